This design comes from an exercise in tuning for a short achievable clock period and few clock cycles per item on the open sky130 flow, not from production work.
Where RTL was checked, it was by simulation tests only, not by an equivalence proof against the original.
Order is by start time. A run may have started before the one above it ended, and the first run may already hold edits.
Some runs may be left out. An edit can pass the tests and still lose a function that they never use.
No functional check of the RTL was part of runs 3 to 7.
No activity file was given, so power comes from the tool's default toggle rates.

$ cat flow/run.sh
#!/bin/bash
# synth_recipe.tcl (not shown) runs the flow's synth.tcl, then flattens the netlist and writes it again
# the make line also repeats each setting of config.mk as NAME=value (left out here)
make -C /OpenROAD-flow-scripts/flow DESIGN_CONFIG=/design/flow/config.mk WORK_HOME=/design/flow/orfs CLKGATE_MAP_FILE= SYNTH_SCRIPT=/design/flow/synth_recipe.tcl finish
$ cat flow/constraint.sdc
create_clock -name core_clock -period 7.5 [get_ports {i_hclk}]
set_input_delay 1.5000 -clock core_clock [delete_from_list [all_inputs] [get_ports {i_hclk}]]
set_output_delay 1.5000 -clock core_clock [all_outputs]
set_load 0.01 [all_outputs]
$ cat flow/config.mk
export PLATFORM = sky130hd
export DESIGN_NAME = dma_ahb_s4ch4
export DESIGN_NICKNAME = dma_ahb_s4ch4
export VERILOG_FILES = /design/flow/design.v
export SDC_FILE = /design/flow/constraint.sdc
export NUM_CORES = 4
export LEC_CHECK = 0
export CAP_MARGIN = 20
export CORE_MARGIN = 2
export CORE_UTILIZATION = 40
export PLACE_DENSITY = 0.6
export SLEW_MARGIN = 20
$ cat flow/design.v
`timescale 1ns/1ps
`default_nettype none
package dma_pkg;
    localparam int NUM_STREAMS = 4;
    localparam int REQ_LINES   = 4;
    localparam int DATA_W      = 32;
    localparam int STREAM_W    = 2;
    localparam int NDT_W       = 16;
    localparam int PL_W        = 2;
    localparam int CHSEL_W     = $clog2(REQ_LINES);
    localparam logic [3:0] REG_CR   = 4'h0;
    localparam logic [3:0] REG_NDTR = 4'h4;
    localparam logic [3:0] REG_PAR  = 4'h8;
    localparam logic [3:0] REG_MAR  = 4'hc;
    localparam int         STREAM_STRIDE = 'h10;
    localparam logic [7:0] REG_ISR       = 8'h40;
    localparam int CR_EN    = 0;
    localparam int CR_DIR   = 1;
    localparam int CR_PINC  = 2;
    localparam int CR_MINC  = 3;
    localparam int CR_CHSEL = 4;
    localparam int CR_PL    = 6;
    localparam int CR_TCIE  = 8;
    localparam int CR_TEIE  = 9;
    localparam int CR_W     = 10;
    localparam logic [1:0] HTRANS_IDLE   = 2'b00;
    localparam logic [1:0] HTRANS_NONSEQ = 2'b10;
    localparam logic [2:0] HSIZE_WORD    = 3'b010;
endpackage
`default_nettype wire
`timescale 1ns/1ps
`default_nettype none
module dma_ahb_s4ch4 (
    input  logic                       i_hclk,
    input  logic                       i_rst_n,
    input  logic                       i_s_hsel,
    input  logic [dma_pkg::DATA_W-1:0] i_s_haddr,
    input  logic                       i_s_hwrite,
    input  logic [1:0]                 i_s_htrans,
    input  logic                       i_s_hready,
    input  logic [dma_pkg::DATA_W-1:0] i_s_hwdata,
    output logic                       o_s_hreadyout,
    output logic                       o_s_hresp,
    output logic [dma_pkg::DATA_W-1:0] o_s_hrdata,
    output logic [dma_pkg::DATA_W-1:0] o_m_haddr,
    output logic                       o_m_hwrite,
    output logic [1:0]                 o_m_htrans,
    output logic [2:0]                 o_m_hsize,
    output logic [dma_pkg::DATA_W-1:0] o_m_hwdata,
    input  logic                       i_m_hready,
    input  logic                       i_m_hresp,
    input  logic [dma_pkg::DATA_W-1:0] i_m_hrdata,
    input  logic [dma_pkg::NUM_STREAMS*dma_pkg::REQ_LINES-1:0] i_req,
    output logic [dma_pkg::NUM_STREAMS-1:0] o_interrupt
);
localparam int NS = dma_pkg::NUM_STREAMS;
localparam int DW = dma_pkg::DATA_W;
localparam int NW = dma_pkg::NDT_W;
localparam int CW = dma_pkg::CR_W;
logic [NS-1:0][CW-1:0]   cr;
logic [NS-1:0][NW-1:0]   ndtr;
logic [NS-1:0][DW-1:0]   par;
logic [NS-1:0][DW-1:0]   mar;
logic [2*NS-1:0]         isr;
logic [NS-1:0]           irq_q;
logic                    dph_wr;
logic                    dph_rd;
logic [7:0]              dph_addr;
logic [DW-1:0]           rdata_q;
logic                    a_act;
logic                    a_wr;
logic                    a_last;
logic [1:0]              a_strm;
logic [DW-1:0]           haddr_q;
logic                    d_act;
logic                    d_wr;
logic                    d_last;
logic [NS-1:0]           d_oh;      
logic [NS-1:0]           dw_oh;     
logic [DW-1:0]           hwdata_q;
logic                    cur_v;
logic [1:0]              cur;
logic [DW-1:0]           rd_ptr;    
logic [DW-1:0]           wr_ptr;    
logic [NW-1:0]           rem;       
logic                    more;      
logic                    sinc;
logic                    dinc;
logic                    rinc_p;    
logic                    winc_p;    
logic                    win_v;
logic [NS-1:0]           win_oh;
logic [1:0]              win_id;
logic [NS-1:0]           rq_q;      
logic av;
assign av = i_s_hsel && i_s_hready && i_s_htrans[1];
always_ff @(posedge i_hclk or negedge i_rst_n) begin
    if (!i_rst_n) begin
        dph_wr <= 1'b0;
        dph_rd <= 1'b0;
    end else if (i_s_hready) begin
        dph_wr <= av && i_s_hwrite;
        dph_rd <= av && !i_s_hwrite;
    end
end
always_ff @(posedge i_hclk) begin
    if (av) begin
        dph_addr <= i_s_haddr[7:0];
    end
end
logic           wr_isr;
logic [NS-1:0]  wr_cr;
logic [NS-1:0]  wr_ndtr;
logic [NS-1:0]  wr_par;
logic [NS-1:0]  wr_mar;
always_comb begin
    wr_isr = dph_wr && dph_addr == dma_pkg::REG_ISR;
    for (int s = 0; s < NS; s++) begin
        logic hit;
        hit = dph_wr && dph_addr[7:6] == 2'b00 && dph_addr[5:4] == 2'(s);
        wr_cr[s]   = hit && dph_addr[3:0] == dma_pkg::REG_CR;
        wr_ndtr[s] = hit && dph_addr[3:0] == dma_pkg::REG_NDTR;
        wr_par[s]  = hit && dph_addr[3:0] == dma_pkg::REG_PAR;
        wr_mar[s]  = hit && dph_addr[3:0] == dma_pkg::REG_MAR;
    end
end
logic hrdy;
logic herr;
assign hrdy = i_m_hready;
assign herr = i_m_hresp && d_act;
logic [NS-1:0] wok;     
logic [NS-1:0] wfin;    
logic [NS-1:0] xfail;   
always_comb begin
    for (int s = 0; s < NS; s++) begin
        wok[s]   = hrdy && !i_m_hresp && dw_oh[s];
        wfin[s]  = wok[s] && d_last;
        xfail[s] = hrdy && i_m_hresp && d_oh[s];
    end
end
logic [NS-1:0][CW-1:0] cr_d;
logic [NS-1:0][NW-1:0] ndtr_d;
logic [NS-1:0][DW-1:0] par_d;
logic [NS-1:0][DW-1:0] mar_d;
logic [2*NS-1:0]       isr_d;
logic [NS-1:0]         irq_d;
always_comb begin
    logic [2*NS-1:0] set;
    logic [2*NS-1:0] clr;
    for (int s = 0; s < NS; s++) begin
        cr_d[s] = cr[s];
        if (wfin[s] || xfail[s]) begin
            cr_d[s][dma_pkg::CR_EN] = 1'b0;
        end
        if (wr_cr[s]) begin
            cr_d[s] = i_s_hwdata[CW-1:0];
        end
        if (wr_ndtr[s]) begin
            ndtr_d[s] = i_s_hwdata[NW-1:0];
        end else if (wok[s]) begin
            ndtr_d[s] = ndtr[s] - 1'b1;
        end else begin
            ndtr_d[s] = ndtr[s];
        end
        if (wr_par[s]) begin
            par_d[s] = i_s_hwdata;
        end else if (wok[s] && cr[s][dma_pkg::CR_PINC]) begin
            par_d[s] = par[s] + DW'(4);
        end else begin
            par_d[s] = par[s];
        end
        if (wr_mar[s]) begin
            mar_d[s] = i_s_hwdata;
        end else if (wok[s] && cr[s][dma_pkg::CR_MINC]) begin
            mar_d[s] = mar[s] + DW'(4);
        end else begin
            mar_d[s] = mar[s];
        end
        set[2*s]   = wfin[s];
        set[2*s+1] = xfail[s];
    end
    clr   = wr_isr ? i_s_hwdata[2*NS-1:0] : '0;
    isr_d = (isr & ~clr) | set;
    for (int s = 0; s < NS; s++) begin
        irq_d[s] = (isr_d[2*s] && cr_d[s][dma_pkg::CR_TCIE]) ||
                   (isr_d[2*s+1] && cr_d[s][dma_pkg::CR_TEIE]);
    end
end
always_ff @(posedge i_hclk or negedge i_rst_n) begin
    if (!i_rst_n) begin
        cr    <= '0;
        ndtr  <= '0;
        par   <= '0;
        mar   <= '0;
        isr   <= '0;
        irq_q <= '0;
    end else begin
        cr    <= cr_d;
        ndtr  <= ndtr_d;
        par   <= par_d;
        mar   <= mar_d;
        isr   <= isr_d;
        irq_q <= irq_d;
    end
end
assign o_interrupt = irq_q;
logic          rd_n;
logic [7:0]    ra_n;
logic [DW-1:0] rmux;
assign rd_n = i_s_hready ? (av && !i_s_hwrite) : dph_rd;
assign ra_n = av ? i_s_haddr[7:0] : dph_addr;
always_comb begin
    rmux = '0;
    if (ra_n == dma_pkg::REG_ISR) begin
        rmux = DW'(isr_d);
    end else if (ra_n[7:6] == 2'b00) begin
        case (ra_n[3:0])
            dma_pkg::REG_CR:   rmux = DW'(cr_d[ra_n[5:4]]);
            dma_pkg::REG_NDTR: rmux = DW'(ndtr_d[ra_n[5:4]]);
            dma_pkg::REG_PAR:  rmux = par_d[ra_n[5:4]];
            dma_pkg::REG_MAR:  rmux = mar_d[ra_n[5:4]];
            default:           rmux = '0;
        endcase
    end
end
always_ff @(posedge i_hclk or negedge i_rst_n) begin
    if (!i_rst_n) begin
        rdata_q <= '0;
    end else begin
        rdata_q <= rd_n ? rmux : '0;
    end
end
assign o_s_hreadyout = 1'b1;
assign o_s_hresp     = 1'b0;
assign o_s_hrdata    = rdata_q;
logic [NS-1:0][NS-1:0] hp;
logic [NS-1:0]         pre;
logic [NS-1:0]         rs;
logic [NS-1:0]         el;
logic [NS-1:0]         w;
always_comb begin
    for (int a = 0; a < NS; a++) begin
        for (int b = 0; b < NS; b++) begin
            logic [1:0] pa;
            logic [1:0] pb;
            pa = cr[a][dma_pkg::CR_PL +: dma_pkg::PL_W];
            pb = cr[b][dma_pkg::CR_PL +: dma_pkg::PL_W];
            hp[a][b] = (a != b) && ((pa > pb) || (pa == pb && a < b));
        end
    end
    for (int s = 0; s < NS; s++) begin
        pre[s] = cr[s][dma_pkg::CR_EN] && (ndtr[s] != '0) && !(cur_v && cur == 2'(s));
        rs[s]  = i_req[s*dma_pkg::REQ_LINES + cr[s][dma_pkg::CR_CHSEL +: dma_pkg::CHSEL_W]];
        el[s]  = pre[s] && rs[s];
    end
    for (int s = 0; s < NS; s++) begin
        w[s] = el[s];
        for (int t = 0; t < NS; t++) begin
            if (el[t] && hp[t][s]) begin
                w[s] = 1'b0;
            end
        end
    end
end
always_ff @(posedge i_hclk or negedge i_rst_n) begin
    if (!i_rst_n) begin
        win_v  <= 1'b0;
        win_oh <= '0;
        win_id <= '0;
        rq_q   <= '0;
    end else begin
        win_v  <= |el;
        win_oh <= w;
        win_id <= {w[3] | w[2], w[3] | w[1]};
        rq_q   <= rs;
    end
end
logic [DW-1:0] w_src;
logic [DW-1:0] w_dst;
logic [NW-1:0] w_cnt;
logic          w_sinc;
logic          w_dinc;
always_comb begin
    w_src  = '0;
    w_dst  = '0;
    w_cnt  = '0;
    w_sinc = 1'b0;
    w_dinc = 1'b0;
    for (int s = 0; s < NS; s++) begin
        if (win_oh[s]) begin
            if (cr[s][dma_pkg::CR_DIR]) begin
                w_src  = w_src | mar[s];
                w_dst  = w_dst | par[s];
                w_sinc = w_sinc | cr[s][dma_pkg::CR_MINC];
                w_dinc = w_dinc | cr[s][dma_pkg::CR_PINC];
            end else begin
                w_src  = w_src | par[s];
                w_dst  = w_dst | mar[s];
                w_sinc = w_sinc | cr[s][dma_pkg::CR_PINC];
                w_dinc = w_dinc | cr[s][dma_pkg::CR_MINC];
            end
            w_cnt = w_cnt | ndtr[s];
        end
    end
end
logic adv;        
logic a_isr;      
logic cont_ok;    
logic wr_pend;    
logic start_ok;   
logic do_w;
logic do_cont;
logic do_start;
logic more_now;
assign adv      = !a_act || hrdy;
assign a_isr    = a_act && !a_wr;
assign more_now = rinc_p ? (rem != NW'(1)) : more;
assign cont_ok  = cur_v && more && rq_q[cur] && !(win_v && hp[win_id][cur]);
assign wr_pend  = (a_act && a_wr) || (d_act && d_wr && !hrdy);
assign start_ok = win_v && !wr_pend && !(cur_v && win_id == cur);
assign do_w     = !herr && adv && a_isr;
assign do_cont  = !herr && adv && !a_isr && cont_ok;
assign do_start = !herr && adv && !a_isr && !cont_ok && start_ok;
always_ff @(posedge i_hclk or negedge i_rst_n) begin
    if (!i_rst_n) begin
        a_act  <= 1'b0;
        a_wr   <= 1'b0;
        a_last <= 1'b0;
        a_strm <= '0;
        d_act  <= 1'b0;
        d_wr   <= 1'b0;
        d_last <= 1'b0;
        d_oh   <= '0;
        dw_oh  <= '0;
        cur_v  <= 1'b0;
        cur    <= '0;
        rinc_p <= 1'b0;
        winc_p <= 1'b0;
    end else begin
        if (herr) begin
            a_act <= 1'b0;
        end else if (adv) begin
            a_act  <= do_w || do_cont || do_start;
            a_wr   <= do_w;
            a_last <= !more_now;
            a_strm <= do_start ? win_id : cur;
        end
        if (hrdy) begin
            d_act  <= a_act && !herr;
            d_wr   <= a_wr;
            d_last <= a_last;
            for (int s = 0; s < NS; s++) begin
                d_oh[s]  <= a_act && !herr && a_strm == 2'(s);
                dw_oh[s] <= a_act && !herr && a_wr && a_strm == 2'(s);
            end
        end
        if (do_start) begin
            cur_v <= 1'b1;
            cur   <= win_id;
        end else if (hrdy && i_m_hresp && d_act) begin
            cur_v <= 1'b0;
        end else if (hrdy && !i_m_hresp && d_act && d_wr && d_last) begin
            cur_v <= 1'b0;
        end
        rinc_p <= do_start || do_cont;
        winc_p <= do_w;
    end
end
always_ff @(posedge i_hclk) begin
    if (!herr && adv) begin
        haddr_q <= do_w ? wr_ptr : (do_cont ? rd_ptr : w_src);
    end
    if (do_start) begin
        rd_ptr <= w_src;
        wr_ptr <= w_dst;
        rem    <= w_cnt;
        sinc   <= w_sinc;
        dinc   <= w_dinc;
    end else begin
        if (rinc_p) begin
            rd_ptr <= rd_ptr + (sinc ? DW'(4) : DW'(0));
            rem    <= rem - 1'b1;
            more   <= rem != NW'(1);
        end
        if (winc_p) begin
            wr_ptr <= wr_ptr + (dinc ? DW'(4) : DW'(0));
        end
    end
    if (d_act && !d_wr) begin
        hwdata_q <= i_m_hrdata;
    end
end
assign o_m_haddr  = haddr_q;
assign o_m_hwrite = a_wr;
assign o_m_htrans = a_act ? dma_pkg::HTRANS_NONSEQ : dma_pkg::HTRANS_IDLE;
assign o_m_hsize  = dma_pkg::HSIZE_WORD;
assign o_m_hwdata = hwdata_q;
endmodule
`default_nettype wire
==> qor.txt, run 1 <==
Crit Path Max Fanout -> 34
fin. max-slew vios -> 0
cells after synthesis -> 4262
Int Power -> 8430 µW
Clock power frac -> 0.259
Post-CTS Hold Buffers -> 0
min Tclk post-route -> 5.08 ns
Rel. slew slack -> 0.203
Crit Path Class -> in -> reg
Area growth syn-to-layout -> 14.6%
Switching Share -> 0.395
clk latency of the worst-skew pair -> 0.65 ns
status -> no timing/DRC/antenna violations
Starting Density -> 0.402
standard-cell rows -> 113
number of synthesized flops with an enable pin -> 147
antenna violations before repair -> 9
vias -> 34941
clock root cell -> clkbuf_16
Clock Pin Slew Worst Setup and Hold Paths -> 0.06 ns
total track usage -> 0.313
top-count cell post-synth -> nand2_1
Worst-Margin Slew -> 1.19 ns
dominant synthesized flop cell -> dfrtp_1
Die Height -> 313 µm
iteration count of the initial detailed-routing pass -> 6
Psw -> 5500 µW
port buffer count -> 197
Async S/R FF share, synth -> 0.739
MaxCap Viol Count -> 0
synthesized area per cell -> 8.94 µm²
Synth top area share -> 0.288
top cells by area, synth -> dfrtp_1 (29%), edfxtp_1 (12%), mux2_2 (8.3%)
H-tree depth -> 3
Worst R2R Path Depth -> 8
Combinational Power Share -> 0.359
reg2reg setup slack -> 3.19 ns
post-CTS resize count -> 0
Vias per Instance -> 6.19
Initial DRC Count -> 5003
Core Footprint -> 94700 µm²
cell taking the most area after synthesis -> dfrtp_1
design area -> 43600 µm²
Hold Path Class -> reg -> reg
antenna viol nets, final -> 0
Final Hold Viols -> 0
Yosys cell types -> 93
Seq cells post-synth -> 593
Worst Hold Depth -> 2
Num CTS Buffers -> 71
Critical Path End Type -> flip-flop
first-pass GRT wire length -> 225 mm
Post-CTS Setup Bufs -> 0
share of cells above drive strength 1 -> 0.128
IO Count -> 229
final WL -> 157 mm
sequential fraction of the synthesis area -> 0.408
Worst EP arrival -> 5.52 ns
fin crit share -> 0.678
Setup TNS -> 0 ns
number of fill cells -> 9124
die area -> 97700 µm²
Worst EP required -> 7.93 ns
die width -> 313 µm
Final Setup Violations -> 0
CTS tree -> done
most frequent cells after synthesis -> nand2_1 (475), nor2_1 (439), dfrtp_1 (438)
vias in the first global route -> 32007
mapped cell area -> 38100 µm²
Sink Count -> 593
final routed DRC violation total -> 0
Final HPWL DP -> 115 mm
Max clock buf depth -> 3
GP Congestion -> 0.992
largest net degree at the start of global routing -> 145
global-route congestion overflow total -> 0
Reg power frac -> 0.382
pwr dens -> 319 nW/µm²
CP startpoint kind -> input port
Synth Warn # -> 1
drt wl/cell -> 27.8 µm
nets@finish -> 4470
leakage -> 0.0163 µW
DP Area -> 41300 µm²
RSZ-0062 raised after global routing -> no
Achievable Freq -> 197 MHz
VDD IR max -> 0.000215 V
Post-Route Skew -> 0.0347 ns
## cell type report
type,count,area [µm²],area share
Antenna cell,2,5.00,0.000115
Clock buffer,102,2130,0.0488
Clock inverter,26,244,0.00559
Inverter,80,300,0.00688
Multi-Input combinational cell,3283,21100,0.484
Sequential cell,593,15500,0.356
Tap cell,1265,1580,0.0363
Timing Repair Buffer,290,2720,0.0622
## metal layers
| layer | global-route usage | wire, µm |
|---|---|---|
| met3 | 0.120 | 22900 |
| met1 | 0.459 | 67700 |
| met4 | 0.106 | 5510 |
| met5 | 0 | 77 |
| met2 | 0.415 | 60900 |
## critical path, cell delays in order
cell	delay [ns]
clkdlybuf4s50_1	0.70
buf_4	0.41
and3b_1	0.59
nand2_1	0.30
nor3_1	0.45
nand2_1	0.14
xor2_1	0.16
a21oi_1	0.20
a21boi_0	0.15
o31ai_1	0.89
## stage by stage
stage          setup slack, ns  std cells   util  total power, µW  hold WS, ns
2_1_floorplan             3.37       4266      -             8180        0.444
3_3_place_gp              2.03       5511  0.436            10100        0.468
3_5_place_dp              2.10       5511  0.436            10200        0.475
4_1_cts                   2.74       5639  0.461            13800        0.488
5_1_grt                   2.43       5639  0.461            14600        0.539
6_report                  2.42       5641  0.461            13900        0.479
## power groups by stage
stage | registers, µW | logic, µW | clock network (µW)
detailed placement | 5330 | 4840 | 0
global route | 5420 | 5390 | 3760
global placement | 5310 | 4800 | 0
CTS | 5280 | 4880 | 3630
floorplan | 5060 | 3130 | 0
finish | 5320 | 5010 | 3610
## logic make-up (layout without fill, tap and decap cells)
group / after synthesis / count (layout) / synth area share
adders and majority gates: 30 / 30 / 0.00985
buffers and inverters: 390 / 498 / 0.0411
AOI/OAI and AO/OA: 994 / 994 / 0.164
and+or+nand+nor: 1581 / 1581 / 0.200
xor gates and xnor gates: 346 / 346 / 0.0795
muxes: 326 / 326 / 0.0975
DFF: 593 / 593 / 0.408
other: 2 / 8 / 0.000197
## final timing paths
path                                         end               start
max                        rdata_q[13]$_DFF_PN0_           i_m_hresp
min                           a_last$_DFFE_PN0P_  a_last$_DFFE_PN0P_
max reg2reg                rdata_q[13]$_DFF_PN0_  dph_wr$_DFFE_PN0P_
min reg2reg                   a_last$_DFFE_PN0P_  a_last$_DFFE_PN0P_
max in group asynchronous       cr[21]$_DFF_PN0_             i_rst_n
min in group asynchronous     par[124]$_DFF_PN0_             i_rst_n
## registers in the layout, indices dropped and copies added, names as in the netlist, 8 cells and up
| signal | count |
|---|---|
| mar | 128 |
| rem | 16 |
| isr | 8 |
| rdata_q | 32 |
| par | 128 |
| ndtr | 64 |
| dph_addr | 8 |
| wr_ptr | 32 |
| haddr_q | 32 |
| cr | 40 |
| rd_ptr | 32 |
| hwdata_q | 32 |
## cells in the final DEF (no fill, tap or decap), drive strengths merged, types with 167 or more instances in the layout
cell           count
xnor2            179
nor2             440
xor2             167
a21oi            251
nand2            476
dfrtp            438
a22oi            172
o21ai            270
mux2             282
clkdlybuf4s50    194
Testbench counts, summed over its fixed seeds: cycles 46,983, words 14,473.
==> inputs of run 2 (changes only) <==
--- a/flow/config.mk
+++ b/flow/config.mk
@@ -7,2 +7,3 @@
 export LEC_CHECK = 0
+export ABC_CLOCK_PERIOD_IN_PS = 2500
 export CAP_MARGIN = 20
@@ -11,2 +12,4 @@
 export PLACE_DENSITY = 0.6
+export SETUP_SLACK_MARGIN = 5
 export SLEW_MARGIN = 20
+export TNS_END_PERCENT = 100
==> run 2 against run 1 <==
- global-route usage up 3.8 points
- clock skew down 0.0093 ns
- synthesized cell count unchanged
- routed wire length up 14%
- non-clock buffer count up 399
- core utilization up 11 points
- clock power down 3%
- largest cell class unchanged
- highest routed layer is now met4
==> qor.txt, run 2 <==
Crit Path Class -> in -> reg (unchanged)
Psw -> 6860 µW (was 5500 µW)
standard-cell rows -> 113 (unchanged)
Achievable Freq -> 283 MHz (was 197 MHz)
dpl cells -> 5494 (was 5511)
status -> no timing/DRC/antenna violations (unchanged)
Reg2Reg Capture Point -> rdata_q[7]$_DFF_PN0_ (was rdata_q[13]$_DFF_PN0_)
CP startpoint kind -> input port (unchanged)
drt wl/cell -> 29.5 µm (was 27.8 µm)
Critical Path End Type -> flip-flop (unchanged)
leakage -> 0.0212 µW (was 0.0163 µW)
Clock Pin Slew Worst Setup and Hold Paths -> 0.06 ns (about the same)
most common cell after layout, fill and taps aside -> dfrtp_1 (was nand2_1)
number of synthesized flops with an enable pin -> 147 (unchanged)
RSZ-0062 raised after global routing -> yes (was no)
synthesized area per cell -> 8.94 µm² (unchanged)
Post-CTS Hold Buffers -> 0 (unchanged)
final WL -> 179 mm (was 157 mm)
Synth Warn # -> 1 (unchanged)
first-pass GRT wire length -> 251 mm (was 225 mm)
Rel. slew slack -> 0.210 (was 0.203)
fin. max-slew vios -> 0 (unchanged)
Setup TNS -> 0 ns (unchanged)
VDD IR max -> 0.000173 V (was 0.000215 V)
share of cells above drive strength 1 -> 0.394 (was 0.128)
most frequent cells after synthesis -> nand2_1 (475), nor2_1 (439), dfrtp_1 (438) (unchanged)
Crit Path Max Fanout -> 5 (was 34)
Top Registers -> mar (128), par (128), ndtr (64) (unchanged)
CP Cell Sequence -> buf_16 -> buf_12 -> buf_16 -> and3b_4 -> nand4_1 -> or3_4 -> a31oi_4 -> o22ai_1 -> a32o_1 -> or4_4 -> o31ai_1 (was clkdlybuf4s50_1 -> buf_4 -> and3b_1 -> nand2_1 -> nor3_1 -> nand2_1 -> xor2_1 -> a21oi_1 -> a21boi_0 -> o31ai_1)
antenna viol nets, final -> 0 (unchanged)
IO Count -> 229 (unchanged)
Buf/Inv on CP -> 3 (was 2)
Hold WS -> 0.496 ns (was 0.479 ns)
Worst R2R Path Depth -> 9 (was 8)
Worst EP arrival -> 4.08 ns (was 5.52 ns)
fin crit share -> 0.472 (was 0.678)
H-tree depth -> 3 (unchanged)
Reg power frac -> 0.328 (was 0.382)
Final Hold Viols -> 0 (unchanged)
critical path's slowest cell -> or4_4 (was o31ai_1)
iteration count of the initial detailed-routing pass -> 9 (was 6)
cell taking the most area after synthesis -> dfrtp_1 (unchanged)
dominant synthesized flop cell -> dfrtp_1 (unchanged)
global-route congestion overflow total -> 0 (unchanged)
Max clock buf depth -> 3 (unchanged)
Async S/R FF share, synth -> 0.739 (unchanged)
Hold Crit Start -> a_last$_DFFE_PN0P_ (unchanged)
Worst EP required -> 8.04 ns (was 7.93 ns)
final routed DRC violation total -> 0 (unchanged)
top cells by area, synth -> dfrtp_1 (29%), edfxtp_1 (12%), mux2_2 (8.3%) (unchanged)
mapped cell area -> 38100 µm² (unchanged)
Clock power frac -> 0.212 (was 0.259)
CP max stage delay -> 0.48 ns (was 0.89 ns)
min Tclk post-route -> 3.54 ns (was 5.08 ns)
antenna violations before repair -> 3 (was 9)
Seq cells post-synth -> 593 (unchanged)
port buffer count -> 197 (unchanged)
Worst-Margin Slew -> 1.19 ns (about the same)
Sink Count -> 593 (unchanged)
Combinational Power Share -> 0.460 (was 0.359)
Worst Hold Depth -> 2 (unchanged)
hold worst-path end -> a_last$_DFFE_PN0P_ (unchanged)
die width -> 313 µm (unchanged)
nets@finish -> 4891 (was 4470)
Initial DRC Count -> 5248 (was 5003)
Hold Path Class -> reg -> reg (unchanged)
vias -> 38314 (was 34941)
pwr dens -> 307 nW/µm² (was 319 nW/µm²)
Final Setup Violations -> 0 (unchanged)
Vias per Instance -> 6.32 (was 6.19)
cells after synthesis -> 4262 (unchanged)
reg2reg setup slack -> 4.09 ns (was 3.19 ns)
Area growth syn-to-layout -> 41.3% (was 14.6%)
CTS tree -> done (unchanged)
clock root cell -> clkbuf_16 (unchanged)
Yosys cell types -> 93 (unchanged)
Int Power -> 9660 µW (was 8430 µW)
Post-Route Skew -> 0.0254 ns (was 0.0347 ns)
Core Footprint -> 94700 µm² (unchanged)
Num CTS Buffers -> 71 (unchanged)
top-count cell post-synth -> nand2_1 (unchanged)
Die Height -> 313 µm (unchanged)
Switching Share -> 0.415 (was 0.395)
MaxCap Viol Count -> 0 (unchanged)
r2r startpoint -> dph_addr[2]$_DFF_P_ (was dph_wr$_DFFE_PN0P_)
total track usage -> 0.350 (was 0.313)
largest net degree at the start of global routing -> 132 (was 145)
vias in the first global route -> 35708 (was 32007)
sequential fraction of the synthesis area -> 0.408 (unchanged)
GP Congestion -> 1.01 (was 0.992)
Synth top area share -> 0.288 (unchanged)
most used cell, CP -> buf_16 (was nand2_1)
clk latency of the worst-skew pair -> 0.65 ns (about the same)
Final Total Pwr -> 16500 µW (was 13900 µW)
Final Instance Count excl. Fillers -> 6066 (was 5641)
Setup crit start -> i_m_hresp (unchanged)
Final HPWL DP -> 115 mm (about the same)
crit-path leading delay family -> simple AND/OR/NAND/NOR gates (unchanged)
die area -> 97700 µm² (unchanged)
most frequent cells in the layout -> dfrtp_1 (424), nand2_1 (408), nor2_1 (353) (was nand2_1 (474), nor2_1 (437), dfrtp_1 (430))
Starting Density -> 0.402 (unchanged)
[run 2: cell count changes in the layout (fill, tap and decap cells not counted), sizes merged, moves of 2 or more]
cell / delta
buf: +497
clkbuf: +12
clkinvlp: +3
nand2: +2
dlygate4sd2: +13
bufbuf: +8
or2: +13
clkdlybuf4s50: -122
bufinv: -4
[run 2: power groups by stage]
stage | combinational, µW | sequential (µW) | clock (µW)
after floorplan | 3440 | 5080 | 0
after global placement | 5000 | 5340 | 0
after detailed placement | 5040 | 5360 | 0
after CTS | 6640 | 5320 | 3510
after global routing | 7950 | 5510 | 3640
final | 7600 | 5420 | 3500
[run 2: area by class of cell]
| type | count | area, µm² |
|---|---|---|
| Antenna cell | 2 | 5.00 |
| Clock buffer | 112 | 2170 |
| Clock inverter | 20 | 108 |
| Fill cell | 8013 | 40900 |
| Inverter | 80 | 382 |
| Multi-Input combinational cell | 3300 | 26500 |
| Sequential cell | 593 | 15600 |
| Tap cell | 1265 | 1580 |
| Timing Repair Buffer | 689 | 7460 |
| Timing Repair inverter | 5 | 57.6 |
[run 2: kinds of logic after synthesis]
family | count (synthesis) | synth area share
AOI/OAI and AO/OA | 994 | 0.164
xor gates and xnor gates | 346 | 0.0795
adders and majority gates | 30 | 0.00985
buffers and inverters | 390 | 0.0411
DFF | 593 | 0.408
muxes | 326 | 0.0975
other | 2 | 0.000197
and+or+nand+nor | 1581 | 0.200
[run 2: how the worst max path moves through the flow]
stage	cells past startpoint	endpoint
final	11	rdata_q[15]$_DFF_PN0_
after global routing	12	rdata_q[31]$_DFF_PN0_
after CTS	9	rdata_q[31]$_DFF_PN0_
after detailed placement	10	rdata_q[2]$_DFF_PN0_
after global placement	10	rdata_q[2]$_DFF_PN0_
after floorplan	10	rdata_q[31]$_DFF_PN0_
[run 2: worst register-to-register path, delay by kind of cell, from the launching register on]
family	cells	cell delay (ns)
AO/OA/AOI/OAI	3	0.65
flip-flops	1	0.56
AND/OR/NAND/NOR	4	1.42
buffers and inverters	2	0.64
[run 2: metal layers]
metal / up-vias / global-route usage / share of wire
met5: - / 0 / 0
met4: 0 / 0.165 / 0.060
met3: 562 / 0.136 / 0.15
met2: 2513 / 0.481 / 0.40
met1: 18712 / 0.481 / 0.39
li1: 16527 / - / -
[run 2: stage by stage]
stage	worst slack, ns	instance area, µm²	util
5_1_grt	3.94	53800	0.568
6_report	3.96	53900	0.569
3_5_place_dp	2.19	42400	0.448
3_3_place_gp	2.18	42400	0.448
4_1_cts	4.04	50800	0.537
2_1_floorplan	3.81	40100	-
[run 2: repair_timing]
item	4_1_cts	5_1_grt
setup buffers	278	107
cloned	50	3
endpoints found under the setup margin	696	555
pin swaps	214	281
resized for setup	1219	431
==> inputs of run 3 (changes only) <==
--- a/flow/design.v
+++ b/flow/design.v
@@ -65,2 +65,4 @@
 logic [NS-1:0]           irq_q;
+logic [NS-1:0]           fin_q;     
+logic [NS-1:0]           fail_q;    
 logic                    dph_wr;
@@ -178,4 +180,4 @@
         end
-        set[2*s]   = wfin[s];
-        set[2*s+1] = xfail[s];
+        set[2*s]   = fin_q[s];
+        set[2*s+1] = fail_q[s];
     end
@@ -196,3 +198,7 @@
         irq_q <= '0;
+        fin_q <= '0;
+        fail_q <= '0;
     end else begin
+        fin_q <= wfin;
+        fail_q <= xfail;
         cr    <= cr_d;
@@ -211,2 +217,14 @@
 assign ra_n = av ? i_s_haddr[7:0] : dph_addr;
+logic          fwd;
+logic [DW-1:0] fwd_val;
+assign fwd = dph_wr && dph_addr[7:6] == 2'b00 && ra_n == dph_addr;
+always_comb begin
+    case (dph_addr[3:0])
+        dma_pkg::REG_CR:   fwd_val = DW'(i_s_hwdata[CW-1:0]);
+        dma_pkg::REG_NDTR: fwd_val = DW'(i_s_hwdata[NW-1:0]);
+        dma_pkg::REG_PAR:  fwd_val = i_s_hwdata;
+        dma_pkg::REG_MAR:  fwd_val = i_s_hwdata;
+        default:           fwd_val = '0;
+    endcase
+end
 always_comb begin
@@ -217,8 +235,11 @@
         case (ra_n[3:0])
-            dma_pkg::REG_CR:   rmux = DW'(cr_d[ra_n[5:4]]);
-            dma_pkg::REG_NDTR: rmux = DW'(ndtr_d[ra_n[5:4]]);
-            dma_pkg::REG_PAR:  rmux = par_d[ra_n[5:4]];
-            dma_pkg::REG_MAR:  rmux = mar_d[ra_n[5:4]];
+            dma_pkg::REG_CR:   rmux = DW'(cr[ra_n[5:4]]);
+            dma_pkg::REG_NDTR: rmux = DW'(ndtr[ra_n[5:4]]);
+            dma_pkg::REG_PAR:  rmux = par[ra_n[5:4]];
+            dma_pkg::REG_MAR:  rmux = mar[ra_n[5:4]];
             default:           rmux = '0;
         endcase
+        if (fwd) begin
+            rmux = fwd_val;
+        end
     end
@@ -305,7 +326,8 @@
 end
-logic adv;        
 logic a_isr;      
 logic cont_ok;    
-logic wr_pend;    
-logic start_ok;   
+logic same;       
+logic more_now;
+logic c1, s1;     
+logic c0, s0;     
 logic do_w;
@@ -313,4 +335,5 @@
 logic do_start;
-logic more_now;
-assign adv      = !a_act || hrdy;
+logic [DW-1:0] nra;      
+logic [DW-1:0] addr1;
+logic [DW-1:0] addr0;
 assign a_isr    = a_act && !a_wr;
@@ -318,7 +341,13 @@
 assign cont_ok  = cur_v && more && rq_q[cur] && !(win_v && hp[win_id][cur]);
-assign wr_pend  = (a_act && a_wr) || (d_act && d_wr && !hrdy);
-assign start_ok = win_v && !wr_pend && !(cur_v && win_id == cur);
-assign do_w     = !herr && adv && a_isr;
-assign do_cont  = !herr && adv && !a_isr && cont_ok;
-assign do_start = !herr && adv && !a_isr && !cont_ok && start_ok;
+assign same     = cur_v && win_id == cur;
+assign c1 = !a_isr && cont_ok;
+assign s1 = !a_isr && !cont_ok && win_v && !same && !(a_act && a_wr);
+assign c0 = !a_act && cont_ok;
+assign s0 = !a_act && !cont_ok && win_v && !same && !(d_act && d_wr);
+assign do_w     = hrdy && a_isr;
+assign do_cont  = hrdy ? c1 : c0;
+assign do_start = hrdy ? s1 : s0;
+assign nra   = cont_ok ? rd_ptr : w_src;
+assign addr1 = a_isr ? wr_ptr : nra;
+assign addr0 = a_act ? haddr_q : nra;
 always_ff @(posedge i_hclk or negedge i_rst_n) begin
@@ -341,7 +370,14 @@
             a_act <= 1'b0;
-        end else if (adv) begin
-            a_act  <= do_w || do_cont || do_start;
-            a_wr   <= do_w;
+        end else if (hrdy) begin
+            a_act <= a_isr || c1 || s1;
+        end else begin
+            a_act <= a_act || c0 || s0;
+        end
+        if (hrdy) begin
+            a_wr   <= a_isr;
             a_last <= !more_now;
-            a_strm <= do_start ? win_id : cur;
+            a_strm <= s1 ? win_id : cur;
+        end else if (!a_act) begin
+            a_wr   <= 1'b0;
+            a_strm <= s0 ? win_id : cur;
         end
@@ -356,8 +392,10 @@
         end
-        if (do_start) begin
+        if (herr) begin
+            if (hrdy) begin
+                cur_v <= 1'b0;
+            end
+        end else if (do_start) begin
             cur_v <= 1'b1;
             cur   <= win_id;
-        end else if (hrdy && i_m_hresp && d_act) begin
-            cur_v <= 1'b0;
-        end else if (hrdy && !i_m_hresp && d_act && d_wr && d_last) begin
+        end else if (hrdy && d_act && d_wr && d_last) begin
             cur_v <= 1'b0;
@@ -369,5 +407,3 @@
 always_ff @(posedge i_hclk) begin
-    if (!herr && adv) begin
-        haddr_q <= do_w ? wr_ptr : (do_cont ? rd_ptr : w_src);
-    end
+    haddr_q <= hrdy ? addr1 : addr0;
     if (do_start) begin
==> run 3 against run 2 <==
- first-iteration DRC count shrank 24%
- global-route usage down 3.3 points
- final area is 2.8% lower
- setup slack better by 0.38 ns
- critical path depth did not move
- cell count decreased by 4.9%
- synthesized area grew 1.8%
- critical path type is now reg -> reg
- highest routed layer is now met5
- critical endpoint is now wr_ptr[19]$_DFFE_PP_
- largest cell class unchanged
==> qor.txt, run 3 <==
standard-cell rows -> 114 (was 113)
Async S/R FF share, synth -> 0.742 (was 0.739)
mapped cell area -> 38800 µm² (was 38100 µm²)
Vias per Instance -> 6.17 (was 6.32)
Worst Hold Depth -> 2 (unchanged)
Seq cells post-synth -> 601 (was 593)
Sink Count -> 601 (was 593)
IO Count -> 229 (unchanged)
Final Setup Violations -> 0 (unchanged)
top-count cell post-synth -> nand2_1 (unchanged)
Area growth syn-to-layout -> 34.9% (was 41.3%)
Worst-Margin Slew -> 1.28 ns (was 1.19 ns)
Hold Crit Start -> fail_q[3]$_DFF_PN0_ (was a_last$_DFFE_PN0P_)
Post-CTS Hold Buffers -> 0 (unchanged)
Initial DRC Count -> 4000 (was 5248)
die width -> 315 µm (was 313 µm)
Crit Path Class -> reg -> reg (was in -> reg)
Worst R2R Path Depth -> 11 (was 9)
RSZ-0062 raised after global routing -> yes (unchanged)
sequential fraction of the synthesis area -> 0.406 (was 0.408)
clk latency of the worst-skew pair -> 0.68 ns (was 0.65 ns)
fin. max-slew vios -> 0 (unchanged)
most common cell after layout, fill and taps aside -> nand2_1 (was dfrtp_1)
fin crit share -> 0.421 (was 0.472)
pwr dens -> 292 nW/µm² (was 307 nW/µm²)
Rel. slew slack -> 0.143 (was 0.210)
final WL -> 163 mm (was 179 mm)
antenna violations before repair -> 7 (was 3)
MaxCap Viol Count -> 0 (unchanged)
share of cells above drive strength 1 -> 0.338 (was 0.394)
synthesized area per cell -> 9.56 µm² (was 8.94 µm²)
port buffer count -> 197 (unchanged)
cell taking the most area after synthesis -> dfrtp_1 (unchanged)
antenna viol nets, final -> 0 (unchanged)
Final Hold Viols -> 0 (unchanged)
drt wl/cell -> 28.2 µm (was 29.5 µm)
Num CTS Buffers -> 76 (was 71)
r2r startpoint -> cr[27]$_DFFE_PN0P_ (was dph_addr[2]$_DFF_P_)
Worst EP arrival -> 3.56 ns (was 4.08 ns)
Clock Pin Slew Worst Setup and Hold Paths -> 0.07 ns (was 0.06 ns)
most frequent cells after synthesis -> nand2_1 (484), dfrtp_1 (446), mux2_2 (294) (was nand2_1 (475), nor2_1 (439), dfrtp_1 (438))
Synth Warn # -> 1 (unchanged)
Reg2Reg Capture Point -> wr_ptr[19]$_DFFE_PP_ (was rdata_q[7]$_DFF_PN0_)
Combinational Power Share -> 0.390 (was 0.460)
iteration count of the initial detailed-routing pass -> 6 (was 9)
VDD IR max -> 0.000192 V (was 0.000173 V)
GP Congestion -> 0.901 (was 1.01)
dominant synthesized flop cell -> dfrtp_1 (unchanged)
Clock power frac -> 0.255 (was 0.212)
leakage -> 0.0221 µW (was 0.0212 µW)
Setup TNS -> 0 ns (unchanged)
CTS tree -> done (unchanged)
status -> no timing/DRC/antenna violations (unchanged)
die area -> 99400 µm² (was 97700 µm²)
Synth top area share -> 0.288 (about the same)
reg2reg setup slack -> 4.34 ns (was 4.09 ns)
Max clock buf depth -> 3 (unchanged)
Yosys cell types -> 86 (was 93)
global-route congestion overflow total -> 0 (unchanged)
Top Registers -> mar (128), par (128), ndtr (64) (unchanged)
Hold WS -> 0.497 ns (was 0.496 ns)
Core Footprint -> 96400 µm² (was 94700 µm²)
Worst EP required -> 7.90 ns (was 8.04 ns)
Die Height -> 315 µm (was 313 µm)
Crit Path Max Fanout -> 7 (was 5)
Achievable Freq -> 317 MHz (was 283 MHz)
Switching Share -> 0.386 (was 0.415)
cells after synthesis -> 4055 (was 4262)
total track usage -> 0.318 (was 0.350)
first-pass GRT wire length -> 234 mm (was 251 mm)
Reg power frac -> 0.355 (was 0.328)
vias in the first global route -> 33969 (was 35708)
number of synthesized flops with an enable pin -> 147 (unchanged)
CP startpoint kind -> flip-flop (was input port)
Psw -> 5910 µW (was 6860 µW)
vias -> 35580 (was 38314)
final routed DRC violation total -> 0 (unchanged)
Final HPWL DP -> 95.0 mm (was 115 mm)
Critical Path End Type -> flip-flop (unchanged)
min Tclk post-route -> 3.16 ns (was 3.54 ns)
clock root cell -> clkbuf_16 (unchanged)
nets@finish -> 4578 (was 4891)
Int Power -> 9380 µW (was 9660 µW)
H-tree depth -> 3 (unchanged)
largest net degree at the start of global routing -> 152 (was 132)
most frequent cells in the layout -> nand2_1 (442), dfrtp_1 (425), mux2_2 (289) (was dfrtp_1 (424), nand2_1 (408), nor2_1 (353))
hold worst-path end -> isr[7]$_DFF_PN0_ (was a_last$_DFFE_PN0P_)
top cells by area, synth -> dfrtp_1 (29%), edfxtp_1 (11%), mux2_2 (8.5%) (was dfrtp_1 (29%), edfxtp_1 (12%), mux2_2 (8.3%))
Hold Path Class -> reg -> reg (unchanged)
Starting Density -> 0.402 (about the same)
Post-Route Skew -> 0.0365 ns (was 0.0254 ns)
==> run 3: per-layer routing <==
metal  vias up  part of all wire  GRT usage
met5         -           0.00020          0
li1      15451                 -          -
met4         4             0.072      0.204
met2      1988              0.45      0.484
met3       509             0.096     0.0755
met1     17628              0.38      0.406
==> run 3: repair_timing <==
| action | 4_1_cts | 5_1_grt |
|---|---|---|
| setup buffers | 202 | 88 |
| gates resized for setup | 961 | 296 |
| pin swaps | 171 | 151 |
| cloned | 57 | 7 |
| setup endpoints to repair | 740 | 578 |
==> run 3: worst max-delay path by stage <==
| stage | startpoint | to | cells past startpoint |
|---|---|---|---|
| 2_1_floorplan | i_m_hresp | mar[59]$_DFFE_PN0P_ | 8 |
| 3_3_place_gp | i_s_hready | rdata_q[8]$_DFF_PN0_ | 7 |
| 3_5_place_dp | i_s_hready | rdata_q[8]$_DFF_PN0_ | 7 |
| 4_1_cts | cr[27]$_DFFE_PN0P_ | wr_ptr[27]$_DFFE_PP_ | 11 |
| 5_1_grt | cr[27]$_DFFE_PN0P_ | wr_ptr[19]$_DFFE_PP_ | 11 |
| 6_report | cr[27]$_DFFE_PN0P_ | wr_ptr[19]$_DFFE_PP_ | 11 |
==> run 3: final cells by class <==
class / instances / area (µm²)
fillers: 8375 / 44100
inverters: 93 / 397
repair buffers: 576 / 6810
clock inverters: 35 / 463
clock buffers: 105 / 2140
repair inverters: 3 / 47.5
diodes: 4 / 10.0
multi-input cells: 3076 / 25100
well taps: 1276 / 1600
flip-flops and latches: 601 / 15800
==> run 3: stage by stage <==
step / utilization / instance area, µm² / setup slack (ns) / power [µW] / std cells
2_1_floorplan: - / 40500 / 4.30 / 8460 / 4059
3_3_place_gp: 0.444 / 42800 / 1.99 / 10000 / 5271
3_5_place_dp: 0.444 / 42800 / 2.02 / 10100 / 5271
4_1_cts: 0.519 / 50100 / 4.39 / 14800 / 5670
5_1_grt: 0.543 / 52300 / 4.31 / 15900 / 5766
6_report: 0.543 / 52300 / 4.34 / 15300 / 5769
==> run 3: cells by family (layout without fill, tap and decap cells) <==
family / after synthesis / count (layout) / share of synthesized area
muxes: 573 / 585 / 0.171
and+or+nand+nor: 1270 / 1281 / 0.157
buffers and inverters: 405 / 812 / 0.0436
xor gates and xnor gates: 367 / 367 / 0.0829
DFF: 601 / 601 / 0.406
AOI/OAI and AO/OA: 807 / 807 / 0.130
other: 2 / 10 / 0.000194
adders and majority gates: 30 / 30 / 0.00968
==> run 3: power groups by stage <==
stage / logic, µW / clock network, µW / registers [µW]
floorplan: 3410 / 0 / 5050
detailed placement: 4740 / 0 / 5390
CTS: 5530 / 3940 / 5360
global placement: 4680 / 0 / 5370
finish: 5960 / 3900 / 5430
global route: 6280 / 4080 / 5520
==> run 3: worst max-delay path, stage by stage (launching register included) <==
cell and delay, ns:
dfrtp_2 0.47, ha_4 0.23, nor2b_4 0.12, o21a_1 0.21, o221a_4 0.28, o311a_4 0.33
buf_12 0.13, o31ai_4 0.30, buf_12 0.21, buf_12 0.13, buf_16 0.13, mux2_4 0.30
==> inputs of run 4 (changes only) <==
--- a/flow/design.v
+++ b/flow/design.v
@@ -67,2 +67,5 @@
 logic [NS-1:0]           fail_q;    
+logic [NS-1:0]           wok_q;     
+logic [NS-1:0]           fin_q2;    
+logic [NS-1:0]           fail_q2;   
 logic                    dph_wr;
@@ -95,3 +98,4 @@
 logic [1:0]              win_id;
-logic [NS-1:0]           rq_q;      
+logic                    rq_cur;    
+logic                    wbc;       
 logic av;
@@ -148,2 +152,9 @@
 logic [NS-1:0]         irq_d;
+logic [NS-1:0][NW-1:0] ndtr_s;
+logic [NS-1:0][DW-1:0] par_s;
+logic [NS-1:0][DW-1:0] mar_s;
+logic [NS-1:0][CW-1:0] cr_w;
+logic [NS-1:0][NW-1:0] ndtr_w;
+logic [NS-1:0][DW-1:0] par_w;
+logic [NS-1:0][DW-1:0] mar_w;
 always_comb begin
@@ -159,25 +170,14 @@
         end
-        if (wr_ndtr[s]) begin
-            ndtr_d[s] = i_s_hwdata[NW-1:0];
-        end else if (wok[s]) begin
-            ndtr_d[s] = ndtr[s] - 1'b1;
-        end else begin
-            ndtr_d[s] = ndtr[s];
-        end
-        if (wr_par[s]) begin
-            par_d[s] = i_s_hwdata;
-        end else if (wok[s] && cr[s][dma_pkg::CR_PINC]) begin
-            par_d[s] = par[s] + DW'(4);
-        end else begin
-            par_d[s] = par[s];
-        end
-        if (wr_mar[s]) begin
-            mar_d[s] = i_s_hwdata;
-        end else if (wok[s] && cr[s][dma_pkg::CR_MINC]) begin
-            mar_d[s] = mar[s] + DW'(4);
-        end else begin
-            mar_d[s] = mar[s];
-        end
-        set[2*s]   = fin_q[s];
-        set[2*s+1] = fail_q[s];
+        ndtr_s[s] = wok_q[s] ? ndtr[s] - 1'b1 : ndtr[s];
+        par_s[s]  = (wok_q[s] && cr[s][dma_pkg::CR_PINC]) ? par[s] + DW'(4) : par[s];
+        mar_s[s]  = (wok_q[s] && cr[s][dma_pkg::CR_MINC]) ? mar[s] + DW'(4) : mar[s];
+        cr_w[s]   = wr_cr[s]   ? i_s_hwdata[CW-1:0] : cr[s];
+        ndtr_w[s] = wr_ndtr[s] ? i_s_hwdata[NW-1:0] : ndtr[s];
+        par_w[s]  = wr_par[s]  ? i_s_hwdata : par[s];
+        mar_w[s]  = wr_mar[s]  ? i_s_hwdata : mar[s];
+        ndtr_d[s] = wr_ndtr[s] ? i_s_hwdata[NW-1:0] : ndtr_s[s];
+        par_d[s]  = wr_par[s]  ? i_s_hwdata : par_s[s];
+        mar_d[s]  = wr_mar[s]  ? i_s_hwdata : mar_s[s];
+        set[2*s]   = fin_q2[s];
+        set[2*s+1] = fail_q2[s];
     end
@@ -200,2 +200,5 @@
         fail_q <= '0;
+        wok_q <= '0;
+        fin_q2 <= '0;
+        fail_q2 <= '0;
     end else begin
@@ -203,2 +206,5 @@
         fail_q <= xfail;
+        wok_q <= wok;
+        fin_q2 <= fin_q;
+        fail_q2 <= fail_q;
         cr    <= cr_d;
@@ -212,33 +218,23 @@
 assign o_interrupt = irq_q;
-logic          rd_n;
-logic [7:0]    ra_n;
-logic [DW-1:0] rmux;
-assign rd_n = i_s_hready ? (av && !i_s_hwrite) : dph_rd;
-assign ra_n = av ? i_s_haddr[7:0] : dph_addr;
-logic          fwd;
-logic [DW-1:0] fwd_val;
-assign fwd = dph_wr && dph_addr[7:6] == 2'b00 && ra_n == dph_addr;
-always_comb begin
-    case (dph_addr[3:0])
-        dma_pkg::REG_CR:   fwd_val = DW'(i_s_hwdata[CW-1:0]);
-        dma_pkg::REG_NDTR: fwd_val = DW'(i_s_hwdata[NW-1:0]);
-        dma_pkg::REG_PAR:  fwd_val = i_s_hwdata;
-        dma_pkg::REG_MAR:  fwd_val = i_s_hwdata;
-        default:           fwd_val = '0;
-    endcase
-end
-always_comb begin
-    rmux = '0;
-    if (ra_n == dma_pkg::REG_ISR) begin
-        rmux = DW'(isr_d);
-    end else if (ra_n[7:6] == 2'b00) begin
-        case (ra_n[3:0])
-            dma_pkg::REG_CR:   rmux = DW'(cr[ra_n[5:4]]);
-            dma_pkg::REG_NDTR: rmux = DW'(ndtr[ra_n[5:4]]);
-            dma_pkg::REG_PAR:  rmux = par[ra_n[5:4]];
-            dma_pkg::REG_MAR:  rmux = mar[ra_n[5:4]];
-            default:           rmux = '0;
-        endcase
-        if (fwd) begin
-            rmux = fwd_val;
+logic [1:0][7:0]    ra;
+logic [1:0][DW-1:0] rmux;
+logic               rd_h1;
+assign ra[1] = i_s_haddr[7:0];
+assign ra[0] = dph_addr;
+assign rd_h1 = i_s_hsel && i_s_htrans[1] && !i_s_hwrite;
+for (genvar k = 0; k < 2; k++) begin : g_rmux
+    logic [7:0] a;
+    assign a = ra[k];
+    always_comb begin
+        rmux[k] = '0;
+        if (a == dma_pkg::REG_ISR) begin
+            rmux[k] = DW'(isr_d);
+        end else if (a[7:6] == 2'b00) begin
+            case (a[3:0])
+                dma_pkg::REG_CR:   rmux[k] = DW'(cr_w[a[5:4]]);
+                dma_pkg::REG_NDTR: rmux[k] = DW'(ndtr_w[a[5:4]]);
+                dma_pkg::REG_PAR:  rmux[k] = par_w[a[5:4]];
+                dma_pkg::REG_MAR:  rmux[k] = mar_w[a[5:4]];
+                default:           rmux[k] = '0;
+            endcase
         end
@@ -249,4 +245,6 @@
         rdata_q <= '0;
+    end else if (i_s_hready) begin
+        rdata_q <= rd_h1 ? rmux[1] : '0;
     end else begin
-        rdata_q <= rd_n ? rmux : '0;
+        rdata_q <= dph_rd ? rmux[0] : '0;
     end
@@ -261,2 +259,3 @@
 logic [NS-1:0]         w;
+logic [NS-1:0]         hp_cur;
 always_comb begin
@@ -277,2 +276,5 @@
     for (int s = 0; s < NS; s++) begin
+        hp_cur[s] = hp[s][cur];
+    end
+    for (int s = 0; s < NS; s++) begin
         w[s] = el[s];
@@ -290,3 +292,4 @@
         win_id <= '0;
-        rq_q   <= '0;
+        rq_cur <= 1'b0;
+        wbc    <= 1'b0;
     end else begin
@@ -295,3 +298,4 @@
         win_id <= {w[3] | w[2], w[3] | w[1]};
-        rq_q   <= rs;
+        rq_cur <= rs[cur];
+        wbc    <= |(w & hp_cur);
     end
@@ -328,3 +332,2 @@
 logic cont_ok;    
-logic same;       
 logic more_now;
@@ -340,8 +343,7 @@
 assign more_now = rinc_p ? (rem != NW'(1)) : more;
-assign cont_ok  = cur_v && more && rq_q[cur] && !(win_v && hp[win_id][cur]);
-assign same     = cur_v && win_id == cur;
+assign cont_ok  = cur_v && more && rq_cur && !wbc;
 assign c1 = !a_isr && cont_ok;
-assign s1 = !a_isr && !cont_ok && win_v && !same && !(a_act && a_wr);
+assign s1 = !a_isr && !cont_ok && win_v && !(a_act && a_wr);
 assign c0 = !a_act && cont_ok;
-assign s0 = !a_act && !cont_ok && win_v && !same && !(d_act && d_wr);
+assign s0 = !a_act && !cont_ok && win_v && !(d_act && d_wr);
 assign do_w     = hrdy && a_isr;
--- a/flow/config.mk
+++ b/flow/config.mk
@@ -7,7 +7,7 @@
 export LEC_CHECK = 0
-export ABC_CLOCK_PERIOD_IN_PS = 2500
+export ABC_CLOCK_PERIOD_IN_PS = 2000
 export CAP_MARGIN = 20
 export CORE_MARGIN = 2
-export CORE_UTILIZATION = 40
-export PLACE_DENSITY = 0.6
+export CORE_UTILIZATION = 65
+export PLACE_DENSITY = 0.8
 export SETUP_SLACK_MARGIN = 5
==> run 4 against run 3 <==
- synthesized area increased by 18%
- synthesized cell count increased by 31%
- the flow now stops in global routing
==> qor.txt, run 4 <==
cell taking the most area after synthesis -> dfrtp_1 (unchanged)
largest net degree at the start of global routing -> 159
synthesized area per cell -> 8.63 µm² (was 9.56 µm²)
sequential fraction of the synthesis area -> 0.351 (was 0.406)
dominant synthesized flop cell -> dfrtp_1 (unchanged)
dpl cells -> 6054 (was 5271)
status -> stopped before the end (was no timing/DRC/antenna violations)
mapped cell area -> 45800 µm² (was 38800 µm²)
most frequent cells after synthesis -> nand2_1 (555), dfrtp_1 (456), nor2_1 (448) (was nand2_1 (484), dfrtp_1 (446), mux2_2 (294))
GP Congestion -> 1.11 (was 0.901)
DP Area -> 48200 µm² (was 42800 µm²)
post-place setup slack -> 2.05 ns (was 2.02 ns)
Seq cells post-synth -> 611 (was 601)
Starting Density -> 0.655 (was 0.402)
port buffer count -> 197 (unchanged)
IO Count -> 229 (unchanged)
cells after synthesis -> 5307 (was 4055)
Stop stage -> global routing
top cells by area, synth -> dfrtp_1 (25%), edfxtp_1 (10%), mux2_2 (7.2%) (was dfrtp_1 (29%), edfxtp_1 (11%), mux2_2 (8.5%))
standard-cell rows -> 97 (was 114)
Max clock buf depth -> 3 (unchanged)
Yosys cell types -> 102 (was 86)
clock root cell -> clkbuf_16 (unchanged)
Final HPWL DP -> 145 mm (was 95.0 mm)
Synth Warn # -> 1 (unchanged)
total track usage -> 0.726
die width -> 269 µm (was 315 µm)
Num CTS Buffers -> 71 (was 76)
H-tree depth -> 3 (unchanged)
Die Height -> 269 µm (was 315 µm)
global-route congestion overflow total -> 39
Async S/R FF share, synth -> 0.746 (was 0.742)
Post-CTS Hold Buffers -> 0 (unchanged)
Synth top area share -> 0.249 (was 0.288)
number of synthesized flops with an enable pin -> 155 (was 147)
Sink Count -> 611 (was 601)
error that stopped the run -> [ERROR GRT-0232] Routing congestion too high. Check the congestion heatmap in the GUI.
top-count cell post-synth -> nand2_1 (unchanged)
## run 4: cell types whose count changed after synthesis, sizes merged, moves of 51 or more
cell,previous run,this run
o21ai,248,351
a21oi,201,272
nand2,484,555
mux2,352,292
a211oi,1,129
nor2,287,449
a22oi,153,204
clkbuf,211,382
nor3,68,122
xnor2,214,144
## run 4: timing repair
action                                  4_1_cts
pin swaps                                   114
setup buffers                               200
resized for setup                           998
cloned                                       40
endpoints found under the setup margin      711
## run 4: worst max path at each step
stage	from	to	slack, ns	depth (start not counted)
after CTS	i_s_haddr[0]	rdata_q[12]$_DFF_PN0_	4.39	9
after detailed placement	i_s_haddr[3]	rdata_q[12]$_DFF_PN0_	2.05	9
after global placement	i_s_haddr[3]	rdata_q[12]$_DFF_PN0_	2.09	9
after floorplan	i_s_haddr[1]	rdata_q[29]$_DFF_PN0_	3.98	9
## run 4: layer usage
layer | GRT usage | GRT overflow
met1 | 0.770 | 0
met2 | 0.882 | 13
met3 | 0.550 | 0
met4 | 0.663 | 26
met5 | 0.289 | 0
## run 4: power groups by stage
| stage | logic (µW) | registers, µW | clock network, µW |
|---|---|---|---|
| after global placement | 4230 | 5510 | 0 |
| after floorplan | 2930 | 5000 | 0 |
| after CTS | 4610 | 5490 | 3630 |
| after detailed placement | 4350 | 5550 | 0 |
## run 4: cell families after synthesis
| family | Yosys count | share of synthesized area |
|---|---|---|
| and+or+nand+nor | 1716 | 0.178 |
| AOI/OAI and AO/OA | 1502 | 0.218 |
| buffers and inverters | 628 | 0.0554 |
| DFF | 611 | 0.351 |
| muxes | 513 | 0.131 |
| xor gates and xnor gates | 305 | 0.0584 |
| adders and majority gates | 30 | 0.00820 |
| other | 2 | 0.000164 |
## run 4: per-stage QoR
step / util / power [µW]
after CTS: 0.781 / 13700
after detailed placement: 0.689 / 9900
after global placement: 0.689 / 9740
after floorplan: - / 7930
==> inputs of run 5 (changes only) <==
--- a/flow/design.v
+++ b/flow/design.v
@@ -59,2 +59,11 @@
 localparam int CW = dma_pkg::CR_W;
+localparam int NR = 4 * NS + 1;    
+function automatic logic [NR-1:0] slot_of(input logic [7:0] a);
+    slot_of = '0;
+    if (a == dma_pkg::REG_ISR) begin
+        slot_of[NR-1] = 1'b1;
+    end else if (a[7:6] == 2'b00 && a[1:0] == 2'b00) begin
+        slot_of[{a[5:4], a[3:2]}] = 1'b1;
+    end
+endfunction
 logic [NS-1:0][CW-1:0]   cr;
@@ -65,10 +74,7 @@
 logic [NS-1:0]           irq_q;
-logic [NS-1:0]           fin_q;     
+logic [NS-1:0]           wpre_q;    
 logic [NS-1:0]           fail_q;    
-logic [NS-1:0]           wok_q;     
-logic [NS-1:0]           fin_q2;    
 logic [NS-1:0]           fail_q2;   
-logic                    dph_wr;
-logic                    dph_rd;
-logic [7:0]              dph_addr;
+logic [NR-1:0]           wsel;      
+logic [NR-1:0]           rsel;      
 logic [DW-1:0]           rdata_q;
@@ -95,5 +101,7 @@
 logic                    winc_p;    
-logic                    win_v;
+logic                    win_v;     
+logic                    win_req;   
 logic [NS-1:0]           win_oh;
 logic [1:0]              win_id;
+logic [3:0]              win_line;  
 logic                    rq_cur;    
@@ -104,12 +112,7 @@
     if (!i_rst_n) begin
-        dph_wr <= 1'b0;
-        dph_rd <= 1'b0;
+        wsel <= '0;
+        rsel <= '0;
     end else if (i_s_hready) begin
-        dph_wr <= av && i_s_hwrite;
-        dph_rd <= av && !i_s_hwrite;
-    end
-end
-always_ff @(posedge i_hclk) begin
-    if (av) begin
-        dph_addr <= i_s_haddr[7:0];
+        wsel <= (av && i_s_hwrite) ? slot_of(i_s_haddr[7:0]) : '0;
+        rsel <= (av && !i_s_hwrite) ? slot_of(i_s_haddr[7:0]) : '0;
     end
@@ -122,10 +125,8 @@
 always_comb begin
-    wr_isr = dph_wr && dph_addr == dma_pkg::REG_ISR;
+    wr_isr = wsel[NR-1];
     for (int s = 0; s < NS; s++) begin
-        logic hit;
-        hit = dph_wr && dph_addr[7:6] == 2'b00 && dph_addr[5:4] == 2'(s);
-        wr_cr[s]   = hit && dph_addr[3:0] == dma_pkg::REG_CR;
-        wr_ndtr[s] = hit && dph_addr[3:0] == dma_pkg::REG_NDTR;
-        wr_par[s]  = hit && dph_addr[3:0] == dma_pkg::REG_PAR;
-        wr_mar[s]  = hit && dph_addr[3:0] == dma_pkg::REG_MAR;
+        wr_cr[s]   = wsel[4*s];
+        wr_ndtr[s] = wsel[4*s+1];
+        wr_par[s]  = wsel[4*s+2];
+        wr_mar[s]  = wsel[4*s+3];
     end
@@ -136,3 +137,2 @@
 assign herr = i_m_hresp && d_act;
-logic [NS-1:0] wok;     
 logic [NS-1:0] wfin;    
@@ -141,4 +141,3 @@
     for (int s = 0; s < NS; s++) begin
-        wok[s]   = hrdy && !i_m_hresp && dw_oh[s];
-        wfin[s]  = wok[s] && d_last;
+        wfin[s]  = hrdy && !i_m_hresp && dw_oh[s] && d_last;
         xfail[s] = hrdy && i_m_hresp && d_oh[s];
@@ -152,9 +151,2 @@
 logic [NS-1:0]         irq_d;
-logic [NS-1:0][NW-1:0] ndtr_s;
-logic [NS-1:0][DW-1:0] par_s;
-logic [NS-1:0][DW-1:0] mar_s;
-logic [NS-1:0][CW-1:0] cr_w;
-logic [NS-1:0][NW-1:0] ndtr_w;
-logic [NS-1:0][DW-1:0] par_w;
-logic [NS-1:0][DW-1:0] mar_w;
 always_comb begin
@@ -163,4 +155,23 @@
     for (int s = 0; s < NS; s++) begin
-        cr_d[s] = cr[s];
-        if (wfin[s] || xfail[s]) begin
+        logic pinc;
+        logic minc;
+        pinc = cr[s][dma_pkg::CR_PINC];
+        minc = cr[s][dma_pkg::CR_MINC];
+        ndtr_d[s] = ndtr[s];
+        par_d[s]  = par[s];
+        mar_d[s]  = mar[s];
+        cr_d[s]   = cr[s];
+        if (wpre_q[s]) begin
+            ndtr_d[s] = ndtr[s] - 1'b1;
+            par_d[s]  = pinc ? par[s] + DW'(4) : par[s];
+            mar_d[s]  = minc ? mar[s] + DW'(4) : mar[s];
+            if (ndtr[s] == NW'(1)) begin
+                cr_d[s][dma_pkg::CR_EN] = 1'b0;
+            end
+        end else if (fail_q[s]) begin
+            ndtr_d[s] = ndtr[s] + 1'b1;
+            par_d[s]  = pinc ? par[s] - DW'(4) : par[s];
+            mar_d[s]  = minc ? mar[s] - DW'(4) : mar[s];
+        end
+        if (xfail[s]) begin
             cr_d[s][dma_pkg::CR_EN] = 1'b0;
@@ -170,13 +181,12 @@
         end
-        ndtr_s[s] = wok_q[s] ? ndtr[s] - 1'b1 : ndtr[s];
-        par_s[s]  = (wok_q[s] && cr[s][dma_pkg::CR_PINC]) ? par[s] + DW'(4) : par[s];
-        mar_s[s]  = (wok_q[s] && cr[s][dma_pkg::CR_MINC]) ? mar[s] + DW'(4) : mar[s];
-        cr_w[s]   = wr_cr[s]   ? i_s_hwdata[CW-1:0] : cr[s];
-        ndtr_w[s] = wr_ndtr[s] ? i_s_hwdata[NW-1:0] : ndtr[s];
-        par_w[s]  = wr_par[s]  ? i_s_hwdata : par[s];
-        mar_w[s]  = wr_mar[s]  ? i_s_hwdata : mar[s];
-        ndtr_d[s] = wr_ndtr[s] ? i_s_hwdata[NW-1:0] : ndtr_s[s];
-        par_d[s]  = wr_par[s]  ? i_s_hwdata : par_s[s];
-        mar_d[s]  = wr_mar[s]  ? i_s_hwdata : mar_s[s];
-        set[2*s]   = fin_q2[s];
+        if (wr_ndtr[s]) begin
+            ndtr_d[s] = i_s_hwdata[NW-1:0];
+        end
+        if (wr_par[s]) begin
+            par_d[s] = i_s_hwdata;
+        end
+        if (wr_mar[s]) begin
+            mar_d[s] = i_s_hwdata;
+        end
+        set[2*s]   = wfin[s];
         set[2*s+1] = fail_q2[s];
@@ -192,25 +202,19 @@
     if (!i_rst_n) begin
-        cr    <= '0;
-        ndtr  <= '0;
-        par   <= '0;
-        mar   <= '0;
-        isr   <= '0;
-        irq_q <= '0;
-        fin_q <= '0;
-        fail_q <= '0;
-        wok_q <= '0;
-        fin_q2 <= '0;
+        cr      <= '0;
+        ndtr    <= '0;
+        par     <= '0;
+        mar     <= '0;
+        isr     <= '0;
+        irq_q   <= '0;
+        fail_q  <= '0;
         fail_q2 <= '0;
     end else begin
-        fin_q <= wfin;
-        fail_q <= xfail;
-        wok_q <= wok;
-        fin_q2 <= fin_q;
+        cr      <= cr_d;
+        ndtr    <= ndtr_d;
+        par     <= par_d;
+        mar     <= mar_d;
+        isr     <= isr_d;
+        irq_q   <= irq_d;
+        fail_q  <= xfail;
         fail_q2 <= fail_q;
-        cr    <= cr_d;
-        ndtr  <= ndtr_d;
-        par   <= par_d;
-        mar   <= mar_d;
-        isr   <= isr_d;
-        irq_q <= irq_d;
     end
@@ -218,24 +222,20 @@
 assign o_interrupt = irq_q;
-logic [1:0][7:0]    ra;
-logic [1:0][DW-1:0] rmux;
-logic               rd_h1;
-assign ra[1] = i_s_haddr[7:0];
-assign ra[0] = dph_addr;
-assign rd_h1 = i_s_hsel && i_s_htrans[1] && !i_s_hwrite;
-for (genvar k = 0; k < 2; k++) begin : g_rmux
-    logic [7:0] a;
-    assign a = ra[k];
-    always_comb begin
-        rmux[k] = '0;
-        if (a == dma_pkg::REG_ISR) begin
-            rmux[k] = DW'(isr_d);
-        end else if (a[7:6] == 2'b00) begin
-            case (a[3:0])
-                dma_pkg::REG_CR:   rmux[k] = DW'(cr_w[a[5:4]]);
-                dma_pkg::REG_NDTR: rmux[k] = DW'(ndtr_w[a[5:4]]);
-                dma_pkg::REG_PAR:  rmux[k] = par_w[a[5:4]];
-                dma_pkg::REG_MAR:  rmux[k] = mar_w[a[5:4]];
-                default:           rmux[k] = '0;
-            endcase
-        end
+logic [NR-1:0][DW-1:0] rval;
+logic [NR-1:0]         rsel1;
+logic [DW-1:0]         rmux1;
+logic [DW-1:0]         rmux0;
+always_comb begin
+    for (int s = 0; s < NS; s++) begin
+        rval[4*s]   = DW'(wr_cr[s]   ? i_s_hwdata[CW-1:0] : cr[s]);
+        rval[4*s+1] = DW'(wr_ndtr[s] ? i_s_hwdata[NW-1:0] : ndtr[s]);
+        rval[4*s+2] = wr_par[s] ? i_s_hwdata : par[s];
+        rval[4*s+3] = wr_mar[s] ? i_s_hwdata : mar[s];
+    end
+    rval[NR-1] = DW'(isr_d);
+    rsel1 = (i_s_hsel && i_s_htrans[1] && !i_s_hwrite) ? slot_of(i_s_haddr[7:0]) : '0;
+    rmux1 = '0;
+    rmux0 = '0;
+    for (int i = 0; i < NR; i++) begin
+        rmux1 = rmux1 | (rsel1[i] ? rval[i] : '0);
+        rmux0 = rmux0 | (rsel[i] ? rval[i] : '0);
     end
@@ -245,6 +245,4 @@
         rdata_q <= '0;
-    end else if (i_s_hready) begin
-        rdata_q <= rd_h1 ? rmux[1] : '0;
     end else begin
-        rdata_q <= dph_rd ? rmux[0] : '0;
+        rdata_q <= i_s_hready ? rmux1 : rmux0;
     end
@@ -258,3 +256,4 @@
 logic [NS-1:0]         el;
-logic [NS-1:0]         w;
+logic [NS-1:0]         w;       
+logic [NS-1:0]         p;       
 logic [NS-1:0]         hp_cur;
@@ -271,7 +270,5 @@
     for (int s = 0; s < NS; s++) begin
-        pre[s] = cr[s][dma_pkg::CR_EN] && (ndtr[s] != '0) && !(cur_v && cur == 2'(s));
-        rs[s]  = i_req[s*dma_pkg::REQ_LINES + cr[s][dma_pkg::CR_CHSEL +: dma_pkg::CHSEL_W]];
-        el[s]  = pre[s] && rs[s];
-    end
-    for (int s = 0; s < NS; s++) begin
+        pre[s]    = cr[s][dma_pkg::CR_EN] && (ndtr[s] != '0) && !(cur_v && cur == 2'(s));
+        rs[s]     = i_req[s*dma_pkg::REQ_LINES + cr[s][dma_pkg::CR_CHSEL +: dma_pkg::CHSEL_W]];
+        el[s]     = pre[s] && rs[s];
         hp_cur[s] = hp[s][cur];
@@ -280,2 +277,3 @@
         w[s] = el[s];
+        p[s] = pre[s];
         for (int t = 0; t < NS; t++) begin
@@ -284,2 +282,5 @@
             end
+            if (pre[t] && hp[t][s]) begin
+                p[s] = 1'b0;
+            end
         end
@@ -287,28 +288,39 @@
 end
+logic [NS-1:0] win_n;
+assign win_n = (|el) ? w : p;
 always_ff @(posedge i_hclk or negedge i_rst_n) begin
     if (!i_rst_n) begin
-        win_v  <= 1'b0;
-        win_oh <= '0;
-        win_id <= '0;
-        rq_cur <= 1'b0;
-        wbc    <= 1'b0;
+        win_v    <= 1'b0;
+        win_req  <= 1'b0;
+        win_oh   <= '0;
+        win_id   <= '0;
+        win_line <= '0;
+        rq_cur   <= 1'b0;
+        wbc      <= 1'b0;
     end else begin
-        win_v  <= |el;
-        win_oh <= w;
-        win_id <= {w[3] | w[2], w[3] | w[1]};
-        rq_cur <= rs[cur];
-        wbc    <= |(w & hp_cur);
+        win_v    <= |pre;
+        win_req  <= |el;
+        win_oh   <= win_n;
+        win_id   <= {win_n[3] | win_n[2], win_n[3] | win_n[1]};
+        win_line <= '0;
+        for (int s = 0; s < NS; s++) begin
+            if (win_n[s]) begin
+                win_line <= {2'(s), cr[s][dma_pkg::CR_CHSEL +: dma_pkg::CHSEL_W]};
+            end
+        end
+        rq_cur   <= rs[cur];
+        wbc      <= |(w & hp_cur);
     end
 end
-logic [DW-1:0] w_src;
-logic [DW-1:0] w_dst;
-logic [NW-1:0] w_cnt;
-logic          w_sinc;
-logic          w_dinc;
+logic [DW-1:0] nx_src;
+logic [DW-1:0] nx_dst;
+logic [NW-1:0] nx_cnt;
+logic          nx_sinc;
+logic          nx_dinc;
 always_comb begin
-    w_src  = '0;
-    w_dst  = '0;
-    w_cnt  = '0;
-    w_sinc = 1'b0;
-    w_dinc = 1'b0;
+    nx_src  = '0;
+    nx_dst  = '0;
+    nx_cnt  = '0;
+    nx_sinc = 1'b0;
+    nx_dinc = 1'b0;
     for (int s = 0; s < NS; s++) begin
@@ -316,13 +328,13 @@
             if (cr[s][dma_pkg::CR_DIR]) begin
-                w_src  = w_src | mar[s];
-                w_dst  = w_dst | par[s];
-                w_sinc = w_sinc | cr[s][dma_pkg::CR_MINC];
-                w_dinc = w_dinc | cr[s][dma_pkg::CR_PINC];
+                nx_src  = nx_src | mar[s];
+                nx_dst  = nx_dst | par[s];
+                nx_sinc = nx_sinc | cr[s][dma_pkg::CR_MINC];
+                nx_dinc = nx_dinc | cr[s][dma_pkg::CR_PINC];
             end else begin
-                w_src  = w_src | par[s];
-                w_dst  = w_dst | mar[s];
-                w_sinc = w_sinc | cr[s][dma_pkg::CR_PINC];
-                w_dinc = w_dinc | cr[s][dma_pkg::CR_MINC];
+                nx_src  = nx_src | par[s];
+                nx_dst  = nx_dst | mar[s];
+                nx_sinc = nx_sinc | cr[s][dma_pkg::CR_PINC];
+                nx_dinc = nx_dinc | cr[s][dma_pkg::CR_MINC];
             end
-            w_cnt = w_cnt | ndtr[s];
+            nx_cnt = nx_cnt | ndtr[s];
         end
@@ -333,2 +345,3 @@
 logic more_now;
+logic go;         
 logic c1, s1;     
@@ -337,6 +350,5 @@
 logic do_cont;
+logic do_load;    
 logic do_start;
 logic [DW-1:0] nra;      
-logic [DW-1:0] addr1;
-logic [DW-1:0] addr0;
 assign a_isr    = a_act && !a_wr;
@@ -344,12 +356,12 @@
 assign cont_ok  = cur_v && more && rq_cur && !wbc;
+assign go       = win_req || i_req[win_line];
 assign c1 = !a_isr && cont_ok;
-assign s1 = !a_isr && !cont_ok && win_v && !(a_act && a_wr);
+assign s1 = !a_isr && !cont_ok && win_v && (win_req || !cur_v) && !(a_act && a_wr);
 assign c0 = !a_act && cont_ok;
-assign s0 = !a_act && !cont_ok && win_v && !(d_act && d_wr);
+assign s0 = !a_act && !cont_ok && win_v && (win_req || !cur_v) && !(d_act && d_wr);
 assign do_w     = hrdy && a_isr;
 assign do_cont  = hrdy ? c1 : c0;
-assign do_start = hrdy ? s1 : s0;
-assign nra   = cont_ok ? rd_ptr : w_src;
-assign addr1 = a_isr ? wr_ptr : nra;
-assign addr0 = a_act ? haddr_q : nra;
+assign do_load  = hrdy ? s1 : s0;
+assign do_start = do_load && go;
+assign nra = cont_ok ? rd_ptr : nx_src;
 always_ff @(posedge i_hclk or negedge i_rst_n) begin
@@ -369,2 +381,3 @@
         winc_p <= 1'b0;
+        wpre_q <= '0;
     end else begin
@@ -373,5 +386,5 @@
         end else if (hrdy) begin
-            a_act <= a_isr || c1 || s1;
+            a_act <= a_isr || c1 || (s1 && go);
         end else begin
-            a_act <= a_act || c0 || s0;
+            a_act <= a_act || c0 || (s0 && go);
         end
@@ -406,2 +419,5 @@
         winc_p <= do_w;
+        for (int s = 0; s < NS; s++) begin
+            wpre_q[s] <= do_w && cur == 2'(s);
+        end
     end
@@ -409,9 +425,13 @@
 always_ff @(posedge i_hclk) begin
-    haddr_q <= hrdy ? addr1 : addr0;
-    if (do_start) begin
-        rd_ptr <= w_src;
-        wr_ptr <= w_dst;
-        rem    <= w_cnt;
-        sinc   <= w_sinc;
-        dinc   <= w_dinc;
+    if (hrdy) begin
+        haddr_q <= a_isr ? wr_ptr : nra;
+    end else if (!a_act) begin
+        haddr_q <= nra;
+    end
+    if (do_load) begin
+        rd_ptr <= nx_src;
+        wr_ptr <= nx_dst;
+        rem    <= nx_cnt;
+        sinc   <= nx_sinc;
+        dinc   <= nx_dinc;
     end else begin
--- a/flow/config.mk
+++ b/flow/config.mk
@@ -7,7 +7,7 @@
 export LEC_CHECK = 0
-export ABC_CLOCK_PERIOD_IN_PS = 2000
+export ABC_CLOCK_PERIOD_IN_PS = 2500
 export CAP_MARGIN = 20
 export CORE_MARGIN = 2
-export CORE_UTILIZATION = 65
-export PLACE_DENSITY = 0.8
+export CORE_UTILIZATION = 40
+export PLACE_DENSITY = 0.6
 export SETUP_SLACK_MARGIN = 5
==> run 5 against run 4 <==
- now clean on timing, DRC and antenna
- synthesized area increased by 14%
- synthesized cell count increased by 20%
==> qor.txt, run 5 <==
Max clock buf depth -> 3 (unchanged)
Achievable Freq -> 270 MHz
final routed DRC violation total -> 0
Combinational Power Share -> 0.615
leakage -> 0.0286 µW
CP startpoint kind -> flip-flop
Starting Density -> 0.403 (was 0.655)
most common cell after layout, fill and taps aside -> nand2_1
share of cells above drive strength 1 -> 0.332
Final Hold Viols -> 0
total track usage -> 0.428
Psw -> 13400 µW
Worst EP required -> 8.15 ns
sequential fraction of the synthesis area -> 0.316 (was 0.351)
nets@finish -> 7420
design area -> 73300 µm²
Clock power frac -> 0.154
Crit Path Max Fanout -> 4
top-count cell post-synth -> nand2_1 (unchanged)
drt wl/cell -> 33.6 µm
Crit Path Class -> reg -> reg
Rel. slew slack -> 0.144
most frequent cells in the layout -> nand2_1 (683), dfrtp_1 (430), o21ai_0 (422)
fin crit share -> 0.495
fin. max-slew vios -> 0
Sink Count -> 631 (was 611)
Vias per Instance -> 6.68
GP Congestion -> 1.07 (was 1.11)
cell taking the most area after synthesis -> dfrtp_1 (unchanged)
DP Area -> 57400 µm² (was 48200 µm²)
port buffer count -> 197 (unchanged)
status -> no timing/DRC/antenna violations (was stopped before the end)
die width -> 365 µm (was 269 µm)
Reg power frac -> 0.231
Num CTS Buffers -> 82 (was 71)
number of synthesized flops with an enable pin -> 147 (was 155)
final WL -> 297 mm
Top Registers -> mar (128), par (128), ndtr (64)
vias -> 59089
MaxCap Viol Count -> 0
antenna violations before repair -> 23
pwr dens -> 382 nW/µm²
Core Footprint -> 130000 µm²
H-tree depth -> 3 (unchanged)
Hold Path Class -> reg -> reg
Initial DRC Count -> 8199
global-route congestion overflow total -> 0
Int Power -> 14700 µW
Switching Share -> 0.477
top cells by area, synth -> dfrtp_1 (23%), edfxtp_1 (8.4%), o21ai_0 (6.7%) (was dfrtp_1 (25%), edfxtp_1 (10%), mux2_2 (7.2%))
standard-cell rows -> 132 (was 97)
first-pass GRT wire length -> 406 mm
Final HPWL DP -> 195 mm (was 145 mm)
Final Setup Violations -> 0
iteration count of the initial detailed-routing pass -> 9
largest net degree at the start of global routing -> 150
min Tclk post-route -> 3.71 ns
Setup TNS -> 0 ns
IO Count -> 229 (unchanged)
VDD IR max -> 0.000259 V
Async S/R FF share, synth -> 0.767 (was 0.746)
Post-Route Skew -> 0.0410 ns
Critical Path End Type -> flip-flop
mapped cell area -> 52300 µm² (was 45800 µm²)
Clock Pin Slew Worst Setup and Hold Paths -> 0.06 ns
synthesized area per cell -> 8.18 µm² (was 8.63 µm²)
Worst-Margin Slew -> 1.27 ns
CTS tree -> done
Yosys cell types -> 104 (was 102)
antenna viol nets, final -> 0
Area growth syn-to-layout -> 40.3%
number of fill cells -> 11326
Die Height -> 365 µm (was 269 µm)
Worst EP arrival -> 4.36 ns
Synth Warn # -> 1 (unchanged)
die area -> 134000 µm²
Seq cells post-synth -> 631 (was 611)
vias in the first global route -> 54243
clock root cell -> clkbuf_16 (unchanged)
most frequent cells after synthesis -> nand2_1 (764), o21ai_0 (699), dfrtp_1 (484) (was nand2_1 (555), dfrtp_1 (456), nor2_1 (448))
clk latency of the worst-skew pair -> 0.75 ns
dominant synthesized flop cell -> dfrtp_1 (unchanged)
cells after synthesis -> 6392 (was 5307)
Synth top area share -> 0.232 (was 0.249)
RSZ-0062 raised after global routing -> yes
==> run 5: cells by family (layout without fill, tap and decap cells) <==
family,count (synthesis),count (layout),synth area share
compound gates,2340,2340,0.287
simple gates,1811,1823,0.157
buf+inv,699,1389,0.0508
flops,631,631,0.316
mux,359,359,0.0768
xor+xnor,280,280,0.0469
fa+ha+maj,270,270,0.0658
other cells,2,11,0.000144
==> run 5: final cells by class <==
class                           instances  area (µm²)  share of cell area
Tap cell                             1742        2180              0.0297
Inverter                              274        1140              0.0155
Timing Repair inverter                  7         124             0.00169
Sequential cell                       631       16600               0.227
Multi-Input combinational cell       5078       40300               0.550
Antenna cell                            5        12.5            0.000171
Clock buffer                          118        2430              0.0332
Clock inverter                         35         427             0.00582
Timing Repair Buffer                  955       10100               0.137
==> run 5: metrics by stage <==
stage | hold WS (ns) | worst slack, ns | util | power (µW) | instances
global route | 0.475 | 3.74 | 0.565 | 29100 | 8841
floorplan | 0.400 | 3.54 | - | 14200 | 6396
finish | 0.473 | 3.79 | 0.565 | 28000 | 8845
global placement | 0.450 | 2.41 | 0.443 | 18300 | 8014
detailed placement | 0.440 | 2.38 | 0.443 | 18500 | 8014
CTS | 0.460 | 3.98 | 0.533 | 25600 | 8646
==> run 5: worst max-delay path, cell delays in order (launching register included) <==
cell	delay [ns]
dfrtp_1	0.37
buf_12	0.12
clkinvlp_4	0.10
buf_4	0.14
buf_4	0.13
buf_8	0.13
ha_4	0.25
a21o_1	0.12
a21oi_2	0.07
o211ai_1	0.40
nand3_2	0.22
a211oi_4	0.26
buf_6	0.17
o21ai_2	0.07
o311a_4	0.41
xnor2_1	0.14
or3_1	0.32
a31oi_1	0.18
==> run 5: path summary, 6_finish.rpt <==
path	from	endpoint	slack (ns)	depth (start not counted)
max	wpre_q[2]$_DFF_PN0_	mar[95]$_DFFE_PN0P_	3.79	17
min	fail_q[0]$_DFF_PN0_	fail_q2[0]$_DFF_PN0_	0.47	0
max reg2reg	wpre_q[2]$_DFF_PN0_	mar[95]$_DFFE_PN0P_	3.79	17
min reg2reg	fail_q[0]$_DFF_PN0_	fail_q2[0]$_DFF_PN0_	0.47	0
max in group asynchronous	i_rst_n	wsel[3]$_DFFE_PN0P_	5.36	2
min in group asynchronous	i_rst_n	win_req$_DFF_PN0_	0.76	1
==> run 5: metal layers <==
metal,up-vias,routed length [µm],GRT usage
met5,-,112,0
met4,12,34300,0.396
met3,1242,36500,0.157
met2,4082,120000,0.602
met1,28701,106000,0.503
li1,25052,-,-
==> run 5: power groups by stage <==
stage,registers (µW),logic (µW),clock network [µW]
2_1_floorplan,5740,8470,0
3_3_place_gp,6350,11900,0
3_5_place_dp,6390,12100,0
4_1_cts,6330,15000,4350
5_1_grt,6550,18100,4470
6_report,6460,17200,4330
==> run 5: repair_timing <==
| item | in CTS | in global routing |
|---|---|---|
| hold buffers | 0 | 0 |
| cloned | 39 | 10 |
| pin swaps | 413 | 414 |
| setup buffers | 440 | 179 |
| setup endpoints to repair | 667 | 681 |
| gates resized for setup | 1683 | 563 |
==> inputs of run 6 (changes only) <==
--- a/flow/design.v
+++ b/flow/design.v
@@ -171,5 +171,5 @@
         end else if (fail_q[s]) begin
-            ndtr_d[s] = ndtr[s] + 1'b1;
-            par_d[s]  = pinc ? par[s] - DW'(4) : par[s];
-            mar_d[s]  = minc ? mar[s] - DW'(4) : mar[s];
+            ndtr_d[s] = ~(~ndtr[s] - 1'b1);
+            par_d[s]  = pinc ? ~(~par[s] + DW'(4)) : par[s];
+            mar_d[s]  = minc ? ~(~mar[s] + DW'(4)) : mar[s];
         end
@@ -438,3 +438,5 @@
         if (rinc_p) begin
-            rd_ptr <= rd_ptr + (sinc ? DW'(4) : DW'(0));
+            if (sinc) begin
+                rd_ptr <= rd_ptr + DW'(4);
+            end
             rem    <= rem - 1'b1;
@@ -443,3 +445,5 @@
         if (winc_p) begin
-            wr_ptr <= wr_ptr + (dinc ? DW'(4) : DW'(0));
+            if (dinc) begin
+                wr_ptr <= wr_ptr + DW'(4);
+            end
         end
==> run 6 against run 5 <==
- synthesized cell count fell by 6.2%
- total power shrank 42%
- sequential power down 13%
- die area decreased by 5.7%
- fmax grew 20%
- first-iteration DRC count fell by 0.13%
- synthesized area shrank 5.7%
- critical path depth decreased by 5
==> qor.txt, run 6 <==
Simple-Gate Fraction of Synth Area -> 0.207 (was 0.157)
H-tree depth -> 3 (unchanged)
clock root cell -> clkbuf_16 (unchanged)
sequential fraction of the synthesis area -> 0.335 (was 0.316)
most frequent cells in the layout -> nand2_1 (612), nor2_1 (409), o21ai_0 (409) (was nand2_1 (683), dfrtp_1 (430), o21ai_0 (422))
GP Congestion -> 1.02 (was 1.07)
Clock Pin Slew Worst Setup and Hold Paths -> 0.06 ns (about the same)
Crit Path Max Fanout -> 7 (was 4)
Critical Path End Type -> flip-flop (unchanged)
Worst EP required -> 8.03 ns (was 8.15 ns)
number of fill cells -> 11283 (was 11326)
most common cell after layout, fill and taps aside -> nand2_1 (unchanged)
Sink Count -> 631 (unchanged)
standard-cell rows -> 128 (was 132)
clk latency of the worst-skew pair -> 0.71 ns (was 0.75 ns)
Die Height -> 355 µm (was 365 µm)
Synth top area share -> 0.246 (was 0.232)
top-count cell post-synth -> nand2_1 (unchanged)
Starting Density -> 0.404 (was 0.403)
die width -> 355 µm (was 365 µm)
Achievable Freq -> 323 MHz (was 270 MHz)
top cells by area, synth -> dfrtp_1 (25%), edfxtp_1 (9.0%), mux2_2 (8.9%) (was dfrtp_1 (23%), edfxtp_1 (8.4%), o21ai_0 (6.7%))
Post-Route Skew -> 0.0258 ns (was 0.0410 ns)
first-pass GRT wire length -> 362 mm (was 406 mm)
drt wl/cell -> 33.3 µm (was 33.6 µm)
Final HPWL DP -> 177 mm (was 195 mm)
dominant synthesized flop cell -> dfrtp_1 (unchanged)
Vias per Instance -> 6.79 (was 6.68)
Rel. slew slack -> 0.163 (was 0.144)
post-synthesis compound-gate area fraction -> 0.228 (was 0.287)
pwr dens -> 257 nW/µm² (was 382 nW/µm²)
die area -> 126000 µm² (was 134000 µm²)
Max clock buf depth -> 3 (unchanged)
final routed DRC violation total -> 0 (unchanged)
VDD IR max -> 0.000231 V (was 0.000259 V)
Final Hold Viols -> 0 (unchanged)
multiplexer area fraction after synthesis -> 0.114 (was 0.0768)
register area -> 16700 µm² (was 16600 µm²)
CP startpoint kind -> input port (was flip-flop)
Synth Warn # -> 1 (unchanged)
share of cells above drive strength 1 -> 0.302 (was 0.332)
final WL -> 264 mm (was 297 mm)
CTS tree -> done (unchanged)
antenna violations before repair -> 22 (was 23)
Final Setup Violations -> 0 (unchanged)
mapped cell area -> 49300 µm² (was 52300 µm²)
synthesized area per cell -> 8.22 µm² (was 8.18 µm²)
antenna viol nets, final -> 0 (unchanged)
fin crit share -> 0.413 (was 0.495)
Worst EP arrival -> 3.63 ns (was 4.36 ns)
MaxCap Viol Count -> 0 (unchanged)
largest family of logic cells by synthesized area -> compound AO/OA/AOI/OAI gates (unchanged)
port buffer count -> 197 (unchanged)
Hold Path Class -> reg -> reg (unchanged)
Crit Path Class -> in -> reg (was reg -> reg)
min Tclk post-route -> 3.10 ns (was 3.71 ns)
iteration count of the initial detailed-routing pass -> 10 (was 9)
area of the multi-input gates -> 33600 µm² (was 40300 µm²)
most frequent cells after synthesis -> nand2_1 (658), clkbuf_1 (510), o21ai_0 (507) (was nand2_1 (764), o21ai_0 (699), dfrtp_1 (484))
Core Footprint -> 122000 µm² (was 130000 µm²)
Seq cells post-synth -> 631 (unchanged)
cell taking the most area after synthesis -> dfrtp_1 (unchanged)
largest net degree at the start of global routing -> 122 (was 150)
total track usage -> 0.398 (was 0.428)
Top Registers -> mar (128), par (128), ndtr (64) (unchanged)
vias -> 53707 (was 59089)
Num CTS Buffers -> 82 (unchanged)
Area growth syn-to-layout -> 28.8% (was 40.3%)
RSZ-0062 raised after global routing -> yes (unchanged)
Worst-Margin Slew -> 1.24 ns (was 1.27 ns)
nets@finish -> 6377 (was 7420)
Yosys cell types -> 103 (was 104)
leakage -> 0.0240 µW (was 0.0286 µW)
xor-xnor portion of the synthesized cell area -> 0.0405 (was 0.0469)
Final Total Pwr -> 16300 µW (was 28000 µW)
number of synthesized flops with an enable pin -> 147 (unchanged)
Initial DRC Count -> 8188 (was 8199)
cells after synthesis -> 5996 (was 6392)
Async S/R FF share, synth -> 0.767 (unchanged)
post-synthesis adder-cell area fraction -> 0.0122 (was 0.0658)
vias in the first global route -> 48455 (was 54243)
fin. max-slew vios -> 0 (unchanged)
global-route congestion overflow total -> 0 (unchanged)
IO Count -> 229 (unchanged)
Setup TNS -> 0 ns (unchanged)
status -> no timing/DRC/antenna violations (unchanged)
Post-CTS Hold Buffers -> 0 (unchanged)
[run 6: cell count changes after synthesis, sizes merged, moves of 41 or more]
cell	change
o21ai	-187
ha	-214
inv	-70
nand3	+67
mux2	+153
a21o	-105
a21oi	-255
nor4	+41
clkbuf	+140
a21boi	-51
nand2	-106
nor3	+132
a311oi	+42
[run 6: through the flow]
| step | setup WS [ns] | hold WS [ns] | utilization | instances | area [µm²] |
|---|---|---|---|---|---|
| final | 4.40 | 0.515 | 0.520 | 7908 | 63400 |
| after global routing | 4.41 | 0.518 | 0.520 | 7905 | 63400 |
| after CTS | 4.53 | 0.503 | 0.495 | 7759 | 60400 |
| after detailed placement | 2.16 | 0.485 | 0.429 | 7345 | 52400 |
| after global placement | 2.20 | 0.487 | 0.429 | 7345 | 52400 |
| after floorplan | 4.15 | 0.352 | - | 6000 | 50100 |
[run 6: cell families after synthesis]
group | count (synthesis)
AND/OR/NAND/NOR | 2100
AO/OA/AOI/OAI | 1686
buffers and inverters | 800
flip-flops | 631
multiplexers | 501
XOR/XNOR | 228
adder cells (fa/ha/maj) | 48
other | 2
[run 6: final timing paths]
check | from | endpoint | slack (ns) | depth (start not counted)
hold / removal | a_last$_DFFE_PN0P_ | d_last$_DFFE_PN0P_ | 0.51 | 1
hold reg to reg | a_last$_DFFE_PN0P_ | d_last$_DFFE_PN0P_ | 0.51 | 1
setup / recovery | i_s_haddr[5] | rdata_q[1]$_DFF_PN0_ | 4.40 | 12
min in group asynchronous | i_rst_n | mar[28]$_DFFE_PN0P_ | 0.81 | 1
max in group asynchronous | i_rst_n | mar[37]$_DFFE_PN0P_ | 5.30 | 2
setup reg to reg | wpre_q[2]$_DFF_PN0_ | mar[90]$_DFFE_PN0P_ | 4.59 | 9
[run 6: where the power goes]
| part | total (µW) | leakage, µW | switching [µW] | internal (µW) |
|---|---|---|---|---|
| clock | 4280 | 0.00136 | 1820 | 2460 |
| combinational | 6400 | 0.0156 | 4030 | 2380 |
| sequential | 5630 | 0.00707 | 1170 | 4460 |
| total | 16300 | 0.0240 | 7020 | 9290 |
[run 6: repair_timing]
| item | CTS | global route |
|---|---|---|
| setup endpoints to repair | 636 | 456 |
| setup buffers | 227 | 131 |
| gates cloned | 35 | 10 |
| gates resized for setup | 1275 | 432 |
| pin swaps | 198 | 194 |
[run 6: area by class of cell]
cell class | instances | area share
flip-flops and latches | 631 | 0.263
multi-input cells | 4578 | 0.529
repair buffers | 707 | 0.118
repair inverters | 3 | 0.000631
well taps | 1625 | 0.0321
diodes | 7 | 0.000276
clock inverters | 46 | 0.00955
clock buffers | 106 | 0.0344
inverters | 205 | 0.0132
[run 6: critical path, stage by stage]
cell       delay [ns]
buf_12           0.11
or4_4            0.57
nand4_1          0.14
buf_6            0.14
buf_6            0.13
nor2_4           0.05
buf_6            0.12
buf_6            0.13
a22oi_2          0.15
nand2_2          0.09
a2111oi_4        0.31
a41oi_2          0.18
[run 6: metal layers]
metal / routed length (µm) / GRT usage / share of wire
met5: 519 / 0.0121 / 0.0020
met4: 16900 / 0.200 / 0.064
met3: 41200 / 0.163 / 0.16
met2: 104000 / 0.545 / 0.40
met1: 101000 / 0.533 / 0.38
==> inputs of run 7 (changes only) <==
--- a/flow/design.v
+++ b/flow/design.v
@@ -107,2 +107,3 @@
 logic                    rq_cur;    
+logic [3:0]              cur_line;  
 logic                    wbc;       
@@ -145,2 +146,20 @@
 end
+logic [NW-1:0] ndtr_dn;
+logic [NW-1:0] ndtr_bk;
+logic [DW-1:0] par_up;
+logic [DW-1:0] par_bk;
+logic [DW-1:0] mar_up;
+logic [DW-1:0] mar_bk;
+logic          ndtr_one;
+always_ff @(posedge i_hclk) begin
+    ndtr_dn  <= ndtr[cur] - 1'b1;
+    par_up   <= par[cur] + DW'(4);
+    mar_up   <= mar[cur] + DW'(4);
+    ndtr_one <= ndtr[cur] == NW'(1);
+    if (|wpre_q) begin
+        ndtr_bk <= ndtr[cur];
+        par_bk  <= par[cur];
+        mar_bk  <= mar[cur];
+    end
+end
 logic [NS-1:0][CW-1:0] cr_d;
@@ -164,6 +183,6 @@
         if (wpre_q[s]) begin
-            ndtr_d[s] = ndtr[s] - 1'b1;
-            par_d[s]  = pinc ? par[s] + DW'(4) : par[s];
-            mar_d[s]  = minc ? mar[s] + DW'(4) : mar[s];
-            if (ndtr[s] == NW'(1)) begin
+            ndtr_d[s] = ndtr_dn;
+            par_d[s]  = pinc ? par_up : par[s];
+            mar_d[s]  = minc ? mar_up : mar[s];
+            if (ndtr_one) begin
                 cr_d[s][dma_pkg::CR_EN] = 1'b0;
@@ -171,5 +190,5 @@
         end else if (fail_q[s]) begin
-            ndtr_d[s] = ~(~ndtr[s] - 1'b1);
-            par_d[s]  = pinc ? ~(~par[s] + DW'(4)) : par[s];
-            mar_d[s]  = minc ? ~(~mar[s] + DW'(4)) : mar[s];
+            ndtr_d[s] = ndtr_bk;
+            par_d[s]  = pinc ? par_bk : par[s];
+            mar_d[s]  = minc ? mar_bk : mar[s];
         end
@@ -223,3 +242,3 @@
 logic [NR-1:0][DW-1:0] rval;
-logic [NR-1:0]         rsel1;
+logic [NS-1:0][DW-1:0] grp;
 logic [DW-1:0]         rmux1;
@@ -234,7 +253,15 @@
     rval[NR-1] = DW'(isr_d);
-    rsel1 = (i_s_hsel && i_s_htrans[1] && !i_s_hwrite) ? slot_of(i_s_haddr[7:0]) : '0;
+    for (int s = 0; s < NS; s++) begin
+        grp[s] = rval[{2'(s), i_s_haddr[3:2]}];
+    end
     rmux1 = '0;
+    if (i_s_hsel && i_s_htrans[1] && !i_s_hwrite) begin
+        if (i_s_haddr[7:0] == dma_pkg::REG_ISR) begin
+            rmux1 = rval[NR-1];
+        end else if (i_s_haddr[7:6] == 2'b00 && i_s_haddr[1:0] == 2'b00) begin
+            rmux1 = grp[i_s_haddr[5:4]];
+        end
+    end
     rmux0 = '0;
     for (int i = 0; i < NR; i++) begin
-        rmux1 = rmux1 | (rsel1[i] ? rval[i] : '0);
         rmux0 = rmux0 | (rsel[i] ? rval[i] : '0);
@@ -259,14 +286,23 @@
 logic [NS-1:0]         hp_cur;
-always_comb begin
-    for (int a = 0; a < NS; a++) begin
-        for (int b = 0; b < NS; b++) begin
-            logic [1:0] pa;
-            logic [1:0] pb;
-            pa = cr[a][dma_pkg::CR_PL +: dma_pkg::PL_W];
-            pb = cr[b][dma_pkg::CR_PL +: dma_pkg::PL_W];
-            hp[a][b] = (a != b) && ((pa > pb) || (pa == pb && a < b));
+logic [NS-1:0]         act;     
+always_ff @(posedge i_hclk or negedge i_rst_n) begin
+    if (!i_rst_n) begin
+        hp  <= '0;
+        act <= '0;
+    end else begin
+        for (int a = 0; a < NS; a++) begin
+            for (int b = 0; b < NS; b++) begin
+                logic [1:0] pa;
+                logic [1:0] pb;
+                pa = cr_d[a][dma_pkg::CR_PL +: dma_pkg::PL_W];
+                pb = cr_d[b][dma_pkg::CR_PL +: dma_pkg::PL_W];
+                hp[a][b] <= (a != b) && ((pa > pb) || (pa == pb && a < b));
+            end
+            act[a] <= cr_d[a][dma_pkg::CR_EN] && (ndtr_d[a] != '0);
         end
     end
+end
+always_comb begin
     for (int s = 0; s < NS; s++) begin
-        pre[s]    = cr[s][dma_pkg::CR_EN] && (ndtr[s] != '0) && !(cur_v && cur == 2'(s));
+        pre[s]    = act[s] && !(cur_v && cur == 2'(s));
         rs[s]     = i_req[s*dma_pkg::REQ_LINES + cr[s][dma_pkg::CR_CHSEL +: dma_pkg::CHSEL_W]];
@@ -310,3 +346,3 @@
         end
-        rq_cur   <= rs[cur];
+        rq_cur   <= i_req[cur_line];
         wbc      <= |(w & hp_cur);
@@ -379,2 +415,3 @@
         cur    <= '0;
+        cur_line <= '0;
         rinc_p <= 1'b0;
@@ -412,4 +449,5 @@
         end else if (do_start) begin
-            cur_v <= 1'b1;
-            cur   <= win_id;
+            cur_v    <= 1'b1;
+            cur      <= win_id;
+            cur_line <= win_line;
         end else if (hrdy && d_act && d_wr && d_last) begin
--- a/flow/config.mk
+++ b/flow/config.mk
@@ -10,4 +10,4 @@
 export CORE_MARGIN = 2
-export CORE_UTILIZATION = 40
-export PLACE_DENSITY = 0.6
+export CORE_UTILIZATION = 50
+export PLACE_DENSITY = 0.65
 export SETUP_SLACK_MARGIN = 5
==> run 7 against run 6 <==
- sequential cell count up 180
- global-route usage up 8.5 points
- combinational power up 100%
- clock skew up 0.0087 ns
- critical path type unchanged
- setup slack better by 0.076 ns
- still clean
- total power up 70%
- final area up 4.8%
- cell count down 1.9%
==> qor.txt, run 7 <==
dominant synthesized flop cell -> dfrtp_1 (unchanged)
cells after synthesis -> 6036 (was 5996)
fin crit share -> 0.403 (was 0.413)
Setup TNS -> 0 ns (unchanged)
global-route congestion overflow total -> 0 (unchanged)
Achievable Freq -> 331 MHz (was 323 MHz)
Async S/R FF share, synth -> 0.620 (was 0.767)
antenna violations before repair -> 18 (was 22)
cell taking the most area after synthesis -> dfrtp_1 (unchanged)
H-tree depth -> 3 (unchanged)
Max clock buf depth -> 3 (unchanged)
Num CTS Buffers -> 95 (was 82)
top cells by area, synth -> dfrtp_1 (24%), edfxtp_1 (13%), mux2i_1 (7.5%) (was dfrtp_1 (25%), edfxtp_1 (9.0%), mux2_2 (8.9%))
Yosys cell types -> 93 (was 103)
Worst Hold Depth -> 1 (unchanged)
share of cells above drive strength 1 -> 0.230 (was 0.302)
synthesized area per cell -> 8.85 µm² (was 8.22 µm²)
leakage -> 0.0253 µW (was 0.0240 µW)
Crit Path Class -> in -> reg (unchanged)
top-count cell post-synth -> o21ai_0 (was nand2_1)
Seq cells post-synth -> 811 (was 631)
RSZ-0062 raised after global routing -> yes (unchanged)
critical path's slowest cell -> or4_4 (unchanged)
Worst EP required -> 8.10 ns (was 8.03 ns)
die width -> 331 µm (was 355 µm)
Synth top area share -> 0.236 (was 0.246)
iteration count of the initial detailed-routing pass -> 14 (was 10)
most frequent cells in the layout -> o21ai_0 (634), nand2_1 (625), nor2_1 (520) (was nand2_1 (612), nor2_1 (409), o21ai_0 (409))
drt wl/cell -> 35.1 µm (was 33.3 µm)
vias -> 56203 (was 53707)
Rel. slew slack -> 0.242 (was 0.163)
Area growth syn-to-layout -> 24.4% (was 28.8%)
dpl cells -> 7197 (was 7345)
Final Setup Violations -> 0 (unchanged)
crit-path leading delay family -> simple AND/OR/NAND/NOR gates (unchanged)
nets@finish -> 6414 (was 6377)
clock root cell -> clkbuf_16 (unchanged)
Crit Path Max Fanout -> 5 (was 7)
Final Instance Count excl. Fillers -> 7756 (was 7908)
Die Height -> 331 µm (was 355 µm)
VDD IR max -> 0.000298 V (was 0.000231 V)
mapped cell area -> 53400 µm² (was 49300 µm²)
MaxCap Viol Count -> 0 (unchanged)
vias in the first global route -> 51174 (was 48455)
pwr dens -> 418 nW/µm² (was 257 nW/µm²)
Initial DRC Count -> 10175 (was 8188)
Worst-Margin Slew -> 1.14 ns (was 1.24 ns)
Worst EP arrival -> 3.62 ns (was 3.63 ns)
Vias per Instance -> 7.25 (was 6.79)
fin. max-slew vios -> 0 (unchanged)
Final WS setup -> 4.48 ns (was 4.40 ns)
CP startpoint kind -> input port (unchanged)
post-place setup slack -> 2.98 ns (was 2.16 ns)
most common cell after layout, fill and taps aside -> o21ai_0 (was nand2_1)
Post-Route Skew -> 0.0345 ns (was 0.0258 ns)
Final HPWL DP -> 157 mm (was 177 mm)
Sink Count -> 811 (was 631)
die area -> 109000 µm² (was 126000 µm²)
Worst R2R Path Depth -> 7 (was 9)
CTS tree -> done (unchanged)
final routed DRC violation total -> 0 (unchanged)
GP Congestion -> 1.02 (about the same)
Starting Density -> 0.506 (was 0.404)
port buffer count -> 197 (unchanged)
Crit. path cell count -> 7 (was 12)
Core Footprint -> 106000 µm² (was 122000 µm²)
DP Area -> 56500 µm² (was 52400 µm²)
Final Hold Viols -> 0 (unchanged)
Hold Path Class -> reg -> reg (unchanged)
Critical Path End Type -> flip-flop (unchanged)
first-pass GRT wire length -> 376 mm (was 362 mm)
CP max stage delay -> 0.59 ns (was 0.57 ns)
total track usage -> 0.482 (was 0.398)
Clock Pin Slew Worst Setup and Hold Paths -> 0.06 ns (about the same)
Synth Warn # -> 1 (unchanged)
largest net degree at the start of global routing -> 137 (was 122)
status -> no timing/DRC/antenna violations (unchanged)
sequential fraction of the synthesis area -> 0.394 (was 0.335)
design area -> 66500 µm² (was 63400 µm²)
Buf/Inv on CP -> 1 (was 5)
CP Cell Sequence -> buf_6 -> mux4_2 -> and3_4 -> or4_4 -> o31ai_4 -> nor3b_1 -> a211oi_2 (was buf_12 -> or4_4 -> nand4_1 -> buf_6 -> buf_6 -> nor2_4 -> buf_6 -> buf_6 -> a22oi_2 -> nand2_2 -> a2111oi_4 -> a41oi_2)
standard-cell rows -> 119 (was 128)
most frequent cells after synthesis -> o21ai_0 (731), nand2_1 (658), nor2_1 (560) (was nand2_1 (658), clkbuf_1 (510), o21ai_0 (507))
IO Count -> 229 (unchanged)
antenna viol nets, final -> 0 (unchanged)
min Tclk post-route -> 3.02 ns (was 3.10 ns)
final WL -> 272 mm (was 264 mm)
Top Registers -> mar (128), par (128), ndtr (64) (unchanged)
number of synthesized flops with an enable pin -> 227 (was 147)
clk latency of the worst-skew pair -> 0.74 ns (was 0.71 ns)
run 7: changes by cell type after synthesis, moves of 87 or more:
cell,delta
a21oi_1,+235
mux2_2,-207
a21boi_0,+87
o22ai_1,+105
mux4_2,+103
nand3_1,-112
o21ai_0,+224
nor3_1,-199
nor2_1,+112
mux2i_1,+298
run 7: what timing repair did:
item | 4_1_cts | 5_1_grt
gates resized for setup | 1143 | 227
hold buffers | 0 | 0
pin swaps | 104 | 118
gates cloned | 26 | 5
setup endpoints to repair | 818 | 373
setup buffers | 227 | 108
run 7: routing by layer:
metal	part of all wire	vias to the layer above	GRT usage
met1	0.34	26389	0.582
met5	0.00018	-	0.000870
met3	0.16	1805	0.197
met4	0.12	8	0.412
met2	0.39	5429	0.665
li1	-	22572	-
run 7: logic make-up after synthesis:
family | Yosys count | share of synthesized area
AO/OA/AOI/OAI | 1988 | 0.226
XOR/XNOR | 139 | 0.0228
adder cells (fa/ha/maj) | 24 | 0.00562
buffers and inverters | 784 | 0.0580
flip-flops | 811 | 0.394
multiplexers | 701 | 0.164
other | 2 | 0.000141
AND/OR/NAND/NOR | 1587 | 0.130
run 7: worst paths after layout:
check                               startpoint               endpoint  slack (ns)
max in group asynchronous              i_rst_n     cr[21]$_DFFE_PN0P_        5.21
min                        d_oh[2]$_DFFE_PN0P_    d_oh[2]$_DFFE_PN0P_        0.49
max                                   i_req[3]  win_line[1]$_DFF_PN0_        4.48
max reg2reg                 cur[1]$_DFFE_PN0P_  win_line[1]$_DFF_PN0_        4.62
min reg2reg                d_oh[2]$_DFFE_PN0P_    d_oh[2]$_DFFE_PN0P_        0.49
min in group asynchronous              i_rst_n    par[21]$_DFFE_PN0P_        0.79
run 7: through the flow:
step           total power, µW   util  hold slack [ns]
6_report                 27800  0.630            0.494
5_1_grt                  28700  0.629            0.504
4_1_cts                  26400  0.609            0.495
3_5_place_dp             20200  0.535            0.480
3_3_place_gp             19900  0.535            0.465
2_1_floorplan            16100      -            0.352
run 7: final cells by class:
type                    count  area (µm²)
diodes                     15        37.5
clock buffers             142        2780
clock inverters            36         435
fillers                  8749       39100
inverters                 249         993
multi-input cells        4449       31800
flip-flops and latches    811       21100
well taps                1391        1740
repair buffers            663        7550
run 7: power breakdown:
group,switching (µW),internal (µW)
logic,7490,5500
registers,2970,6950
clock network,2050,2870
==> inputs of run 8 (changes only) <==
--- a/flow/design.v
+++ b/flow/design.v
@@ -78,3 +78,3 @@
 logic [NR-1:0]           wsel;      
-logic [NR-1:0]           rsel;      
+logic                    dph_rd;    
 logic [DW-1:0]           rdata_q;
@@ -114,6 +114,6 @@
         wsel <= '0;
-        rsel <= '0;
+        dph_rd <= 1'b0;
     end else if (i_s_hready) begin
         wsel <= (av && i_s_hwrite) ? slot_of(i_s_haddr[7:0]) : '0;
-        rsel <= (av && !i_s_hwrite) ? slot_of(i_s_haddr[7:0]) : '0;
+        dph_rd <= av && !i_s_hwrite;
     end
@@ -244,3 +244,2 @@
 logic [DW-1:0]         rmux1;
-logic [DW-1:0]         rmux0;
 always_comb begin
@@ -264,6 +263,2 @@
     end
-    rmux0 = '0;
-    for (int i = 0; i < NR; i++) begin
-        rmux0 = rmux0 | (rsel[i] ? rval[i] : '0);
-    end
 end
@@ -273,3 +268,3 @@
     end else begin
-        rdata_q <= i_s_hready ? rmux1 : rmux0;
+        rdata_q <= i_s_hready ? rmux1 : (dph_rd ? rdata_q : '0);
     end
==> run 8 against run 7 <==
- still clean
- die area decreased by 9.1%
- first-iteration DRC count decreased by 32%
- sequential cell count decreased by 16
- worst hold slack got worse by 0.015 ns
- sequential share of layout area increased by 2.5 points
- sequential power decreased by 7.4%
- via count decreased by 17%
- core utilization decreased by 0.22 points
- clock-buffer cell count decreased by 17
- critical path depth increased by 4
- cell count decreased by 13%
- setup slack improved by 0.12 ns
- critical path type is now reg -> reg
- largest power group unchanged
==> qor.txt, run 8 <==
Final Setup Violations -> 0 (unchanged)
final routed DRC violation total -> 0 (unchanged)
Setup TNS -> 0 ns (unchanged)
Worst EP arrival -> 3.47 ns (was 3.62 ns)
Sink Count -> 795 (was 811)
Vias per Instance -> 6.95 (was 7.25)
fin crit share -> 0.387 (was 0.403)
top cells by area, synth -> dfrtp_1 (25%), edfxtp_1 (14%), mux2i_1 (7.6%) (was dfrtp_1 (24%), edfxtp_1 (13%), mux2i_1 (7.5%))
Final Instance Count excl. Fillers -> 6718 (was 7756)
Area growth syn-to-layout -> 24.8% (was 24.4%)
Core Util, Final -> 0.627 (was 0.630)
Core Footprint -> 96400 µm² (was 106000 µm²)
Max clock buf depth -> 3 (unchanged)
Synth top area share -> 0.251 (was 0.236)
vias -> 46675 (was 56203)
Final HPWL DP -> 116 mm (was 157 mm)
most frequent cells after synthesis -> nor2_1 (608), nand2_1 (541), dfrtp_1 (487) (was o21ai_0 (731), nand2_1 (658), nor2_1 (560))
Clock Pin Slew Worst Setup and Hold Paths -> 0.06 ns (about the same)
RSZ-0062 raised after global routing -> yes (unchanged)
Post-CTS Hold Buffers -> 0 (unchanged)
pwr dens -> 430 nW/µm² (was 418 nW/µm²)
total track usage -> 0.418 (was 0.482)
Hold WS -> 0.479 ns (was 0.494 ns)
H-tree depth -> 3 (unchanged)
Die Height -> 315 µm (was 331 µm)
Final Hold Viols -> 0 (unchanged)
top-count cell post-synth -> nor2_1 (was o21ai_0)
share of cells above drive strength 1 -> 0.277 (was 0.230)
Async S/R FF share, synth -> 0.613 (was 0.620)
Initial DRC Count -> 6952 (was 10175)
antenna viol nets, final -> 0 (unchanged)
IO Count -> 229 (unchanged)
Synth Warn # -> 1 (unchanged)
Seq cells post-synth -> 795 (was 811)
status -> no timing/DRC/antenna violations (unchanged)
cell taking the most area after synthesis -> dfrtp_1 (unchanged)
min Tclk post-route -> 2.90 ns (was 3.02 ns)
Crit Path Class -> reg -> reg (was in -> reg)
port buffer count -> 197 (unchanged)
largest net degree at the start of global routing -> 144 (was 137)
Worst EP required -> 8.07 ns (was 8.10 ns)
mapped cell area -> 48500 µm² (was 53400 µm²)
Starting Density -> 0.503 (was 0.506)
final WL -> 218 mm (was 272 mm)
leakage -> 0.0229 µW (was 0.0253 µW)
synthesized area per cell -> 9.53 µm² (was 8.85 µm²)
Rel. slew slack -> 0.275 (was 0.242)
Post-Route Skew -> 0.0341 ns (was 0.0345 ns)
standard-cell rows -> 114 (was 119)
GP Congestion -> 0.921 (was 1.02)
vias in the first global route -> 43671 (was 51174)
met2 usage -> 0.605 (was 0.665)
M1 GR Usage -> 0.512 (was 0.582)
Crit Path Max Fanout -> 6 (was 5)
reg2reg setup slack -> 4.60 ns (was 4.62 ns)
met3 Use GR -> 0.141 (was 0.197)
MaxCap Viol Count -> 0 (unchanged)
Hold Path Class -> reg -> reg (unchanged)
Top Registers -> mar (128), par (128), ndtr (64) (unchanged)
CP startpoint kind -> flip-flop (was input port)
clk latency of the worst-skew pair -> 0.71 ns (was 0.74 ns)
Worst-Margin Slew -> 1.09 ns (was 1.14 ns)
dpl cells -> 6202 (was 7197)
iteration count of the initial detailed-routing pass -> 8 (was 14)
fin. max-slew vios -> 0 (unchanged)
antenna violations before repair -> 17 (was 18)
sequential fraction of the synthesis area -> 0.425 (was 0.394)
drt wl/cell -> 32.5 µm (was 35.1 µm)
Yosys cell types -> 85 (was 93)
Critical Path End Type -> flip-flop (unchanged)
Achievable Freq -> 345 MHz (was 331 MHz)
most common cell after layout, fill and taps aside -> nor2_1 (was o21ai_0)
most frequent cells in the layout -> nor2_1 (569), nand2_1 (510), dfrtp_1 (452) (was o21ai_0 (634), nand2_1 (625), nor2_1 (520))
VDD IR max -> 0.000270 V (was 0.000298 V)
die width -> 315 µm (was 331 µm)
nets@finish -> 5503 (was 6414)
die area -> 99500 µm² (was 109000 µm²)
CTS tree -> done (unchanged)
cells after synthesis -> 5086 (was 6036)
first-pass GRT wire length -> 302 mm (was 376 mm)
GRT busiest layer -> met2 (unchanged)
dominant synthesized flop cell -> dfrtp_1 (unchanged)
global-route congestion overflow total -> 0 (unchanged)
clock root cell -> clkbuf_16 (unchanged)
Num CTS Buffers -> 90 (was 95)
number of synthesized flops with an enable pin -> 227 (unchanged)
-- run 8: worst paths after layout --
kind | from | endpoint | cells past startpoint
min in group asynchronous | i_rst_n | par[115]$_DFFE_PN0P_ | 1
worst min register to register | rdata_q[25]$_DFFE_PN0P_ | rdata_q[25]$_DFFE_PN0P_ | 2
worst min-delay path | rdata_q[25]$_DFFE_PN0P_ | rdata_q[25]$_DFFE_PN0P_ | 2
worst max register to register | cur[0]$_DFFE_PN0P_ | mar_up[27]$_DFF_P_ | 11
worst max-delay path | cur[0]$_DFFE_PN0P_ | mar_up[27]$_DFF_P_ | 11
max in group asynchronous | i_rst_n | wsel[7]$_DFFE_PN0P_ | 2
-- run 8: area by class of cell --
type,count,area (µm²)
Fill cell,7725,35900
Multi-Input combinational cell,3786,27900
Tap cell,1276,1600
Inverter,72,310
Antenna cell,8,20.0
Clock inverter,43,418
Sequential cell,795,20700
Clock buffer,125,2590
Timing Repair Buffer,613,6980
-- run 8: routing by layer --
| layer | up-vias | share of wire |
|---|---|---|
| met5 | - | 0.00054 |
| met4 | 16 | 0.10 |
| met3 | 1256 | 0.14 |
| met2 | 3872 | 0.42 |
| met1 | 22294 | 0.34 |
| li1 | 19237 | - |
-- run 8: timing repair --
item	CTS	global route
pin swaps	84	116
setup endpoints to repair	782	281
cloned	34	10
setup buffers	199	97
gates resized for setup	993	232
-- run 8: worst max-delay path, stage by stage, from the launching register on --
cell	delay [ns]
dfrtp_4	0.51
buf_12	0.18
buf_6	0.13
buf_12	0.13
mux4_2	0.36
nand4_1	0.24
buf_4	0.24
nor4_4	0.20
buf_4	0.20
and2_4	0.29
nand3_4	0.11
xnor2_2	0.14
-- run 8: metrics by stage --
step | instance area [µm²] | worst slack (ns) | total power, µW
after floorplan | 49600 | 4.27 | 15300
after global placement | 51600 | 2.65 | 18500
after detailed placement | 51600 | 2.63 | 18800
after CTS | 58400 | 4.69 | 24600
after global routing | 60500 | 4.64 | 26900
final | 60500 | 4.60 | 26000
-- run 8: logic make-up (layout without fill, tap and decap cells) --
group | Yosys count | after routing | share of synthesized area
mux | 784 | 784 | 0.198
buf+inv | 517 | 853 | 0.0434
flops | 795 | 795 | 0.425
xor+xnor | 139 | 139 | 0.0251
fa+ha+maj | 24 | 24 | 0.00619
compound gates | 1380 | 1381 | 0.172
other cells | 2 | 14 | 0.000155
simple gates | 1445 | 1452 | 0.129
-- run 8: report_power, final --
part / internal [µW] / total [µW] / leakage, µW / switching [µW]
logic: 5410 / 12200 / 0.0126 / 6820
clock network: 2630 / 4610 / 0.00148 / 1990
registers: 6860 / 9180 / 0.00883 / 2330
total: 14900 / 26000 / 0.0229 / 11100
Testbench counts for the RTL of run 8, summed over its fixed seeds: cycles 46,926, words 14,473.
==> inputs of run 9 (changes only) <==
--- a/flow/design.v
+++ b/flow/design.v
@@ -93,2 +93,3 @@
 logic [1:0]              cur;
+logic [NS-1:0]           cur_oh;    
 logic [DW-1:0]           rd_ptr;    
@@ -153,11 +154,42 @@
 logic          ndtr_one;
+logic [NW-1:0] ndtr_dn_n;
+logic [DW-1:0] par_up_n;
+logic [DW-1:0] mar_up_n;
+logic          ndtr_one_n;
+logic [NW-1:0] ndtr_c;
+logic [DW-1:0] par_c;
+logic [DW-1:0] mar_c;
+always_comb begin
+    ndtr_dn_n  = '0;
+    par_up_n   = '0;
+    mar_up_n   = '0;
+    ndtr_one_n = 1'b0;
+    ndtr_c     = '0;
+    par_c      = '0;
+    mar_c      = '0;
+    for (int s = 0; s < NS; s++) begin
+        logic [NW-1:0] nd;
+        logic [DW-1:0] pu;
+        logic [DW-1:0] mu;
+        nd = ndtr[s] - 1'b1;
+        pu = par[s] + DW'(4);
+        mu = mar[s] + DW'(4);
+        ndtr_dn_n  = ndtr_dn_n | (cur_oh[s] ? nd : '0);
+        par_up_n   = par_up_n | (cur_oh[s] ? pu : '0);
+        mar_up_n   = mar_up_n | (cur_oh[s] ? mu : '0);
+        ndtr_one_n = ndtr_one_n | (cur_oh[s] && ndtr[s] == NW'(1));
+        ndtr_c     = ndtr_c | (cur_oh[s] ? ndtr[s] : '0);
+        par_c      = par_c | (cur_oh[s] ? par[s] : '0);
+        mar_c      = mar_c | (cur_oh[s] ? mar[s] : '0);
+    end
+end
 always_ff @(posedge i_hclk) begin
-    ndtr_dn  <= ndtr[cur] - 1'b1;
-    par_up   <= par[cur] + DW'(4);
-    mar_up   <= mar[cur] + DW'(4);
-    ndtr_one <= ndtr[cur] == NW'(1);
+    ndtr_dn  <= ndtr_dn_n;
+    par_up   <= par_up_n;
+    mar_up   <= mar_up_n;
+    ndtr_one <= ndtr_one_n;
     if (|wpre_q) begin
-        ndtr_bk <= ndtr[cur];
-        par_bk  <= par[cur];
-        mar_bk  <= mar[cur];
+        ndtr_bk <= ndtr_c;
+        par_bk  <= par_c;
+        mar_bk  <= mar_c;
     end
@@ -264,8 +296,4 @@
 end
-always_ff @(posedge i_hclk or negedge i_rst_n) begin
-    if (!i_rst_n) begin
-        rdata_q <= '0;
-    end else begin
-        rdata_q <= i_s_hready ? rmux1 : (dph_rd ? rdata_q : '0);
-    end
+always_ff @(posedge i_hclk) begin
+    rdata_q <= i_s_hready ? rmux1 : (dph_rd ? rdata_q : '0);
 end
@@ -301,3 +329,3 @@
     for (int s = 0; s < NS; s++) begin
-        pre[s]    = act[s] && !(cur_v && cur == 2'(s));
+        pre[s]    = act[s] && !(cur_v && cur_oh[s]);
         rs[s]     = i_req[s*dma_pkg::REQ_LINES + cr[s][dma_pkg::CR_CHSEL +: dma_pkg::CHSEL_W]];
@@ -319,28 +347,38 @@
 end
-logic [NS-1:0] win_n;
-assign win_n = (|el) ? w : p;
+logic [NS-1:0] w_oh;
+logic          w_any;
+logic [NS-1:0] p_oh;
+logic          p_any;
+logic [3:0]    p_line;
 always_ff @(posedge i_hclk or negedge i_rst_n) begin
     if (!i_rst_n) begin
-        win_v    <= 1'b0;
-        win_req  <= 1'b0;
-        win_oh   <= '0;
-        win_id   <= '0;
-        win_line <= '0;
-        rq_cur   <= 1'b0;
-        wbc      <= 1'b0;
+        w_oh   <= '0;
+        w_any  <= 1'b0;
+        p_oh   <= '0;
+        p_any  <= 1'b0;
+        p_line <= '0;
+        rq_cur <= 1'b0;
+        wbc    <= 1'b0;
     end else begin
-        win_v    <= |pre;
-        win_req  <= |el;
-        win_oh   <= win_n;
-        win_id   <= {win_n[3] | win_n[2], win_n[3] | win_n[1]};
-        win_line <= '0;
+        w_oh   <= w;
+        w_any  <= |el;
+        p_oh   <= p;
+        p_any  <= |pre;
+        p_line <= '0;
         for (int s = 0; s < NS; s++) begin
-            if (win_n[s]) begin
-                win_line <= {2'(s), cr[s][dma_pkg::CR_CHSEL +: dma_pkg::CHSEL_W]};
+            if (p[s]) begin
+                p_line <= {2'(s), cr[s][dma_pkg::CR_CHSEL +: dma_pkg::CHSEL_W]};
             end
         end
-        rq_cur   <= i_req[cur_line];
-        wbc      <= |(w & hp_cur);
+        rq_cur <= i_req[cur_line];
+        wbc    <= |(w & hp_cur);
     end
 end
+always_comb begin
+    win_v   = p_any;
+    win_req = w_any;
+    win_oh  = w_any ? w_oh : p_oh;
+    win_id  = {win_oh[3] | win_oh[2], win_oh[3] | win_oh[1]};
+    win_line = {win_id, cr[win_id][dma_pkg::CR_CHSEL +: dma_pkg::CHSEL_W]};
+end
 logic [DW-1:0] nx_src;
@@ -387,3 +425,3 @@
 assign cont_ok  = cur_v && more && rq_cur && !wbc;
-assign go       = win_req || i_req[win_line];
+assign go       = win_req || i_req[p_line];
 assign c1 = !a_isr && cont_ok;
@@ -410,2 +448,3 @@
         cur    <= '0;
+        cur_oh <= '0;
         cur_line <= '0;
@@ -446,2 +485,3 @@
             cur      <= win_id;
+            cur_oh   <= win_oh;
             cur_line <= win_line;
@@ -453,3 +493,3 @@
         for (int s = 0; s < NS; s++) begin
-            wpre_q[s] <= do_w && cur == 2'(s);
+            wpre_q[s] <= do_w && cur_oh[s];
         end
==> run 9 against run 8 <==
- sequential power grew 18%
- largest power group unchanged
- total power grew 11%
- register-to-register slack better by 0.20 ns
- largest cell class unchanged
- synthesized cell count is 25% higher
==> qor.txt, run 9 <==
iteration count of the initial detailed-routing pass -> 19 (was 8)
dominant synthesized flop cell -> dfrtp_1 (unchanged)
Crit Path Class -> reg -> out (was reg -> reg)
share of cells above drive strength 1 -> 0.182 (was 0.277)
number of fill cells -> 9395 (was 7725)
hold worst-path end -> isr[3]$_DFF_PN0_ (was rdata_q[25]$_DFFE_PN0P_)
Crit Path Max Fanout -> 1 (was 6)
nets@finish -> 6428 (was 5503)
Setup TNS -> 0 ns (unchanged)
VDD IR max -> 0.000239 V (was 0.000270 V)
critical path's slowest cell -> edfxtp_1 (was dfrtp_4)
Clock Pin Slew Worst Setup and Hold Paths -> 0.06 ns (about the same)
Vias per Instance -> 7.21 (was 6.95)
Sink Count -> 801 (was 795)
Max clock buf depth -> 3 (unchanged)
RSZ-0062 raised after global routing -> yes (unchanged)
clock root cell -> clkbuf_16 (unchanged)
Worst EP arrival -> 1.53 ns (was 3.47 ns)
sequential fraction of the synthesis area -> 0.378 (was 0.425)
CP startpoint kind -> flip-flop (unchanged)
final WL -> 264 mm (was 218 mm)
mapped cell area -> 55400 µm² (was 48500 µm²)
die area -> 113000 µm² (was 99500 µm²)
first-pass GRT wire length -> 367 mm (was 302 mm)
clk latency of the worst-skew pair -> 0.74 ns (was 0.71 ns)
Critical Path End Type -> primary output (was flip-flop)
Rel. slew slack -> 0.297 (was 0.275)
leakage -> 0.0252 µW (was 0.0229 µW)
fin crit share -> 0.404 (was 0.387)
cells after synthesis -> 6359 (was 5086)
Area growth syn-to-layout -> 18.7% (was 24.8%)
Top Registers -> mar (128), par (128), ndtr (64) (unchanged)
vias -> 56724 (was 46675)
Hold WS -> 0.462 ns (was 0.479 ns)
MaxCap Viol Count -> 0 (unchanged)
port buffer count -> 197 (unchanged)
IO Count -> 229 (unchanged)
Buf/Inv on CP -> 1 (was 5)
Final Setup Violations -> 0 (unchanged)
most frequent cells in the layout -> nand2_1 (706), mux2i_1 (657), nor2_1 (417) (was nor2_1 (569), nand2_1 (510), dfrtp_1 (452))
CTS tree -> done (unchanged)
Async S/R FF share, synth -> 0.576 (was 0.613)
Worst EP required -> 6.00 ns (was 8.07 ns)
top-count cell post-synth -> nand2_1 (was nor2_1)
GP Congestion -> 1.03 (was 0.921)
largest net degree at the start of global routing -> 138 (was 144)
most frequent cells after synthesis -> nand2_1 (722), mux2i_1 (679), clkbuf_1 (543) (was nor2_1 (608), nand2_1 (541), dfrtp_1 (487))
CP Cell Sequence -> buf_2 (was buf_12 -> buf_6 -> buf_12 -> mux4_2 -> nand4_1 -> buf_4 -> nor4_4 -> buf_4 -> and2_4 -> nand3_4 -> xnor2_2)
total track usage -> 0.445 (was 0.418)
CP max stage delay -> 0.59 ns (was 0.51 ns)
drt wl/cell -> 33.6 µm (was 32.5 µm)
Hold Path Class -> reg -> reg (unchanged)
most common cell after layout, fill and taps aside -> nand2_1 (was nor2_1)
Worst-Margin Slew -> 1.05 ns (was 1.09 ns)
vias in the first global route -> 51866 (was 43671)
die width -> 337 µm (was 315 µm)
Core Footprint -> 110000 µm² (was 96400 µm²)
cell taking the most area after synthesis -> dfrtp_1 (unchanged)
min Tclk post-route -> 3.03 ns (was 2.90 ns)
status -> no timing/DRC/antenna violations (unchanged)
Hold Crit Start -> fail_q2[1]$_DFF_PN0_ (was rdata_q[25]$_DFFE_PN0P_)
Reg2Reg Capture Point -> act[1]$_DFF_PN0_ (was mar_up[27]$_DFF_P_)
antenna violations before repair -> 24 (was 17)
final routed DRC violation total -> 0 (unchanged)
Post-Route Skew -> 0.0307 ns (was 0.0341 ns)
r2r startpoint -> fail_q[1]$_DFF_PN0_ (was cur[0]$_DFFE_PN0P_)
number of synthesized flops with an enable pin -> 259 (was 227)
Achievable Freq -> 330 MHz (was 345 MHz)
Seq cells post-synth -> 801 (was 795)
Initial DRC Count -> 9972 (was 6952)
top cells by area, synth -> dfrtp_1 (21%), edfxtp_1 (14%), mux2i_1 (12%) (was dfrtp_1 (25%), edfxtp_1 (14%), mux2i_1 (7.6%))
antenna viol nets, final -> 0 (unchanged)
crit-path leading delay family -> flip-flops (was buffers and inverters)
reg2reg setup slack -> 4.80 ns (was 4.60 ns)
H-tree depth -> 3 (unchanged)
Starting Density -> 0.502 (was 0.503)
Yosys cell types -> 82 (was 85)
Final Hold Viols -> 0 (unchanged)
fin. max-slew vios -> 0 (unchanged)
Post-CTS Hold Buffers -> 0 (unchanged)
Worst Hold Depth -> 2 (unchanged)
standard-cell rows -> 122 (was 114)
Worst R2R Path Depth -> 7 (was 11)
Synth top area share -> 0.208 (was 0.251)
global-route congestion overflow total -> 0 (unchanged)
Num CTS Buffers -> 92 (was 90)
synthesized area per cell -> 8.71 µm² (was 9.53 µm²)
Die Height -> 337 µm (was 315 µm)
Final HPWL DP -> 154 mm (was 116 mm)
pwr dens -> 441 nW/µm² (was 430 nW/µm²)
Synth Warn # -> 1 (unchanged)
==> run 9: cell types whose count changed after synthesis, sizes merged, moves of 68 or more <==
| cell | delta |
|---|---|
| o21ai | +123 |
| a21boi | +105 |
| a22oi | +150 |
| xnor2 | +138 |
| o22ai | +77 |
| nor2 | -154 |
| mux2i | +310 |
| clkbuf | +229 |
| and3 | +68 |
| nand3 | +85 |
| mux2 | -252 |
| nand2 | +180 |
==> run 9: per-stage QoR <==
step	power [µW]	area (µm²)	utilization	cells	setup slack (ns)
2_1_floorplan	17600	56900	-	6363	4.40
3_3_place_gp	21700	58100	0.527	7447	2.68
3_5_place_dp	22000	58100	0.527	7447	2.61
4_1_cts	27500	64100	0.581	7751	4.50
5_1_grt	29900	65800	0.596	7852	4.51
6_report	29000	65800	0.596	7868	4.47
==> run 9: report_power, final <==
group	total, µW	leakage, µW	internal [µW]	switching, µW
combinational	13400	0.0149	5360	8030
sequential	10800	0.00875	6900	3940
clock	4780	0.00151	2690	2090
total	29000	0.0252	14900	14100
==> run 9: kinds of logic (layout without fill, tap and decap cells) <==
| family | count (synthesis) | after routing | synth area share |
|---|---|---|---|
| buffers and inverters | 838 | 821 | 0.0601 |
| AOI/OAI and AO/OA | 1744 | 1744 | 0.194 |
| other | 2 | 35 | 0.000136 |
| adders and majority gates | 36 | 36 | 0.00813 |
| muxes | 790 | 790 | 0.157 |
| and+or+nand+nor | 1804 | 1809 | 0.149 |
| DFF | 801 | 801 | 0.378 |
| xor gates and xnor gates | 344 | 344 | 0.0544 |
==> run 9: cell type report <==
type | instances | area, µm² | share of cell area
Antenna cell | 29 | 72.6 | 0.00110
Sequential cell | 801 | 21100 | 0.321
Timing Repair inverter | 4 | 33.8 | 0.000513
Inverter | 127 | 573 | 0.00871
Timing Repair Buffer | 516 | 5790 | 0.0881
Clock buffer | 137 | 2660 | 0.0404
Tap cell | 1488 | 1860 | 0.0283
Multi-Input combinational cell | 4729 | 33200 | 0.505
Clock inverter | 37 | 477 | 0.00725
==> run 9: what timing repair did <==
| action | 4_1_cts | 5_1_grt |
|---|---|---|
| gates resized for setup | 1016 | 240 |
| endpoints found under the setup margin | 774 | 530 |
| pin swaps | 28 | 42 |
| cloned | 31 | 10 |
| setup buffers | 99 | 78 |
==> run 9: worst max path at each step <==
stage | from | endpoint | cells past startpoint
6_report | rdata_q[31]$_SDFFCE_PP0P_ | o_s_hrdata[31] | 1
3_3_place_gp | i_s_hready | rdata_q[29]$_SDFFCE_PP0P_ | 5
4_1_cts | rdata_q[31]$_SDFFCE_PP0P_ | o_s_hrdata[31] | 1
3_5_place_dp | i_s_hready | rdata_q[29]$_SDFFCE_PP0P_ | 5
2_1_floorplan | i_s_hwdata[10] | act[1]$_DFF_PN0_ | 5
5_1_grt | rdata_q[31]$_SDFFCE_PP0P_ | o_s_hrdata[31] | 1
==> run 9: layer usage <==
metal | vias to the layer above | track usage | share of wire
met5 | - | 0.0315 | 0.0025
met4 | 16 | 0.277 | 0.081
met3 | 1469 | 0.216 | 0.18
met2 | 5262 | 0.606 | 0.39
met1 | 27023 | 0.558 | 0.35
li1 | 22954 | - | -
Testbench counts for the RTL of run 9, summed over its fixed seeds: cycles 46,926, words 14,473.
==> inputs of run 10 (changes only) <==
--- a/flow/design.v
+++ b/flow/design.v
@@ -78,3 +78,3 @@
 logic [NR-1:0]           wsel;      
-logic                    dph_rd;    
+logic [NR-1:0]           rsel;      
 logic [DW-1:0]           rdata_q;
@@ -115,6 +115,6 @@
         wsel <= '0;
-        dph_rd <= 1'b0;
+        rsel <= '0;
     end else if (i_s_hready) begin
         wsel <= (av && i_s_hwrite) ? slot_of(i_s_haddr[7:0]) : '0;
-        dph_rd <= av && !i_s_hwrite;
+        rsel <= (av && !i_s_hwrite) ? slot_of(i_s_haddr[7:0]) : '0;
     end
@@ -276,2 +276,3 @@
 logic [DW-1:0]         rmux1;
+logic [DW-1:0]         rmux0;
 always_comb begin
@@ -295,5 +296,9 @@
     end
+    rmux0 = '0;
+    for (int i = 0; i < NR; i++) begin
+        rmux0 = rmux0 | (rsel[i] ? rval[i] : '0);
+    end
 end
 always_ff @(posedge i_hclk) begin
-    rdata_q <= i_s_hready ? rmux1 : (dph_rd ? rdata_q : '0);
+    rdata_q <= i_s_hready ? rmux1 : rmux0;
 end
==> run 10 against run 9 <==
- first-iteration DRC count is 33% higher
- total power decreased by 10%
- fmax is 4.8% higher
- largest power group unchanged
==> qor.txt, run 10 <==
status -> no timing/DRC/antenna violations (unchanged)
Achievable Freq -> 346 MHz (was 330 MHz)
Final Instance Count excl. Fillers -> 8864 (was 7868)
nets@finish -> 7371 (was 6428)
Seq cells post-synth -> 817 (was 801)
design area -> 72600 µm² (was 65800 µm²)
final WL -> 340 mm (was 264 mm)
pwr dens -> 358 nW/µm² (was 441 nW/µm²)
Yosys cell types -> 83 (was 82)
Synth top area share -> 0.201 (was 0.208)
post-place setup slack -> 2.63 ns (was 2.61 ns)
Crit Path Class -> reg -> reg (was reg -> out)
Max clock buf depth -> 3 (unchanged)
Sink Count -> 817 (was 801)
die width -> 349 µm (was 337 µm)
CP startpoint kind -> flip-flop (unchanged)
sequential fraction of the synthesis area -> 0.353 (was 0.378)
dominant synthesized flop cell -> dfrtp_1 (unchanged)
die area -> 122000 µm² (was 113000 µm²)
RSZ-0062 raised after global routing -> yes (unchanged)
port buffer count -> 197 (unchanged)
standard-cell rows -> 126 (was 122)
min Tclk post-route -> 2.89 ns (was 3.03 ns)
most frequent cells after synthesis -> o21ai_0 (713), nand2_1 (692), mux2i_1 (667) (was nand2_1 (722), mux2i_1 (679), clkbuf_1 (543))
Worst EP arrival -> 3.57 ns (was 1.53 ns)
IO Count -> 229 (unchanged)
Critical Path End Type -> flip-flop (was primary output)
Num CTS Buffers -> 99 (was 92)
vias -> 67649 (was 56724)
top-count cell post-synth -> o21ai_0 (was nand2_1)
global-route congestion overflow total -> 0 (unchanged)
largest net degree at the start of global routing -> 149 (was 138)
leakage -> 0.0270 µW (was 0.0252 µW)
Final Setup Violations -> 0 (unchanged)
total track usage -> 0.529 (was 0.445)
Vias per Instance -> 7.63 (was 7.21)
top cells by area, synth -> dfrtp_1 (20%), edfxtp_1 (11%), mux2i_1 (11%) (was dfrtp_1 (21%), edfxtp_1 (14%), mux2i_1 (12%))
cells after synthesis -> 7177 (was 6359)
Clock Pin Slew Worst Setup and Hold Paths -> 0.06 ns (about the same)
Die Height -> 349 µm (was 337 µm)
Hold Path Class -> reg -> reg (unchanged)
drt wl/cell -> 38.3 µm (was 33.6 µm)
clock root cell -> clkbuf_16 (unchanged)
first-pass GRT wire length -> 460 mm (was 367 mm)
Final Hold Viols -> 0 (unchanged)
clk latency of the worst-skew pair -> 0.82 ns (was 0.74 ns)
CTS tree -> done (unchanged)
VDD IR max -> 0.000384 V (was 0.000239 V)
fin crit share -> 0.385 (was 0.404)
synthesized area per cell -> 8.29 µm² (was 8.71 µm²)
MaxCap Viol Count -> 0 (unchanged)
Top Registers -> mar (128), par (128), ndtr (64) (unchanged)
Crit Path Max Fanout -> 10 (was 1)
Worst EP required -> 8.18 ns (was 6.00 ns)
Final HPWL DP -> 204 mm (was 154 mm)
Core Footprint -> 118000 µm² (was 110000 µm²)
Area growth syn-to-layout -> 22.0% (was 18.7%)
Initial DRC Count -> 13262 (was 9972)
Final WS setup -> 4.61 ns (was 4.47 ns)
cell taking the most area after synthesis -> dfrtp_1 (unchanged)
Synth Warn # -> 1 (unchanged)
antenna viol nets, final -> 0 (unchanged)
share of cells above drive strength 1 -> 0.206 (was 0.182)
DP Area -> 62300 µm² (was 58100 µm²)
Worst-Margin Slew -> 1.20 ns (was 1.05 ns)
Setup TNS -> 0 ns (unchanged)
most frequent cells in the layout -> nand2_1 (668), mux2i_1 (644), o21ai_0 (644) (was nand2_1 (706), mux2i_1 (657), nor2_1 (417))
fin. max-slew vios -> 0 (unchanged)
most common cell after layout, fill and taps aside -> nand2_1 (unchanged)
vias in the first global route -> 61178 (was 51866)
antenna violations before repair -> 31 (was 24)
Core Util, Final -> 0.615 (was 0.596)
final routed DRC violation total -> 0 (unchanged)
iteration count of the initial detailed-routing pass -> 13 (was 19)
Rel. slew slack -> 0.198 (was 0.297)
GP Congestion -> 1.07 (was 1.03)
Starting Density -> 0.504 (was 0.502)
H-tree depth -> 3 (unchanged)
dpl cells -> 8260 (was 7447)
Post-Route Skew -> 0.0479 ns (was 0.0307 ns)
number of synthesized flops with an enable pin -> 227 (was 259)
mapped cell area -> 59500 µm² (was 55400 µm²)
Async S/R FF share, synth -> 0.584 (was 0.576)
[run 10: changes by cell type in the layout (fill, tap and decap cells not counted), moves of 38 or more]
cell and delta:
o21ai_0 +242, dfrtp_1 -52, and3_1 -58, buf_4 +174
inv_1 +135, or3_1 +42, nor2_1 +156, o21ai_1 -51
o22ai_1 +126, dfrtp_2 +55, nand2_1 -38, a22oi_1 -56
buf_6 +55
[run 10: final timing paths]
check,from,end,slack (ns),depth (start not counted)
worst max-delay path,rsel[13]$_DFFE_PN0P_,rdata_q[1]$_DFF_P_,4.61,7
worst min-delay path,dw_oh[0]$_DFFE_PN0P_,dw_oh[0]$_DFFE_PN0P_,0.49,1
worst max register to register,rsel[13]$_DFFE_PN0P_,rdata_q[1]$_DFF_P_,4.61,7
worst min register to register,dw_oh[0]$_DFFE_PN0P_,dw_oh[0]$_DFFE_PN0P_,0.49,1
max in group asynchronous,i_rst_n,par[66]$_DFFE_PN0P_,5.19,2
min in group asynchronous,i_rst_n,ndtr[30]$_DFF_PN0_,0.69,1
[run 10: logic make-up after synthesis]
group,share of synthesized area
flip-flops,0.353
buffers and inverters,0.0708
multiplexers,0.136
adder cells (fa/ha/maj),0.00757
AND/OR/NAND/NOR,0.147
XOR/XNOR,0.0484
AO/OA/AOI/OAI,0.237
other,0.000126
[run 10: what timing repair did]
item,in CTS,in global routing
endpoints found under the setup margin,720,462
gates cloned,33,7
resized for setup,1189,296
pin swaps,55,75
hold buffers,0,0
setup buffers,194,155
[run 10: stage by stage]
stage	total power, µW	hold WS, ns
finish	26000	0.495
global route	26400	0.515
CTS	24400	0.496
detailed placement	18600	0.474
global placement	18300	0.473
floorplan	14500	0.352
[run 10: area by class of cell]
| cell class | instances | area (µm²) |
|---|---|---|
| Tap cell | 1536 | 1920 |
| Antenna cell | 27 | 67.6 |
| Timing Repair inverter | 1 | 8.76 |
| Sequential cell | 817 | 21300 |
| Timing Repair Buffer | 725 | 7680 |
| Fill cell | 10302 | 45500 |
| Multi-Input combinational cell | 5307 | 37200 |
| Clock buffer | 140 | 2830 |
| Clock inverter | 48 | 547 |
| Inverter | 263 | 1080 |
[run 10: report_power, final]
group / total, µW / switching, µW / leakage (µW) / internal [µW]
Clock: 5170 / 2250 / 0.00164 / 2920
Sequential: 9740 / 3270 / 0.00878 / 6470
Combinational: 11100 / 6900 / 0.0165 / 4160
Total: 26000 / 12400 / 0.0270 / 13500
[run 10: worst max-delay path, cell delays in order (launching register included)]
cell and delay, ns:
dfrtp_1 0.60, inv_1 0.31, buf_4 0.41, o2bb2ai_4 0.07, or4_4 0.56, nor4b_4 0.29, o22ai_2 0.13, a211o_4 0.37
[run 10: metal layers]
layer | global-route usage | vias up | wire (µm)
met2 | 0.685 | 6943 | 126000
met3 | 0.307 | 1998 | 63100
met1 | 0.650 | 32286 | 118000
met5 | 0.0316 | - | 1750
met4 | 0.357 | 44 | 30700
li1 | - | 26378 | -
Testbench counts for the RTL of run 10, summed over its fixed seeds: cycles 46,926, words 14,473.
==> inputs of run 11 (changes only) <==
--- a/flow/config.mk
+++ b/flow/config.mk
@@ -7,7 +7,6 @@
 export LEC_CHECK = 0
-export ABC_CLOCK_PERIOD_IN_PS = 2500
 export CAP_MARGIN = 20
 export CORE_MARGIN = 2
-export CORE_UTILIZATION = 50
-export PLACE_DENSITY = 0.65
+export CORE_UTILIZATION = 45
+export PLACE_DENSITY = 0.62
 export SETUP_SLACK_MARGIN = 5
==> run 11 against run 10 <==
- global-route usage fell by 4.4 points
- clock-buffer cell count decreased by 4
- sequential power down 1%
- core utilization shrank 5.9 points
- critical path depth shrank 6
- fmax grew 1.4%
- routed wire length grew 2.6%
- setup slack improved by 0.039 ns
- clock skew is 0.024 ns higher
- sequential share of layout area fell by 0.16 points
- synthesized cell count is the same
- largest power group unchanged
==> qor.txt, run 11 <==
number of synthesized flops with an enable pin -> 227 (unchanged)
Core Footprint -> 131000 µm² (was 118000 µm²)
design area -> 73000 µm² (was 72600 µm²)
vias -> 67654 (was 67649)
clk latency of the worst-skew pair -> 0.82 ns (about the same)
fin. max-slew vios -> 0 (unchanged)
CP startpoint kind -> flip-flop (unchanged)
Top Registers -> mar (128), par (128), ndtr (64) (unchanged)
pwr dens -> 361 nW/µm² (was 358 nW/µm²)
VDD IR max -> 0.000270 V (was 0.000384 V)
Starting Density -> 0.453 (was 0.504)
Area growth syn-to-layout -> 22.7% (was 22.0%)
mapped cell area -> 59500 µm² (unchanged)
RSZ-0062 raised after global routing -> yes (unchanged)
most frequent cells in the layout -> nand2_1 (671), mux2i_1 (645), o21ai_0 (641) (was nand2_1 (668), mux2i_1 (644), o21ai_0 (644))
top cells by area, synth -> dfrtp_1 (20%), edfxtp_1 (11%), mux2i_1 (11%) (unchanged)
share of cells above drive strength 1 -> 0.209 (was 0.206)
Setup TNS -> 0 ns (unchanged)
Final Instance Count excl. Fillers -> 9057 (was 8864)
leakage -> 0.0269 µW (was 0.0270 µW)
cells after synthesis -> 7177 (unchanged)
number of fill cells -> 11914 (was 10302)
Worst EP required -> 6.00 ns (was 8.18 ns)
Worst-Margin Slew -> 1.21 ns (was 1.20 ns)
Crit Path Class -> reg -> out (was reg -> reg)
min Tclk post-route -> 2.85 ns (was 2.89 ns)
die width -> 368 µm (was 349 µm)
Hold WS -> 0.490 ns (was 0.495 ns)
Hold Crit Start -> d_oh[3]$_DFFE_PN0P_ (was dw_oh[0]$_DFFE_PN0P_)
Synth top area share -> 0.201 (unchanged)
total track usage -> 0.485 (was 0.529)
sequential fraction of the synthesis area -> 0.353 (unchanged)
IO Count -> 229 (unchanged)
dpl cells -> 8473 (was 8260)
global-route congestion overflow total -> 0 (unchanged)
status -> no timing/DRC/antenna violations (unchanged)
crit-path leading delay family -> flip-flops (was simple AND/OR/NAND/NOR gates)
H-tree depth -> 3 (unchanged)
CP max stage delay -> 0.43 ns (was 0.60 ns)
MaxCap Viol Count -> 0 (unchanged)
Final Setup Violations -> 0 (unchanged)
Hold Path Class -> reg -> reg (unchanged)
DP Area -> 62600 µm² (was 62300 µm²)
drt wl/cell -> 38.5 µm (was 38.3 µm)
die area -> 135000 µm² (was 122000 µm²)
Rel. slew slack -> 0.196 (was 0.198)
Synth Warn # -> 1 (unchanged)
Clock Pin Slew Worst Setup and Hold Paths -> 0.06 ns (about the same)
Die Height -> 368 µm (was 349 µm)
Async S/R FF share, synth -> 0.584 (unchanged)
antenna violations before repair -> 21 (was 31)
Setup crit start -> a_act$_DFF_PN0_ (was rsel[13]$_DFFE_PN0P_)
Initial DRC Count -> 13864 (was 13262)
clock root cell -> clkbuf_16 (unchanged)
nets@finish -> 7354 (was 7371)
largest net degree at the start of global routing -> 130 (was 149)
first-pass GRT wire length -> 469 mm (was 460 mm)
vias in the first global route -> 61476 (was 61178)
Post-Route Skew -> 0.0717 ns (was 0.0479 ns)
Critical Path End Type -> primary output (was flip-flop)
Max clock buf depth -> 3 (unchanged)
cell taking the most area after synthesis -> dfrtp_1 (unchanged)
CP Cell Sequence -> buf_6 (was inv_1 -> buf_4 -> o2bb2ai_4 -> or4_4 -> nor4b_4 -> o22ai_2 -> a211o_4)
Final Hold Viols -> 0 (unchanged)
Post-CTS Hold Buffers -> 0 (unchanged)
critical path's slowest cell -> dfrtp_2 (was dfrtp_1)
Sink Count -> 817 (unchanged)
Final HPWL DP -> 204 mm (about the same)
Worst EP arrival -> 1.35 ns (was 3.57 ns)
Crit Path Max Fanout -> 2 (was 10)
dominant synthesized flop cell -> dfrtp_1 (unchanged)
most common cell after layout, fill and taps aside -> nand2_1 (unchanged)
CTS tree -> done (unchanged)
Num CTS Buffers -> 100 (was 99)
fin crit share -> 0.380 (was 0.385)
Vias per Instance -> 7.47 (was 7.63)
Buf/Inv on CP -> 1 (was 2)
Seq cells post-synth -> 817 (unchanged)
top-count cell post-synth -> o21ai_0 (unchanged)
antenna viol nets, final -> 0 (unchanged)
Yosys cell types -> 83 (unchanged)
iteration count of the initial detailed-routing pass -> 12 (was 13)
GP Congestion -> 1.02 (was 1.07)
port buffer count -> 197 (unchanged)
standard-cell rows -> 133 (was 126)
Achievable Freq -> 351 MHz (was 346 MHz)
synthesized area per cell -> 8.29 µm² (unchanged)
r2r startpoint -> rsel[7]$_DFFE_PN0P_ (was rsel[13]$_DFFE_PN0P_)
final WL -> 348 mm (was 340 mm)
most frequent cells after synthesis -> o21ai_0 (713), nand2_1 (692), mux2i_1 (667) (unchanged)
final routed DRC violation total -> 0 (unchanged)
==> run 11: path summary, 6_finish.rpt <==
check	end	slack, ns	cells after the start
min reg2reg	d_oh[3]$_DFFE_PN0P_	0.49	1
max reg2reg	rdata_q[1]$_DFF_P_	4.73	6
max in group asynchronous	par[89]$_DFFE_PN0P_	5.20	2
min in group asynchronous	ndtr[62]$_DFF_PN0_	0.77	1
min	d_oh[3]$_DFFE_PN0P_	0.49	1
max	o_m_htrans[1]	4.65	1
==> run 11: what timing repair did <==
| action | in CTS | in global routing |
|---|---|---|
| gates resized for setup | 1224 | 269 |
| pin swaps | 80 | 96 |
| setup buffers | 202 | 129 |
| gates cloned | 37 | 9 |
| setup endpoints to repair | 741 | 463 |
==> run 11: kinds of logic (layout without fill, tap and decap cells) <==
logic type | Yosys count | in the layout | synth area share
compound gates | 2241 | 2241 | 0.237
simple gates | 1923 | 1932 | 0.147
buf+inv | 1066 | 1161 | 0.0708
flops | 817 | 817 | 0.353
mux | 763 | 763 | 0.136
xor+xnor | 329 | 329 | 0.0484
fa+ha+maj | 36 | 36 | 0.00757
other cells | 2 | 23 | 0.000126
==> run 11: layout make-up <==
type | instances | area, µm² | area share
repair inverters | 1 | 8.76 | 0.000120
flip-flops and latches | 817 | 21300 | 0.292
clock buffers | 136 | 2810 | 0.0385
diodes | 17 | 42.5 | 0.000583
clock inverters | 54 | 673 | 0.00922
repair buffers | 707 | 7670 | 0.105
inverters | 263 | 1040 | 0.0143
well taps | 1755 | 2200 | 0.0301
multi-input cells | 5307 | 37200 | 0.510
==> run 11: through the flow <==
| stage | worst slack [ns] | total power (µW) | util |
|---|---|---|---|
| final | 4.65 | 26300 | 0.556 |
| after global routing | 4.63 | 26800 | 0.556 |
| after CTS | 4.66 | 24700 | 0.539 |
| after detailed placement | 2.65 | 18600 | 0.477 |
| after global placement | 2.67 | 18400 | 0.477 |
| after floorplan | 4.28 | 14500 | - |
==> run 11: layer usage <==
layer  part of all wire  wire length, µm  track usage  vias up
met5             0.0034             1190       0.0356        -
met4              0.095            33000        0.339       38
met3               0.18            64000        0.263     2181
met2               0.37           130000        0.635     7056
met1               0.35           120000        0.595    32012
li1                   -                -            -    26367
==> run 11: report_power, final <==
group | leakage [µW] | internal, µW | switching [µW]
Combinational | 0.0165 | 4260 | 7170
Sequential | 0.00878 | 6470 | 3160
Clock | 0.00169 | 2990 | 2290
Total | 0.0269 | 13700 | 12600
==> inputs of run 12 (changes only) <==
--- a/flow/design.v
+++ b/flow/design.v
@@ -78,3 +78,3 @@
 logic [NR-1:0]           wsel;      
-logic [NR-1:0]           rsel;      
+logic                    dph_rd;    
 logic [DW-1:0]           rdata_q;
@@ -115,6 +115,6 @@
         wsel <= '0;
-        rsel <= '0;
+        dph_rd <= 1'b0;
     end else if (i_s_hready) begin
         wsel <= (av && i_s_hwrite) ? slot_of(i_s_haddr[7:0]) : '0;
-        rsel <= (av && !i_s_hwrite) ? slot_of(i_s_haddr[7:0]) : '0;
+        dph_rd <= av && !i_s_hwrite;
     end
@@ -276,3 +276,2 @@
 logic [DW-1:0]         rmux1;
-logic [DW-1:0]         rmux0;
 always_comb begin
@@ -296,9 +295,5 @@
     end
-    rmux0 = '0;
-    for (int i = 0; i < NR; i++) begin
-        rmux0 = rmux0 | (rsel[i] ? rval[i] : '0);
-    end
 end
 always_ff @(posedge i_hclk) begin
-    rdata_q <= i_s_hready ? rmux1 : rmux0;
+    rdata_q <= (i_s_hready ? rmux1 : '0) | (rdata_q & {DW{!i_s_hready && dph_rd}});
 end
--- a/flow/config.mk
+++ b/flow/config.mk
@@ -7,6 +7,7 @@
 export LEC_CHECK = 0
+export ABC_CLOCK_PERIOD_IN_PS = 2500
 export CAP_MARGIN = 20
 export CORE_MARGIN = 2
-export CORE_UTILIZATION = 45
-export PLACE_DENSITY = 0.62
+export CORE_UTILIZATION = 50
+export PLACE_DENSITY = 0.65
 export SETUP_SLACK_MARGIN = 5
==> run 12 against run 11 <==
- still clean
- critical path type unchanged
- largest power group unchanged
- synthesized area shrank 5.4%
- clock power fell by 8.3%
- clock skew fell by 0.034 ns
- global-route usage down 5.4 points
- non-clock buffer count down 147
==> qor.txt, run 12 <==
status -> no timing/DRC/antenna violations (unchanged)
Int Power -> 13100 µW (was 13700 µW)
final WL -> 267 mm (was 348 mm)
Hold Path Class -> reg -> reg (unchanged)
Psw -> 10900 µW (was 12600 µW)
first-pass GRT wire length -> 369 mm (was 469 mm)
IO Count -> 229 (unchanged)
standard-cell rows -> 123 (was 133)
Crit Path Max Fanout -> 2 (unchanged)
reg2reg setup slack -> 4.82 ns (was 4.73 ns)
share of cells above drive strength 1 -> 0.194 (was 0.209)
Final HPWL DP -> 161 mm (was 204 mm)
fin crit share -> 0.369 (was 0.380)
Reg power frac -> 0.353 (was 0.366)
Worst-Margin Slew -> 1.01 ns (was 1.21 ns)
cell taking the most area after synthesis -> dfrtp_1 (unchanged)
crit-path leading delay family -> flip-flops (unchanged)
Starting Density -> 0.502 (was 0.453)
most common cell after layout, fill and taps aside -> mux2i_1 (was nand2_1)
Final WS setup -> 4.73 ns (was 4.65 ns)
CP max stage delay -> 0.39 ns (was 0.43 ns)
Die Height -> 340 µm (was 368 µm)
GP Congestion -> 1.03 (was 1.02)
leakage -> 0.0242 µW (was 0.0269 µW)
Worst Hold Depth -> 2 (was 1)
critical path's slowest cell -> dfxtp_4 (was dfrtp_2)
Seq cells post-synth -> 801 (was 817)
die area -> 115000 µm² (was 135000 µm²)
number of synthesized flops with an enable pin -> 227 (unchanged)
Synth Warn # -> 1 (unchanged)
pwr dens -> 357 nW/µm² (was 361 nW/µm²)
Async S/R FF share, synth -> 0.576 (was 0.584)
Switching Share -> 0.453 (was 0.479)
antenna violations before repair -> 18 (was 21)
synthesized area per cell -> 8.56 µm² (was 8.29 µm²)
post-place setup slack -> 2.59 ns (was 2.65 ns)
most frequent cells after synthesis -> mux2i_1 (692), nand2_1 (669), clkbuf_1 (587) (was o21ai_0 (713), nand2_1 (692), mux2i_1 (667))
VDD IR max -> 0.000276 V (was 0.000270 V)
Worst EP required -> 6.00 ns (about the same)
Setup TNS -> 0 ns (unchanged)
clock root cell -> clkbuf_16 (unchanged)
Achievable Freq -> 361 MHz (was 351 MHz)
Clock power frac -> 0.202 (was 0.200)
total track usage -> 0.431 (was 0.485)
Critical Path End Type -> primary output (unchanged)
Clock Pin Slew Worst Setup and Hold Paths -> 0.06 ns (about the same)
r2r startpoint -> mar[76]$_DFFE_PN0P_ (was rsel[7]$_DFFE_PN0P_)
Initial DRC Count -> 10034 (was 13864)
vias -> 58361 (was 67654)
hold worst-path end -> rdata_q[23]$_DFF_P_ (was d_oh[3]$_DFFE_PN0P_)
CP Cell Sequence -> buf_6 (unchanged)
cells after synthesis -> 6575 (was 7177)
Reg2Reg Capture Point -> mar_up[31]$_DFF_P_ (was rdata_q[1]$_DFF_P_)
top cells by area, synth -> dfrtp_1 (20%), mux2i_1 (12%), edfxtp_1 (12%) (was dfrtp_1 (20%), edfxtp_1 (11%), mux2i_1 (11%))
CP startpoint kind -> flip-flop (unchanged)
iteration count of the initial detailed-routing pass -> 14 (was 12)
Worst EP arrival -> 1.27 ns (was 1.35 ns)
Vias per Instance -> 7.23 (was 7.47)
global-route congestion overflow total -> 0 (unchanged)
Area growth syn-to-layout -> 19.5% (was 22.7%)
H-tree depth -> 3 (unchanged)
fin. max-slew vios -> 0 (unchanged)
Synth top area share -> 0.205 (was 0.201)
top-count cell post-synth -> mux2i_1 (was o21ai_0)
die width -> 340 µm (was 368 µm)
Combinational Power Share -> 0.445 (was 0.434)
RSZ-0062 raised after global routing -> yes (unchanged)
Worst R2R Path Depth -> 6 (unchanged)
vias in the first global route -> 52844 (was 61476)
Final Hold Viols -> 0 (unchanged)
largest net degree at the start of global routing -> 157 (was 130)
final routed DRC violation total -> 0 (unchanged)
Rel. slew slack -> 0.325 (was 0.196)
Core Footprint -> 112000 µm² (was 131000 µm²)
nets@finish -> 6641 (was 7354)
most frequent cells in the layout -> mux2i_1 (670), nand2_1 (656), o21ai_0 (461) (was nand2_1 (671), mux2i_1 (645), o21ai_0 (641))
Sink Count -> 801 (was 817)
Hold Crit Start -> rdata_q[23]$_DFF_P_ (was d_oh[3]$_DFFE_PN0P_)
Top Registers -> mar (128), par (128), ndtr (64) (unchanged)
CTS tree -> done (unchanged)
Buf/Inv on CP -> 1 (unchanged)
Final Setup Violations -> 0 (unchanged)
dominant synthesized flop cell -> dfrtp_1 (unchanged)
Num CTS Buffers -> 92 (was 100)
clk latency of the worst-skew pair -> 0.74 ns (was 0.82 ns)
port buffer count -> 197 (unchanged)
min Tclk post-route -> 2.77 ns (was 2.85 ns)
antenna viol nets, final -> 0 (unchanged)
mapped cell area -> 56300 µm² (was 59500 µm²)
Yosys cell types -> 88 (was 83)
Max clock buf depth -> 3 (unchanged)
sequential fraction of the synthesis area -> 0.366 (was 0.353)
Final Total Pwr -> 24000 µW (was 26300 µW)
drt wl/cell -> 33.1 µm (was 38.5 µm)
Post-Route Skew -> 0.0376 ns (was 0.0717 ns)
Crit Path Class -> reg -> out (unchanged)
MaxCap Viol Count -> 0 (unchanged)
==> run 12: changes by cell type after synthesis, moves of 74 or more <==
| cell | change |
|---|---|
| a21oi_1 | -74 |
| a21boi_0 | -107 |
| o21ai_0 | -132 |
| o22ai_1 | -163 |
| xnor2_1 | -86 |
| inv_1 | -143 |
| nor2_1 | -124 |
| a22oi_1 | -86 |
==> run 12: power groups by stage <==
| stage | Clock, µW | Sequential, µW | Combinational, µW |
|---|---|---|---|
| 2_1_floorplan | 0 | 7040 | 6930 |
| 3_3_place_gp | 0 | 8360 | 8900 |
| 3_5_place_dp | 0 | 8410 | 9040 |
| 4_1_cts | 4830 | 8300 | 9690 |
| 5_1_grt | 5000 | 8540 | 11200 |
| 6_report | 4840 | 8480 | 10700 |
==> run 12: worst max path at each step <==
stage | endpoint | start | slack, ns | cells after the start
final | o_s_hrdata[12] | rdata_q[12]$_DFF_P_ | 4.73 | 1
after global routing | o_m_haddr[31] | haddr_q[31]$_DFFE_PP_ | 4.70 | 1
after CTS | o_m_haddr[31] | haddr_q[31]$_DFFE_PP_ | 4.70 | 1
after detailed placement | wr_ptr[10]$_DFFE_PP_ | i_m_hready | 2.59 | 7
after global placement | wr_ptr[14]$_DFFE_PP_ | i_m_hready | 2.59 | 7
after floorplan | rdata_q[4]$_DFF_P_ | i_s_haddr[2] | 4.64 | 10
==> run 12: metal layers <==
metal / vias up / wire length [µm] / track usage
li1: 24018 / - / -
met1: 27940 / 97300 / 0.567
met2: 5014 / 104000 / 0.586
met3: 1363 / 45800 / 0.185
met4: 26 / 20000 / 0.245
met5: - / 253 / 0
==> run 12: cells by family (layout without fill, tap and decap cells) <==
| family | after synthesis | in the layout | synth area share |
|---|---|---|---|
| DFF | 801 | 801 | 0.366 |
| muxes | 824 | 824 | 0.154 |
| buffers and inverters | 872 | 852 | 0.0609 |
| AOI/OAI and AO/OA | 1757 | 1758 | 0.200 |
| xor gates and xnor gates | 220 | 220 | 0.0342 |
| other | 2 | 13 | 0.000133 |
| adders and majority gates | 36 | 36 | 0.00800 |
| and+or+nand+nor | 2063 | 2067 | 0.177 |
==> run 12: timing repair <==
| item | CTS | global route |
|---|---|---|
| gates cloned | 26 | 14 |
| pin swaps | 29 | 60 |
| setup buffers | 81 | 122 |
| gates resized for setup | 925 | 288 |
| hold buffers | 0 | 0 |
| setup endpoints to repair | 656 | 373 |
==> run 12: area by class of cell <==
class | instances | area, µm²
fillers | 9613 | 44800
multi-input cells | 4911 | 34500
diodes | 7 | 17.5
well taps | 1500 | 1880
clock inverters | 53 | 659
repair inverters | 1 | 8.76
clock buffers | 121 | 2500
repair buffers | 560 | 6280
flip-flops and latches | 801 | 20900
inverters | 117 | 509
==> run 12: per-stage QoR <==
stage	hold WS, ns	area (µm²)	cells	utilization
after floorplan	0.352	57600	6579	-
after global placement	0.440	59100	7646	0.527
after detailed placement	0.445	59100	7647	0.527
after CTS	0.463	64900	7928	0.579
after global routing	0.478	67200	8064	0.600
final	0.460	67300	8071	0.600
Testbench counts for the RTL of run 12, summed over its fixed seeds: cycles 46,926, words 14,473.
==> inputs of run 13 (changes only) <==
--- a/flow/design.v
+++ b/flow/design.v
@@ -85,2 +85,4 @@
 logic [DW-1:0]           haddr_q;
+logic                    htrans_q;  
+logic                    hwrite_q;
 logic                    d_act;
@@ -497,8 +499,21 @@
 end
-always_ff @(posedge i_hclk) begin
-    if (hrdy) begin
-        haddr_q <= a_isr ? wr_ptr : nra;
-    end else if (!a_act) begin
-        haddr_q <= nra;
+always_ff @(posedge i_hclk or negedge i_rst_n) begin
+    if (!i_rst_n) begin
+        htrans_q <= 1'b0;
+    end else if (herr) begin
+        htrans_q <= 1'b0;
+    end else if (hrdy) begin
+        htrans_q <= a_isr || c1 || (s1 && go);
+    end else begin
+        htrans_q <= htrans_q || c0 || (s0 && go);
     end
+end
+always_ff @(posedge i_hclk) begin
+    hwrite_q <= (hrdy && a_isr) || (!hrdy && a_act && hwrite_q);
+    haddr_q  <= (hrdy ? (a_isr ? wr_ptr : nra) : (a_act ? '0 : nra))
+              | (haddr_q & {DW{!hrdy && a_act}});
+    hwdata_q <= ((d_act && !d_wr) ? i_m_hrdata : '0)
+              | (hwdata_q & {DW{!(d_act && !d_wr)}});
+end
+always_ff @(posedge i_hclk) begin
     if (do_load) begin
@@ -523,9 +538,6 @@
     end
-    if (d_act && !d_wr) begin
-        hwdata_q <= i_m_hrdata;
-    end
 end
 assign o_m_haddr  = haddr_q;
-assign o_m_hwrite = a_wr;
-assign o_m_htrans = a_act ? dma_pkg::HTRANS_NONSEQ : dma_pkg::HTRANS_IDLE;
+assign o_m_hwrite = hwrite_q;
+assign o_m_htrans = htrans_q ? dma_pkg::HTRANS_NONSEQ : dma_pkg::HTRANS_IDLE;
 assign o_m_hsize  = dma_pkg::HSIZE_WORD;
--- a/flow/config.mk
+++ b/flow/config.mk
@@ -7,7 +7,6 @@
 export LEC_CHECK = 0
-export ABC_CLOCK_PERIOD_IN_PS = 2500
 export CAP_MARGIN = 20
 export CORE_MARGIN = 2
-export CORE_UTILIZATION = 50
-export PLACE_DENSITY = 0.65
+export CORE_UTILIZATION = 45
+export PLACE_DENSITY = 0.62
 export SETUP_SLACK_MARGIN = 5
==> run 13 against run 12 <==
- sequential power decreased by 2%
- largest cell class unchanged
- register-to-register slack improved by 0.04 ns
- cell count increased by 1.2%
- first-iteration DRC count increased by 1.0%
- critical endpoint is now o_m_hwdata[14]
==> qor.txt, run 13 <==
largest net degree at the start of global routing -> 165 (was 157)
r2r startpoint -> wsel[10]$_DFFE_PN0P_ (was mar[76]$_DFFE_PN0P_)
Worst R2R Path Depth -> 6 (unchanged)
crit-path leading delay family -> flip-flops (unchanged)
Switching Share -> 0.444 (was 0.453)
VDD IR max -> 0.000306 V (was 0.000276 V)
Hold Crit Start -> rdata_q[27]$_DFF_P_ (was rdata_q[23]$_DFF_P_)
RSZ-0062 raised after global routing -> yes (unchanged)
CP Cell Sequence -> buf_2 (was buf_6)
Num CTS Buffers -> 92 (unchanged)
Async S/R FF share, synth -> 0.575 (was 0.576)
die area -> 127000 µm² (was 115000 µm²)
Synth top area share -> 0.206 (was 0.205)
Sink Count -> 803 (was 801)
Achievable Freq -> 359 MHz (was 361 MHz)
fin crit share -> 0.371 (was 0.369)
most frequent cells in the layout -> mux2i_1 (678), nand2_1 (626), nor2_1 (431) (was mux2i_1 (670), nand2_1 (656), o21ai_0 (461))
Rel. slew slack -> 0.279 (was 0.325)
cells after synthesis -> 6511 (was 6575)
top-count cell post-synth -> mux2i_1 (unchanged)
post-place setup slack -> 2.86 ns (was 2.59 ns)
area of the multi-input gates -> 34200 µm² (was 34500 µm²)
final routed DRC violation total -> 0 (unchanged)
Worst EP required -> 6.00 ns (about the same)
number of synthesized flops with an enable pin -> 195 (was 227)
Psw -> 10700 µW (was 10900 µW)
die width -> 357 µm (was 340 µm)
dominant synthesized flop cell -> dfrtp_1 (unchanged)
leakage -> 0.0246 µW (was 0.0242 µW)
Core Footprint -> 124000 µm² (was 112000 µm²)
Seq cells post-synth -> 803 (was 801)
pwr dens -> 355 nW/µm² (was 357 nW/µm²)
status -> no timing/DRC/antenna violations (unchanged)
Crit. path cell count -> 1 (unchanged)
clock root cell -> clkbuf_16 (unchanged)
fin. max-slew vios -> 0 (unchanged)
Starting Density -> 0.453 (was 0.502)
global-route congestion overflow total -> 0 (unchanged)
Synth Warn # -> 1 (unchanged)
clk latency of the worst-skew pair -> 0.74 ns (about the same)
final WL -> 275 mm (was 267 mm)
vias -> 58365 (was 58361)
port buffer count -> 197 (unchanged)
Worst EP arrival -> 1.28 ns (was 1.27 ns)
register area -> 20700 µm² (was 20900 µm²)
antenna viol nets, final -> 0 (unchanged)
H-tree depth -> 3 (unchanged)
Post-CTS Hold Buffers -> 0 (unchanged)
top cells by area, synth -> dfrtp_1 (21%), mux2i_1 (12%), edfxtp_1 (10%) (was dfrtp_1 (20%), mux2i_1 (12%), edfxtp_1 (12%))
MaxCap Viol Count -> 0 (unchanged)
CP Capture Point -> o_m_hwdata[14] (was o_s_hrdata[12])
CP startpoint kind -> flip-flop (unchanged)
Reg2Reg Capture Point -> rdata_q[15]$_DFF_P_ (was mar_up[31]$_DFF_P_)
CP max stage delay -> 0.39 ns (about the same)
Int Power -> 13300 µW (was 13100 µW)
reg2reg setup slack -> 4.86 ns (was 4.82 ns)
Post-Route Skew -> 0.0420 ns (was 0.0376 ns)
share of cells above drive strength 1 -> 0.201 (was 0.194)
Worst-Margin Slew -> 1.08 ns (was 1.01 ns)
Area growth syn-to-layout -> 20.5% (was 19.5%)
Clock power frac -> 0.208 (was 0.202)
vias in the first global route -> 52637 (was 52844)
Yosys cell types -> 84 (was 88)
Setup TNS -> 0 ns (unchanged)
Critical Path End Type -> primary output (unchanged)
Clock Pin Slew Worst Setup and Hold Paths -> 0.06 ns (about the same)
cell taking the most area after synthesis -> dfrtp_1 (unchanged)
Top Registers -> mar (128), par (128), ndtr (64) (unchanged)
first-pass GRT wire length -> 380 mm (was 369 mm)
Combinational Power Share -> 0.446 (was 0.445)
Crit Path Max Fanout -> 1 (was 2)
drt wl/cell -> 33.7 µm (was 33.1 µm)
sequential fraction of the synthesis area -> 0.363 (was 0.366)
Crit Path Class -> reg -> out (unchanged)
IO Count -> 229 (unchanged)
nets@finish -> 6600 (was 6641)
Vias per Instance -> 7.15 (was 7.23)
iteration count of the initial detailed-routing pass -> 10 (was 14)
Die Height -> 357 µm (was 340 µm)
min Tclk post-route -> 2.78 ns (was 2.77 ns)
mapped cell area -> 56000 µm² (was 56300 µm²)
GP Congestion -> 1.01 (was 1.03)
most frequent cells after synthesis -> mux2i_1 (699), nand2_1 (637), clkbuf_1 (619) (was mux2i_1 (692), nand2_1 (669), clkbuf_1 (587))
Final HPWL DP -> 163 mm (was 161 mm)
CTS tree -> done (unchanged)
Hold Path Class -> reg -> reg (unchanged)
critical path's slowest cell -> edfxtp_1 (was dfxtp_4)
Initial DRC Count -> 10138 (was 10034)
number of fill cells -> 10947 (was 9613)
Reg power frac -> 0.346 (was 0.353)
Final Total Pwr -> 24000 µW (about the same)
Max clock buf depth -> 3 (unchanged)
total track usage -> 0.408 (was 0.431)
Final Hold Viols -> 0 (unchanged)
standard-cell rows -> 129 (was 123)
Final WS setup -> 4.72 ns (was 4.73 ns)
most common cell after layout, fill and taps aside -> mux2i_1 (unchanged)
Buf/Inv on CP -> 1 (unchanged)
Final Setup Violations -> 0 (unchanged)
synthesized area per cell -> 8.60 µm² (was 8.56 µm²)
antenna violations before repair -> 16 (was 18)
## run 13: cell count changes after synthesis, sizes merged, moves of 26 or more
cell	change
clkbuf	+34
o21ai	-64
nand2	-32
nand3	-36
dfxtp	+33
a221o	+33
or4	+28
buf	-26
nor3	-26
edfxtp	-32
a21oi	+36
## run 13: worst register-to-register path, stage by stage (launching register included)
cell and delay [ns]:
dfrtp_4 0.76, buf_6 0.40, mux2_4 0.38, buf_4 0.20, a21oi_1 0.08, mux4_2 0.57
o21ai_2 0.17
## run 13: stage by stage
stage	area, µm²	utilization	hold WS [ns]	cells
floorplan	56800	-	0.352	6515
global placement	58700	0.474	0.438	7702
detailed placement	58700	0.474	0.447	7702
CTS	65700	0.531	0.461	8040
global route	67500	0.546	0.484	8161
finish	67500	0.546	0.460	8165
## run 13: final cells by class
class / instances / share of cell area
multi-input combinational: 4841 / 0.506
sequential: 803 / 0.306
timing repair buffer: 596 / 0.103
clock buffer: 115 / 0.0369
tap: 1637 / 0.0303
clock inverter: 58 / 0.0110
inverter: 109 / 0.00676
antenna: 6 / 0.000222
## run 13: cell families (layout without fill, tap and decap cells)
family | count (synthesis) | after routing | share of synthesized area
simple gates | 1975 | 1976 | 0.173
flops | 803 | 803 | 0.363
mux | 836 | 836 | 0.158
fa+ha+maj | 36 | 36 | 0.00804
buf+inv | 872 | 878 | 0.0605
compound gates | 1765 | 1765 | 0.203
xor+xnor | 222 | 222 | 0.0347
other cells | 2 | 12 | 0.000134
## run 13: layer usage
| layer | part of all wire | wire, µm | GRT usage |
|---|---|---|---|
| met5 | 0.0016 | 437 | 0.00926 |
| met4 | 0.078 | 21500 | 0.242 |
| met3 | 0.17 | 46100 | 0.175 |
| met2 | 0.39 | 108000 | 0.564 |
| met1 | 0.36 | 99500 | 0.527 |
## run 13: how the worst min path moves through the flow
stage,to,cells after the start
6_report,rdata_q[27]$_DFF_P_,2
4_1_cts,rdata_q[27]$_DFF_P_,2
3_3_place_gp,rdata_q[24]$_DFF_P_,2
5_1_grt,rdata_q[27]$_DFF_P_,2
2_1_floorplan,fail_q2[1]$_DFF_PN0_,0
3_5_place_dp,rdata_q[27]$_DFF_P_,2
## run 13: repair_timing
item / in CTS / in global routing
setup endpoints to repair: 701 / 313
gates cloned: 27 / 11
endpoints found under the hold margin: 0 / 0
pin swaps: 45 / 62
setup buffers: 138 / 108
resized for setup: 1083 / 221
## run 13: power groups by stage
stage	clock network, µW	logic [µW]	registers (µW)
floorplan	0	6530	6950
global placement	0	8610	8190
detailed placement	0	8730	8240
CTS	4960	9720	8130
global route	5140	11100	8370
finish	4980	10700	8300
Testbench counts for the RTL of run 13, summed over its fixed seeds: cycles 46,926, words 14,473.
==> inputs of run 14 (changes only) <==
--- a/flow/config.mk
+++ b/flow/config.mk
@@ -7,6 +7,7 @@
 export LEC_CHECK = 0
+export ABC_CLOCK_PERIOD_IN_PS = 2500
 export CAP_MARGIN = 20
 export CORE_MARGIN = 2
-export CORE_UTILIZATION = 45
-export PLACE_DENSITY = 0.62
+export CORE_UTILIZATION = 50
+export PLACE_DENSITY = 0.65
 export SETUP_SLACK_MARGIN = 5
==> run 14 against run 13 <==
- cell count is 1.9% lower
- total power is 0.37% lower
- sequential share of layout area is 0.27 points higher
- still clean on timing, DRC and antenna
- register-to-register slack hardly changed
==> qor.txt, run 14 <==
status -> no timing/DRC/antenna violations (unchanged)
Worst R2R Path Depth -> 4 (was 6)
Reg power frac -> 0.350 (was 0.346)
Clock Pin Slew Worst Setup and Hold Paths -> 0.06 ns (about the same)
standard-cell rows -> 122 (was 129)
drt wl/cell -> 34.4 µm (was 33.7 µm)
Crit. path cell count -> 1 (unchanged)
Final WS setup -> 4.72 ns (about the same)
Rel. slew slack -> 0.264 (was 0.279)
Starting Density -> 0.505 (was 0.453)
top-count cell post-synth -> mux2i_1 (unchanged)
MaxCap Viol Count -> 0 (unchanged)
IO Count -> 229 (unchanged)
clock root cell -> clkbuf_16 (unchanged)
port buffer count -> 197 (unchanged)
global-route congestion overflow total -> 0 (unchanged)
Area growth syn-to-layout -> 19.5% (was 20.5%)
DP Area -> 58500 µm² (was 58700 µm²)
vias in the first global route -> 52912 (was 52637)
Yosys cell types -> 84 (unchanged)
iteration count of the initial detailed-routing pass -> 13 (was 10)
dpl cells -> 7564 (was 7702)
largest net degree at the start of global routing -> 146 (was 165)
Switching Share -> 0.447 (was 0.444)
number of fill cells -> 9496 (was 10947)
most common cell after layout, fill and taps aside -> mux2i_1 (unchanged)
leakage -> 0.0245 µW (was 0.0246 µW)
most frequent cells in the layout -> mux2i_1 (676), nand2_1 (626), nor2_1 (436) (was mux2i_1 (678), nand2_1 (626), nor2_1 (431))
Worst Hold Depth -> 2 (unchanged)
first-pass GRT wire length -> 383 mm (was 380 mm)
synthesized area per cell -> 8.60 µm² (unchanged)
Max clock buf depth -> 3 (unchanged)
Final HPWL DP -> 165 mm (was 163 mm)
CP max stage delay -> 0.43 ns (was 0.39 ns)
fin. max-slew vios -> 0 (unchanged)
Worst EP arrival -> 1.28 ns (about the same)
most frequent cells after synthesis -> mux2i_1 (699), nand2_1 (637), clkbuf_1 (619) (unchanged)
Initial DRC Count -> 10595 (was 10138)
Num CTS Buffers -> 94 (was 92)
Crit Path Class -> reg -> out (unchanged)
Hold Crit Start -> rdata_q[28]$_DFF_P_ (was rdata_q[27]$_DFF_P_)
crit-path leading delay family -> flip-flops (unchanged)
Top Registers -> mar (128), par (128), ndtr (64) (unchanged)
Seq cells post-synth -> 803 (unchanged)
final routed DRC violation total -> 0 (unchanged)
top cells by area, synth -> dfrtp_1 (21%), mux2i_1 (12%), edfxtp_1 (10%) (unchanged)
Setup TNS -> 0 ns (unchanged)
Core Footprint -> 111000 µm² (was 124000 µm²)
Synth Warn # -> 1 (unchanged)
GP Congestion -> 1.03 (was 1.01)
Psw -> 10700 µW (about the same)
antenna violations before repair -> 19 (was 16)
Core Util, Final -> 0.603 (was 0.546)
Combinational Power Share -> 0.442 (was 0.446)
Worst-Margin Slew -> 1.10 ns (was 1.08 ns)
Sink Count -> 803 (unchanged)
total track usage -> 0.453 (was 0.408)
Final Setup Violations -> 0 (unchanged)
min Tclk post-route -> 2.78 ns (about the same)
CTS tree -> done (unchanged)
cells after synthesis -> 6511 (unchanged)
critical path's slowest cell -> dfxtp_4 (was edfxtp_1)
Achievable Freq -> 359 MHz (about the same)
share of cells above drive strength 1 -> 0.198 (was 0.201)
Post-Route Skew -> 0.0281 ns (was 0.0420 ns)
Synth top area share -> 0.206 (unchanged)
cell taking the most area after synthesis -> dfrtp_1 (unchanged)
final WL -> 275 mm (about the same)
Critical Path End Type -> primary output (unchanged)
clk latency of the worst-skew pair -> 0.73 ns (was 0.74 ns)
Clock power frac -> 0.208 (about the same)
r2r startpoint -> cur_oh[2]$_DFFE_PN0P_ (was wsel[10]$_DFFE_PN0P_)
vias -> 58603 (was 58365)
Buf/Inv on CP -> 1 (unchanged)
sequential fraction of the synthesis area -> 0.363 (unchanged)
pwr dens -> 357 nW/µm² (was 355 nW/µm²)
Crit Path Max Fanout -> 2 (was 1)
fin crit share -> 0.371 (about the same)
number of synthesized flops with an enable pin -> 195 (unchanged)
CP startpoint kind -> flip-flop (unchanged)
dominant synthesized flop cell -> dfrtp_1 (unchanged)
Hold Path Class -> reg -> reg (unchanged)
Setup crit start -> rdata_q[13]$_DFF_P_
die width -> 339 µm (was 357 µm)
VDD IR max -> 0.000224 V (was 0.000306 V)
H-tree depth -> 3 (unchanged)
nets@finish -> 6588 (was 6600)
post-place setup slack -> 2.81 ns (was 2.86 ns)
RSZ-0062 raised after global routing -> yes (unchanged)
Int Power -> 13200 µW (was 13300 µW)
mapped cell area -> 56000 µm² (unchanged)
Final Instance Count excl. Fillers -> 8009 (was 8165)
Vias per Instance -> 7.32 (was 7.15)
Final Hold Viols -> 0 (unchanged)
CP Cell Sequence -> buf_6 (was buf_2)
design area -> 67000 µm² (was 67500 µm²)
antenna viol nets, final -> 0 (unchanged)
Async S/R FF share, synth -> 0.575 (unchanged)
Post-CTS Hold Buffers -> 0 (unchanged)
Worst EP required -> 6.00 ns (about the same)
Die Height -> 339 µm (was 357 µm)
die area -> 115000 µm² (was 127000 µm²)
==> run 14: what timing repair did <==
item | in CTS | in global routing
setup buffers | 126 | 100
pin swaps | 36 | 54
setup endpoints to repair | 697 | 418
cloned | 24 | 9
resized for setup | 1057 | 252
==> run 14: path summary, 6_finish.rpt <==
path	slack, ns	to
worst max-delay path	4.72	o_s_hrdata[13]
worst min-delay path	0.46	rdata_q[28]$_DFF_P_
worst max register to register	4.86	mar_up[13]$_DFF_P_
worst min register to register	0.46	rdata_q[28]$_DFF_P_
max in group asynchronous	5.34	mar[71]$_DFFE_PN0P_
min in group asynchronous	0.74	ndtr[44]$_DFF_PN0_
==> run 14: kinds of logic after synthesis <==
logic type,share of synthesized area
AND/OR/NAND/NOR,0.173
AO/OA/AOI/OAI,0.203
buffers and inverters,0.0605
multiplexers,0.158
flip-flops,0.363
XOR/XNOR,0.0347
adder cells (fa/ha/maj),0.00804
other,0.000134
==> run 14: power by group through the flow <==
stage	Clock, µW	Combinational, µW	Sequential [µW]
4_1_cts	4950	9600	8180
5_1_grt	5150	10900	8420
3_5_place_dp	0	8780	8260
3_3_place_gp	0	8670	8230
6_report	4970	10500	8360
2_1_floorplan	0	6530	6950
==> run 14: per-stage QoR <==
stage                     hold WS (ns)  total power, µW
final                            0.456            23900
after global routing             0.476            24500
after CTS                        0.460            22700
after detailed placement         0.445            17000
after global placement           0.438            16900
after floorplan                  0.352            13500
==> run 14: area by class of cell <==
type | count | area, µm² | area share
Multi-Input combinational cell | 4842 | 34000 | 0.508
Timing Repair Buffer | 581 | 6660 | 0.0995
Clock buffer | 120 | 2610 | 0.0390
Antenna cell | 9 | 22.5 | 0.000336
Clock inverter | 57 | 661 | 0.00987
Inverter | 109 | 455 | 0.00680
Sequential cell | 803 | 20700 | 0.309
Tap cell | 1488 | 1860 | 0.0278
==> run 14: per-layer routing <==
metal,part of all wire,global-route usage,vias up
li1,-,-,23935
met2,0.38,0.606,5413
met3,0.18,0.224,1280
met1,0.36,0.590,27949
met4,0.073,0.246,26
met5,0.0012,0.00583,-
==> run 14: worst reg2reg max path: cells and delay by family (launching register included) <==
kind | cells | cell delay (ns)
AO/OA/AOI/OAI | 2 | 0.56
buffers and inverters | 2 | 1.12
flip-flops | 1 | 0.81
==> inputs of run 15 (changes only) <==
--- a/flow/design.v
+++ b/flow/design.v
@@ -85,4 +85,2 @@
 logic [DW-1:0]           haddr_q;
-logic                    htrans_q;  
-logic                    hwrite_q;
 logic                    d_act;
@@ -499,21 +497,8 @@
 end
-always_ff @(posedge i_hclk or negedge i_rst_n) begin
-    if (!i_rst_n) begin
-        htrans_q <= 1'b0;
-    end else if (herr) begin
-        htrans_q <= 1'b0;
-    end else if (hrdy) begin
-        htrans_q <= a_isr || c1 || (s1 && go);
-    end else begin
-        htrans_q <= htrans_q || c0 || (s0 && go);
-    end
-end
-always_ff @(posedge i_hclk) begin
-    hwrite_q <= (hrdy && a_isr) || (!hrdy && a_act && hwrite_q);
-    haddr_q  <= (hrdy ? (a_isr ? wr_ptr : nra) : (a_act ? '0 : nra))
-              | (haddr_q & {DW{!hrdy && a_act}});
-    hwdata_q <= ((d_act && !d_wr) ? i_m_hrdata : '0)
-              | (hwdata_q & {DW{!(d_act && !d_wr)}});
-end
 always_ff @(posedge i_hclk) begin
+    if (hrdy) begin
+        haddr_q <= a_isr ? wr_ptr : nra;
+    end else if (!a_act) begin
+        haddr_q <= nra;
+    end
     if (do_load) begin
@@ -538,6 +523,9 @@
     end
+    if (d_act && !d_wr) begin
+        hwdata_q <= i_m_hrdata;
+    end
 end
 assign o_m_haddr  = haddr_q;
-assign o_m_hwrite = hwrite_q;
-assign o_m_htrans = htrans_q ? dma_pkg::HTRANS_NONSEQ : dma_pkg::HTRANS_IDLE;
+assign o_m_hwrite = a_wr;
+assign o_m_htrans = a_act ? dma_pkg::HTRANS_NONSEQ : dma_pkg::HTRANS_IDLE;
 assign o_m_hsize  = dma_pkg::HSIZE_WORD;
--- a/flow/config.mk
+++ b/flow/config.mk
@@ -7,7 +7,6 @@
 export LEC_CHECK = 0
-export ABC_CLOCK_PERIOD_IN_PS = 2500
 export CAP_MARGIN = 20
 export CORE_MARGIN = 2
-export CORE_UTILIZATION = 50
-export PLACE_DENSITY = 0.65
+export CORE_UTILIZATION = 45
+export PLACE_DENSITY = 0.62
 export SETUP_SLACK_MARGIN = 5
==> run 15 against run 14 <==
- critical endpoint is now o_m_hwdata[12]
- fmax down 0.76%
- largest cell class unchanged
- clock skew about the same
- sequential share of layout area grew 0.093 points
- final area up 0.69%
- sequential power increased by 1%
==> qor.txt, run 15 <==
IO Count -> 229 (unchanged)
Clock Pin Slew Worst Setup and Hold Paths -> 0.06 ns (about the same)
GP Congestion -> 0.990 (was 1.03)
Sink Count -> 801 (was 803)
Final Setup Violations -> 0 (unchanged)
Crit Path Max Fanout -> 1 (was 2)
Rel. slew slack -> 0.193 (was 0.264)
mapped cell area -> 56300 µm² (was 56000 µm²)
Synth Warn # -> 1 (unchanged)
Num CTS Buffers -> 94 (unchanged)
Final Instance Count excl. Fillers -> 8188 (was 8009)
synthesized area per cell -> 8.56 µm² (was 8.60 µm²)
CTS tree -> done (unchanged)
sequential fraction of the synthesis area -> 0.366 (was 0.363)
crit-path leading delay family -> flip-flops (unchanged)
die width -> 358 µm (was 339 µm)
top cells by area, synth -> dfrtp_1 (20%), mux2i_1 (12%), edfxtp_1 (12%) (was dfrtp_1 (21%), mux2i_1 (12%), edfxtp_1 (10%))
Final HPWL DP -> 166 mm (was 165 mm)
Buf/Inv on CP -> 1 (unchanged)
first-pass GRT wire length -> 381 mm (was 383 mm)
Crit. path cell count -> 1 (unchanged)
Initial DRC Count -> 10105 (was 10595)
Worst R2R Path Depth -> 10 (was 4)
Core Footprint -> 124000 µm² (was 111000 µm²)
CP Cell Sequence -> buf_2 (was buf_6)
antenna violations before repair -> 8 (was 19)
Top Registers -> mar (128), par (128), ndtr (64) (unchanged)
Worst Hold Depth -> 2 (unchanged)
clk latency of the worst-skew pair -> 0.75 ns (was 0.73 ns)
Synth top area share -> 0.205 (was 0.206)
vias in the first global route -> 52777 (was 52912)
Final Hold Viols -> 0 (unchanged)
min Tclk post-route -> 2.81 ns (was 2.78 ns)
Setup crit start -> hwdata_q[12]$_DFFE_PP_ (was rdata_q[13]$_DFF_P_)
most common cell after layout, fill and taps aside -> mux2i_1 (unchanged)
standard-cell rows -> 129 (was 122)
Critical Path End Type -> primary output (unchanged)
total track usage -> 0.408 (was 0.453)
port buffer count -> 197 (unchanged)
Max clock buf depth -> 3 (unchanged)
VDD IR max -> 0.000219 V (was 0.000224 V)
pwr dens -> 358 nW/µm² (was 357 nW/µm²)
largest net degree at the start of global routing -> 143 (was 146)
Post-Route Skew -> 0.0276 ns (was 0.0281 ns)
Seq cells post-synth -> 801 (was 803)
share of cells above drive strength 1 -> 0.193 (was 0.198)
most frequent cells in the layout -> mux2i_1 (673), nand2_1 (656), nor2_1 (454) (was mux2i_1 (676), nand2_1 (626), nor2_1 (436))
nets@finish -> 6624 (was 6588)
Vias per Instance -> 7.05 (was 7.32)
fin. max-slew vios -> 0 (unchanged)
Yosys cell types -> 88 (was 84)
Worst EP arrival -> 1.31 ns (was 1.28 ns)
cells after synthesis -> 6575 (was 6511)
final WL -> 272 mm (was 275 mm)
critical path's slowest cell -> edfxtp_1 (was dfxtp_4)
fin crit share -> 0.374 (was 0.371)
H-tree depth -> 3 (unchanged)
iteration count of the initial detailed-routing pass -> 17 (was 13)
Area growth syn-to-layout -> 19.7% (was 19.5%)
leakage -> 0.0241 µW (was 0.0245 µW)
drt wl/cell -> 33.3 µm (was 34.4 µm)
Achievable Freq -> 356 MHz (was 359 MHz)
vias -> 57742 (was 58603)
clock root cell -> clkbuf_16 (unchanged)
number of fill cells -> 11105 (was 9496)
CP startpoint kind -> flip-flop (unchanged)
cell taking the most area after synthesis -> dfrtp_1 (unchanged)
Hold Crit Start -> rdata_q[27]$_DFF_P_ (was rdata_q[28]$_DFF_P_)
RSZ-0062 raised after global routing -> yes (unchanged)
MaxCap Viol Count -> 0 (unchanged)
number of synthesized flops with an enable pin -> 227 (was 195)
final routed DRC violation total -> 0 (unchanged)
top-count cell post-synth -> mux2i_1 (unchanged)
dpl cells -> 7788 (was 7564)
Worst-Margin Slew -> 1.21 ns (was 1.10 ns)
dominant synthesized flop cell -> dfrtp_1 (unchanged)
status -> no timing/DRC/antenna violations (unchanged)
antenna viol nets, final -> 0 (unchanged)
CP max stage delay -> 0.40 ns (was 0.43 ns)
Crit Path Class -> reg -> out (unchanged)
r2r startpoint -> wsel[3]$_DFFE_PN0P_ (was cur_oh[2]$_DFFE_PN0P_)
Async S/R FF share, synth -> 0.576 (was 0.575)
global-route congestion overflow total -> 0 (unchanged)
die area -> 128000 µm² (was 115000 µm²)
Worst EP required -> 6.00 ns (about the same)
Starting Density -> 0.454 (was 0.505)
most frequent cells after synthesis -> mux2i_1 (692), nand2_1 (669), clkbuf_1 (587) (was mux2i_1 (699), nand2_1 (637), clkbuf_1 (619))
Post-CTS Hold Buffers -> 0 (unchanged)
Final Total Pwr -> 24100 µW (was 23900 µW)
Hold Path Class -> reg -> reg (unchanged)
Setup TNS -> 0 ns (unchanged)
Die Height -> 358 µm (was 339 µm)
## run 15: cell count changes in the layout (fill, tap and decap cells not counted), sizes merged, moves of 26 or more
cell,before,now
dfxtp,146,113
nand3,119,155
a21oi,339,303
o21ai,525,590
edfxtp,195,227
nand2,637,669
nor3,113,139
a221o,35,2
or4,54,27
buf,472,434
## run 15: tightest hold or removal path, stage by stage (launching register included)
cell,delay [ns]
dfxtp_2,0.32
nand2_1,0.05
o21ai_1,0.05
## run 15: layout make-up
class | instances | area [µm²] | area share
diodes | 2 | 5.00 | 0.0000742
clock buffers | 128 | 2610 | 0.0388
clock inverters | 50 | 588 | 0.00872
inverters | 117 | 502 | 0.00744
multi-input cells | 4911 | 34600 | 0.513
flip-flops and latches | 801 | 20900 | 0.310
well taps | 1637 | 2050 | 0.0304
repair buffers | 541 | 6180 | 0.0916
repair inverters | 1 | 8.76 | 0.000130
## run 15: worst paths after layout
check,end,slack [ns]
worst max-delay path,o_m_hwdata[12],4.69
min in group asynchronous,ndtr[42]$_DFF_PN0_,0.72
worst min-delay path,rdata_q[27]$_DFF_P_,0.45
worst max register to register,rdata_q[29]$_DFF_P_,4.88
max in group asynchronous,wpre_q[1]$_DFF_PN0_,5.37
worst min register to register,rdata_q[27]$_DFF_P_,0.45
## run 15: kinds of logic after synthesis
kind of cell	after synthesis	synth area share
adders and majority gates	36	0.00800
other	2	0.000133
xor gates and xnor gates	220	0.0342
muxes	824	0.154
and+or+nand+nor	2063	0.177
buffers and inverters	872	0.0609
DFF	801	0.366
AOI/OAI and AO/OA	1757	0.200
## run 15: repair_timing
action / in CTS / in global routing
resized for setup: 992 / 227
setup buffers: 113 / 72
endpoints found under the hold margin: 0 / 0
setup endpoints to repair: 720 / 256
pin swaps: 51 / 80
cloned: 31 / 4
## run 15: layer usage
layer / vias to the layer above / track usage / part of all wire
li1: 23993 / - / -
met1: 27720 / 0.531 / 0.37
met2: 4822 / 0.558 / 0.39
met3: 1195 / 0.177 / 0.16
met4: 12 / 0.238 / 0.071
met5: - / 0.00370 / 0.00068
## run 15: through the flow
step / setup WS [ns] / instance area [µm²] / utilization / hold slack, ns
5_1_grt: 4.66 / 67400 / 0.544 / 0.467
3_3_place_gp: 2.31 / 59300 / 0.478 / 0.439
4_1_cts: 4.69 / 65900 / 0.531 / 0.464
3_5_place_dp: 2.27 / 59300 / 0.478 / 0.448
6_report: 4.69 / 67400 / 0.544 / 0.454
2_1_floorplan: 4.64 / 57600 / - / 0.352
## run 15: power breakdown
group	internal (µW)	switching, µW	leakage (µW)
Sequential	6140	2340	0.00826
Combinational	4260	6490	0.0142
Clock	2800	2080	0.00155
Total	13200	10900	0.0241
Testbench counts for the RTL of run 15, summed over its fixed seeds: cycles 46,926, words 14,473.

[static timing again, ports no longer ideal]
Ports are ideal in the flow. The routed layouts listed here were re-timed in OpenROAD. Step 1 (the two cells are an assumption about what drives the block):
set clk [get_ports {i_hclk}]
set_driving_cell -lib_cell sky130_fd_sc_hd__clkbuf_16 $clk
set_driving_cell -lib_cell sky130_fd_sc_hd__buf_2 [delete_from_list [all_inputs] $clk]
Step 2 times the ports against the registers' clock, not the clock port: input delays grow and output delays shrink by t, the midpoint of the rising clock arrivals with the driver on. Three values: no drivers, after step 1, after step 2; two values: the first two.
run	t (ns)	setup WS [ns]	hold WS [ns]	worst register clock-pin slew, ns	pins driven straight from the clock port
run 1	0.704	2.417 / 2.453 / 1.749	0.479 / 0.479 / 0.479	0.07 / 0.07	1
run 2	0.699	3.962 / 3.904 / 3.205	0.496 / 0.496 / 0.496	0.07 / 0.07	1
run 3	0.730	4.342 / 4.342 / 3.786	0.497 / 0.497 / 0.497	0.07 / 0.07	1
run 5	0.811	3.790 / 3.790 / 3.732	0.473 / 0.473 / 0.473	0.07 / 0.07	1
run 6	0.776	4.400 / 4.393 / 3.617	0.515 / 0.515 / 0.515	0.07 / 0.07	1
run 7	0.804	4.476 / 4.513 / 3.708	0.494 / 0.494 / 0.494	0.07 / 0.07	1
run 8	0.766	4.599 / 4.580 / 3.813	0.479 / 0.479 / 0.479	0.07 / 0.07	1
run 9	0.798	4.471 / 4.394 / 3.990	0.462 / 0.462 / 0.462	0.07 / 0.07	1
run 10	0.875	4.610 / 4.592 / 3.728	0.495 / 0.495 / 0.495	0.07 / 0.07	1
run 11	0.872	4.649 / 4.564 / 3.709	0.490 / 0.490 / 0.490	0.07 / 0.07	1
run 12	0.802	4.730 / 4.465 / 3.662	0.460 / 0.460 / 0.460	0.07 / 0.07	1
run 13	0.809	4.717 / 4.537 / 3.728	0.460 / 0.460 / 0.460	0.07 / 0.07	1
run 14	0.794	4.715 / 4.502 / 3.708	0.456 / 0.456 / 0.456	0.07 / 0.07	1
run 15	0.822	4.694 / 4.613 / 3.857	0.454 / 0.454 / 0.454	0.07 / 0.07	1
After both steps every run listed still meets setup and hold. The setup slack of run 12, which loses most, moves by -0.265 ns with the drivers and by -1.068 ns with both steps.
